This design comes from an exercise in tuning for a short achievable clock period and few clock cycles on the open sky130 flow, not from production work.
RTL that was checked went through simulation tests only; none was proved equivalent to the original.
Runs are listed by start time; runs that overlapped did not see each other's results, and the first one shown may already differ from the original design.
The series may have gaps, and a smaller design here may also do less where the tests do not look.
For runs 3 to 6, 9, 10, 12 and 13, only the layout was checked, not whether the RTL still works.

[flow/config.mk]
export PLATFORM = sky130hd
export DESIGN_NAME = cpu_top
export DESIGN_NICKNAME = cpu_top
export VERILOG_FILES = /design/flow/design.v
export SDC_FILE = /design/flow/constraint.sdc
export NUM_CORES = 4
export LEC_CHECK = 0
export CAP_MARGIN = 20
export CORE_MARGIN = 2
export CORE_UTILIZATION = 40
export SLEW_MARGIN = 20
[flow/constraint.sdc]
create_clock -name core_clock -period 7.5 [get_ports {clk}]
set_input_delay 1.5000 -clock core_clock [delete_from_list [all_inputs] [get_ports {clk}]]
set_output_delay 1.5000 -clock core_clock [all_outputs]
set_load 0.01 [all_outputs]
[flow/design.v]
	localparam logic [3:0] OP_HALT     = 4'h0;
	localparam logic [3:0] OP_MOV      = 4'h1;
	localparam logic [3:0] OP_MOVNZ    = 4'h2;
	localparam logic [3:0] OP_MOVEZ    = 4'h3;
	localparam logic [3:0] OP_BUS      = 4'h4;
	localparam logic [3:0] OP_MEMR     = 4'h5;
	localparam logic [3:0] OP_SET      = 4'h6;
	localparam logic [3:0] OP_MEMW     = 4'h7;
	localparam logic [3:0] OP_AND      = 4'h8;
	localparam logic [3:0] OP_OR       = 4'h9;
	localparam logic [3:0] OP_XOR      = 4'hA;
	localparam logic [3:0] OP_ADD      = 4'hB;
	localparam logic [3:0] OP_SHFT     = 4'hC;
	localparam logic [3:0] OP_MUL      = 4'hD;
	localparam logic [3:0] OP_GT       = 4'hE;
	localparam logic [3:0] OP_EQ       = 4'hF;
	localparam int OP_FIELD_LSB   = 0;
	localparam int FROM_FIELD_LSB = 4;
	localparam int TO_FIELD_LSB   = 8;
	localparam int COND_FIELD_LSB = 12;
	localparam int NUM_REGS = 16;
	localparam logic [15:0] TRUE_WORD = 16'hFFFF;
	localparam int SHIFT_AMOUNT_BITS = 8;
	localparam logic [2:0] ST_FETCH     = 3'd0;
	localparam logic [2:0] ST_SET_FETCH = 3'd1;
	localparam logic [2:0] ST_DECODE    = 3'd2;
	localparam logic [2:0] ST_EXECUTE   = 3'd3;
	localparam logic [2:0] ST_WRITEBACK = 3'd4;
	localparam logic [2:0] ST_HALTED    = 3'd5;
`default_nettype none
module four_phase_requester #(
	parameter int PAYLOAD_W  = 1,
	parameter int RESPONSE_W = 1
) (
	input  logic                  clk,
	input  logic                  mem_read_ready_stor_reset,
	input  logic                  start,
	input  logic [PAYLOAD_W-1:0]  payload,
	output logic                  req,
	output logic [PAYLOAD_W-1:0]  req_payload,
	input  logic                  ack,
	input  logic [RESPONSE_W-1:0] ack_response,
	output logic                  done,
	output logic [RESPONSE_W-1:0] response
);
	logic busy;
	always_ff @(posedge clk) begin
		if (mem_read_ready_stor_reset) begin
			busy <= 1'b0;
			req <= 1'b0;
			done <= 1'b0;
		end else begin
			done <= 1'b0;
			if (!busy) begin
				if (start) begin
					busy <= 1'b1;
					req <= 1'b1;
				end
			end else if (req) begin
				if (ack) begin
					req <= 1'b0;
				end
			end else if (!ack) begin
				busy <= 1'b0;
				done <= 1'b1;
			end
		end
	end
	always_ff @(posedge clk) begin
		if (start && !busy) begin
			req_payload <= payload;
		end
		if (req && ack) begin
			response <= ack_response;
		end
	end
endmodule
`default_nettype wire
`default_nettype none
module instr_sequencer (
	input  logic        clk,
	input  logic        mem_read_ready_stor_reset,
	output logic        fetch_req,
	output logic [15:0] fetch_addr,
	input  logic        fetch_ack,
	input  logic [15:0] fetch_data,
	output logic        exec_start,
	output logic [3:0]  op,
	output logic [3:0]  from_sel,
	output logic [3:0]  to_sel,
	output logic [3:0]  cond_sel,
	output logic [15:0] set_value,
	input  logic        exec_done,
	output logic        halted
);
	localparam logic [3:0] OP_HALT     = 4'h0;
	localparam logic [3:0] OP_MOV      = 4'h1;
	localparam logic [3:0] OP_MOVNZ    = 4'h2;
	localparam logic [3:0] OP_MOVEZ    = 4'h3;
	localparam logic [3:0] OP_BUS      = 4'h4;
	localparam logic [3:0] OP_MEMR     = 4'h5;
	localparam logic [3:0] OP_SET      = 4'h6;
	localparam logic [3:0] OP_MEMW     = 4'h7;
	localparam logic [3:0] OP_AND      = 4'h8;
	localparam logic [3:0] OP_OR       = 4'h9;
	localparam logic [3:0] OP_XOR      = 4'hA;
	localparam logic [3:0] OP_ADD      = 4'hB;
	localparam logic [3:0] OP_SHFT     = 4'hC;
	localparam logic [3:0] OP_MUL      = 4'hD;
	localparam logic [3:0] OP_GT       = 4'hE;
	localparam logic [3:0] OP_EQ       = 4'hF;
	localparam int OP_FIELD_LSB   = 0;
	localparam int FROM_FIELD_LSB = 4;
	localparam int TO_FIELD_LSB   = 8;
	localparam int COND_FIELD_LSB = 12;
	localparam int NUM_REGS = 16;
	localparam logic [15:0] TRUE_WORD = 16'hFFFF;
	localparam int SHIFT_AMOUNT_BITS = 8;
	localparam logic [2:0] ST_FETCH     = 3'd0;
	localparam logic [2:0] ST_SET_FETCH = 3'd1;
	localparam logic [2:0] ST_DECODE    = 3'd2;
	localparam logic [2:0] ST_EXECUTE   = 3'd3;
	localparam logic [2:0] ST_WRITEBACK = 3'd4;
	localparam logic [2:0] ST_HALTED    = 3'd5;
	logic [2:0]  state;
	logic [15:0] pc;
	logic [15:0] ir;
	logic        fetch_issued;
	logic        fetch_start;
	logic        fetch_done;
	logic [15:0] fetch_payload;
	logic [15:0] fetch_word;
	logic        stop_op;
	assign op       = ir[OP_FIELD_LSB +: 4];
	assign from_sel = ir[FROM_FIELD_LSB +: 4];
	assign to_sel   = ir[TO_FIELD_LSB +: 4];
	assign cond_sel = ir[COND_FIELD_LSB +: 4];
	assign stop_op = (op == OP_HALT) || (op == OP_BUS);
	assign fetch_start = !fetch_issued &&
		((state == ST_FETCH) || (state == ST_SET_FETCH));
	assign fetch_payload = (state == ST_SET_FETCH) ? pc + 16'd1 : pc;
	assign exec_start = (state == ST_DECODE) && !stop_op;
	assign halted     = (state == ST_HALTED);
	four_phase_requester #(
		.PAYLOAD_W  (16),
		.RESPONSE_W (16)
	) u_fetch_requester (
		.clk                       (clk),
		.mem_read_ready_stor_reset (mem_read_ready_stor_reset),
		.start                     (fetch_start),
		.payload                   (fetch_payload),
		.req                       (fetch_req),
		.req_payload               (fetch_addr),
		.ack                       (fetch_ack),
		.ack_response              (fetch_data),
		.done                      (fetch_done),
		.response                  (fetch_word)
	);
	always_ff @(posedge clk) begin
		if (mem_read_ready_stor_reset) begin
			state <= ST_FETCH;
			pc <= '0;
			fetch_issued <= 1'b0;
		end else begin
			if (fetch_start) begin
				fetch_issued <= 1'b1;
			end else if (fetch_done) begin
				fetch_issued <= 1'b0;
			end
			case (state)
				ST_FETCH: begin
					if (fetch_done) begin
						if (fetch_word[OP_FIELD_LSB +: 4] == OP_SET) begin
							state <= ST_SET_FETCH;
						end else begin
							state <= ST_DECODE;
						end
					end
				end
				ST_SET_FETCH: begin
					if (fetch_done) begin
						state <= ST_DECODE;
					end
				end
				ST_DECODE: begin
					state <= stop_op ? ST_HALTED : ST_EXECUTE;
				end
				ST_EXECUTE: begin
					if (exec_done) begin
						state <= ST_WRITEBACK;
					end
				end
				ST_WRITEBACK: begin
					pc <= (op == OP_SET) ? pc + 16'd2 : pc + 16'd1;
					state <= ST_FETCH;
				end
				ST_HALTED: begin
					state <= ST_HALTED;
				end
				default: state <= ST_FETCH;
			endcase
		end
	end
	always_ff @(posedge clk) begin
		if (fetch_done && state == ST_FETCH) begin
			ir <= fetch_word;
		end
		if (fetch_done && state == ST_SET_FETCH) begin
			set_value <= fetch_word;
		end
	end
endmodule
`default_nettype wire
`default_nettype none
module execute_unit (
	input  logic        clk,
	input  logic        mem_read_ready_stor_reset,
	input  logic        exec_start,
	input  logic [3:0]  op,
	input  logic [15:0] set_value,
	input  logic [15:0] operand_a,
	input  logic [15:0] operand_b,
	output logic        mem_req,
	output logic        mem_we,
	output logic [15:0] mem_addr,
	output logic [15:0] mem_wdata,
	input  logic        mem_ack,
	input  logic [15:0] mem_rdata,
	output logic        exec_done,
	output logic        wb_en,
	output logic [15:0] wb_data
);
	localparam logic [3:0] OP_HALT     = 4'h0;
	localparam logic [3:0] OP_MOV      = 4'h1;
	localparam logic [3:0] OP_MOVNZ    = 4'h2;
	localparam logic [3:0] OP_MOVEZ    = 4'h3;
	localparam logic [3:0] OP_BUS      = 4'h4;
	localparam logic [3:0] OP_MEMR     = 4'h5;
	localparam logic [3:0] OP_SET      = 4'h6;
	localparam logic [3:0] OP_MEMW     = 4'h7;
	localparam logic [3:0] OP_AND      = 4'h8;
	localparam logic [3:0] OP_OR       = 4'h9;
	localparam logic [3:0] OP_XOR      = 4'hA;
	localparam logic [3:0] OP_ADD      = 4'hB;
	localparam logic [3:0] OP_SHFT     = 4'hC;
	localparam logic [3:0] OP_MUL      = 4'hD;
	localparam logic [3:0] OP_GT       = 4'hE;
	localparam logic [3:0] OP_EQ       = 4'hF;
	localparam int OP_FIELD_LSB   = 0;
	localparam int FROM_FIELD_LSB = 4;
	localparam int TO_FIELD_LSB   = 8;
	localparam int COND_FIELD_LSB = 12;
	localparam int NUM_REGS = 16;
	localparam logic [15:0] TRUE_WORD = 16'hFFFF;
	localparam int SHIFT_AMOUNT_BITS = 8;
	localparam logic [2:0] ST_FETCH     = 3'd0;
	localparam logic [2:0] ST_SET_FETCH = 3'd1;
	localparam logic [2:0] ST_DECODE    = 3'd2;
	localparam logic [2:0] ST_EXECUTE   = 3'd3;
	localparam logic [2:0] ST_WRITEBACK = 3'd4;
	localparam logic [2:0] ST_HALTED    = 3'd5;
	logic [15:0] alu_result;
	logic        move_taken;
	logic        is_mem_op;
	logic        reg_op_start;
	logic        mem_start;
	logic        mem_done;
	logic [32:0] mem_payload;
	logic [32:0] mem_out;
	logic [15:0] mem_response;
	assign is_mem_op    = (op == OP_MEMR) || (op == OP_MEMW);
	assign reg_op_start = exec_start && !is_mem_op;
	assign mem_start    = exec_start && is_mem_op;
	assign mem_payload = {(op == OP_MEMW), operand_a, operand_b};
	assign mem_we    = mem_out[32];
	assign mem_addr  = mem_out[31:16];
	assign mem_wdata = mem_out[15:0];
	four_phase_requester #(
		.PAYLOAD_W  (33),
		.RESPONSE_W (16)
	) u_mem_requester (
		.clk                       (clk),
		.mem_read_ready_stor_reset (mem_read_ready_stor_reset),
		.start                     (mem_start),
		.payload                   (mem_payload),
		.req                       (mem_req),
		.req_payload               (mem_out),
		.ack                       (mem_ack),
		.ack_response              (mem_rdata),
		.done                      (mem_done),
		.response                  (mem_response)
	);
	always_comb begin
		case (op)
			OP_MOVNZ: move_taken = |operand_b;
			OP_MOVEZ: move_taken = ~|operand_b;
			default:  move_taken = 1'b1;
		endcase
	end
	always_comb begin
		case (op)
			OP_SET: alu_result = set_value;
			OP_AND: alu_result = operand_a & operand_b;
			OP_OR:  alu_result = operand_a | operand_b;
			OP_XOR: alu_result = operand_a ^ operand_b;
			OP_ADD: alu_result = operand_a + operand_b;
			OP_MUL: alu_result = operand_a * operand_b;
			OP_GT:  alu_result = (operand_a > operand_b) ? TRUE_WORD : '0;
			OP_EQ:  alu_result = (operand_a == operand_b) ? TRUE_WORD : '0;
			OP_SHFT: begin
				if (|operand_b[15:SHIFT_AMOUNT_BITS]) begin
					alu_result = operand_a << operand_b[SHIFT_AMOUNT_BITS-1:0];
				end else begin
					alu_result = operand_a >> operand_b[SHIFT_AMOUNT_BITS-1:0];
				end
			end
			default: alu_result = operand_a;
		endcase
	end
	always_ff @(posedge clk) begin
		if (mem_read_ready_stor_reset) begin
			exec_done <= 1'b0;
			wb_en <= 1'b0;
		end else begin
			exec_done <= reg_op_start || mem_done;
			if (reg_op_start) begin
				wb_en <= move_taken;
			end else if (mem_done) begin
				wb_en <= (op == OP_MEMR);
			end
		end
	end
	always_ff @(posedge clk) begin
		if (reg_op_start) begin
			wb_data <= alu_result;
		end else if (mem_done) begin
			wb_data <= mem_response;
		end
	end
endmodule
`default_nettype wire
`default_nettype none
module register_file (
	input  logic        clk,
	input  logic        mem_read_ready_stor_reset,
	input  logic [3:0]  read_a_sel,
	input  logic [3:0]  read_b_sel,
	output logic [15:0] read_a,
	output logic [15:0] read_b,
	input  logic        write_en,
	input  logic [3:0]  write_sel,
	input  logic [15:0] write_data
);
	localparam logic [3:0] OP_HALT     = 4'h0;
	localparam logic [3:0] OP_MOV      = 4'h1;
	localparam logic [3:0] OP_MOVNZ    = 4'h2;
	localparam logic [3:0] OP_MOVEZ    = 4'h3;
	localparam logic [3:0] OP_BUS      = 4'h4;
	localparam logic [3:0] OP_MEMR     = 4'h5;
	localparam logic [3:0] OP_SET      = 4'h6;
	localparam logic [3:0] OP_MEMW     = 4'h7;
	localparam logic [3:0] OP_AND      = 4'h8;
	localparam logic [3:0] OP_OR       = 4'h9;
	localparam logic [3:0] OP_XOR      = 4'hA;
	localparam logic [3:0] OP_ADD      = 4'hB;
	localparam logic [3:0] OP_SHFT     = 4'hC;
	localparam logic [3:0] OP_MUL      = 4'hD;
	localparam logic [3:0] OP_GT       = 4'hE;
	localparam logic [3:0] OP_EQ       = 4'hF;
	localparam int OP_FIELD_LSB   = 0;
	localparam int FROM_FIELD_LSB = 4;
	localparam int TO_FIELD_LSB   = 8;
	localparam int COND_FIELD_LSB = 12;
	localparam int NUM_REGS = 16;
	localparam logic [15:0] TRUE_WORD = 16'hFFFF;
	localparam int SHIFT_AMOUNT_BITS = 8;
	localparam logic [2:0] ST_FETCH     = 3'd0;
	localparam logic [2:0] ST_SET_FETCH = 3'd1;
	localparam logic [2:0] ST_DECODE    = 3'd2;
	localparam logic [2:0] ST_EXECUTE   = 3'd3;
	localparam logic [2:0] ST_WRITEBACK = 3'd4;
	localparam logic [2:0] ST_HALTED    = 3'd5;
	logic [15:0] regs [NUM_REGS];
	assign read_a = regs[read_a_sel];
	assign read_b = regs[read_b_sel];
	always_ff @(posedge clk) begin
		if (mem_read_ready_stor_reset) begin
			for (int i = 0; i < NUM_REGS; i++) begin
				regs[i] <= '0;
			end
		end else if (write_en) begin
			regs[write_sel] <= write_data;
		end
	end
endmodule
`default_nettype wire
`default_nettype none
module cpu_top (
	input  logic        clk,
	input  logic        mem_read_ready_stor_reset,
	output logic        fetch_req,
	output logic [15:0] fetch_addr,
	input  logic        fetch_ack,
	input  logic [15:0] fetch_data,
	output logic        mem_req,
	output logic        mem_we,
	output logic [15:0] mem_addr,
	output logic [15:0] mem_wdata,
	input  logic        mem_ack,
	input  logic [15:0] mem_rdata,
	output logic        halted
);
	logic         exec_start;
	logic         exec_done;
	logic [3:0]   op;
	logic [3:0]   from_sel;
	logic [3:0]   to_sel;
	logic [3:0]   cond_sel;
	logic [15:0]  set_value;
	logic [15:0]  operand_a;
	logic [15:0]  operand_b;
	logic         wb_en;
	logic [15:0]  wb_data;
	logic         reg_write_en;
	assign reg_write_en = wb_en && exec_done;
	instr_sequencer u_instr_sequencer (
		.clk                       (clk),
		.mem_read_ready_stor_reset (mem_read_ready_stor_reset),
		.fetch_req                 (fetch_req),
		.fetch_addr                (fetch_addr),
		.fetch_ack                 (fetch_ack),
		.fetch_data                (fetch_data),
		.exec_start                (exec_start),
		.op                        (op),
		.from_sel                  (from_sel),
		.to_sel                    (to_sel),
		.cond_sel                  (cond_sel),
		.set_value                 (set_value),
		.exec_done                 (exec_done),
		.halted                    (halted)
	);
	execute_unit u_execute_unit (
		.clk                       (clk),
		.mem_read_ready_stor_reset (mem_read_ready_stor_reset),
		.exec_start                (exec_start),
		.op                        (op),
		.set_value                 (set_value),
		.operand_a                 (operand_a),
		.operand_b                 (operand_b),
		.mem_req                   (mem_req),
		.mem_we                    (mem_we),
		.mem_addr                  (mem_addr),
		.mem_wdata                 (mem_wdata),
		.mem_ack                   (mem_ack),
		.mem_rdata                 (mem_rdata),
		.exec_done                 (exec_done),
		.wb_en                     (wb_en),
		.wb_data                   (wb_data)
	);
	register_file u_register_file (
		.clk                       (clk),
		.mem_read_ready_stor_reset (mem_read_ready_stor_reset),
		.read_a_sel                (from_sel),
		.read_b_sel                (cond_sel),
		.read_a                    (operand_a),
		.read_b                    (operand_b),
		.write_en                  (reg_write_en),
		.write_sel                 (to_sel),
		.write_data                (wb_data)
	);
endmodule
`default_nettype wire
[flow/run.sh]
#!/bin/bash
# synth_recipe.tcl (not shown) runs the flow's synth.tcl, then flattens the netlist and writes it again
# the make line also repeats each setting of config.mk as NAME=value (left out here)
make -C /OpenROAD-flow-scripts/flow DESIGN_CONFIG=/design/flow/config.mk WORK_HOME=/design/flow/orfs CLKGATE_MAP_FILE= SYNTH_SCRIPT=/design/flow/synth_recipe.tcl finish
==> results of run 1 <==
-- layer usage --
metal	global-route usage (%)	routed length [um]
met4	10.2	3800
met1	37.1	37600
met3	5.33	8840
met5	0	13
met2	43.1	43000
-- synth_stat cells, types with 27 or more instances --
cell type	number	share of area (%)
a21oi_1	67	1.3
a22oi_1	28	0.79
and2_1	268	6.3
clkbuf_1	81	1.1
dfxtp_1	36	2.7
edfxtp_1	385	44
fa_1	81	6.1
ha_1	99	4.7
inv_1	166	2.3
mux4_2	124	11
nand2_1	160	2.3
nand3_1	29	0.55
nor2_1	183	2.6
nor3_1	27	0.51
o21ai_0	54	1.0
xnor2_1	48	1.6
-- sequential cells by signal, summed over array words and instances (netlist names), named ones only --
signal,flops
u_execute_unit.wb_data,16
u_instr_sequencer.set_value,16
u_instr_sequencer.pc,16
u_execute_unit.u_mem_requester.req,1
u_instr_sequencer.u_fetch_requester.req_payload,16
u_execute_unit.u_mem_requester.done,1
u_instr_sequencer.fetch_issued,1
u_instr_sequencer.u_fetch_requester.done,1
u_execute_unit.u_mem_requester.response,16
u_execute_unit.wb_en,1
u_execute_unit.exec_done,1
u_instr_sequencer.u_fetch_requester.response,16
u_instr_sequencer.ir,16
u_instr_sequencer.state,3
u_instr_sequencer.u_fetch_requester.busy,1
u_execute_unit.u_mem_requester.busy,1
u_instr_sequencer.u_fetch_requester.req,1
u_register_file.regs,256
u_execute_unit.u_mem_requester.req_payload,33
-- worst paths after layout --
check | endpoint | cells after the start | slack, ns
worst max-delay path | u_execute_unit.wb_data[15] | 25 | 0.24
worst min register to register | u_instr_sequencer.set_value[9] | 0 | 0.46
worst max register to register | u_execute_unit.wb_data[15] | 25 | 0.24
worst min-delay path | u_instr_sequencer.set_value[9] | 0 | 0.46
-- through the flow --
step	setup slack [ns]	util, %
2_1_floorplan	0.144	-
3_3_place_gp	0.228	43.9
3_5_place_dp	0.155	43.9
4_1_cts	0.122	46.2
5_1_grt	0.0125	46.5
6_report	0.244	46.5
-- placed cells by master, fill, tap and decap left out, types with 49 or more instances in the layout --
master / instances
nand2_1: 160
a21oi_1: 66
edfxtp_1: 385
buf_4: 111
o21ai_0: 54
inv_1: 164
ha_1: 99
clkbuf_16: 49
nor2_1: 173
fa_1: 81
and2_1: 266
mux4_2: 124
clkdlybuf4s50_1: 87
-- cell type report --
| class | instances | share of cell area, % |
|---|---|---|
| Inverter | 170 | 2.10 |
| Multi-Input combinational cell | 1477 | 42.8 |
| Sequential cell | 421 | 40.2 |
| Tap cell | 864 | 3.54 |
| Clock buffer | 62 | 4.16 |
| Clock inverter | 22 | 0.688 |
| Timing Repair Buffer | 212 | 6.46 |
-- logic make-up after synthesis --
group / share of synthesized area [%]
AND/OR/NAND/NOR: 14.4
XOR/XNOR: 2.60
flip-flops: 46.3
buffers and inverters: 4.86
adder cells (fa/ha/maj): 10.8
AO/OA/AOI/OAI: 7.25
multiplexers: 13.8
-- worst max-delay path: cells and delay by family (launching register included) --
family | cells | cell delay (ns)
AOI/OAI and AO/OA | 5 | 1.11
adders and majority gates | 8 | 3.58
and+or+nand+nor | 3 | 0.24
buffers and inverters | 6 | 0.55
muxes | 2 | 1.02
DFF | 1 | 0.41
xor gates and xnor gates | 1 | 0.08
-- repair_timing --
item / 4_1_cts / 5_1_grt
gates resized for setup: 0 / 17
endpoints found under the setup margin: 0 / 3
setup buffers: 0 / 12
==> impl.org, run 1 <==
** Worst setup path
- The largest individual stage delay along the critical path comes from the cell fa_1.
- Worst EP required :: roughly 7.8 ns
- By startpoint and endpoint, the worst setup path is classified as reg2reg.
- Most common cell type on the critical path :: fa_1
- STA puts the critical path data arrival time at roughly 7.6 ns.
- For this run, the slowest stage of the critical path takes ~0.53 ns.
- Kind of start point of the critical path :: flip-flop
- CP endpoint kind :: flip-flop
- Along the worst path, the maximum fanout reaches 5.

** Drt
- DR WL/cell :: approximately 29 um
- Drt initial violations :: 2264
- Detailed-route vias per instance :: ~6.0
- Final wirelength :: 93300 um
- Number of vias in the routed layout :: between 15000 and 20000
- For this run, design rule violations remaining after detail routing come to 0.
- Total iterations of the first detailed-routing run :: 8
- Final antenna-violating net count :: 0

** STA
- Aggregate negative setup slack :: 0 ns
- Number of hold violations in the final report :: 0
- The number of pins exceeding their max-slew limit in the final report is 0.
- Setup repair after global routing left no endpoint under its margin.
- For this run, the top clock speed supported by timing is ~140 MHz.
- Period utilization :: between 90% and 100%
- The routed design could run at a clock period as short as slightly above 7 ns.
- At the pin with the least slew margin, the transition time is between 1 and 1.5 ns.
- The tightest hold path in the finished design has a slack of ~0.46 ns.
- Headroom to the max-slew limit came out at around 28%.
- The clock arrives with around 0.033 ns of skew.
- Setup violations remaining at the end of the flow were counted as 0.

** Layout
- Compared with the post-synthesis result, the final layout area differs by 15.3%.
- Final non-filler cell total :: between 3000 and 4000
- Area used by sequential logic in the layout :: 0.0123 mm2
- Fill cell total of the finished layout :: ~5900
- Net count, final :: 2545
- Fin area :: roughly 0.03 mm2
- Diodes inserted :: 0
- Footprint of the multi-input gates :: approximately 0.013 mm2
- Fraction of final layout cells with drive strength greater than 1 :: between 10% and 20%

** Placed design
- In this run the tool buffered the top-level ports with 87 buffer cells.
- Last weighted congestion value of the routability-driven placer :: between 1 and 1.5
- In this run, placement finished with an instance count of between 3000 and 4000.
- After detailed placement, the total cell area comes to between 0.02 and 0.03 mm2.
- DP HPWL :: ~66000 um

** CTS
- Clock transition at the register clock pins on the worst setup and hold paths after CTS :: approximately 0.060 ns
- The H-tree was split into 2 levels.
- Clk sinks :: roughly 420
- Clock tree from TritonCTS :: done
- Clock root buffer :: clkbuf_16
- Number of CTS-inserted buffers :: 47
- No sink is reached through more buffers than the 3 on the longest clock path.
- Clk Latency, worst-skew pair :: 0.62 ns
- After clock tree synthesis, the flow added hold-fix buffers numbering 0.

** Synth
- The number of nets handed over by synthesis was around 2400.
- Mapped Cells :: about 2200
- The cell area that synthesis handed to floorplanning was approximately 0.027 mm2.
- Yosys cell types :: 80
- In the synthesized netlist the dominant register cell turns out to be edfxtp_1.
- Ys Warns :: 5
- Sequential elements use a little under half of the synthesized area.
- The synthesized design contains between 400 and 500 register bits.
- After synthesis, the share of flip-flops with an asynchronous set or reset is 0%.
- Yosys mapped a number of flops with a built-in enable equal to approximately 390.
- Synthesized area divided by synthesized cell count :: roughly 12 um2

** Die
- The floorplan step set the die width to between 200 and 300 um.
- Number of placement rows :: 94
- The core region is ~0.066 mm2.
- The floorplan step defined a die boundary enclosing ~0.068 mm2.
- Vertical die dimension :: 261 um
- IO Count :: slightly below 90
- For this configuration, the core starts out at a cell density of 40.3%.

** GRT
- Overflow left after global routing :: 0
- The via count of the first global-routing pass is between 15000 and 20000.
- GRT Total Usage :: 27.2%
- The first global-routing pass estimated between 100000 and 150000 um of wire.
- Largest net degree at the start of global routing :: 53
- The number of antenna violations at the first check in global routing is 3.

** Outcome
- The flow ran to the end and the layout has no timing, DRC or antenna violations.

** Flow run
- Max-cap violations in this run came to 0.

** Min path
- The worst hold path belongs to the class reg2reg.
- The startpoint identified for the worst hold timing path is u_instr_sequencer.u_fetch_requester.response[9].
Testbench counts, summed over its fixed seeds: cycles 126,160.
Power of run 1 is not shown: the default activity estimate is doubtful for this run.
==> run 2, diff against run 1 <==
==> flow/design.v (replaced) <==
	localparam logic [3:0] OP_HALT     = 4'h0;
	localparam logic [3:0] OP_MOV      = 4'h1;
	localparam logic [3:0] OP_MOVNZ    = 4'h2;
	localparam logic [3:0] OP_MOVEZ    = 4'h3;
	localparam logic [3:0] OP_BUS      = 4'h4;
	localparam logic [3:0] OP_MEMR     = 4'h5;
	localparam logic [3:0] OP_SET      = 4'h6;
	localparam logic [3:0] OP_MEMW     = 4'h7;
	localparam logic [3:0] OP_AND      = 4'h8;
	localparam logic [3:0] OP_OR       = 4'h9;
	localparam logic [3:0] OP_XOR      = 4'hA;
	localparam logic [3:0] OP_ADD      = 4'hB;
	localparam logic [3:0] OP_SHFT     = 4'hC;
	localparam logic [3:0] OP_MUL      = 4'hD;
	localparam logic [3:0] OP_GT       = 4'hE;
	localparam logic [3:0] OP_EQ       = 4'hF;
	localparam int NUM_REGS = 16;
	localparam logic [15:0] TRUE_WORD = 16'hFFFF;
`default_nettype none
module execute_unit (
	input  logic [3:0]  op,
	input  logic [15:0] a,
	input  logic [15:0] b,
	output logic [15:0] result
);
	localparam logic [3:0] OP_HALT     = 4'h0;
	localparam logic [3:0] OP_MOV      = 4'h1;
	localparam logic [3:0] OP_MOVNZ    = 4'h2;
	localparam logic [3:0] OP_MOVEZ    = 4'h3;
	localparam logic [3:0] OP_BUS      = 4'h4;
	localparam logic [3:0] OP_MEMR     = 4'h5;
	localparam logic [3:0] OP_SET      = 4'h6;
	localparam logic [3:0] OP_MEMW     = 4'h7;
	localparam logic [3:0] OP_AND      = 4'h8;
	localparam logic [3:0] OP_OR       = 4'h9;
	localparam logic [3:0] OP_XOR      = 4'hA;
	localparam logic [3:0] OP_ADD      = 4'hB;
	localparam logic [3:0] OP_SHFT     = 4'hC;
	localparam logic [3:0] OP_MUL      = 4'hD;
	localparam logic [3:0] OP_GT       = 4'hE;
	localparam logic [3:0] OP_EQ       = 4'hF;
	localparam int NUM_REGS = 16;
	localparam logic [15:0] TRUE_WORD = 16'hFFFF;
	always_comb begin
		case (op)
			OP_AND: result = a & b;
			OP_OR:  result = a | b;
			OP_XOR: result = a ^ b;
			OP_ADD: result = a + b;
			OP_MUL: result = a * b;
			OP_GT:  result = (a > b) ? TRUE_WORD : '0;
			OP_EQ:  result = (a == b) ? TRUE_WORD : '0;
			OP_SHFT: begin
				if (|b[15:8]) begin
					result = (|b[7:4]) ? '0 : (a << b[3:0]);
				end else begin
					result = (|b[7:4]) ? '0 : (a >> b[3:0]);
				end
			end
			default: result = a;
		endcase
	end
endmodule
`default_nettype wire
`default_nettype none
module register_file (
	input  logic        clk,
	input  logic        mem_read_ready_stor_reset,
	input  logic [3:0]  read_a_sel,
	input  logic [3:0]  read_b_sel,
	output logic [15:0] read_a,
	output logic [15:0] read_b,
	input  logic        write_en,
	input  logic [3:0]  write_sel,
	input  logic [15:0] write_data
);
	localparam logic [3:0] OP_HALT     = 4'h0;
	localparam logic [3:0] OP_MOV      = 4'h1;
	localparam logic [3:0] OP_MOVNZ    = 4'h2;
	localparam logic [3:0] OP_MOVEZ    = 4'h3;
	localparam logic [3:0] OP_BUS      = 4'h4;
	localparam logic [3:0] OP_MEMR     = 4'h5;
	localparam logic [3:0] OP_SET      = 4'h6;
	localparam logic [3:0] OP_MEMW     = 4'h7;
	localparam logic [3:0] OP_AND      = 4'h8;
	localparam logic [3:0] OP_OR       = 4'h9;
	localparam logic [3:0] OP_XOR      = 4'hA;
	localparam logic [3:0] OP_ADD      = 4'hB;
	localparam logic [3:0] OP_SHFT     = 4'hC;
	localparam logic [3:0] OP_MUL      = 4'hD;
	localparam logic [3:0] OP_GT       = 4'hE;
	localparam logic [3:0] OP_EQ       = 4'hF;
	localparam int NUM_REGS = 16;
	localparam logic [15:0] TRUE_WORD = 16'hFFFF;
	logic [15:0] regs [NUM_REGS];
	assign read_a = regs[read_a_sel];
	assign read_b = regs[read_b_sel];
	always_ff @(posedge clk) begin
		if (mem_read_ready_stor_reset) begin
			for (int i = 0; i < NUM_REGS; i++) begin
				regs[i] <= '0;
			end
		end else if (write_en) begin
			regs[write_sel] <= write_data;
		end
	end
endmodule
`default_nettype wire
`default_nettype none
module cpu_top (
	input  logic        clk,
	input  logic        mem_read_ready_stor_reset,
	output logic        fetch_req,
	output logic [15:0] fetch_addr,
	input  logic        fetch_ack,
	input  logic [15:0] fetch_data,
	output logic        mem_req,
	output logic        mem_we,
	output logic [15:0] mem_addr,
	output logic [15:0] mem_wdata,
	input  logic        mem_ack,
	input  logic [15:0] mem_rdata,
	output logic        halted
);
	localparam logic [3:0] OP_HALT     = 4'h0;
	localparam logic [3:0] OP_MOV      = 4'h1;
	localparam logic [3:0] OP_MOVNZ    = 4'h2;
	localparam logic [3:0] OP_MOVEZ    = 4'h3;
	localparam logic [3:0] OP_BUS      = 4'h4;
	localparam logic [3:0] OP_MEMR     = 4'h5;
	localparam logic [3:0] OP_SET      = 4'h6;
	localparam logic [3:0] OP_MEMW     = 4'h7;
	localparam logic [3:0] OP_AND      = 4'h8;
	localparam logic [3:0] OP_OR       = 4'h9;
	localparam logic [3:0] OP_XOR      = 4'hA;
	localparam logic [3:0] OP_ADD      = 4'hB;
	localparam logic [3:0] OP_SHFT     = 4'hC;
	localparam logic [3:0] OP_MUL      = 4'hD;
	localparam logic [3:0] OP_GT       = 4'hE;
	localparam logic [3:0] OP_EQ       = 4'hF;
	localparam int NUM_REGS = 16;
	localparam logic [15:0] TRUE_WORD = 16'hFFFF;
	logic rst;
	assign rst = mem_read_ready_stor_reset;
	logic        fetch_ack_q;
	logic        fetch_want;
	logic [15:0] fetch_pc;
	logic        fetch_got;
	logic [15:0] q0, q1;
	logic [1:0]  q_count;
	logic [1:0]  q_count_next;
	logic        q_pop;
	assign fetch_got  = fetch_ack && !fetch_ack_q;
	assign fetch_req  = fetch_want && !fetch_ack;
	assign fetch_addr = fetch_pc;
	always_comb begin
		q_count_next = q_count;
		if (fetch_got && !q_pop) q_count_next = q_count + 2'd1;
		if (!fetch_got && q_pop) q_count_next = q_count - 2'd1;
	end
	always_ff @(posedge clk) begin
		if (rst) begin
			fetch_ack_q <= 1'b0;
			fetch_want <= 1'b1;
			fetch_pc <= '0;
			q_count <= '0;
		end else begin
			fetch_ack_q <= fetch_ack;
			q_count <= q_count_next;
			if (fetch_got) begin
				fetch_pc <= fetch_pc + 16'd1;
			end
			if (!fetch_want || fetch_got) begin
				fetch_want <= (q_count_next != 2'd2);
			end
		end
	end
	always_ff @(posedge clk) begin
		if (fetch_got && (q_count == 2'd0 || (q_count == 2'd1 && q_pop))) begin
			q0 <= fetch_data;
		end else if (q_pop) begin
			q0 <= q1;
		end
		if (fetch_got && ((q_count == 2'd1 && !q_pop) || (q_count == 2'd2 && q_pop))) begin
			q1 <= fetch_data;
		end
	end
	logic        imm_pending;    
	logic [3:0]  imm_to;
	logic        stopped;        
	logic [3:0]  d_op, d_from, d_to, d_cond;
	assign d_op   = q0[3:0];
	assign d_from = q0[7:4];
	assign d_to   = q0[11:8];
	assign d_cond = q0[15:12];
	logic [15:0] rf_a, rf_b;
	logic        e_valid;
	logic [3:0]  e_op;
	logic [3:0]  e_to;
	logic [15:0] e_a, e_b;
	logic        e_mem, e_memw;
	logic        mem_ack_q;
	logic        mem_got;
	logic        e_done;
	logic        e_free;
	logic        e_wen;
	logic [15:0] e_result;
	logic [15:0] wb_data;
	logic        fwd_a, fwd_b;
	assign mem_got = mem_ack && !mem_ack_q;
	assign e_done  = e_valid && (!e_mem || mem_got);
	assign e_free  = !e_valid || (e_mem && mem_got);
	assign q_pop   = (q_count != 2'd0) && !stopped && e_free;
	assign fwd_a = e_valid && e_mem && !e_memw && mem_got && (e_to == d_from);
	assign fwd_b = e_valid && e_mem && !e_memw && mem_got && (e_to == d_cond);
	always_ff @(posedge clk) begin
		if (rst) begin
			imm_pending <= 1'b0;
			stopped <= 1'b0;
			e_valid <= 1'b0;
			mem_ack_q <= 1'b0;
		end else begin
			mem_ack_q <= mem_ack;
			if (e_done) begin
				e_valid <= 1'b0;
			end
			if (q_pop) begin
				if (imm_pending) begin
					imm_pending <= 1'b0;
					e_valid <= 1'b1;
				end else if (d_op == OP_SET) begin
					imm_pending <= 1'b1;
				end else if (d_op == OP_HALT || d_op == OP_BUS) begin
					stopped <= 1'b1;
				end else begin
					e_valid <= 1'b1;
				end
			end
		end
	end
	always_ff @(posedge clk) begin
		if (q_pop) begin
			if (imm_pending) begin
				e_op   <= OP_MOV;
				e_to   <= imm_to;
				e_a    <= q0;
				e_mem  <= 1'b0;
				e_memw <= 1'b0;
			end else begin
				e_op   <= d_op;
				e_to   <= d_to;
				e_a    <= fwd_a ? mem_rdata : rf_a;
				e_b    <= fwd_b ? mem_rdata : rf_b;
				e_mem  <= (d_op == OP_MEMR) || (d_op == OP_MEMW);
				e_memw <= (d_op == OP_MEMW);
			end
			if (!imm_pending) begin
				imm_to <= d_to;
			end
		end
	end
	execute_unit u_execute_unit (
		.op     (e_op),
		.a      (e_a),
		.b      (e_b),
		.result (e_result)
	);
	always_comb begin
		case (e_op)
			OP_MOVNZ: e_wen = |e_b;
			OP_MOVEZ: e_wen = ~|e_b;
			OP_MEMW:  e_wen = 1'b0;
			default:  e_wen = 1'b1;
		endcase
	end
	assign wb_data = e_mem ? mem_rdata : e_result;
	assign mem_req   = e_valid && e_mem && !mem_ack;
	assign mem_we    = e_memw;
	assign mem_addr  = e_a;
	assign mem_wdata = e_b;
	assign halted = stopped && !e_valid;
	register_file u_register_file (
		.clk                       (clk),
		.mem_read_ready_stor_reset (rst),
		.read_a_sel                (d_from),
		.read_b_sel                (d_cond),
		.read_a                    (rf_a),
		.read_b                    (rf_b),
		.write_en                  (e_done && e_wen),
		.write_sel                 (e_to),
		.write_data                (wb_data)
	);
endmodule
`default_nettype wire
==> run 2 against run 1 <==
Net effect: largest cell class unchanged; via count fell by 4.7%; setup slack improved by 0.24 ns; fmax rose by 3.4%; cell count fell by 5.8%; non-clock buffer count fell by 68; synthesized cell count fell by 3.3%; register-to-register slack improved by 0.24 ns; worst hold slack improved by 0.020 ns; sequential cell count fell by 59.
==> impl.org, run 2 <==
** Outcome
- Outcome :: no timing/DRC/antenna violations

** Die
- Vertical die dimension :: 256 um (-2.2%)
- The total I/O pin count came to 88 (unchanged).
- Effective utilization at floorplan :: 40.3% (about the same)
- Floorplan core area :: 0.0629 mm2 (-4.4%)
- Number of placement rows :: 92 (-2.1%)
- Area of the die :: 0.0654 mm2 (-4.4%)
- The floorplan die width is 256 um (-2.2%).

** Synth
- The number of flops mapped to enable cells by yosys is 330 (-14%).
- The cell area after technology mapping was 0.0253 mm2 (-4.5%).
- Yosys attributes the largest share of cell area to edfxtp_1 39%, mux4_2 16%, fa_1 6.4%.
- The share of the synthesized area in the top cell type is 39.1% (-4.5 points).
- Net count after synthesis :: 2351 (-2.9%)
- The mean post-synth cell area came to 11.9 um2 (-1.2%).
- Most used standard cell by instance count after synthesis :: nor2_1
- The sequential share of the synthesized area was 41.6% (-4.7 points).
- The register bit count reported by yosys is 362 (-14%).
- Mapped Cells :: 2132 (-3.3%)
- Cell type with the highest aggregate area in the netlist :: edfxtp_1
- Ys Warns :: 3 (-2)
- Share of flip-flops with an asynchronous set or reset :: 0% (unchanged)
- The count of distinct cell types in the synthesized netlist is 96 (+20%).
- Most common library cells after synthesis :: 361 x nor2_1, 330 x edfxtp_1, 182 x mux4_2, 168 x nand2_1, 160 x inv_1
- Most frequently used flop master after synthesis :: edfxtp_1

** Drt
- Drt initial violations :: 2180 (-3.7%)
- Remaining DRCs :: 0 (unchanged)
- DR WL/cell :: 27.8 um (-3.7%)
- The mean number of vias per cell is 6.05 (+1.2%).
- Final wirelength :: 84600 um (-9.3%)
- Number of vias in the routed layout :: 18400 (-4.7%)
- The post-route antenna net violation count was 0 (unchanged).
- Total iterations of the first detailed-routing run :: 7 (-1)

** Flow run
- The number of max-capacitance violations reported is 0 (unchanged).

** Worst setup path
- STA classifies the critical path startpoint as a flip-flop.
- In this run the critical register-to-register path is launched from e_b[5].
- The arrival time of the worst setup path came to 7.26 ns (-0.34 ns).
- Worst EP required :: 7.75 ns (-0.09 ns)
- Most common cell type on the critical path :: fa_1
- Series of cell instances along the critical path :: clkinv_1 -> nor2_1 -> fa_1 -> inv_1 -> fa_1 -> fa_1 -> fa_1 -> inv_1 -> fa_1 -> inv_1 -> fa_1 -> inv_1 -> ha_1 -> a21o_1 -> and2_1 -> a311o_1 -> xnor2_1 -> o2111ai_1 -> o21ai_2 -> nor2_1
- The flop-to-flop setup slack is 0.48 ns (+0.24 ns).
- Among all stages on the critical path, the largest delay is contributed by o21ai_2.
- The worst setup path is captured at a flip-flop.
- In this run the worst setup path begins at e_b[5].
- CP Class :: reg2reg
- Cell count of the worst reg-to-reg path :: 20 (-20%)
- The worst stage delay on the critical path came to 0.73 ns (+0.20 ns).
- Maximum net fanout on the critical path :: 16 (+11)
- In this run the critical register-to-register path is captured at u_register_file.regs[9][13].

** CTS
- Number of CTS-inserted buffers :: 39 (-17%)
- The maximum buffer depth of the clock tree is 3 (unchanged).
- Clk sinks :: 362 (-14%)
- Clock transition at the register clock pins on the worst setup and hold paths after CTS :: 0.08 ns (+0.02 ns)
- CTS placed an instance of clkbuf_16 at the clock tree root.
- Resized cells post-CTS :: 0 (unchanged)
- Clock tree from TritonCTS :: done
- The number of buffers added for setup after CTS came to 0 (unchanged).
- Hold-fix buffer count after cts :: 0 (unchanged)
- Clk Latency, worst-skew pair :: 0.56 ns (-0.06 ns)
- The level count of the clock H-tree was 2 (unchanged).

** GRT
- Global-route wire length before repair :: 125000 um (-5.6%)
- Overflow left after global routing :: 0 (unchanged)
- GRT Total Usage :: 25.7% (-1.5 points)
- The via count of the first global-routing pass is 19200 (+1.0%).
- The largest net degree at the start of global routing was 64 (+21%).
- The number of antenna violations at the first check in global routing was 1 (-2).

** Min path
- The count of cells along the worst hold path is 0 (unchanged).
- Type of the worst min-delay path :: reg2reg
- Endpoint with the worst hold slack :: e_to[0]
- Start point of the worst hold path :: q0[8]

** Layout
- From synthesis to final layout, the design area changed by 11.3%.
- The final net count came to 2381 (-6.4%).
- Fill cell total of the finished layout :: 5800 (-1.8%)
- Flip-flop count of the largest register after layout :: 256 (unchanged)
- The fraction of final layout cells sized beyond drive strength 1 came to 19.1% (+2.1 points).
- Highest-count cells in the layout ignoring fill and taps :: 360 x nor2_1, 330 x edfxtp_1, 182 x mux4_2, 160 x inv_1, 160 x nand2_1
- The library cell used most frequently in the layout, excluding fill and tap cells, is nor2_1.
- Most flop-heavy register :: u_register_file.regs

** STA
- Setup repair after global routing left no endpoint under its margin.
- Final Slew Violations :: 0 (unchanged)
- The worst slew slack as a fraction of its limit is 22.2% (-5.7 points).
- Period utilization :: 93.6% (-3.2 points)
- The count of endpoints failing hold in the final timing report came to 0 (unchanged).
- Aggregate negative setup slack :: 0 ns (unchanged)
- The time the worst path needs with I/O delays and setup was 7.02 ns (-0.240 ns).
- Transition at the pin with the smallest max-transition slack :: 1.16 ns (+0.0879 ns)
- Maximum achievable frequency :: 143 MHz (+3.4%)
- The final setup violation count came to 0 (unchanged).
- Clock skew :: 0.0392 ns (+0.00584 ns)

** Placed design
- The number of buffers inserted by port buffering was 87 (unchanged).
- DP HPWL :: 57700 um (-12%)
- Last weighted congestion value of the routability-driven placer :: 1.00 (-0.68%)
run 2: stage by stage:
| stage | hold WS [ns] | area [um2] | utilization [%] | std cells | setup WS, ns |
|---|---|---|---|---|---|
| after global routing | 0.499 | 28200 | 44.8 | 3039 | 0.270 |
| after floorplan | 0.427 | 25300 | - | 2132 | 1.08 |
| after CTS | 0.491 | 28100 | 44.8 | 3037 | 0.588 |
| final | 0.477 | 28200 | 44.9 | 3040 | 0.484 |
| after global placement | 0.467 | 26800 | 42.7 | 2964 | 0.718 |
| after detailed placement | 0.477 | 26900 | 42.7 | 2965 | 0.653 |
run 2: how the worst max path moves through the flow:
stage | slack [ns] | cells past startpoint | end
5_1_grt | 0.27 | 20 | u_register_file.regs[9][13]
3_5_place_dp | 0.65 | 20 | u_register_file.regs[6][13]
3_3_place_gp | 0.72 | 20 | u_register_file.regs[13][13]
6_report | 0.48 | 20 | u_register_file.regs[9][13]
2_1_floorplan | 1.08 | 22 | u_register_file.regs[12][15]
4_1_cts | 0.59 | 20 | u_register_file.regs[6][13]
run 2: logic make-up (layout without fill, tap and decap cells):
group / Yosys count / count (layout) / synth area share [%]
muxes: 258 / 258 / 19.6
xor gates and xnor gates: 72 / 72 / 2.52
and+or+nand+nor: 683 / 683 / 12.0
AOI/OAI and AO/OA: 251 / 251 / 6.95
buffers and inverters: 322 / 383 / 5.82
other: 0 / 1 / 0
DFF: 362 / 362 / 41.6
adders and majority gates: 184 / 184 / 11.5
run 2: layer usage:
layer / global-route usage (%) / vias to the layer above / routed length (um)
met1: 31.8 / 9264 / 30800
met5: 0 / - / 0
met2: 42.8 / 1086 / 40800
met3: 4.57 / 271 / 7800
li1: - / 7758 / -
met4: 14.5 / 0 / 5240
run 2: layout make-up:
cell class | instances | area [um2] | share of cell area (%)
clock buffer | 47 | 1050 | 3.72
sequential | 362 | 10600 | 37.5
timing repair buffer | 144 | 1330 | 4.73
antenna | 1 | 2.50 | 0.00888
tap | 846 | 1060 | 3.76
inverter | 167 | 627 | 2.22
clock inverter | 25 | 224 | 0.794
multi-input combinational | 1448 | 13300 | 47.3
run 2: worst max-delay path: cells and delay by family (launching register included):
family | cells | cell delay [ns]
adder cells (fa/ha/maj) | 7 | 3.22
AO/OA/AOI/OAI | 4 | 1.50
buffers and inverters | 5 | 0.67
flip-flops | 1 | 0.64
AND/OR/NAND/NOR | 3 | 0.50
XOR/XNOR | 1 | 0.17
Testbench counts for the RTL of run 2, summed over its fixed seeds: cycles 26,628.
Power of run 2 is left out: the tool's default activity adds up to more than one toggle a clock period on the data nets, which glitch-free logic cannot reach.
==> run 3, diff against run 2 <==
--- a/flow/design.v
+++ b/flow/design.v
@@ -21,7 +21,8 @@
 	input  logic [3:0]  op,
 	input  logic [15:0] a,
 	input  logic [15:0] b,
-	output logic [15:0] result
+	output logic [15:0] result,
+	output logic [63:0] mul_part
 );
 	localparam logic [3:0] OP_HALT     = 4'h0;
 	localparam logic [3:0] OP_MOV      = 4'h1;
@@ -42,12 +43,16 @@
 	localparam int NUM_REGS = 16;
 	localparam logic [15:0] TRUE_WORD = 16'hFFFF;
 	always_comb begin
+		for (int k = 0; k < 4; k++) begin
+			mul_part[16*k +: 16] = (a * b[4*k +: 4]) << (4 * k);
+		end
+	end
+	always_comb begin
 		case (op)
 			OP_AND: result = a & b;
 			OP_OR:  result = a | b;
 			OP_XOR: result = a ^ b;
 			OP_ADD: result = a + b;
-			OP_MUL: result = a * b;
 			OP_GT:  result = (a > b) ? TRUE_WORD : '0;
 			OP_EQ:  result = (a == b) ? TRUE_WORD : '0;
 			OP_SHFT: begin
@@ -199,6 +204,13 @@
 	logic [3:0]  e_to;
 	logic [15:0] e_a, e_b;
 	logic        e_mem, e_memw;
+	logic        e_mul;          
+	logic        e_mul2;         
+	logic [63:0] mul_part;
+	logic [63:0] mul_q;
+	logic [15:0] mul_sum;
+	logic        e_long_done;    
+	logic [15:0] fwd_data;
 	logic        mem_ack_q;
 	logic        mem_got;
 	logic        e_done;
@@ -208,19 +220,23 @@
 	logic [15:0] wb_data;
 	logic        fwd_a, fwd_b;
 	assign mem_got = mem_ack && !mem_ack_q;
-	assign e_done  = e_valid && (!e_mem || mem_got);
-	assign e_free  = !e_valid || (e_mem && mem_got);
+	assign e_long_done = e_valid && ((e_mem && mem_got) || e_mul2);
+	assign e_done  = e_valid && (e_mem ? mem_got : (!e_mul || e_mul2));
+	assign e_free  = !e_valid || e_long_done;
 	assign q_pop   = (q_count != 2'd0) && !stopped && e_free;
-	assign fwd_a = e_valid && e_mem && !e_memw && mem_got && (e_to == d_from);
-	assign fwd_b = e_valid && e_mem && !e_memw && mem_got && (e_to == d_cond);
+	assign fwd_data = e_mem ? mem_rdata : mul_sum;
+	assign fwd_a = e_long_done && !e_memw && (e_to == d_from);
+	assign fwd_b = e_long_done && !e_memw && (e_to == d_cond);
 	always_ff @(posedge clk) begin
 		if (rst) begin
 			imm_pending <= 1'b0;
 			stopped <= 1'b0;
 			e_valid <= 1'b0;
+			e_mul2 <= 1'b0;
 			mem_ack_q <= 1'b0;
 		end else begin
 			mem_ack_q <= mem_ack;
+			e_mul2 <= e_valid && e_mul && !e_mul2;
 			if (e_done) begin
 				e_valid <= 1'b0;
 			end
@@ -246,11 +262,13 @@
 				e_a    <= q0;
 				e_mem  <= 1'b0;
 				e_memw <= 1'b0;
+				e_mul  <= 1'b0;
 			end else begin
 				e_op   <= d_op;
 				e_to   <= d_to;
-				e_a    <= fwd_a ? mem_rdata : rf_a;
-				e_b    <= fwd_b ? mem_rdata : rf_b;
+				e_a    <= fwd_a ? fwd_data : rf_a;
+				e_b    <= fwd_b ? fwd_data : rf_b;
+				e_mul  <= (d_op == OP_MUL);
 				e_mem  <= (d_op == OP_MEMR) || (d_op == OP_MEMW);
 				e_memw <= (d_op == OP_MEMW);
 			end
@@ -263,8 +281,13 @@
 		.op     (e_op),
 		.a      (e_a),
 		.b      (e_b),
-		.result (e_result)
+		.result   (e_result),
+		.mul_part (mul_part)
 	);
+	always_ff @(posedge clk) begin
+		mul_q <= mul_part;
+	end
+	assign mul_sum = mul_q[15:0] + mul_q[31:16] + mul_q[47:32] + mul_q[63:48];
 	always_comb begin
 		case (e_op)
 			OP_MOVNZ: e_wen = |e_b;
@@ -273,7 +296,7 @@
 			default:  e_wen = 1'b1;
 		endcase
 	end
-	assign wb_data = e_mem ? mem_rdata : e_result;
+	assign wb_data = (e_mem || e_mul) ? fwd_data : e_result;
 	assign mem_req   = e_valid && e_mem && !mem_ack;
 	assign mem_we    = e_memw;
 	assign mem_addr  = e_a;
--- a/flow/config.mk
+++ b/flow/config.mk
@@ -5,7 +5,9 @@
 export SDC_FILE = /design/flow/constraint.sdc
 export NUM_CORES = 4
 export LEC_CHECK = 0
+export ABC_CLOCK_PERIOD_IN_PS = 3000
 export CAP_MARGIN = 20
 export CORE_MARGIN = 2
 export CORE_UTILIZATION = 40
+export SETUP_SLACK_MARGIN = 4.2
 export SLEW_MARGIN = 20
==> run 3 against run 2 <==
Net effect: global-route usage up 3.8 points; worst hold slack better by 0.0032 ns; clock skew increased by 0.0024 ns; critical path type unchanged; synthesized area grew 5.4%; still clean; first-iteration DRC count is 53% higher.
==> impl.org, run 3 <==
** Synth
- The fraction of synthesis flops using an asynchronous set or reset pin is 0% (unchanged).
- The most used flip-flop cell after synthesis is edfxtp_1.
- The number of flops mapped to enable cells by yosys was 331 (+0.30%).
- Largest family of logic cells by synthesized area :: multiplexers
- The post-synthesis compound-gate area fraction was 9.72% (+2.8 points).
- The cell area after technology mapping was 0.0267 mm2 (+5.4%).
- By area the synthesized netlist is led by edfxtp_1 37%, mux4_2 14%, dfxtp_1 5.5%.
- The register bit count reported by yosys was 404 (+12%).
- By instance count, the leading cell after synthesis is nor2_1.
- The cell count after synthesis was 2364 (+11%).
- The Yosys warning count is 3 (unchanged).
- Basic-gate share of the synthesized area counting and, or, nand and nor cells :: 11.9% (-0.10 points)
- The fraction of the mapped netlist area in adder cells was 10.1% (-1.4 points).
- Synthesized area divided by synthesized cell count :: 11.3 um2 (-5.0%)
- Cell type with the highest aggregate area in the netlist :: edfxtp_1
- The count of distinct cell types in the synthesized netlist is 88 (-8.3%).
- The sequential share of the synthesized area is 42.7% (+1.1 points).
- The mux contribution to synthesized area was 17.9% (-1.7 points).
- Xor and xnor area share after synthesis :: 2.66% (+0.14 points)
- The synthesized netlist net count was 2577 (+9.6%).
- Most common library cells after synthesis :: 338 x nor2_1, 331 x edfxtp_1, 172 x inv_1, 166 x mux4_2, 166 x nand2_1
- The share of the synthesized area in the top cell type was 37.2% (-1.9 points).

** Placed design
- Last weighted congestion value of the routability-driven placer :: 0.985 (-1.5%)
- Port-buffer cells :: 87 (unchanged)
- DP HPWL :: 65600 um (+14%)
- Instance area at placement :: 0.0288 mm2 (+7.2%)

** STA
- Final Slew Violations :: 0 (unchanged)
- The maximum achievable frequency is 278 MHz (+95%).
- Transition at the pin with the smallest max-transition slack :: 1.38 ns (+0.221 ns)
- Clock skew :: 0.0416 ns (+0.00242 ns)
- Number of hold violations in the final report :: 0 (unchanged)
- Period minus WS final :: 3.60 ns (-3.42 ns)
- Setup repair after global routing missed its margin :: yes
- The accumulated negative setup slack is 0 ns (unchanged).
- The fraction of the cycle the final worst path needs came to 48.0% (-46 points).
- Slew HR :: 7.52% (-15 points)
- Number of setup violations in the final report :: 0 (unchanged)

** Drt
- The average wire per standard cell was 29.7 um (+6.6%).
- Detailed-route vias per instance :: 6.31 (+4.4%)
- The number of violations reported at the end of detailed-routing iteration 0 is 3325 (+53%).
- Remaining DRCs :: 0 (unchanged)
- The total via count after detailed routing was 22400 (+22%).
- The total wire length is 105000 um (+24%).
- Total iterations of the first detailed-routing run :: 6 (-1)
- Final antenna-violating net count :: 0 (unchanged)

** CTS
- Deepest level of the CTS H-tree :: 2 (unchanged)
- The clock transition at the register clock pins on the worst setup and hold paths after CTS came to 0.06 ns (-0.02 ns).
- The number of CTS-inserted buffers came to 45 (+15%).
- Clock root buffer :: clkbuf_16
- The maximum buffer depth of the clock tree is 3 (unchanged).
- Clk Latency, worst-skew pair :: 0.61 ns (+0.05 ns)
- The count of clock tree sinks is 404 (+12%).
- Clock tree from TritonCTS :: done
- Hold-fix buffer count after cts :: 0 (unchanged)

** Layout
- Fill cell total of the finished layout :: 5463 (-5.8%)
- Area growth from synthesis to final layout :: 33.2%
- The library cell used most frequently in the layout, excluding fill and tap cells, is edfxtp_1.
- Fin area :: 0.0356 mm2 (+26%)
- Net count, final :: 2858 (+20%)
- u_register_file.regs holds more flip-flops than any other register.
- The library cells used most frequently in the layout, excluding fill and tap cells, are 331 x edfxtp_1, 221 x nor2_1, 193 x buf_4, 166 x mux4_2, 152 x nand2_1.
- Flip-flop count of the largest register after layout :: 256 (unchanged)
- The fraction of final layout cells sized beyond drive strength 1 came to 37.7% (+19 points).
- Final core utilization :: 54.0% (+9.1 points)
- Top flop regs :: u_register_file.regs (256), mul_q (40)

** Die
- Floorplan core area :: 0.0659 mm2 (+4.8%)
- IO Count :: 88 (unchanged)
- The area of the die came to 0.0688 mm2 (+5.3%).
- DIE WIDTH :: 262 um (+2.6%)
- Effective utilization at floorplan :: 40.5% (+0.22 points)
- Vertical die dimension :: 262 um (+2.6%)
- The number of placement rows came to 94 (+2.2%).

** Worst setup path
- Delay of the slowest critical-path stage :: 0.62 ns (-0.11 ns)
- Worst flop-to-flop path endpoint :: u_register_file.regs[14][6]
- Kind of start point of the critical path :: flip-flop
- Arrival time at the worst endpoint :: 3.95 ns (-3.31 ns)
- In this design, the critical path's most frequently occurring cell is buf_6.
- Worst R2R Start :: e_a[14]
- The maximum fanout along the worst path came to 8 (-8).
- Worst EP required :: 7.85 ns (+0.10 ns)
- Cell count of the worst reg-to-reg path :: 13 (-35%)
- Worst reg2reg setup slack :: 3.90 ns (+3.42 ns)
- CP endpoint kind :: flip-flop
- Series of cell instances along the critical path :: inv_2 -> ha_4 -> nor4_4 -> nand4_1 -> or4b_4 -> nand4_4 -> buf_6 -> o211ai_4 -> buf_6 -> o31ai_4 -> buf_12 -> clkbuf_16 -> nor2_4
- CP Class :: reg2reg
- Among all stages on the critical path, the largest delay is contributed by or4b_4.

** GRT
- Antenna violations before repair :: 2 (+1)
- Largest net degree at the start of global routing :: 58 (-9.4%)
- The global-route total usage across every layer is 29.5% (+3.8 points).
- Via count of the first global-routing pass :: 21600 (+13%)
- Global-route wire length before repair :: 150000 um (+19%)
- The total congestion overflow after global routing is 0 (unchanged).

** Flow run
- The number of max-capacitance violations reported is 0 (unchanged).

** Outcome
- The flow ran to the end and the layout has no timing, DRC or antenna violations.

** Min path
- The count of cells along the worst hold path came to 0 (unchanged).
- The startpoint identified for the worst hold timing path is q0[9].
- The worst hold path terminates at e_to[1].
- Type of the worst min-delay path :: reg2reg
## run 3: cell types whose count changed in the layout (fill, tap and decap cells not counted), moves of 23 or more
cell             previous run  this run
nor2_4                      2        92
nor2_1                    360       221
a211oi_1                   15        45
a21oi_2                     7        49
buf_6                       0        32
ha_4                        0        28
a21oi_1                    54        77
buf_12                      0        50
dfxtp_1                    26        64
nand2b_4                    0        26
clkdlybuf4s50_1            87        62
buf_4                      54       193
ha_1                      102        79
## run 3: metrics by stage
step	hold slack, ns	worst slack (ns)	cells
detailed placement	0.448	2.27	3208
floorplan	0.427	3.94	2364
global placement	0.453	2.30	3205
finish	0.480	3.90	3546
global route	0.501	3.88	3545
CTS	0.475	4.03	3489
## run 3: cell families (layout without fill, tap and decap cells)
| group | count (synthesis) | after routing |
|---|---|---|
| AND/OR/NAND/NOR | 699 | 708 |
| buffers and inverters | 340 | 648 |
| multiplexers | 263 | 263 |
| AO/OA/AOI/OAI | 399 | 399 |
| XOR/XNOR | 81 | 81 |
| other | 0 | 1 |
| adder cells (fa/ha/maj) | 178 | 178 |
| flip-flops | 404 | 404 |
## run 3: worst max-delay path, delay by kind of cell, from the launching register on
| family | cells | cell delay [ns] |
|---|---|---|
| AOI/OAI and AO/OA | 2 | 0.35 |
| adders and majority gates | 1 | 0.24 |
| buffers and inverters | 5 | 0.87 |
| DFF | 1 | 0.52 |
| and+or+nand+nor | 5 | 1.35 |
## run 3: area by class of cell
class	instances	area, um2	area share (%)
inverters	176	756	2.13
well taps	864	1080	3.04
repair buffers	387	4310	12.1
clock buffers	52	1180	3.31
repair inverters	2	25.0	0.0704
diodes	1	2.50	0.00704
multi-input cells	1629	16500	46.5
clock inverters	31	269	0.757
flip-flops and latches	404	11400	32.1
## run 3: timing repair
item / CTS / global route
pin swaps: 69 / 97
gates cloned: 25 / 5
resized for setup: 421 / 296
setup buffers: 173 / 51
setup endpoints to repair: 597 / 503
## run 3: metal layers
layer,global-route usage (%),up-vias,part of all wire (%)
met5,0,-,0.025
met4,18.2,4,7.5
met3,9.12,413,13
met2,44.4,1708,44
met1,37.2,11100,35
li1,-,9184,-
## run 3: how the worst max path moves through the flow
stage               cells past startpoint                 startpoint                           to  slack (ns)
floorplan                              18                     e_b[1]                    mul_q[15]        3.94
CTS                                     3                    mem_ack                      mem_req        4.03
finish                                 13                    e_a[14]  u_register_file.regs[14][6]        3.90
detailed placement                      8  mem_read_ready_stor_reset   u_register_file.regs[0][5]        2.27
global route                           14                  mul_q[12]  u_register_file.regs[6][13]        3.88
global placement                        8  mem_read_ready_stor_reset  u_register_file.regs[1][13]        2.30
Power of run 3 is left out for the same reason.
==> run 4, diff against run 3 <==
==> flow/config.mk (replaced) <==
export PLATFORM = sky130hd
export DESIGN_NAME = cpu_top
export DESIGN_NICKNAME = cpu_top
export VERILOG_FILES = /design/flow/design.v
export SDC_FILE = /design/flow/constraint.sdc
export NUM_CORES = 4
export LEC_CHECK = 0
export CAP_MARGIN = 20
export CORE_MARGIN = 2
export CORE_UTILIZATION = 40
export SETUP_SLACK_MARGIN = 3.5
export SLEW_MARGIN = 20
==> run 4 against run 3 <==
Net effect: cell area down 13%; first-iteration DRC count fell by 28%; critical path type is now in2reg; critical endpoint is now u_register_file.regs[10][11]; cell count down 6.3%; die area stayed put.
==> impl.org, run 4 <==
** Outcome
- Outcome :: no timing/DRC/antenna violations

** Layout
- Most common cell after layout, fill and taps aside :: nor2_1
- Flip-flop count of the largest register after layout :: 256 (unchanged)
- Fill cell total of the finished layout :: 5983 (+9.5%)
- Compared with the post-synthesis result, the final layout area differs by 15.4%.
- The final net count is 2636 (-7.8%).
- Fraction of final layout cells with drive strength greater than 1 :: 19.2% (-18 points)
- Most flop-heavy register :: u_register_file.regs
- The largest registers in the layout are u_register_file.regs (256), mul_q (40).
- In the layout the commonest cells are 336 x nor2_1, 331 x edfxtp_1, 168 x inv_1, 166 x mux4_2, 162 x nand2_1.

** Placed design
- Last weighted congestion value of the routability-driven placer :: 0.985 (about the same)
- Port-buffer cells :: 87 (unchanged)
- DP HPWL :: 64300 um (-2.0%)

** Synth
- In the synthesized netlist the dominant register cell turns out to be edfxtp_1.
- Synthesized area divided by synthesized cell count :: 11.3 um2 (unchanged)
- The mux contribution to synthesized area was 17.9% (unchanged).
- In the post-synthesis netlist, the cell with the most instances is nor2_1.
- Register area share after synthesis :: 42.7% (unchanged)
- Cell type with the highest aggregate area in the netlist :: edfxtp_1
- The synthesized netlist net count was 2577 (unchanged).
- The count of distinct cell types in the synthesized netlist is 88 (unchanged).
- The xor-xnor portion of the synthesized cell area was 2.66% (unchanged).
- The post-synthesis compound-gate area fraction is 9.72% (unchanged).
- Basic-gate share of the synthesized area counting and, or, nand and nor cells :: 11.9% (unchanged)
- Largest family of logic cells by synthesized area :: multiplexers
- The fraction of the mapped netlist area in adder cells is 10.1% (unchanged).
- Main area contributors after synthesis :: edfxtp_1 37%, mux4_2 14%, dfxtp_1 5.5%
- The fraction of synthesis flops using an asynchronous set or reset pin was 0% (unchanged).
- The cell area after technology mapping was 0.0267 mm2 (unchanged).
- Ys Warns :: 3 (unchanged)
- The share of the synthesized area in the top cell type came to 37.2% (unchanged).
- The register bit count reported by yosys is 404 (unchanged).
- Mapped Cells :: 2364 (unchanged)
- Number of enable-type register cells in the synthesized netlist :: 331 (unchanged)
- Most common library cells after synthesis :: 338 x nor2_1, 331 x edfxtp_1, 172 x inv_1, 166 x mux4_2, 166 x nand2_1

** Min path
- Start point of the worst hold path :: q0[9]
- Endpoint with the worst hold slack :: e_to[1]
- Type of the worst min-delay path :: reg2reg
- The count of cells along the worst hold path came to 0 (unchanged).

** GRT
- The global-route total usage across every layer came to 26.0% (-3.5 points).
- Via count of the first global-routing pass :: 20300 (-6.0%)
- Overflow left after global routing :: 0 (unchanged)
- Largest net degree at the start of global routing :: 58 (unchanged)
- The number of antenna violations at the first check in global routing was 2 (unchanged).
- The first-pass GRT wire length is 135000 um (-9.7%).

** Drt
- The post-route antenna net violation count was 0 (unchanged).
- The count of TritonRoute iterations in the first routing pass came to 6 (unchanged).
- The met1 routed wirelength after detailed routing is 35700 um (-3.0%).
- Wire length on met3 :: 8630 um (-39%)
- Remaining DRCs :: 0 (unchanged)
- Metal2 WL :: 42100 um (-9.3%)
- The number of violations reported at the end of detailed-routing iteration 0 is 2393 (-28%).
- Final wirelength :: 90800 um (-14%)
- Number of vias in the routed layout :: 20300 (-9.3%)
- In this run the top signal layer used is met5.
- The average wire per standard cell is 27.3 um (-7.9%).
- The mean number of vias per cell was 6.11 (-3.2%).

** Die
- Number of placement rows :: 94 (unchanged)
- DIE WIDTH :: 262 um (unchanged)
- Floorplan core area :: 0.0659 mm2 (unchanged)
- Vertical die dimension :: 262 um (unchanged)
- The total I/O pin count is 88 (unchanged).
- Area of the die :: 0.0688 mm2 (unchanged)
- The initial standard-cell utilization of the core was 40.5% (unchanged).

** Worst setup path
- The worst register-to-register path ends at u_register_file.regs[13][7].
- Worst R2R Start :: e_b[9]
- Worst EP required :: 7.79 ns (-0.06 ns)
- Maximum net fanout on the critical path :: 43 (+35)
- The path depth of the worst reg2reg path was 8 (-5).
- Kind of start point of the critical path :: input port
- The arrival time of the worst setup path was 4.26 ns (+0.31 ns).
- The worst setup path is captured at a flip-flop.
- Worst reg2reg setup slack :: 3.60 ns (-0.30 ns)
- Launch point of the worst path :: mem_read_ready_stor_reset
- The critical path is of the in2reg type.

** CTS
- The maximum buffer depth of the clock tree came to 3 (unchanged).
- The cell sitting at the root of the clock tree is a clkbuf_16.
- Clk sinks :: 404 (unchanged)
- The clock transition at the register clock pins on the worst setup and hold paths after CTS was 0.06 ns (about the same).
- The number of CTS-inserted buffers came to 46 (+2.2%).
- The level count of the clock H-tree was 2 (unchanged).
- TritonCTS built the clock tree.
- Clk Latency, worst-skew pair :: 0.61 ns (about the same)

** STA
- Number of hold violations in the final report :: 0 (unchanged)
- The worst slew slack as a fraction of its limit came to 26.4% (+19 points).
- Clock skew :: 0.0287 ns (-0.0129 ns)
- The accumulated negative setup slack came to 0 ns (unchanged).
- Period minus WS final :: 3.97 ns (+0.369 ns)
- Setup repair after global routing could not meet its margin everywhere.
- The actual transition at the worst max-transition pin was 1.10 ns (-0.284 ns).
- Final Slew Violations :: 0 (unchanged)
- Number of setup violations in the final report :: 0 (unchanged)
- The maximum achievable frequency is 252 MHz (-9.3%).
- The fraction of the cycle the final worst path needs came to 52.9% (+4.9 points).

** Flow run
- Maximum capacitance violations :: 0 (unchanged)
-- run 4: layer usage --
layer | GRT usage (%) | vias to the layer above
li1 | - | 8702
met1 | 34.3 | 10300
met2 | 41.7 | 1119
met3 | 5.38 | 187
met4 | 11.1 | 2
met5 | 0 | -
-- run 4: per-stage QoR --
stage / hold WS, ns / util, % / setup slack (ns) / instance area (um2) / instances
6_report: 0.461 / 46.8 / 3.53 / 30800 / 3321
5_1_grt: 0.480 / 46.8 / 3.39 / 30800 / 3320
4_1_cts: 0.451 / 46.3 / 3.48 / 30500 / 3300
3_5_place_dp: 0.438 / 43.2 / 1.97 / 28400 / 3195
3_3_place_gp: 0.452 / 43.2 / 2.06 / 28400 / 3195
2_1_floorplan: 0.427 / - / 3.55 / 26700 / 2364
-- run 4: how the worst max path moves through the flow --
stage / end / slack (ns) / cells after the start
2_1_floorplan: mul_q[15] / 3.55 / 16
5_1_grt: u_register_file.regs[10][11] / 3.39 / 10
6_report: u_register_file.regs[10][11] / 3.53 / 10
4_1_cts: u_register_file.regs[15][9] / 3.48 / 10
3_3_place_gp: u_register_file.regs[11][10] / 2.06 / 9
3_5_place_dp: u_register_file.regs[11][8] / 1.97 / 9
-- run 4: repair_timing --
action	4_1_cts	5_1_grt
hold buffers	0	0
cloned	0	4
gates resized for setup	57	37
endpoints found under the setup margin	521	301
hold endpoints to repair	0	0
pin swaps	12	5
setup buffers	24	15
-- run 4: cell type report --
type | count | area [um2] | share of cell area (%)
well taps | 864 | 1080 | 3.51
multi-input cells | 1623 | 14400 | 46.7
flip-flops and latches | 404 | 11400 | 37.1
diodes | 1 | 2.50 | 0.00813
clock buffers | 57 | 1210 | 3.94
inverters | 176 | 692 | 2.25
repair buffers | 172 | 1710 | 5.55
clock inverters | 24 | 299 | 0.971
-- run 4: cell families (layout without fill, tap and decap cells) --
group,count (synthesis),after routing
simple gates,699,702
flops,404,404
compound gates,399,399
buf+inv,340,429
mux,263,263
fa+ha+maj,178,178
xor+xnor,81,81
other cells,0,1
-- run 4: worst max-delay path: stages --
cell and delay (ns):
clkdlybuf4s50_1 0.41, buf_6 0.23, nand2b_1 0.22, a211oi_1 0.27, o31ai_1 0.17, a211oi_4 0.22, buf_12 0.18, and2b_1 0.28
nand3_2 0.38, nand2b_2 0.37
Power of run 4 is left out for the same reason.
==> run 5, diff against run 4 <==
--- a/flow/design.v
+++ b/flow/design.v
@@ -18,7 +18,16 @@
 	localparam logic [15:0] TRUE_WORD = 16'hFFFF;
 `default_nettype none
 module execute_unit (
-	input  logic [3:0]  op,
+	input  logic        is_and,
+	input  logic        is_or,
+	input  logic        is_xor,
+	input  logic        is_add,
+	input  logic        is_shl,      
+	input  logic        is_shr,      
+	input  logic        shift_out,   
+	input  logic        is_gt,
+	input  logic        is_eq,
+	input  logic        is_mov,      
 	input  logic [15:0] a,
 	input  logic [15:0] b,
 	output logic [15:0] result,
@@ -47,24 +56,25 @@
 			mul_part[16*k +: 16] = (a * b[4*k +: 4]) << (4 * k);
 		end
 	end
-	always_comb begin
-		case (op)
-			OP_AND: result = a & b;
-			OP_OR:  result = a | b;
-			OP_XOR: result = a ^ b;
-			OP_ADD: result = a + b;
-			OP_GT:  result = (a > b) ? TRUE_WORD : '0;
-			OP_EQ:  result = (a == b) ? TRUE_WORD : '0;
-			OP_SHFT: begin
-				if (|b[15:8]) begin
-					result = (|b[7:4]) ? '0 : (a << b[3:0]);
-				end else begin
-					result = (|b[7:4]) ? '0 : (a >> b[3:0]);
-				end
-			end
-			default: result = a;
-		endcase
-	end
+	logic [15:0] sum;
+	logic [15:0] shl;
+	logic [15:0] shr;
+	logic        gt;
+	logic        eq;
+	assign sum = a + b;
+	assign shl = a << b[3:0];
+	assign shr = a >> b[3:0];
+	assign gt  = a > b;
+	assign eq  = a == b;
+	assign result = ({16{is_and}} & (a & b))
+	              | ({16{is_or}}  & (a | b))
+	              | ({16{is_xor}} & (a ^ b))
+	              | ({16{is_add}} & sum)
+	              | ({16{is_shl && !shift_out}} & shl)
+	              | ({16{is_shr && !shift_out}} & shr)
+	              | ({16{is_gt && gt}})
+	              | ({16{is_eq && eq}})
+	              | ({16{is_mov}} & a);
 endmodule
 `default_nettype wire
 `default_nettype none
@@ -98,14 +108,18 @@
 	localparam int NUM_REGS = 16;
 	localparam logic [15:0] TRUE_WORD = 16'hFFFF;
 	logic [15:0] regs [NUM_REGS];
-	assign read_a = regs[read_a_sel];
-	assign read_b = regs[read_b_sel];
+	logic [NUM_REGS-1:0] written;
+	assign read_a = written[read_a_sel] ? regs[read_a_sel] : '0;
+	assign read_b = written[read_b_sel] ? regs[read_b_sel] : '0;
 	always_ff @(posedge clk) begin
 		if (mem_read_ready_stor_reset) begin
-			for (int i = 0; i < NUM_REGS; i++) begin
-				regs[i] <= '0;
-			end
+			written <= '0;
 		end else if (write_en) begin
+			written[write_sel] <= 1'b1;
+		end
+	end
+	always_ff @(posedge clk) begin
+		if (write_en) begin
 			regs[write_sel] <= write_data;
 		end
 	end
@@ -199,47 +213,61 @@
 	assign d_to   = q0[11:8];
 	assign d_cond = q0[15:12];
 	logic [15:0] rf_a, rf_b;
+	logic [15:0] d_a, d_b;
 	logic        e_valid;
-	logic [3:0]  e_op;
 	logic [3:0]  e_to;
 	logic [15:0] e_a, e_b;
-	logic        e_mem, e_memw;
+	logic        e_mem;          
+	logic        e_memw;
+	logic        e_mreq;         
 	logic        e_mul;          
 	logic        e_mul2;         
+	logic        e_wen;          
+	logic        e_and, e_or, e_xor, e_add, e_shl, e_shr, e_shout, e_gt, e_eq, e_mov;
 	logic [63:0] mul_part;
 	logic [63:0] mul_q;
 	logic [15:0] mul_sum;
-	logic        e_long_done;    
-	logic [15:0] fwd_data;
-	logic        mem_ack_q;
-	logic        mem_got;
+	logic [15:0] e_result;
 	logic        e_done;
 	logic        e_free;
-	logic        e_wen;
-	logic [15:0] e_result;
-	logic [15:0] wb_data;
+	logic        w_valid;
+	logic [3:0]  w_to;
+	logic [15:0] w_data;
+	logic        mem_ack_q;
+	logic        mem_got;
+	logic [15:0] fwd_data;
 	logic        fwd_a, fwd_b;
+	logic        wb_a, wb_b;
 	assign mem_got = mem_ack && !mem_ack_q;
-	assign e_long_done = e_valid && ((e_mem && mem_got) || e_mul2);
 	assign e_done  = e_valid && (e_mem ? mem_got : (!e_mul || e_mul2));
-	assign e_free  = !e_valid || e_long_done;
+	assign e_free  = !e_valid || e_mul2 || (e_mem && mem_got);
 	assign q_pop   = (q_count != 2'd0) && !stopped && e_free;
 	assign fwd_data = e_mem ? mem_rdata : mul_sum;
-	assign fwd_a = e_long_done && !e_memw && (e_to == d_from);
-	assign fwd_b = e_long_done && !e_memw && (e_to == d_cond);
+	assign fwd_a = e_valid && (e_mul2 || (e_mem && !e_memw)) && (e_to == d_from);
+	assign fwd_b = e_valid && (e_mul2 || (e_mem && !e_memw)) && (e_to == d_cond);
+	assign wb_a  = w_valid && (w_to == d_from);
+	assign wb_b  = w_valid && (w_to == d_cond);
+	assign d_a   = fwd_a ? fwd_data : (wb_a ? w_data : rf_a);
+	assign d_b   = fwd_b ? fwd_data : (wb_b ? w_data : rf_b);
 	always_ff @(posedge clk) begin
 		if (rst) begin
 			imm_pending <= 1'b0;
 			stopped <= 1'b0;
 			e_valid <= 1'b0;
+			e_mreq <= 1'b0;
 			e_mul2 <= 1'b0;
 			mem_ack_q <= 1'b0;
+			w_valid <= 1'b0;
 		end else begin
 			mem_ack_q <= mem_ack;
 			e_mul2 <= e_valid && e_mul && !e_mul2;
+			w_valid <= e_done && e_wen;
 			if (e_done) begin
 				e_valid <= 1'b0;
 			end
+			if (mem_got) begin
+				e_mreq <= 1'b0;
+			end
 			if (q_pop) begin
 				if (imm_pending) begin
 					imm_pending <= 1'b0;
@@ -250,6 +278,7 @@
 					stopped <= 1'b1;
 				end else begin
 					e_valid <= 1'b1;
+					e_mreq <= (d_op == OP_MEMR) || (d_op == OP_MEMW);
 				end
 			end
 		end
@@ -257,47 +286,75 @@
 	always_ff @(posedge clk) begin
 		if (q_pop) begin
 			if (imm_pending) begin
-				e_op   <= OP_MOV;
-				e_to   <= imm_to;
-				e_a    <= q0;
-				e_mem  <= 1'b0;
-				e_memw <= 1'b0;
-				e_mul  <= 1'b0;
+				e_to    <= imm_to;
+				e_a     <= q0;
+				e_mem   <= 1'b0;
+				e_memw  <= 1'b0;
+				e_mul   <= 1'b0;
+				e_wen   <= 1'b1;
+				e_and   <= 1'b0;
+				e_or    <= 1'b0;
+				e_xor   <= 1'b0;
+				e_add   <= 1'b0;
+				e_shl   <= 1'b0;
+				e_shr   <= 1'b0;
+				e_gt    <= 1'b0;
+				e_eq    <= 1'b0;
+				e_mov   <= 1'b1;
 			end else begin
-				e_op   <= d_op;
-				e_to   <= d_to;
-				e_a    <= fwd_a ? fwd_data : rf_a;
-				e_b    <= fwd_b ? fwd_data : rf_b;
-				e_mul  <= (d_op == OP_MUL);
-				e_mem  <= (d_op == OP_MEMR) || (d_op == OP_MEMW);
-				e_memw <= (d_op == OP_MEMW);
+				e_to    <= d_to;
+				e_a     <= d_a;
+				e_b     <= d_b;
+				e_mem   <= (d_op == OP_MEMR) || (d_op == OP_MEMW);
+				e_memw  <= (d_op == OP_MEMW);
+				e_mul   <= (d_op == OP_MUL);
+				case (d_op)
+					OP_MOVNZ: e_wen <= |d_b;
+					OP_MOVEZ: e_wen <= ~|d_b;
+					OP_MEMW:  e_wen <= 1'b0;
+					default:  e_wen <= 1'b1;
+				endcase
+				e_and   <= (d_op == OP_AND);
+				e_or    <= (d_op == OP_OR);
+				e_xor   <= (d_op == OP_XOR);
+				e_add   <= (d_op == OP_ADD);
+				e_shl   <= (d_op == OP_SHFT) && (|d_b[15:8]);
+				e_shr   <= (d_op == OP_SHFT) && !(|d_b[15:8]);
+				e_gt    <= (d_op == OP_GT);
+				e_eq    <= (d_op == OP_EQ);
+				e_mov   <= (d_op == OP_MOV) || (d_op == OP_MOVNZ) || (d_op == OP_MOVEZ);
 			end
+			e_shout <= |d_b[7:4];
 			if (!imm_pending) begin
 				imm_to <= d_to;
 			end
 		end
 	end
 	execute_unit u_execute_unit (
-		.op     (e_op),
-		.a      (e_a),
-		.b      (e_b),
-		.result   (e_result),
-		.mul_part (mul_part)
+		.is_and    (e_and),
+		.is_or     (e_or),
+		.is_xor    (e_xor),
+		.is_add    (e_add),
+		.is_shl    (e_shl),
+		.is_shr    (e_shr),
+		.shift_out (e_shout),
+		.is_gt     (e_gt),
+		.is_eq     (e_eq),
+		.is_mov    (e_mov),
+		.a         (e_a),
+		.b         (e_b),
+		.result    (e_result),
+		.mul_part  (mul_part)
 	);
 	always_ff @(posedge clk) begin
 		mul_q <= mul_part;
 	end
 	assign mul_sum = mul_q[15:0] + mul_q[31:16] + mul_q[47:32] + mul_q[63:48];
-	always_comb begin
-		case (e_op)
-			OP_MOVNZ: e_wen = |e_b;
-			OP_MOVEZ: e_wen = ~|e_b;
-			OP_MEMW:  e_wen = 1'b0;
-			default:  e_wen = 1'b1;
-		endcase
+	always_ff @(posedge clk) begin
+		w_to   <= e_to;
+		w_data <= e_mem ? mem_rdata : (e_mul ? mul_sum : e_result);
 	end
-	assign wb_data = (e_mem || e_mul) ? fwd_data : e_result;
-	assign mem_req   = e_valid && e_mem && !mem_ack;
+	assign mem_req   = e_mreq && !mem_ack;
 	assign mem_we    = e_memw;
 	assign mem_addr  = e_a;
 	assign mem_wdata = e_b;
@@ -309,9 +366,9 @@
 		.read_b_sel                (d_cond),
 		.read_a                    (rf_a),
 		.read_b                    (rf_b),
-		.write_en                  (e_done && e_wen),
-		.write_sel                 (e_to),
-		.write_data                (wb_data)
+		.write_en                  (w_valid),
+		.write_sel                 (w_to),
+		.write_data                (w_data)
 	);
 endmodule
 `default_nettype wire
--- a/flow/config.mk
+++ b/flow/config.mk
@@ -5,8 +5,9 @@
 export SDC_FILE = /design/flow/constraint.sdc
 export NUM_CORES = 4
 export LEC_CHECK = 0
+export ABC_CLOCK_PERIOD_IN_PS = 2500
 export CAP_MARGIN = 20
 export CORE_MARGIN = 2
-export CORE_UTILIZATION = 40
-export SETUP_SLACK_MARGIN = 3.5
+export CORE_UTILIZATION = 55
+export SETUP_SLACK_MARGIN = 4.6
 export SLEW_MARGIN = 20
==> run 5 against run 4 <==
Net effect: critical path depth grew 5; largest cell class unchanged; sequential share of layout area down 0.30 points; critical endpoint is now mul_q[14]; clock skew down 0.011 ns.
==> impl.org, run 5 <==
** Layout
- Fill cell total of the finished layout :: 3272 (-45%)
- Flip-flop count of the largest register after layout :: 256 (unchanged)
- Footprint of the multi-input gates :: 0.0144 mm2 (+0.43%)
- Most flop-heavy register :: u_register_file.regs
- The largest registers in the layout are u_register_file.regs (256), mul_q (40).
- The library cells used most frequently in the layout, excluding fill and tap cells, are 338 x edfxtp_1, 223 x nand2_1, 170 x buf_4, 164 x nor2_1, 164 x mux4_2.
- Area used by sequential logic in the layout :: 0.0124 mm2 (+8.6%)
- Area growth from synthesis to final layout :: 27.6%
- The fraction of final layout cells sized beyond drive strength 1 is 33.0% (+14 points).
- The final net count came to 2698 (+2.4%).
- Most common cell after layout, fill and taps aside :: edfxtp_1

** Drt
- Remaining DRCs :: 0 (unchanged)
- The average wire per standard cell came to 28.1 um (+2.9%).
- Drt initial violations :: 2433 (+1.7%)
- Final antenna-violating net count :: 0 (unchanged)
- The total wire length came to 88300 um (-2.7%).
- Total iterations of the first detailed-routing run :: 6 (unchanged)
- Number of vias in the routed layout :: 20300 (+0.14%)
- Detailed-route vias per instance :: 6.48 (+6.0%)

** Synth
- The fraction of the mapped netlist area in adder cells came to 10.4% (+0.32 points).
- The mux contribution to synthesized area came to 16.2% (-1.7 points).
- After synthesis, the cell types taking the most area are edfxtp_1 38%, mux4_2 14%, dfxtp_1 8.4%.
- Xor and xnor area share after synthesis :: 3.25% (+0.59 points)
- The Yosys warning count was 3 (unchanged).
- The number of flops mapped to enable cells by yosys was 338 (+2.1%).
- The mean post-synth cell area was 12.0 um2 (+6.7%).
- Cell type with the highest aggregate area in the netlist :: edfxtp_1
- The cell count after synthesis is 2193 (-7.2%).
- Most frequently used flop master after synthesis :: edfxtp_1
- The synthesized netlist net count is 2410 (-6.5%).
- Most used standard cell by instance count after synthesis :: edfxtp_1
- Proportion of netlist area held by the largest area contributor :: 38.4% (+1.2 points)
- By area, the combinational part of the netlist is dominated by multiplexers.
- Ranked by instance count, the synthesized netlist is headed by 338 x edfxtp_1, 232 x nand2_1, 187 x nor2_1, 164 x mux4_2, 142 x inv_1.
- Basic-gate share of the synthesized area counting and, or, nand and nor cells :: 9.24% (-2.6 points)
- The post-synthesis compound-gate area fraction was 9.95% (+0.23 points).
- The count of distinct cell types in the synthesized netlist came to 74 (-16%).
- Share of flip-flops with an asynchronous set or reset :: 0% (unchanged)
- Synthesis-stage register bit count :: 449 (+11%)
- Cell area after synthesis :: 0.0264 mm2 (-1.0%)
- The sequential share of the synthesized area was 46.8% (+4.1 points).

** STA
- Post-layout worst setup margin :: 3.61 ns (+0.0720 ns)
- Final Slew Violations :: 0 (unchanged)
- The time the worst path needs with I/O delays and setup is 3.89 ns (-0.0720 ns).
- The maximum achievable frequency is 257 MHz (+1.8%).
- Setup repair after global routing could not meet its margin everywhere.
- The fraction of the cycle the final worst path needs came to 51.9% (-0.96 points).
- The final worst hold slack was 0.478 ns (+0.0166 ns).
- Number of setup violations in the final report :: 0 (unchanged)
- The actual transition at the worst max-transition pin came to 1.12 ns (+0.0226 ns).
- Aggregate negative setup slack :: 0 ns (unchanged)
- Slew HR :: 25.0% (-1.4 points)
- Clock skew :: 0.0177 ns (-0.0110 ns)
- Number of hold violations in the final report :: 0 (unchanged)

** Worst setup path
- The path depth of the worst reg2reg path is 15 (+7).
- The maximum fanout along the worst path was 3 (-93%).
- In this run the worst setup path begins at e_b[3].
- The flop-to-flop setup slack came to 3.61 ns (about the same).
- End point of the critical path :: mul_q[14]
- The arrival time of the worst setup path is 4.36 ns (+0.10 ns).
- The critical path required time came to 7.97 ns (+0.18 ns).
- Worst R2R Start :: e_b[3]
- Worst flop-to-flop path endpoint :: mul_q[14]
- Kind of start point of the critical path :: flip-flop
- The worst setup path is captured at a flip-flop.
- CP Class :: reg2reg

** Min path
- Hold path cells :: 0 (unchanged)
- The startpoint identified for the worst hold timing path is q0[10].
- The worst hold path belongs to the class reg2reg.

** Die
- Effective utilization at floorplan :: 55.6% (+15 points)
- IO Count :: 88 (unchanged)
- DIE WIDTH :: 223 um (-15%)
- Vertical die dimension :: 223 um (-15%)
- Number of placement rows :: 80 (-15%)
- The area of the die came to 0.0498 mm2 (-28%).
- Floorplan core area :: 0.0475 mm2 (-28%)

** Placed design
- Worst setup slack before clock tree synthesis :: 2.86 ns (+0.883 ns)
- The final weighted congestion of routability-driven global placement came to 0.979 (-0.59%).
- DP HPWL :: 55100 um (-14%)
- Port-buffer cells :: 87 (unchanged)

** GRT
- GRT Total Usage :: 35.2% (+9.2 points)
- Overflow left after global routing :: 0 (unchanged)
- The first-pass GRT wire length is 128000 um (-5.3%).
- Antenna violations before repair :: 5 (+3)
- The via count of the first global-routing pass came to 19800 (-2.4%).
- Largest net degree at the start of global routing :: 64 (+10%)

** CTS
- The number of buffers added to fix hold violations after cts was 0 (unchanged).
- Number of buffers between clock root and the deepest sink :: 3 (unchanged)
- Clock root buffer :: clkbuf_16
- TritonCTS built the clock tree.
- The clock latency at the later pin of the worst-skew pair came to 0.60 ns (about the same).
- The count of clock tree sinks is 449 (+11%).
- The level count of the clock H-tree was 2 (unchanged).
- Clock transition at the register clock pins on the worst setup and hold paths after CTS :: 0.06 ns (about the same)
- The number of CTS-inserted buffers is 49 (+6.5%).

** Outcome
- Outcome :: no timing/DRC/antenna violations

** Flow run
- The number of max-capacitance violations reported is 0 (unchanged).
[run 5: worst max-delay path: stages, from the launching register on]
cell      delay [ns]
edfxtp_1        0.51
buf_4           0.17
nand2_1         0.08
fa_1            0.58
inv_2           0.06
fa_1            0.56
ha_4            0.23
a21o_1          0.21
a21oi_4         0.20
o21bai_4        0.09
a21oi_2         0.14
nor2b_1         0.07
o21a_1          0.21
o31a_1          0.28
o41ai_2         0.25
xnor2_1         0.12
[run 5: metrics by stage]
step | instances | cell area (um2) | util [%]
CTS | 3085 | 32800 | 68.9
finish | 3138 | 33700 | 70.9
global placement | 2810 | 28100 | 59.2
floorplan | 2193 | 26800 | -
global route | 3138 | 33700 | 70.9
detailed placement | 2811 | 28100 | 59.2
[run 5: routing by layer]
metal | track usage, % | share of wire [%] | vias up
li1 | - | - | 8712
met1 | 48.9 | 40 | 10100
met2 | 53.5 | 45 | 1219
met3 | 8.14 | 10 | 276
met4 | 15.3 | 5.2 | 10
met5 | 0 | 0.13 | -
[run 5: cells by family after synthesis]
family	Yosys count
fa+ha+maj	182
buf+inv	277
flops	449
xor+xnor	98
compound gates	408
simple gates	559
mux	220
[run 5: worst min-delay path by stage]
stage	end
2_1_floorplan	w_to[0]
3_3_place_gp	e_to[3]
3_5_place_dp	w_to[3]
4_1_cts	w_to[3]
5_1_grt	w_to[3]
6_report	e_to[2]
[run 5: final cells by class]
class / instances / area share (%)
Inverter: 146 / 1.77
Clock buffer: 63 / 4.00
Timing Repair inverter: 1 / 0.0148
Clock inverter: 29 / 1.14
Sequential cell: 449 / 36.8
Multi-Input combinational cell: 1469 / 42.8
Antenna cell: 1 / 0.00742
Tap cell: 615 / 2.28
Timing Repair Buffer: 365 / 11.2
[run 5: what timing repair did]
action                     in CTS  in global routing
setup endpoints to repair     212                110
cloned                          8                  2
pin swaps                      71                 84
resized for setup             467                121
setup buffers                 174                 50
Power of run 5 is not shown: the default activity estimate is doubtful for this run.
==> run 6, diff against run 5 <==
==> flow/config.mk (replaced) <==
export PLATFORM = sky130hd
export DESIGN_NAME = cpu_top
export DESIGN_NICKNAME = cpu_top
export VERILOG_FILES = /design/flow/design.v
export SDC_FILE = /design/flow/constraint.sdc
export NUM_CORES = 4
export LEC_CHECK = 0
export ABC_CLOCK_PERIOD_IN_PS = 3000
export CAP_MARGIN = 20
export CORE_MARGIN = 2
export CORE_UTILIZATION = 40
export SETUP_SLACK_MARGIN = 4.3
export SLEW_MARGIN = 20
==> run 6 against run 5 <==
Net effect: still clean on timing, DRC and antenna; utilization is 21 points lower; wire length down 1.8%; synthesized area is the same; critical path depth fell by 1; die area grew 37%; register-to-register slack barely moved; non-clock buffer count decreased by 80; synthesized cell count did not move; highest routed layer is now met4.
==> impl.org, run 6 <==
** Synth
- Register area share after synthesis :: 46.8% (unchanged)
- Main area contributors after synthesis :: edfxtp_1 38%, mux4_2 14%, dfxtp_1 8.4%
- The Yosys warning count was 3 (unchanged).
- Synthesis-stage register bit count :: 449 (unchanged)
- Mapped Cells :: 2193 (unchanged)
- Number of enable-type register cells in the synthesized netlist :: 338 (unchanged)
- The most used flip-flop cell after synthesis is edfxtp_1.
- After synthesis, the most frequently instantiated cells are 338 x edfxtp_1, 232 x nand2_1, 187 x nor2_1, 164 x mux4_2, 142 x inv_1.
- The share of the synthesized area in the top cell type was 38.4% (unchanged).
- The mean post-synth cell area is 12.0 um2 (unchanged).
- The cell area after technology mapping was 0.0264 mm2 (unchanged).
- The count of distinct cell types in the synthesized netlist is 74 (unchanged).
- Cell type with the highest aggregate area in the netlist :: edfxtp_1
- Most used standard cell by instance count after synthesis :: edfxtp_1
- The synthesized netlist net count came to 2410 (unchanged).
- The fraction of synthesis flops using an asynchronous set or reset pin was 0% (unchanged).

** CTS
- Deepest level of the CTS H-tree :: 2 (unchanged)
- Number of buffers between clock root and the deepest sink :: 3 (unchanged)
- Hold-fix buffer count after cts :: 0 (unchanged)
- The number of CTS-inserted buffers is 49 (unchanged).
- Clock transition at the register clock pins on the worst setup and hold paths after CTS :: 0.06 ns (about the same)
- Clk sinks :: 449 (unchanged)
- Clk Latency, worst-skew pair :: 0.61 ns (about the same)
- The tree is rooted in a clkbuf_16.
- TritonCTS built the clock tree.

** Placed design
- The number of buffers inserted by port buffering is 87 (unchanged).
- The HPWL after detailed placement is 57500 um (+4.5%).
- Last weighted congestion value of the routability-driven placer :: 1.03 (+5.3%)

** Min path
- The startpoint identified for the worst hold timing path is e_to[0].
- Endpoint with the worst hold slack :: w_to[0]
- The worst hold path belongs to the class reg2reg.
- Hold path cells :: 0 (unchanged)

** STA
- The count of endpoints failing hold in the final timing report came to 0 (unchanged).
- The fraction of the cycle the final worst path needs was 51.9% (about the same).
- Clock skew :: 0.0265 ns (+0.00882 ns)
- The maximum achievable frequency is 257 MHz (about the same).
- The number of pins exceeding their max-slew limit in the final report came to 0 (unchanged).
- The time the worst path needs with I/O delays and setup is 3.89 ns (-0.00192 ns).
- Setup repair after global routing could not meet its margin everywhere.
- Aggregate negative setup slack :: 0 ns (unchanged)
- Number of setup violations in the final report :: 0 (unchanged)
- The worst slew slack as a fraction of its limit was 28.3% (+3.2 points).
- Transition at the pin with the smallest max-transition slack :: 1.07 ns (-0.0511 ns)

** Drt
- The number of design rule violations left after detail routing was 0 (unchanged).
- The count of TritonRoute iterations in the first routing pass came to 6 (unchanged).
- The average wire per standard cell was 26.2 um (-6.8%).
- The total wire length is 86600 um (-1.8%).
- Detailed-route vias per instance :: 5.92 (-8.6%)
- Number of vias in the routed layout :: 19600 (-3.7%)
- Final antenna-violating net count :: 0 (unchanged)
- Drt initial violations :: 2094 (-14%)

** Worst setup path
- The critical path required time was 7.94 ns (-0.03 ns).
- The maximum fanout along the worst path came to 5 (+2).
- STA classifies the critical path startpoint as a flip-flop.
- The worst register-to-register path ends at e_wen.
- The arrival time of the worst setup path was 4.34 ns (-0.02 ns).
- The worst setup path is captured at a flip-flop.
- The startpoint identified for the worst register-to-register timing path is mul_q[24].
- The worst setup path is of the reg2reg kind.
- Cell count of the worst reg-to-reg path :: 14 (-1)
- The flop-to-flop setup slack was 3.61 ns (about the same).

** Layout
- Fill cell total of the finished layout :: 5738 (+75%)
- Most flop-heavy register :: u_register_file.regs
- Relative to the synthesized area, the layout overhead comes to 23.0%.
- The final net count is 2618 (-3.0%).
- Highest-count cells in the layout ignoring fill and taps :: 338 x edfxtp_1, 225 x nand2_1, 168 x nor2_1, 164 x mux4_2, 148 x buf_4
- The fraction of final layout cells sized beyond drive strength 1 is 26.8% (-6.2 points).
- The flip-flop count of the largest register, all copies and words added was 256 (unchanged).
- Top flop regs :: u_register_file.regs (256), mul_q (40)
- Most common cell after layout, fill and taps aside :: edfxtp_1

** Die
- Area of the die :: 0.0681 mm2 (+37%)
- IO Count :: 88 (unchanged)
- The placeable core region is 0.0656 mm2 (+38%).
- The floorplan die width is 261 um (+17%).
- Effective utilization at floorplan :: 40.3% (-15 points)
- Vertical die dimension :: 261 um (+17%)
- Number of placement rows :: 94 (+18%)

** GRT
- Via count of the first global-routing pass :: 19700 (-0.41%)
- Overflow left after global routing :: 0 (unchanged)
- The largest net degree at the start of global routing was 64 (unchanged).
- The global-route total usage across every layer is 25.4% (-9.8 points).
- The first-pass GRT wire length is 128000 um (-0.11%).
- Antenna violations before repair :: 1 (-4)

** Flow run
- Maximum capacitance violations :: 0 (unchanged)

** Outcome
- Outcome :: no timing/DRC/antenna violations
[run 6: cell counts after synthesis]
No cell type changed its count.
[run 6: worst max-delay path, stage by stage, from the launching register on]
cell and delay [ns]:
dfxtp_2 0.32, inv_2 0.03, fa_1 0.55, inv_2 0.05, ha_4 0.27, ha_4 0.22, a21o_1 0.20, a211oi_4 0.35
o31ai_4 0.10, nand2_1 0.14, o21ai_2 0.08, or4_1 0.48, or3_4 0.41, and4bb_2 0.34, mux2i_1 0.20
[run 6: repair_timing]
| action | in CTS | in global routing |
|---|---|---|
| setup endpoints to repair | 155 | 51 |
| pin swaps | 61 | 75 |
| cloned | 10 | 0 |
| setup buffers | 103 | 36 |
| endpoints found under the hold margin | 0 | 0 |
| gates resized for setup | 236 | 88 |
[run 6: per-stage QoR]
stage               area [um2]  util (%)  instances  worst slack (ns)  hold WS, ns
floorplan                26600         -       2193              3.52        0.410
global placement         28400      43.2       3065              2.75        0.445
detailed placement       28400      43.2       3065              2.67        0.439
CTS                      31800      48.5       3269              3.62        0.457
global route             32500      49.5       3306              3.48        0.477
finish                   32500      49.5       3306              3.61        0.463
[run 6: worst max path at each step]
stage	startpoint	endpoint	slack (ns)	cells after the start
after floorplan	e_b[1]	mul_q[14]	3.52	18
after global placement	e_b[2]	mul_q[14]	2.75	16
after detailed placement	e_b[2]	w_data[7]	2.67	13
after CTS	mul_q[11]	e_wen	3.62	13
after global routing	mul_q[24]	e_wen	3.48	14
final	mul_q[24]	e_wen	3.61	14
[run 6: per-layer routing]
| metal | global-route usage (%) | wire length [um] |
|---|---|---|
| met1 | 32.6 | 33800 |
| met2 | 42.0 | 41400 |
| met3 | 4.70 | 6780 |
| met4 | 11.6 | 4600 |
| met5 | 0 | 0 |
[run 6: area by class of cell]
class                      count  area, um2  share of cell area, %
tap                          864       1080                   3.33
multi-input combinational   1470      14100                   43.3
sequential                   449      12400                   38.1
clock buffer                  59       1260                   3.89
clock inverter                32        303                  0.932
timing repair buffer         285       2800                   8.63
inverter                     146        593                   1.83
antenna                        1       2.50                0.00770
[run 6: cells by family (layout without fill, tap and decap cells)]
logic type | count (synthesis) | after routing | synth area share (%)
AND/OR/NAND/NOR | 559 | 562 | 9.24
flip-flops | 449 | 449 | 46.8
AO/OA/AOI/OAI | 408 | 408 | 9.95
buffers and inverters | 277 | 522 | 4.12
multiplexers | 220 | 220 | 16.2
adder cells (fa/ha/maj) | 182 | 182 | 10.4
XOR/XNOR | 98 | 98 | 3.25
other | 0 | 1 | 0
Power of run 6 is not shown: the default activity estimate is doubtful for this run.
==> run 7, diff against run 6 <==
--- a/flow/design.v
+++ b/flow/design.v
@@ -22,16 +22,14 @@
 	input  logic        is_or,
 	input  logic        is_xor,
 	input  logic        is_add,
-	input  logic        is_shl,      
-	input  logic        is_shr,      
-	input  logic        shift_out,   
+	input  logic        is_shft,
 	input  logic        is_gt,
 	input  logic        is_eq,
 	input  logic        is_mov,      
 	input  logic [15:0] a,
 	input  logic [15:0] b,
 	output logic [15:0] result,
-	output logic [63:0] mul_part
+	output logic [127:0] mul_part
 );
 	localparam logic [3:0] OP_HALT     = 4'h0;
 	localparam logic [3:0] OP_MOV      = 4'h1;
@@ -52,13 +50,15 @@
 	localparam int NUM_REGS = 16;
 	localparam logic [15:0] TRUE_WORD = 16'hFFFF;
 	always_comb begin
-		for (int k = 0; k < 4; k++) begin
-			mul_part[16*k +: 16] = (a * b[4*k +: 4]) << (4 * k);
+		for (int k = 0; k < 8; k++) begin
+			mul_part[16*k +: 16] = ((b[2*k] ? a : 16'd0) + (b[2*k+1] ? {a[14:0], 1'b0} : 16'd0)) << (2 * k);
 		end
 	end
 	logic [15:0] sum;
 	logic [15:0] shl;
 	logic [15:0] shr;
+	logic        shift_left;
+	logic        shift_out;
 	logic        gt;
 	logic        eq;
 	assign sum = a + b;
@@ -66,12 +66,14 @@
 	assign shr = a >> b[3:0];
 	assign gt  = a > b;
 	assign eq  = a == b;
+	assign shift_left = |b[15:8];
+	assign shift_out  = |b[7:4];
 	assign result = ({16{is_and}} & (a & b))
 	              | ({16{is_or}}  & (a | b))
 	              | ({16{is_xor}} & (a ^ b))
 	              | ({16{is_add}} & sum)
-	              | ({16{is_shl && !shift_out}} & shl)
-	              | ({16{is_shr && !shift_out}} & shr)
+	              | ({16{is_shft && !shift_out && shift_left}} & shl)
+	              | ({16{is_shft && !shift_out && !shift_left}} & shr)
 	              | ({16{is_gt && gt}})
 	              | ({16{is_eq && eq}})
 	              | ({16{is_mov}} & a);
@@ -222,14 +224,19 @@
 	logic        e_mreq;         
 	logic        e_mul;          
 	logic        e_mul2;         
+	logic        e_mul3;         
+	logic        e_movnz, e_movez, e_memr;
 	logic        e_wen;          
-	logic        e_and, e_or, e_xor, e_add, e_shl, e_shr, e_shout, e_gt, e_eq, e_mov;
-	logic [63:0] mul_part;
-	logic [63:0] mul_q;
+	logic        e_and, e_or, e_xor, e_add, e_shft, e_gt, e_eq, e_mov;
+	logic [127:0] mul_part;
+	logic [127:0] mul_q;
+	logic [31:0] mul_q2;
 	logic [15:0] mul_sum;
 	logic [15:0] e_result;
 	logic        e_done;
 	logic        e_free;
+	logic        d_noexec;
+	logic        e_load;
 	logic        w_valid;
 	logic [3:0]  w_to;
 	logic [15:0] w_data;
@@ -239,12 +246,15 @@
 	logic        fwd_a, fwd_b;
 	logic        wb_a, wb_b;
 	assign mem_got = mem_ack && !mem_ack_q;
-	assign e_done  = e_valid && (e_mem ? mem_got : (!e_mul || e_mul2));
-	assign e_free  = !e_valid || e_mul2 || (e_mem && mem_got);
-	assign q_pop   = (q_count != 2'd0) && !stopped && e_free;
+	assign e_done  = e_valid && (e_mem ? mem_got : (!e_mul || e_mul3));
+	assign e_free  = !e_valid || e_mul3 || (e_mem && mem_got) ||
+		(!e_mem && !e_mul && !(e_to == d_from || e_to == d_cond));
+	assign d_noexec = !imm_pending && (d_op == OP_SET || d_op == OP_HALT || d_op == OP_BUS);
+	assign q_pop    = (q_count != 2'd0) && !stopped && (e_free || d_noexec);
+	assign e_load   = q_pop && !d_noexec;
 	assign fwd_data = e_mem ? mem_rdata : mul_sum;
-	assign fwd_a = e_valid && (e_mul2 || (e_mem && !e_memw)) && (e_to == d_from);
-	assign fwd_b = e_valid && (e_mul2 || (e_mem && !e_memw)) && (e_to == d_cond);
+	assign fwd_a = e_valid && (e_mul3 || e_memr) && (e_to == d_from);
+	assign fwd_b = e_valid && (e_mul3 || e_memr) && (e_to == d_cond);
 	assign wb_a  = w_valid && (w_to == d_from);
 	assign wb_b  = w_valid && (w_to == d_cond);
 	assign d_a   = fwd_a ? fwd_data : (wb_a ? w_data : rf_a);
@@ -256,11 +266,13 @@
 			e_valid <= 1'b0;
 			e_mreq <= 1'b0;
 			e_mul2 <= 1'b0;
+			e_mul3 <= 1'b0;
 			mem_ack_q <= 1'b0;
 			w_valid <= 1'b0;
 		end else begin
 			mem_ack_q <= mem_ack;
-			e_mul2 <= e_valid && e_mul && !e_mul2;
+			e_mul2 <= e_valid && e_mul && !e_mul2 && !e_mul3;
+			e_mul3 <= e_mul2;
 			w_valid <= e_done && e_wen;
 			if (e_done) begin
 				e_valid <= 1'b0;
@@ -284,20 +296,24 @@
 		end
 	end
 	always_ff @(posedge clk) begin
-		if (q_pop) begin
+		if (q_pop && !imm_pending) begin
+			imm_to <= d_to;
+		end
+		if (e_load) begin
 			if (imm_pending) begin
 				e_to    <= imm_to;
 				e_a     <= q0;
 				e_mem   <= 1'b0;
+				e_memr  <= 1'b0;
 				e_memw  <= 1'b0;
 				e_mul   <= 1'b0;
-				e_wen   <= 1'b1;
+				e_movnz <= 1'b0;
+				e_movez <= 1'b0;
 				e_and   <= 1'b0;
 				e_or    <= 1'b0;
 				e_xor   <= 1'b0;
 				e_add   <= 1'b0;
-				e_shl   <= 1'b0;
-				e_shr   <= 1'b0;
+				e_shft  <= 1'b0;
 				e_gt    <= 1'b0;
 				e_eq    <= 1'b0;
 				e_mov   <= 1'b1;
@@ -306,38 +322,29 @@
 				e_a     <= d_a;
 				e_b     <= d_b;
 				e_mem   <= (d_op == OP_MEMR) || (d_op == OP_MEMW);
+				e_memr  <= (d_op == OP_MEMR);
 				e_memw  <= (d_op == OP_MEMW);
 				e_mul   <= (d_op == OP_MUL);
-				case (d_op)
-					OP_MOVNZ: e_wen <= |d_b;
-					OP_MOVEZ: e_wen <= ~|d_b;
-					OP_MEMW:  e_wen <= 1'b0;
-					default:  e_wen <= 1'b1;
-				endcase
+				e_movnz <= (d_op == OP_MOVNZ);
+				e_movez <= (d_op == OP_MOVEZ);
 				e_and   <= (d_op == OP_AND);
 				e_or    <= (d_op == OP_OR);
 				e_xor   <= (d_op == OP_XOR);
 				e_add   <= (d_op == OP_ADD);
-				e_shl   <= (d_op == OP_SHFT) && (|d_b[15:8]);
-				e_shr   <= (d_op == OP_SHFT) && !(|d_b[15:8]);
+				e_shft  <= (d_op == OP_SHFT);
 				e_gt    <= (d_op == OP_GT);
 				e_eq    <= (d_op == OP_EQ);
 				e_mov   <= (d_op == OP_MOV) || (d_op == OP_MOVNZ) || (d_op == OP_MOVEZ);
 			end
-			e_shout <= |d_b[7:4];
-			if (!imm_pending) begin
-				imm_to <= d_to;
-			end
 		end
 	end
+	assign e_wen = !e_memw && !(e_movnz && ~|e_b) && !(e_movez && |e_b);
 	execute_unit u_execute_unit (
 		.is_and    (e_and),
 		.is_or     (e_or),
 		.is_xor    (e_xor),
 		.is_add    (e_add),
-		.is_shl    (e_shl),
-		.is_shr    (e_shr),
-		.shift_out (e_shout),
+		.is_shft   (e_shft),
 		.is_gt     (e_gt),
 		.is_eq     (e_eq),
 		.is_mov    (e_mov),
@@ -348,8 +355,10 @@
 	);
 	always_ff @(posedge clk) begin
 		mul_q <= mul_part;
+		mul_q2[15:0]  <= mul_q[15:0] + mul_q[31:16] + mul_q[47:32] + mul_q[63:48];
+		mul_q2[31:16] <= mul_q[79:64] + mul_q[95:80] + mul_q[111:96] + mul_q[127:112];
 	end
-	assign mul_sum = mul_q[15:0] + mul_q[31:16] + mul_q[47:32] + mul_q[63:48];
+	assign mul_sum = mul_q2[15:0] + mul_q2[31:16];
 	always_ff @(posedge clk) begin
 		w_to   <= e_to;
 		w_data <= e_mem ? mem_rdata : (e_mul ? mul_sum : e_result);
--- a/flow/config.mk
+++ b/flow/config.mk
@@ -8,6 +8,6 @@
 export ABC_CLOCK_PERIOD_IN_PS = 3000
 export CAP_MARGIN = 20
 export CORE_MARGIN = 2
-export CORE_UTILIZATION = 40
-export SETUP_SLACK_MARGIN = 4.3
+export CORE_UTILIZATION = 55
+export SETUP_SLACK_MARGIN = 4.4
 export SLEW_MARGIN = 20
==> run 7 against run 6 <==
Net effect: critical path type is now in2out; cell area increased by 3.0%; critical path depth shrank 11; first-iteration DRC count is 3.3% higher; utilization increased by 16 points; largest cell class unchanged.
==> impl.org, run 7 <==
** CTS
- Deepest level of the CTS H-tree :: 2 (unchanged)
- Clk Latency, worst-skew pair :: 0.63 ns (+0.02 ns)
- TritonCTS built the clock tree.
- Hold-fix buffer count after cts :: 0 (unchanged)
- Clock root buffer :: clkbuf_16
- Clk sinks :: 510 (+14%)
- Number of buffers between clock root and the deepest sink :: 3 (unchanged)
- The number of CTS-inserted buffers was 53 (+8.2%).
- The clock transition at the register clock pins on the worst setup and hold paths after CTS is 0.06 ns (about the same).

** Worst setup path
- Cell count of the worst reg-to-reg path :: 9 (-5)
- CP endpoint kind :: output port
- The worst setup path is launched from an input port.
- Maximum net fanout on the critical path :: 2 (-3)
- The startpoint identified for the worst register-to-register timing path is e_b[5].
- The critical path in this run is classified as in2out.
- Worst EP required :: 6.00 ns (-1.94 ns)
- Worst flop-to-flop path endpoint :: w_data[15]
- Slowest cell on the critical path :: buf_8
- Delay of the slowest critical-path stage :: 0.10 ns (-0.45 ns)
- The arrival time of the worst setup path came to 1.80 ns (-2.54 ns).
- The signal on the critical path passes through buf_8 -> nor2b_4 -> buf_6.
- Worst reg2reg setup slack :: 4.28 ns (+0.67 ns)

** Die
- The total I/O pin count is 88 (unchanged).
- Floorplan core area :: 0.0513 mm2 (-22%)
- Effective utilization at floorplan :: 55.5% (+15 points)
- Vertical die dimension :: 232 um (-11%)
- The area of the die was 0.0536 mm2 (-21%).
- The floorplan die width was 232 um (-11%).
- The number of placement rows was 83 (-12%).

** Drt
- Total iterations of the first detailed-routing run :: 8 (+2)
- Number of vias in the routed layout :: 20600 (+5.2%)
- The average wire per standard cell is 27.6 um (+5.4%).
- Final wirelength :: 88900 um (+2.6%)
- The post-route antenna net violation count is 0 (unchanged).
- Remaining DRCs :: 0 (unchanged)
- Detailed-route vias per instance :: 6.40 (+8.1%)
- Drt initial violations :: 2164 (+3.3%)

** Synth
- The cell count after synthesis was 2334 (+6.4%).
- Most common library cells after synthesis :: 342 x edfxtp_1, 260 x nor2_1, 180 x mux4_2, 168 x dfxtp_1, 152 x nand2_1
- Main area contributors after synthesis :: edfxtp_1 36%, mux4_2 14%, dfxtp_1 12%
- Synthesis-stage register bit count :: 510 (+14%)
- The number of flops mapped to enable cells by yosys is 342 (+1.2%).
- The Yosys warning count was 3 (unchanged).
- Register area share after synthesis :: 47.9% (+1.0 points)
- Most used standard cell by instance count after synthesis :: edfxtp_1
- The fraction of synthesis flops using an asynchronous set or reset pin came to 0% (unchanged).
- The count of distinct cell types in the synthesized netlist came to 75 (+1.4%).
- Synthesized area divided by synthesized cell count :: 12.2 um2 (+1.3%)
- The cell area after technology mapping was 0.0285 mm2 (+7.8%).
- Cell type with the highest aggregate area in the netlist :: edfxtp_1
- Most frequently used flop master after synthesis :: edfxtp_1
- Proportion of netlist area held by the largest area contributor :: 36.1% (-2.4 points)
- Net count after synthesis :: 2549 (+5.8%)

** Layout
- The final net count is 2705 (+3.3%).
- Area growth from synthesis to final layout :: 17.6%
- In the layout the commonest cells are 342 x edfxtp_1, 241 x nor2_1, 180 x mux4_2, 159 x dfxtp_1, 152 x nand2_1.
- Flip-flop count of the largest register after layout :: 256 (unchanged)
- The fraction of final layout cells sized beyond drive strength 1 is 23.0% (-3.8 points).
- The library cell used most frequently in the layout, excluding fill and tap cells, is edfxtp_1.
- In the final layout, the registers with the most flip-flops are u_register_file.regs (256), mul_q (72), mul_q2 (24).
- Most flop-heavy register :: u_register_file.regs

** Flow run
- The number of max-capacitance violations reported was 0 (unchanged).

** GRT
- Antenna violations before repair :: 2 (+1)
- Global-route wire length before repair :: 131000 um (+2.6%)
- Overflow left after global routing :: 0 (unchanged)
- Via count of the first global-routing pass :: 20500 (+3.6%)
- The global-route total usage across every layer was 33.2% (+7.8 points).
- The largest net degree at the start of global routing came to 64 (unchanged).

** Min path
- The worst hold path belongs to the class reg2reg.
- Start point of the worst hold path :: mul_q[72]
- The path with the worst hold slack has its endpoint at mul_q2[24].
- The count of cells along the worst hold path was 0 (unchanged).

** STA
- The final worst hold slack was 0.326 ns (-0.137 ns).
- The fraction of the cycle the final worst path needs is 43.9% (-7.9 points).
- Setup repair after global routing missed its margin :: yes
- The final setup violation count came to 0 (unchanged).
- The maximum achievable frequency is 303 MHz (+18%).
- The accumulated negative setup slack came to 0 ns (unchanged).
- The number of pins exceeding their max-slew limit in the final report came to 0 (unchanged).
- Number of hold violations in the final report :: 0 (unchanged)
- Post-layout worst setup margin :: 4.20 ns (+0.596 ns)
- The actual transition at the worst max-transition pin was 0.999 ns (-0.0728 ns).
- The final clock skew was 0.0315 ns (+0.00494 ns).
- Period minus WS final :: 3.30 ns (-0.596 ns)
- Slew HR :: 33.0% (+4.8 points)

** Outcome
- The flow ran to the end and the layout has no timing, DRC or antenna violations.

** Placed design
- The number of buffers inserted by port buffering is 87 (unchanged).
- Last weighted congestion value of the routability-driven placer :: 0.970 (-6.0%)
- Worst setup slack before clock tree synthesis :: 2.95 ns (+0.281 ns)
- The HPWL after detailed placement came to 58400 um (+1.6%).
run 7: worst max-delay path by stage:
stage             from  endpoint  cells past startpoint
2_1_floorplan  mem_ack    e_a[0]                      7
3_3_place_gp   mem_ack    e_a[3]                      6
3_5_place_dp   mem_ack    e_a[7]                      6
4_1_cts        mem_ack   mem_req                      3
5_1_grt        mem_ack   mem_req                      3
6_report       mem_ack   mem_req                      3
run 7: cell families (layout without fill, tap and decap cells):
| kind of cell | Yosys count | count (layout) | synth area share (%) |
|---|---|---|---|
| xor+xnor | 127 | 127 | 3.91 |
| compound gates | 435 | 435 | 10.1 |
| other cells | 0 | 2 | 0 |
| fa+ha+maj | 181 | 181 | 8.83 |
| buf+inv | 241 | 441 | 3.32 |
| simple gates | 600 | 601 | 9.48 |
| mux | 240 | 240 | 16.5 |
| flops | 510 | 510 | 47.9 |
run 7: layout make-up:
cell class	count	area [um2]
clock inverters	31	277
inverters	111	472
flip-flops and latches	510	13600
multi-input cells	1584	14400
clock buffers	69	1440
diodes	2	5.00
fillers	3896	17800
repair buffers	230	2410
well taps	680	851
run 7: metrics by stage:
| step | utilization (%) | cells | area, um2 |
|---|---|---|---|
| finish | 65.3 | 3217 | 33500 |
| detailed placement | 58.8 | 3020 | 30200 |
| global placement | 58.8 | 3020 | 30200 |
| floorplan | - | 2334 | 28600 |
| global route | 65.3 | 3215 | 33500 |
| CTS | 64.3 | 3190 | 33000 |
run 7: worst max-delay path: cells and delay by family:
| family | cells | cell delay [ns] |
|---|---|---|
| buffers and inverters | 2 | 0.20 |
| and+or+nand+nor | 1 | 0.10 |
run 7: layer usage:
layer / GRT usage, % / part of all wire [%]
met2: 55.1 / 49
met1: 42.7 / 38
met5: 0 / 0
met3: 6.39 / 8.5
met4: 14.8 / 4.7
run 7: what timing repair did:
action	4_1_cts	5_1_grt
gates resized for setup	159	64
gates cloned	7	2
setup buffers	63	23
setup endpoints to repair	222	77
pin swaps	11	11
Testbench counts for the RTL of run 7, summed over its fixed seeds: cycles 26,648.
Power of run 7 is not shown: the default activity estimate is doubtful for this run.
==> run 8, diff against run 7 <==
--- a/flow/config.mk
+++ b/flow/config.mk
@@ -8,6 +8,6 @@
 export ABC_CLOCK_PERIOD_IN_PS = 3000
 export CAP_MARGIN = 20
 export CORE_MARGIN = 2
-export CORE_UTILIZATION = 55
+export CORE_UTILIZATION = 40
 export SETUP_SLACK_MARGIN = 4.4
 export SLEW_MARGIN = 20
==> run 8 against run 7 <==
Net effect: still clean on timing, DRC and antenna; wire length up 1.3%; clock skew down 0.0061 ns; synthesized area unchanged; die area up 37%; utilization down 17 points; setup slack worse by 0.00056 ns; global-route usage down 9.1 points; worst hold slack better by 0.00054 ns; fmax about the same; via count up 0.57%; first-iteration DRC count up 4.4%.
==> impl.org, run 8 <==
** Worst setup path
- Slowest cell on the critical path :: buf_8
- Worst EP required :: 6.00 ns (about the same)
- The maximum fanout along the worst path was 2 (unchanged).
- CP endpoint kind :: output port
- Cell family with the largest share of critical-path delay :: buffers and inverters
- The combined buffer and inverter count along the critical path came to 2 (unchanged).
- Series of cell instances along the critical path :: buf_8 -> nor2b_4 -> buf_6
- Delay of the slowest critical-path stage :: 0.10 ns (about the same)
- The worst setup path is of the in2out kind.
- The worst setup path is launched from an input port.
- The arrival time of the worst setup path is 1.80 ns (about the same).

** STA
- The number of pins exceeding their max-slew limit in the final report was 0 (unchanged).
- The worst slew slack as a fraction of its limit came to 34.0% (+0.99 points).
- The final clock skew was 0.0254 ns (-0.00607 ns).
- The time the worst path needs with I/O delays and setup came to 3.30 ns (+0.000560 ns).
- The fraction of the cycle the final worst path needs is 44.0% (about the same).
- The count of endpoints failing hold in the final timing report is 0 (unchanged).
- Setup repair after global routing missed its margin :: yes
- Aggregate negative setup slack :: 0 ns (unchanged)
- The maximum achievable frequency came to 303 MHz (about the same).
- The actual transition at the worst max-transition pin came to 0.985 ns (-0.0148 ns).
- Number of setup violations in the final report :: 0 (unchanged)

** Synth
- The mux contribution to synthesized area came to 16.5% (unchanged).
- Basic-gate share of the synthesized area counting and, or, nand and nor cells :: 9.48% (unchanged)
- Synthesis-stage register bit count :: 510 (unchanged)
- The Yosys warning count was 3 (unchanged).
- Largest family of logic cells by synthesized area :: multiplexers
- Cell area after synthesis :: 0.0285 mm2 (unchanged)
- Main area contributors after synthesis :: edfxtp_1 36%, mux4_2 14%, dfxtp_1 12%
- The sequential share of the synthesized area came to 47.9% (unchanged).
- The synthesized netlist net count was 2549 (unchanged).
- The cell count after synthesis came to 2334 (unchanged).
- Most frequently used flop master after synthesis :: edfxtp_1
- The post-synthesis compound-gate area fraction came to 10.1% (unchanged).
- Adder-cell area share of the yosys netlist :: 8.83% (unchanged)
- By count the netlist is led by 342 x edfxtp_1, 260 x nor2_1, 180 x mux4_2, 168 x dfxtp_1, 152 x nand2_1.
- Number of enable-type register cells in the synthesized netlist :: 342 (unchanged)
- The mean post-synth cell area came to 12.2 um2 (unchanged).
- Yosys cell types :: 75 (unchanged)
- Most used standard cell by instance count after synthesis :: edfxtp_1
- The fraction of synthesis flops using an asynchronous set or reset pin was 0% (unchanged).
- The xor-xnor portion of the synthesized cell area is 3.91% (unchanged).
- Summed over all instances, the cell type with the most area after synthesis is edfxtp_1.
- The share of the synthesized area in the top cell type is 36.1% (unchanged).

** CTS
- Hold-fix buffer count after cts :: 0 (unchanged)
- The maximum buffer depth of the clock tree came to 3 (unchanged).
- Number of CTS-inserted buffers :: 55 (+3.8%)
- Clk sinks :: 510 (unchanged)
- The clock transition at the register clock pins on the worst setup and hold paths after CTS is 0.05 ns (about the same).
- Clock root buffer :: clkbuf_16
- The level count of the clock H-tree came to 2 (unchanged).
- The clock latency at the later pin of the worst-skew pair was 0.63 ns (about the same).
- TritonCTS built the clock tree.

** Drt
- The mean number of vias per cell came to 5.93 (-7.4%).
- Final wirelength :: 90000 um (+1.3%)
- Number of vias in the routed layout :: 20700 (+0.57%)
- Final antenna-violating net count :: 0 (unchanged)
- Total iterations of the first detailed-routing run :: 8 (unchanged)
- The number of design rule violations left after detail routing is 0 (unchanged).
- Drt initial violations :: 2259 (+4.4%)
- The average wire per standard cell is 25.8 um (-6.7%).

** GRT
- Antenna violations before repair :: 8 (+6)
- Global-route wire length before repair :: 133000 um (+1.5%)
- The global-route total usage across every layer was 24.1% (-9.1 points).
- Overflow left after global routing :: 0 (unchanged)
- Via count of the first global-routing pass :: 20600 (+0.76%)
- Largest net degree at the start of global routing :: 59 (-7.8%)

** Placed design
- The HPWL after detailed placement came to 59500 um (+1.8%).
- Port-buffer cells :: 87 (unchanged)
- Last weighted congestion value of the routability-driven placer :: 0.953 (-1.7%)

** Die
- The initial standard-cell utilization of the core is 40.5% (-15 points).
- Number of placement rows :: 97 (+17%)
- IO Count :: 88 (unchanged)
- DIE WIDTH :: 271 um (+17%)
- Floorplan core area :: 0.0703 mm2 (+37%)
- The area of the die was 0.0733 mm2 (+37%).
- Vertical die dimension :: 271 um (+17%)

** Layout
- Fill cell total of the finished layout :: 6191 (+59%)
- The final net count came to 2719 (+0.52%).
- Most flop-heavy register :: u_register_file.regs
- Top flop regs :: u_register_file.regs (256), mul_q (72), mul_q2 (24)
- The library cell used most frequently in the layout, excluding fill and tap cells, is edfxtp_1.
- The flip-flop count of the largest register, all copies and words added came to 256 (unchanged).
- Area growth from synthesis to final layout :: 18.9%
- The fraction of final layout cells sized beyond drive strength 1 was 23.2% (+0.23 points).
- In the layout the commonest cells are 342 x edfxtp_1, 241 x nor2_1, 180 x mux4_2, 163 x dfxtp_1, 152 x nand2_1.

** Flow run
- The number of max-capacitance violations reported came to 0 (unchanged).

** Min path
- The worst hold path belongs to the class reg2reg.

** Outcome
- The flow ran to the end and the layout has no timing, DRC or antenna violations.
[run 8: repair_timing]
item / CTS / global route
gates resized for setup: 152 / 67
endpoints found under the hold margin: 0 / 0
pin swaps: 11 / 17
gates cloned: 4 / 2
endpoints found under the setup margin: 235 / 56
setup buffers: 70 / 33
[run 8: routing by layer]
metal	vias up	GRT usage [%]	wire, um
li1	9140	-	-
met1	10400	31.2	35300
met2	955	40.0	43200
met3	207	4.08	7420
met4	10	10.4	4020
met5	-	0	64
[run 8: per-stage QoR]
stage / setup WS, ns / cell area, um2 / std cells / hold WS (ns) / utilization, %
floorplan: 4.17 / 28600 / 2334 / 0.310 / -
global placement: 2.96 / 30500 / 3278 / 0.312 / 43.4
detailed placement: 2.92 / 30500 / 3278 / 0.312 / 43.4
CTS: 4.13 / 33300 / 3454 / 0.328 / 47.3
global route: 4.19 / 33900 / 3490 / 0.329 / 48.2
finish: 4.20 / 33900 / 3493 / 0.326 / 48.2
[run 8: path summary, 6_finish.rpt]
| check | from | to | slack, ns | cells past startpoint |
|---|---|---|---|---|
| setup / recovery | fetch_ack | fetch_req | 4.20 | 3 |
| hold / removal | mul_q[0] | mul_q2[0] | 0.33 | 0 |
| setup reg to reg | mul_q[6] | mul_q2[10] | 4.37 | 12 |
| hold reg to reg | mul_q[0] | mul_q2[0] | 0.33 | 0 |
[run 8: kinds of logic after synthesis]
family,count (synthesis)
xor gates and xnor gates,127
DFF,510
muxes,240
adders and majority gates,181
AOI/OAI and AO/OA,435
and+or+nand+nor,600
buffers and inverters,241
[run 8: cell type report]
type | count | area, um2 | area share, %
diodes | 4 | 10.0 | 0.0296
clock buffers | 75 | 1540 | 4.55
clock inverters | 27 | 238 | 0.702
inverters | 111 | 464 | 1.37
multi-input cells | 1585 | 14400 | 42.6
flip-flops and latches | 510 | 13600 | 40.3
well taps | 940 | 1180 | 3.47
repair buffers | 241 | 2380 | 7.02
Power of run 8 is not shown: the default activity estimate is doubtful for this run.
==> run 9, diff against run 8 <==
--- a/flow/design.v
+++ b/flow/design.v
@@ -163,47 +163,42 @@
 	localparam logic [15:0] TRUE_WORD = 16'hFFFF;
 	logic rst;
 	assign rst = mem_read_ready_stor_reset;
-	logic        fetch_ack_q;
-	logic        fetch_want;
-	logic [15:0] fetch_pc;
-	logic        fetch_got;
-	logic [15:0] q0, q1;
-	logic [1:0]  q_count;
-	logic [1:0]  q_count_next;
-	logic        q_pop;
-	assign fetch_got  = fetch_ack && !fetch_ack_q;
-	assign fetch_req  = fetch_want && !fetch_ack;
+	localparam int QN = 8;           
+	localparam int QW = $clog2(QN + 1);
+	logic          fetch_taken;      
+	logic          fetch_hold;       
+	logic [15:0]   fetch_pc;
+	logic          fetch_got;
+	logic [15:0]   q [QN];           
+	logic [15:0]   q0;
+	logic [QW-1:0] q_count;
+	logic          q_pop;
+	assign fetch_hold = (q_count == QW'(QN)) && !fetch_taken;
+	assign fetch_got  = fetch_ack && !fetch_hold && !fetch_taken;
+	assign fetch_req  = !(fetch_ack && !fetch_hold);
 	assign fetch_addr = fetch_pc;
-	always_comb begin
-		q_count_next = q_count;
-		if (fetch_got && !q_pop) q_count_next = q_count + 2'd1;
-		if (!fetch_got && q_pop) q_count_next = q_count - 2'd1;
-	end
+	assign q0         = q[0];
 	always_ff @(posedge clk) begin
 		if (rst) begin
-			fetch_ack_q <= 1'b0;
-			fetch_want <= 1'b1;
+			fetch_taken <= 1'b0;
 			fetch_pc <= '0;
 			q_count <= '0;
 		end else begin
-			fetch_ack_q <= fetch_ack;
-			q_count <= q_count_next;
+			fetch_taken <= fetch_ack && (fetch_taken || fetch_got);
+			if (fetch_got && !q_pop) q_count <= q_count + 1'b1;
+			if (!fetch_got && q_pop) q_count <= q_count - 1'b1;
 			if (fetch_got) begin
 				fetch_pc <= fetch_pc + 16'd1;
 			end
-			if (!fetch_want || fetch_got) begin
-				fetch_want <= (q_count_next != 2'd2);
-			end
 		end
 	end
 	always_ff @(posedge clk) begin
-		if (fetch_got && (q_count == 2'd0 || (q_count == 2'd1 && q_pop))) begin
-			q0 <= fetch_data;
-		end else if (q_pop) begin
-			q0 <= q1;
-		end
-		if (fetch_got && ((q_count == 2'd1 && !q_pop) || (q_count == 2'd2 && q_pop))) begin
-			q1 <= fetch_data;
+		for (int i = 0; i < QN; i++) begin
+			if (fetch_got && (q_pop ? (q_count == QW'(i + 1)) : (q_count == QW'(i)))) begin
+				q[i] <= fetch_data;
+			end else if (q_pop && i < QN - 1) begin
+				q[i] <= q[(i < QN - 1) ? i + 1 : i];
+			end
 		end
 	end
 	logic        imm_pending;    
@@ -241,6 +236,8 @@
 	logic [3:0]  w_to;
 	logic [15:0] w_data;
 	logic        mem_ack_q;
+	logic        mem_req_q;      
+	logic        d_mem;
 	logic        mem_got;
 	logic [15:0] fwd_data;
 	logic        fwd_a, fwd_b;
@@ -250,8 +247,9 @@
 	assign e_free  = !e_valid || e_mul3 || (e_mem && mem_got) ||
 		(!e_mem && !e_mul && !(e_to == d_from || e_to == d_cond));
 	assign d_noexec = !imm_pending && (d_op == OP_SET || d_op == OP_HALT || d_op == OP_BUS);
-	assign q_pop    = (q_count != 2'd0) && !stopped && (e_free || d_noexec);
+	assign q_pop    = (q_count != '0) && !stopped && (e_free || d_noexec);
 	assign e_load   = q_pop && !d_noexec;
+	assign d_mem    = !imm_pending && (d_op == OP_MEMR || d_op == OP_MEMW);
 	assign fwd_data = e_mem ? mem_rdata : mul_sum;
 	assign fwd_a = e_valid && (e_mul3 || e_memr) && (e_to == d_from);
 	assign fwd_b = e_valid && (e_mul3 || e_memr) && (e_to == d_cond);
@@ -268,9 +266,15 @@
 			e_mul2 <= 1'b0;
 			e_mul3 <= 1'b0;
 			mem_ack_q <= 1'b0;
+			mem_req_q <= 1'b0;
 			w_valid <= 1'b0;
 		end else begin
 			mem_ack_q <= mem_ack;
+			if (mem_req_q) begin
+				mem_req_q <= !mem_ack;
+			end else begin
+				mem_req_q <= !mem_ack && (e_load ? d_mem : (e_mreq && !mem_got));
+			end
 			e_mul2 <= e_valid && e_mul && !e_mul2 && !e_mul3;
 			e_mul3 <= e_mul2;
 			w_valid <= e_done && e_wen;
@@ -363,7 +367,7 @@
 		w_to   <= e_to;
 		w_data <= e_mem ? mem_rdata : (e_mul ? mul_sum : e_result);
 	end
-	assign mem_req   = e_mreq && !mem_ack;
+	assign mem_req   = mem_req_q;
 	assign mem_we    = e_memw;
 	assign mem_addr  = e_a;
 	assign mem_wdata = e_b;
==> run 9 against run 8 <==
Net effect: sequential cell count grew 98; clock skew is 0.0015 ns lower; via count increased by 12%; non-clock buffer count is 6 higher; fmax up 0.24%; count of clock-buffer cells in the layout up 6; utilization down 0.12 points; global-route usage is 0.79 points lower.
==> impl.org, run 9 <==
** Min path
- Start point of the worst hold path :: mul_q[0]
- Hold path cells :: 0 (unchanged)
- The min-delay analysis places its worst path in the category reg2reg.
- Endpoint with the worst hold slack :: mul_q2[0]

** STA
- Clock skew :: 0.0239 ns (-0.00146 ns)
- The fraction of the cycle the final worst path needs is 43.8% (-0.11 points).
- Number of hold violations in the final report :: 0 (unchanged)
- Period minus WS final :: 3.29 ns (-0.00800 ns)
- Transition at the pin with the smallest max-transition slack :: 1.09 ns (+0.104 ns)
- Setup repair after global routing could not meet its margin everywhere.
- Final Slew Violations :: 0 (unchanged)
- The final worst hold slack is 0.328 ns (+0.00167 ns).
- The maximum achievable frequency was 304 MHz (+0.24%).
- The accumulated negative setup slack was 0 ns (unchanged).
- Number of setup violations in the final report :: 0 (unchanged)
- Slew HR :: 27.3% (-6.7 points)

** Synth
- Most used standard cell by instance count after synthesis :: edfxtp_1
- Net count after synthesis :: 2830 (+11%)
- Main area contributors after synthesis :: edfxtp_1 40%, mux4_2 12%, dfxtp_1 10%
- Cell type with the highest aggregate area in the netlist :: edfxtp_1
- The cell area after technology mapping came to 0.0329 mm2 (+16%).
- Counting instances in the post-synthesis netlist gives the leading cell types as 438 x edfxtp_1, 273 x nor2_1, 171 x mux4_2, 171 x nand2_1, 170 x dfxtp_1.
- Proportion of netlist area held by the largest area contributor :: 40.0% (+3.9 points)
- Mapped Cells :: 2613 (+12%)
- Most frequently used flop master after synthesis :: edfxtp_1
- Synthesis-stage register bit count :: 608 (+19%)
- The number of flops mapped to enable cells by yosys was 438 (+28%).
- The count of distinct cell types in the synthesized netlist came to 82 (+9.3%).
- Synthesized area divided by synthesized cell count :: 12.6 um2 (+3.2%)
- Register area share after synthesis :: 50.3% (+2.4 points)
- Share of flip-flops with an asynchronous set or reset :: 0% (unchanged)
- Ys Warns :: 4 (+1)

** CTS
- Clock root buffer :: clkbuf_16
- Clk sinks :: 608 (+19%)
- The level count of the clock H-tree is 3 (+1).
- Clock transition at the register clock pins on the worst setup and hold paths after CTS :: 0.06 ns (about the same)
- Number of CTS-inserted buffers :: 69 (+25%)
- The clock latency at the later pin of the worst-skew pair was 0.63 ns (about the same).
- Hold-fix buffer count after cts :: 0 (unchanged)
- Number of buffers between clock root and the deepest sink :: 3 (unchanged)
- Clock tree from TritonCTS :: done

** Worst setup path
- Walking the worst path, the cells encountered are buf_8 -> o21ai_2 -> buf_2.
- The startpoint identified for the worst register-to-register timing path is mul_q[38].
- The maximum fanout along the worst path was 2 (unchanged).
- Cell family with the largest share of critical-path delay :: buffers and inverters
- Worst reg2reg setup slack :: 4.41 ns (+0.04 ns)
- STA classifies the critical path startpoint as an input port.
- Cell count of the worst reg-to-reg path :: 12 (unchanged)
- The combined buffer and inverter count along the critical path is 2 (unchanged).
- The worst setup path is of the in2out kind.
- Slowest cell on the critical path :: buf_2
- The endpoint identified for the worst register-to-register timing path is mul_q2[14].
- Arrival time at the worst endpoint :: 1.79 ns (about the same)
- CP endpoint kind :: output port
- The critical path required time is 6.00 ns (about the same).
- The worst stage delay on the critical path was 0.14 ns (+0.04 ns).

** Die
- The floorplan die width was 291 um (+7.4%).
- The placeable core region came to 0.0817 mm2 (+16%).
- The vertical die dimension was 291 um (+7.4%).
- The area of the die is 0.0846 mm2 (+15%).
- IO Count :: 88 (unchanged)
- The initial standard-cell utilization of the core was 40.3% (-0.25 points).
- Number of placement rows :: 105 (+8.2%)

** GRT
- Via count of the first global-routing pass :: 23300 (+13%)
- Antenna violations before repair :: 4 (-4)
- The total congestion overflow after global routing was 0 (unchanged).
- GRT Total Usage :: 23.3% (-0.79 points)
- Global-route wire length before repair :: 149000 um (+12%)
- Largest net degree at the start of global routing :: 62 (+5.1%)

** Layout
- Diodes inserted :: 0 (-4)
- Fill cell total of the finished layout :: 7127 (+15%)
- Area growth from synthesis to final layout :: 19.4%
- The final net count was 3008 (+11%).
- The multi-input logic area came to 0.0159 mm2 (+10%).
- The fraction of final layout cells sized beyond drive strength 1 was 24.9% (+1.7 points).
- The register with the most flip-flops in the final layout is u_register_file.regs.
- Fin area :: 0.0393 mm2 (+16%)
- In the layout the commonest cells are 438 x edfxtp_1, 255 x nor2_1, 171 x mux4_2, 164 x nand2_1, 164 x dfxtp_1.
- The area used by sequential logic in the layout came to 0.0166 mm2 (+21%).
- The largest registers in the layout are u_register_file.regs (256), q (128), mul_q (72).
- Most common cell after layout, fill and taps aside :: edfxtp_1
- Flip-flop count of the largest register after layout :: 256 (unchanged)
- The number of standard cells in the final layout excluding fillers was 3917 (+12%).

** Drt
- DR WL/cell :: 25.7 um (-0.25%)
- The total wire length came to 101000 um (+12%).
- The mean number of vias per cell came to 5.90 (-0.50%).
- The count of TritonRoute iterations in the first routing pass came to 7 (-1).
- Final antenna-violating net count :: 0 (unchanged)
- Drt initial violations :: 2282 (+1.0%)
- Number of vias in the routed layout :: 23100 (+12%)
- The number of design rule violations left after detail routing came to 0 (unchanged).

** Placed design
- DP HPWL :: 65300 um (+9.7%)
- The count of placed standard cells including taps was 3681 (+12%).
- Last weighted congestion value of the routability-driven placer :: 0.949 (-0.44%)
- Instance area at placement :: 0.0352 mm2 (+15%)
- Port-buffer cells :: 87 (unchanged)

** Flow run
- Maximum capacitance violations :: 0 (unchanged)

** Outcome
- The flow ran to the end and the layout has no timing, DRC or antenna violations.
## run 9: cell count changes in the layout (fill, tap and decap cells not counted), moves of 9 or more
cell / before / now
clkbuf_16: 57 / 70
clkinvlp_4: 10 / 21
dlygate4sd2_1: 47 / 37
edfxtp_1: 342 / 438
mux2_2: 43 / 58
mux2_4: 0 / 59
mux2i_1: 17 / 29
mux4_2: 180 / 171
nand2_1: 152 / 164
nand3_1: 26 / 39
nor2_1: 241 / 255
o211ai_1: 21 / 11
o21ai_0: 67 / 96
## run 9: worst max-delay path by stage
stage / slack, ns / cells after the start / from / to
floorplan: 4.14 / 9 / mem_ack / q[2][10]
CTS: 4.21 / 3 / fetch_ack / fetch_req
global placement: 2.80 / 8 / mem_ack / q[5][4]
global route: 4.19 / 3 / fetch_ack / fetch_req
detailed placement: 2.70 / 8 / mem_ack / q[6][15]
finish: 4.21 / 3 / fetch_ack / fetch_req
## run 9: repair_timing
action	CTS	global route
pin swaps	25	31
endpoints found under the hold margin	0	0
cloned	9	1
resized for setup	144	66
setup buffers	81	18
endpoints found under the setup margin	409	104
## run 9: worst register-to-register path, stage by stage (launching register included)
cell and delay [ns]:
dfxtp_1 0.30, inv_1 0.05, fa_1 0.49, fa_1 0.55, inv_2 0.06, ha_4 0.23
a21o_1 0.23, a21oi_2 0.19, o21bai_1 0.10, a21oi_2 0.20, o21ai_2 0.09, or4_1 0.42
nand4_1 0.12
## run 9: cells by family after synthesis
kind of cell             after synthesis  synth area share (%)
AO/OA/AOI/OAI                        459                  9.10
XOR/XNOR                             124                  3.30
adder cells (fa/ha/maj)              181                  7.66
buffers and inverters                262                  3.26
flip-flops                           608                  50.3
multiplexers                         320                  17.2
AND/OR/NAND/NOR                      659                  9.18
## run 9: per-layer routing
metal	vias up	GRT usage [%]	routed length [um]
met4	4	8.32	3830
met5	-	0	25
met1	11700	30.7	40800
li1	10200	-	-
met3	219	4.45	7830
met2	1017	38.6	48200
## run 9: per-stage QoR
step / setup slack, ns / util [%]
2_1_floorplan: 4.14 / -
5_1_grt: 4.19 / 48.1
3_3_place_gp: 2.80 / 43.0
4_1_cts: 4.21 / 47.6
6_report: 4.21 / 48.1
3_5_place_dp: 2.70 / 43.1
## run 9: area by class of cell
class | count | area share [%]
Timing Repair inverter | 1 | 0.0191
Inverter | 120 | 1.29
Clock buffer | 81 | 4.54
Timing Repair Buffer | 247 | 6.62
Clock inverter | 46 | 1.43
Sequential cell | 608 | 42.2
Multi-Input combinational cell | 1744 | 40.5
Tap cell | 1070 | 3.41
Power of run 9 is not shown: the default activity estimate is doubtful for this run.
==> run 10, diff against run 9 <==
--- a/flow/design.v
+++ b/flow/design.v
@@ -165,26 +165,24 @@
 	assign rst = mem_read_ready_stor_reset;
 	localparam int QN = 8;           
 	localparam int QW = $clog2(QN + 1);
-	logic          fetch_taken;      
-	logic          fetch_hold;       
+	logic          fetch_ack_q;
 	logic [15:0]   fetch_pc;
 	logic          fetch_got;
 	logic [15:0]   q [QN];           
 	logic [15:0]   q0;
 	logic [QW-1:0] q_count;
 	logic          q_pop;
-	assign fetch_hold = (q_count == QW'(QN)) && !fetch_taken;
-	assign fetch_got  = fetch_ack && !fetch_hold && !fetch_taken;
-	assign fetch_req  = !(fetch_ack && !fetch_hold);
+	assign fetch_got  = fetch_ack && !fetch_ack_q && (q_count != QW'(QN));
+	assign fetch_req  = !fetch_ack;
 	assign fetch_addr = fetch_pc;
 	assign q0         = q[0];
 	always_ff @(posedge clk) begin
 		if (rst) begin
-			fetch_taken <= 1'b0;
+			fetch_ack_q <= 1'b0;
 			fetch_pc <= '0;
 			q_count <= '0;
 		end else begin
-			fetch_taken <= fetch_ack && (fetch_taken || fetch_got);
+			fetch_ack_q <= fetch_ack;
 			if (fetch_got && !q_pop) q_count <= q_count + 1'b1;
 			if (!fetch_got && q_pop) q_count <= q_count - 1'b1;
 			if (fetch_got) begin
==> run 10 against run 9 <==
Net effect: non-clock buffer count is 31 higher; cell count fell by 0.89%; critical path type unchanged; setup slack improved by 0.060 ns.
==> impl.org, run 10 <==
** STA
- Setup repair after global routing could not meet its margin everywhere.
- Clock skew :: 0.0335 ns (+0.00951 ns)
- The worst slew slack as a fraction of its limit was 31.3% (+3.9 points).
- The time the worst path needs with I/O delays and setup came to 3.23 ns (-0.0598 ns).
- The final setup violation count was 0 (unchanged).
- The accumulated negative setup slack is 0 ns (unchanged).
- The count of endpoints failing hold in the final timing report was 0 (unchanged).
- Period utilization :: 43.1% (-0.80 points)
- Maximum achievable frequency :: 310 MHz (+1.9%)
- The actual transition at the worst max-transition pin is 1.03 ns (-0.0581 ns).
- Final Slew Violations :: 0 (unchanged)

** Worst setup path
- Kind of start point of the critical path :: input port
- The arrival time of the worst setup path is 1.73 ns (-0.06 ns).
- CP Class :: in2out
- The worst setup path is captured at an output port.
- Maximum net fanout on the critical path :: 2 (unchanged)
- Worst EP required :: 6.00 ns (about the same)

** Placed design
- Port-buffer cells :: 87 (unchanged)
- Last weighted congestion value of the routability-driven placer :: 0.948 (-0.12%)
- The count of placed standard cells including taps is 3613 (-1.8%).
- The HPWL after detailed placement is 65000 um (-0.40%).

** GRT
- The largest net degree at the start of global routing came to 59 (-4.8%).
- GRT Total Usage :: 23.4% (about the same)
- Overflow left after global routing :: 0 (unchanged)
- Global-route wire length before repair :: 149000 um (-0.20%)
- The via count of the first global-routing pass was 23200 (-0.18%).
- Antenna violations before repair :: 3 (-1)

** Die
- The placeable core region came to 0.0808 mm2 (-1.1%).
- The vertical die dimension came to 290 um (-0.19%).
- Number of placement rows :: 104 (-0.95%)
- The area of the die was 0.0843 mm2 (-0.37%).
- IO Count :: 88 (unchanged)
- Effective utilization at floorplan :: 40.6% (+0.30 points)
- DIE WIDTH :: 290 um (-0.19%)

** CTS
- Deepest level of the CTS H-tree :: 3 (unchanged)
- The number of buffers added to fix hold violations after cts is 0 (unchanged).
- The number of CTS-inserted buffers came to 68 (-1.4%).
- Number of buffers between clock root and the deepest sink :: 3 (unchanged)
- The clock transition at the register clock pins on the worst setup and hold paths after CTS came to 0.05 ns (about the same).
- The clock latency at the later pin of the worst-skew pair came to 0.62 ns (about the same).
- TritonCTS built the clock tree.
- The count of clock tree sinks came to 608 (unchanged).
- The tree is rooted in a clkbuf_16.

** Synth
- By count the netlist is led by 438 x edfxtp_1, 267 x nor2_1, 172 x mux4_2, 170 x dfxtp_1, 154 x nand2_1.
- Cell area after synthesis :: 0.0328 mm2 (-0.38%)
- The register bit count reported by yosys came to 608 (unchanged).
- Yosys instantiated no cell more often than edfxtp_1.
- Register area share after synthesis :: 50.5% (+0.19 points)
- Number of enable-type register cells in the synthesized netlist :: 438 (unchanged)
- Ys Warns :: 4 (unchanged)
- The cell count after synthesis was 2562 (-2.0%).
- Main area contributors after synthesis :: edfxtp_1 40%, mux4_2 12%, dfxtp_1 10%
- The fraction of synthesis flops using an asynchronous set or reset pin was 0% (unchanged).
- Yosys cell types :: 83 (+1.2%)
- Proportion of netlist area held by the largest area contributor :: 40.1% (+0.15 points)
- Cell type with the highest aggregate area in the netlist :: edfxtp_1
- Net count after synthesis :: 2779 (-1.8%)
- For this run, the leading register cell type out of synthesis is edfxtp_1.
- Synthesized area divided by synthesized cell count :: 12.8 um2 (+1.6%)

** Layout
- Top flop regs :: u_register_file.regs (256), q (128), mul_q (72)
- The register with the most flip-flops in the final layout is u_register_file.regs.
- Fraction of final layout cells with drive strength greater than 1 :: 25.9% (+0.98 points)
- Highest-count cells in the layout ignoring fill and taps :: 438 x edfxtp_1, 250 x nor2_1, 172 x mux4_2, 163 x dfxtp_1, 151 x nand2_1
- The library cell used most frequently in the layout, excluding fill and tap cells, is edfxtp_1.
- The layout overhead on the synthesized area is 19.3% (about the same).
- Final non-filler cell total :: 3882 (-0.89%)
- The flip-flop count of the largest register, all copies and words added is 256 (unchanged).
- Net count, final :: 2989 (-0.63%)
- The number of filler cells placed in the layout was 7029 (-1.4%).

** Outcome
- Outcome :: no timing/DRC/antenna violations

** Drt
- Drt initial violations :: 2480 (+8.7%)
- Detailed-route vias per instance :: 5.96 (+1.0%)
- Final wirelength :: 101000 um (about the same)
- Remaining DRCs :: 0 (unchanged)
- DR WL/cell :: 26.0 um (+0.99%)
- Final antenna-violating net count :: 0 (unchanged)
- Number of vias in the routed layout :: 23100 (+0.13%)
- The count of TritonRoute iterations in the first routing pass was 6 (-1).

** Min path
- The worst hold path belongs to the class reg2reg.

** Flow run
- Maximum capacitance violations :: 0 (unchanged)
## run 10: cell types whose count changed after synthesis, sizes merged, moves of 7 or more
cell    previous run  this run
o21ai            104        68
mux2             117       140
nand3             39        21
nand2            171       154
mux2i             32        48
a221o              0         8
a221oi            11        19
clkbuf            96        88
a211oi            29        22
nor2             278       271
nor3b             12        19
or3               16         9
## run 10: cell families after synthesis
logic type	synth area share, %
xor+xnor	3.37
compound gates	8.81
fa+ha+maj	7.68
flops	50.5
simple gates	8.26
mux	18.2
buf+inv	3.16
## run 10: path summary, 6_finish.rpt
| kind | from | endpoint | slack, ns | depth (start not counted) |
|---|---|---|---|---|
| setup / recovery | fetch_ack | fetch_req | 4.27 | 3 |
| hold / removal | mul_q[73] | mul_q2[25] | 0.32 | 0 |
| setup reg to reg | e_b[3] | w_data[11] | 4.32 | 12 |
| hold reg to reg | mul_q[73] | mul_q2[25] | 0.32 | 0 |
## run 10: routing by layer
metal,share of wire [%],routed length (um),global-route usage (%),vias up
met5,0.027,27,0,-
met4,4.6,4680,9.78,4
met3,7.8,7830,4.50,289
met2,48,48600,39.0,1094
met1,39,39600,29.8,11700
li1,-,-,-,10100
## run 10: area by class of cell
| type | count | area, um2 | share of cell area (%) |
|---|---|---|---|
| well taps | 1060 | 1330 | 3.39 |
| clock inverters | 28 | 241 | 0.618 |
| inverters | 117 | 505 | 1.29 |
| multi-input cells | 1699 | 15900 | 40.7 |
| diodes | 2 | 5.00 | 0.0128 |
| clock buffers | 90 | 1840 | 4.69 |
| repair buffers | 278 | 2700 | 6.91 |
| flip-flops and latches | 608 | 16600 | 42.4 |
## run 10: repair_timing
item,4_1_cts,5_1_grt
endpoints found under the setup margin,410,204
pin swaps,15,20
setup buffers,97,42
cloned,3,6
resized for setup,133,61
## run 10: through the flow
step,utilization (%),worst slack [ns],hold slack [ns],instance area [um2]
2_1_floorplan,-,4.11,0.310,33200
3_3_place_gp,43.5,3.08,0.312,35100
3_5_place_dp,43.5,2.98,0.314,35100
4_1_cts,47.5,4.22,0.327,38400
5_1_grt,48.4,4.21,0.343,39100
6_report,48.4,4.27,0.325,39100
## run 10: worst max-delay path, stage by stage
cell and delay, ns:
buf_6 0.10, inv_4 0.04, buf_6 0.09
Power of run 10 is not shown: the default activity estimate is doubtful for this run.
==> run 11, diff against run 10 <==
--- a/flow/design.v
+++ b/flow/design.v
@@ -164,7 +164,7 @@
 	logic rst;
 	assign rst = mem_read_ready_stor_reset;
 	localparam int QN = 8;           
-	localparam int QW = $clog2(QN + 1);
+	localparam int QW = 4;           
 	logic          fetch_ack_q;
 	logic [15:0]   fetch_pc;
 	logic          fetch_got;
==> run 11 against run 10 <==
Net effect: still clean; synthesized cell count is the same; die area is the same; utilization is the same; critical path depth is the same; setup slack is the same; non-clock buffer count is the same; critical path type unchanged; critical endpoint unchanged.
==> impl.org, run 11 <==
** Synth
- The number of flops mapped to enable cells by yosys is 438 (unchanged).
- The most common cell in the synthesized netlist is edfxtp_1.
- The cell count after synthesis was 2562 (unchanged).
- Of all cell types, the one taking the most synthesized area is edfxtp_1.
- Share of flip-flops with an asynchronous set or reset :: 0% (unchanged)
- Synthesis-stage register bit count :: 608 (unchanged)
- Register area share after synthesis :: 50.5% (unchanged)
- The synthesized netlist net count is 2779 (unchanged).
- The Yosys warning count was 4 (unchanged).
- By count the netlist is led by 438 x edfxtp_1, 267 x nor2_1, 172 x mux4_2, 170 x dfxtp_1, 154 x nand2_1.
- In the synthesized netlist the dominant register cell turns out to be edfxtp_1.
- The share of the synthesized area in the top cell type came to 40.1% (unchanged).
- Synthesized area divided by synthesized cell count :: 12.8 um2 (unchanged)
- Main area contributors after synthesis :: edfxtp_1 40%, mux4_2 12%, dfxtp_1 10%
- The count of distinct cell types in the synthesized netlist came to 83 (unchanged).
- The cell area after technology mapping was 0.0328 mm2 (unchanged).

** Min path
- The count of cells along the worst hold path is 0 (unchanged).
- Endpoint with the worst hold slack :: mul_q2[25]
- In this run the most critical hold path is launched from mul_q[73].
- The min-delay analysis places its worst path in the category reg2reg.

** Layout
- The flip-flop count of the largest register, all copies and words added was 256 (unchanged).
- The multi-input logic area was 0.0159 mm2 (unchanged).
- The library cell used most frequently in the layout, excluding fill and tap cells, is edfxtp_1.
- The register with the most flip-flops in the final layout is u_register_file.regs.
- The largest registers in the layout are u_register_file.regs (256), q (128), mul_q (72).
- The final core area utilization is 48.4% (unchanged).
- The final instance area was 0.0391 mm2 (unchanged).
- The final net count came to 2989 (unchanged).
- Fraction of final layout cells with drive strength greater than 1 :: 25.9% (unchanged)
- The number of standard cells in the final layout excluding fillers came to 3882 (unchanged).
- Highest-count cells in the layout ignoring fill and taps :: 438 x edfxtp_1, 250 x nor2_1, 172 x mux4_2, 163 x dfxtp_1, 151 x nand2_1
- Area growth from synthesis to final layout :: 19.3% (unchanged)
- The number of filler cells placed in the layout was 7029 (unchanged).
- Area used by sequential logic in the layout :: 0.0166 mm2 (unchanged)

** CTS
- Clk Latency, worst-skew pair :: 0.62 ns (about the same)
- Clock tree from TritonCTS :: done
- Number of buffers between clock root and the deepest sink :: 3 (unchanged)
- Clock tree synthesis selected as its root buffer the cell clkbuf_16.
- The number of CTS-inserted buffers was 68 (unchanged).
- Clk sinks :: 608 (unchanged)
- Clock transition at the register clock pins on the worst setup and hold paths after CTS :: 0.05 ns (about the same)
- The level count of the clock H-tree is 3 (unchanged).

** Worst setup path
- The arrival time of the worst setup path was 1.73 ns (about the same).
- Maximum net fanout on the critical path :: 2 (unchanged)
- Kind of start point of the critical path :: input port
- The flop-to-flop setup slack came to 4.32 ns (about the same).
- Worst flop-to-flop path endpoint :: w_data[11]
- The path depth of the worst reg2reg path came to 12 (unchanged).
- The startpoint identified for the worst register-to-register timing path is e_b[3].
- The worst setup path is of the in2out kind.
- The critical path required time is 6.00 ns (about the same).
- CP endpoint kind :: output port

** Die
- The floorplan die width was 290 um (unchanged).
- The area of the die is 0.0843 mm2 (unchanged).
- Floorplan core area :: 0.0808 mm2 (unchanged)
- The number of placement rows is 104 (unchanged).
- The vertical die dimension came to 290 um (unchanged).
- IO Count :: 88 (unchanged)
- The initial standard-cell utilization of the core came to 40.6% (unchanged).

** STA
- Number of setup violations in the final report :: 0 (unchanged)
- Period utilization :: 43.1% (unchanged)
- The number of pins exceeding their max-slew limit in the final report came to 0 (unchanged).
- Maximum achievable frequency :: 310 MHz (unchanged)
- Slew HR :: 31.3% (unchanged)
- The accumulated negative setup slack is 0 ns (unchanged).
- Clock skew :: 0.0335 ns (unchanged)
- Period minus WS final :: 3.23 ns (unchanged)
- The count of endpoints failing hold in the final timing report is 0 (unchanged).
- Transition at the pin with the smallest max-transition slack :: 1.03 ns (unchanged)
- Setup repair after global routing missed its margin :: yes

** Drt
- The post-route antenna net violation count was 0 (unchanged).
- The number of design rule violations left after detail routing is 0 (unchanged).
- The count of TritonRoute iterations in the first routing pass was 6 (unchanged).
- Final wirelength :: 101000 um (unchanged)
- DR WL/cell :: 26.0 um (unchanged)
- The number of violations reported at the end of detailed-routing iteration 0 came to 2480 (unchanged).
- The mean number of vias per cell came to 5.96 (unchanged).
- Number of vias in the routed layout :: 23100 (unchanged)

** GRT
- The largest net degree at the start of global routing is 59 (unchanged).
- The total congestion overflow after global routing was 0 (unchanged).
- Global-route wire length before repair :: 149000 um (unchanged)
- Via count of the first global-routing pass :: 23200 (unchanged)
- Antenna violations before repair :: 3 (unchanged)
- GRT Total Usage :: 23.4% (unchanged)

** Flow run
- The number of max-capacitance violations reported came to 0 (unchanged).

** Placed design
- Dpl cells :: 3613 (unchanged)
- The final weighted congestion of routability-driven global placement came to 0.948 (unchanged).
- The HPWL after detailed placement was 65000 um (unchanged).
- The total cell area at the placement stage is 0.0351 mm2 (unchanged).
- Port-buffer cells :: 87 (unchanged)

** Outcome
- The flow ran to the end and the layout has no timing, DRC or antenna violations.
-- run 11: cell families (layout without fill, tap and decap cells) --
logic type	count (synthesis)	after routing	share of synthesized area, %
mux	360	360	18.2
fa+ha+maj	181	181	7.68
xor+xnor	126	126	3.37
simple gates	601	601	8.26
other cells	0	2	0
compound gates	429	431	8.81
buf+inv	257	513	3.16
flops	608	608	50.5
-- run 11: worst max path at each step --
| stage | start | end | slack [ns] | depth (start not counted) |
|---|---|---|---|---|
| 6_report | fetch_ack | fetch_req | 4.27 | 3 |
| 5_1_grt | mul_q[6] | mul_q2[14] | 4.21 | 12 |
| 3_3_place_gp | mem_ack | q[1][10] | 3.08 | 8 |
| 3_5_place_dp | mem_ack | q[1][10] | 2.98 | 8 |
| 2_1_floorplan | mem_ack | q_count[3] | 4.11 | 12 |
| 4_1_cts | e_a[3] | mul_q[47] | 4.22 | 10 |
-- run 11: layout make-up --
class	instances	share of cell area [%]
sequential	608	42.4
multi-input combinational	1699	40.7
timing repair buffer	278	6.91
clock buffer	90	4.69
tap	1060	3.39
inverter	117	1.29
clock inverter	28	0.618
antenna	2	0.0128
-- run 11: timing repair --
action                                 4_1_cts  5_1_grt
hold buffers                                 0        0
pin swaps                                   15       20
setup endpoints to repair                  410      204
endpoints found under the hold margin        0        0
gates cloned                                 3        6
setup buffers                               97       42
resized for setup                          133       61
-- run 11: critical path: stages --
cell and delay (ns):
buf_6 0.10, inv_4 0.04, buf_6 0.09
-- run 11: metrics by stage --
step,hold WS [ns],setup slack (ns)
global placement,0.312,3.08
CTS,0.327,4.22
detailed placement,0.314,2.98
finish,0.325,4.27
global route,0.343,4.21
floorplan,0.310,4.11
-- run 11: routing by layer --
layer	global-route usage (%)	up-vias	wire length, um
li1	-	10100	-
met1	29.8	11700	39600
met2	39.0	1094	48600
met3	4.50	289	7830
met4	9.78	4	4680
met5	0	-	27
Testbench counts for the RTL of run 11, summed over its fixed seeds: cycles 26,628.
Power of run 11 is not shown: the default activity estimate is doubtful for this run.
==> run 12, diff against run 11 <==
--- a/flow/design.v
+++ b/flow/design.v
@@ -28,6 +28,8 @@
 	input  logic        is_mov,      
 	input  logic [15:0] a,
 	input  logic [15:0] b,
+	input  logic [15:0] mul_a,
+	input  logic [15:0] mul_b,
 	output logic [15:0] result,
 	output logic [127:0] mul_part
 );
@@ -51,7 +53,8 @@
 	localparam logic [15:0] TRUE_WORD = 16'hFFFF;
 	always_comb begin
 		for (int k = 0; k < 8; k++) begin
-			mul_part[16*k +: 16] = ((b[2*k] ? a : 16'd0) + (b[2*k+1] ? {a[14:0], 1'b0} : 16'd0)) << (2 * k);
+			mul_part[16*k +: 16] = ((mul_b[2*k] ? mul_a : 16'd0) +
+				(mul_b[2*k+1] ? {mul_a[14:0], 1'b0} : 16'd0)) << (2 * k);
 		end
 	end
 	logic [15:0] sum;
@@ -218,12 +221,15 @@
 	logic        e_mul;          
 	logic        e_mul2;         
 	logic        e_mul3;         
+	logic        e_mul4;         
+	logic [15:0] m_a, m_b;       
 	logic        e_movnz, e_movez, e_memr;
 	logic        e_wen;          
 	logic        e_and, e_or, e_xor, e_add, e_shft, e_gt, e_eq, e_mov;
 	logic [127:0] mul_part;
 	logic [127:0] mul_q;
-	logic [31:0] mul_q2;
+	logic [63:0] mul_q2;
+	logic [31:0] mul_q3;
 	logic [15:0] mul_sum;
 	logic [15:0] e_result;
 	logic        e_done;
@@ -233,6 +239,9 @@
 	logic        w_valid;
 	logic [3:0]  w_to;
 	logic [15:0] w_data;
+	logic [15:0] w_alu;          
+	logic [15:0] w_other;        
+	logic        w_is_alu;
 	logic        mem_ack_q;
 	logic        mem_req_q;      
 	logic        d_mem;
@@ -241,16 +250,16 @@
 	logic        fwd_a, fwd_b;
 	logic        wb_a, wb_b;
 	assign mem_got = mem_ack && !mem_ack_q;
-	assign e_done  = e_valid && (e_mem ? mem_got : (!e_mul || e_mul3));
-	assign e_free  = !e_valid || e_mul3 || (e_mem && mem_got) ||
+	assign e_done  = e_valid && (e_mem ? mem_got : (!e_mul || e_mul4));
+	assign e_free  = !e_valid || e_mul4 || (e_mem && mem_got) ||
 		(!e_mem && !e_mul && !(e_to == d_from || e_to == d_cond));
 	assign d_noexec = !imm_pending && (d_op == OP_SET || d_op == OP_HALT || d_op == OP_BUS);
 	assign q_pop    = (q_count != '0) && !stopped && (e_free || d_noexec);
 	assign e_load   = q_pop && !d_noexec;
 	assign d_mem    = !imm_pending && (d_op == OP_MEMR || d_op == OP_MEMW);
 	assign fwd_data = e_mem ? mem_rdata : mul_sum;
-	assign fwd_a = e_valid && (e_mul3 || e_memr) && (e_to == d_from);
-	assign fwd_b = e_valid && (e_mul3 || e_memr) && (e_to == d_cond);
+	assign fwd_a = e_valid && (e_mul4 || e_memr) && (e_to == d_from);
+	assign fwd_b = e_valid && (e_mul4 || e_memr) && (e_to == d_cond);
 	assign wb_a  = w_valid && (w_to == d_from);
 	assign wb_b  = w_valid && (w_to == d_cond);
 	assign d_a   = fwd_a ? fwd_data : (wb_a ? w_data : rf_a);
@@ -263,6 +272,7 @@
 			e_mreq <= 1'b0;
 			e_mul2 <= 1'b0;
 			e_mul3 <= 1'b0;
+			e_mul4 <= 1'b0;
 			mem_ack_q <= 1'b0;
 			mem_req_q <= 1'b0;
 			w_valid <= 1'b0;
@@ -273,8 +283,9 @@
 			end else begin
 				mem_req_q <= !mem_ack && (e_load ? d_mem : (e_mreq && !mem_got));
 			end
-			e_mul2 <= e_valid && e_mul && !e_mul2 && !e_mul3;
+			e_mul2 <= e_valid && e_mul && !e_mul2 && !e_mul3 && !e_mul4;
 			e_mul3 <= e_mul2;
+			e_mul4 <= e_mul3;
 			w_valid <= e_done && e_wen;
 			if (e_done) begin
 				e_valid <= 1'b0;
@@ -323,6 +334,10 @@
 				e_to    <= d_to;
 				e_a     <= d_a;
 				e_b     <= d_b;
+				if (d_op == OP_MUL) begin
+					m_a <= d_a;
+					m_b <= d_b;
+				end
 				e_mem   <= (d_op == OP_MEMR) || (d_op == OP_MEMW);
 				e_memr  <= (d_op == OP_MEMR);
 				e_memw  <= (d_op == OP_MEMW);
@@ -352,19 +367,28 @@
 		.is_mov    (e_mov),
 		.a         (e_a),
 		.b         (e_b),
+		.mul_a     (m_a),
+		.mul_b     (m_b),
 		.result    (e_result),
 		.mul_part  (mul_part)
 	);
 	always_ff @(posedge clk) begin
 		mul_q <= mul_part;
-		mul_q2[15:0]  <= mul_q[15:0] + mul_q[31:16] + mul_q[47:32] + mul_q[63:48];
-		mul_q2[31:16] <= mul_q[79:64] + mul_q[95:80] + mul_q[111:96] + mul_q[127:112];
+		for (int k = 0; k < 4; k++) begin
+			mul_q2[16*k +: 16] <= mul_q[32*k +: 16] + mul_q[32*k+16 +: 16];
+		end
+		for (int k = 0; k < 2; k++) begin
+			mul_q3[16*k +: 16] <= mul_q2[32*k +: 16] + mul_q2[32*k+16 +: 16];
+		end
 	end
-	assign mul_sum = mul_q2[15:0] + mul_q2[31:16];
+	assign mul_sum = mul_q3[15:0] + mul_q3[31:16];
 	always_ff @(posedge clk) begin
 		w_to   <= e_to;
-		w_data <= e_mem ? mem_rdata : (e_mul ? mul_sum : e_result);
+		w_alu    <= e_result;
+		w_other  <= e_mem ? mem_rdata : mul_sum;
+		w_is_alu <= !(e_mem || e_mul);
 	end
+	assign w_data = w_is_alu ? w_alu : w_other;
 	assign mem_req   = mem_req_q;
 	assign mem_we    = e_memw;
 	assign mem_addr  = e_a;
==> run 12 against run 11 <==
Net effect: still clean; critical path depth increased by 18; non-clock buffer count shrank 30; worst hold slack got worse by 0.015 ns; sequential share of layout area grew 2.2 points; cell area increased by 7.3%; wire length decreased by 0.19%; via count rose by 3.6%; first-iteration DRC count is 16% lower; register-to-register slack improved by 0.13 ns; utilization shrank 0.91 points; count of clock-buffer cells in the layout increased by 8.
==> impl.org, run 12 <==
** Outcome
- The run finished with no timing, DRC or antenna violations.

** Layout
- Area growth from synthesis to final layout :: 17.6%
- Footprint of the multi-input gates :: 0.0163 mm2 (+2.3%)
- The final net count was 3192 (+6.8%).
- Most flop-heavy register :: u_register_file.regs
- Top flop regs :: u_register_file.regs (256), q (128), mul_q (72)
- The number of filler cells placed in the layout came to 7745 (+10%).
- Most common cell after layout, fill and taps aside :: edfxtp_1
- Area used by sequential logic in the layout :: 0.0187 mm2 (+13%)
- Final core utilization :: 47.5% (-0.91 points)
- Fraction of final layout cells with drive strength greater than 1 :: 22.1% (-3.8 points)
- Highest-count cells in the layout ignoring fill and taps :: 470 x edfxtp_1, 218 x dfxtp_1, 161 x ha_1, 160 x mux4_2, 154 x nand2_1
- The flip-flop count of the largest register, all copies and words added is 256 (unchanged).

** Die
- Area of the die :: 0.0916 mm2 (+8.7%)
- The vertical die dimension came to 303 um (+4.3%).
- The placeable core region is 0.0884 mm2 (+9.4%).
- The initial standard-cell utilization of the core is 40.4% (-0.20 points).
- The total I/O pin count is 88 (unchanged).
- DIE WIDTH :: 303 um (+4.3%)
- Number of placement rows :: 109 (+4.8%)

** CTS
- Clock tree from TritonCTS :: done
- The clock transition at the register clock pins on the worst setup and hold paths after CTS came to 0.06 ns (about the same).
- The count of clock tree sinks was 698 (+15%).
- Deepest level of the CTS H-tree :: 3 (unchanged)
- The clock latency at the later pin of the worst-skew pair was 0.64 ns (+0.02 ns).
- Clock root buffer :: clkbuf_16
- The number of CTS-inserted buffers is 78 (+15%).
- The maximum buffer depth of the clock tree is 3 (unchanged).

** Drt
- The number of design rule violations left after detail routing was 0 (unchanged).
- Detailed-route vias per instance :: 5.69 (-4.5%)
- Final wirelength :: 101000 um (-0.19%)
- Drt initial violations :: 2080 (-16%)
- The total via count after detailed routing came to 24000 (+3.6%).
- DR WL/cell :: 23.9 um (-8.0%)
- The post-route antenna net violation count is 0 (unchanged).
- The count of TritonRoute iterations in the first routing pass was 7 (+1).

** Synth
- The Yosys warning count was 4 (unchanged).
- Synthesis-stage register bit count :: 698 (+15%)
- Most used standard cell by instance count after synthesis :: edfxtp_1
- Yosys cell types :: 75 (-9.6%)
- The number of flops mapped to enable cells by yosys came to 470 (+7.3%).
- Synthesized area divided by synthesized cell count :: 12.8 um2 (+0.23%)
- Cell type with the highest aggregate area in the netlist :: edfxtp_1
- By area the synthesized netlist is led by edfxtp_1 40%, dfxtp_1 13%, mux4_2 10%.
- By count the netlist is led by 470 x edfxtp_1, 228 x dfxtp_1, 164 x ha_1, 162 x nor2_1.
- Proportion of netlist area held by the largest area contributor :: 39.5% (-0.56 points)
- The fraction of synthesis flops using an asynchronous set or reset pin is 0% (unchanged).
- The most used flip-flop cell after synthesis is edfxtp_1.
- The sequential share of the synthesized area is 52.3% (+1.8 points).
- The synthesized netlist net count came to 2996 (+7.8%).
- The cell area after technology mapping was 0.0357 mm2 (+8.8%).
- The cell count after synthesis is 2782 (+8.6%).

** Worst setup path
- Worst flop-to-flop path endpoint :: w_alu[3]
- Worst R2R Start :: e_a[9]
- Cell count of the worst reg-to-reg path :: 11 (-1)
- Arrival time at the worst endpoint :: 3.84 ns (+2.11 ns)
- CP Class :: in2reg
- Maximum net fanout on the critical path :: 2 (unchanged)
- Most common cell type on the critical path :: buf_4
- The slowest stage of the critical path belongs to the cell buf_4.
- CP endpoint kind :: flip-flop
- The critical path required time was 8.07 ns (+2.07 ns).
- The worst setup path is launched from an input port.
- Delay of the slowest critical-path stage :: 0.12 ns (+0.02 ns)
- Series of cell instances along the critical path :: buf_8 -> inv_4 -> buf_4 -> buf_4 -> buf_4 -> buf_4 -> buf_4 -> buf_4 -> buf_4 -> buf_4 -> buf_4 -> buf_4 -> buf_4 -> buf_4 -> buf_4 -> buf_4 -> buf_4 -> buf_4 -> buf_4 -> buf_4 -> nor2_1
- The flop-to-flop setup slack is 4.45 ns (+0.13 ns).

** Flow run
- The number of max-capacitance violations reported is 0 (unchanged).

** STA
- The final worst hold slack is 0.310 ns (-0.0145 ns).
- The maximum achievable frequency was 305 MHz (-1.4%).
- Clock skew :: 0.0261 ns (-0.00739 ns)
- The number of pins exceeding their max-slew limit in the final report was 0 (unchanged).
- Setup repair after global routing missed its margin :: yes
- Slew HR :: 30.5% (-0.74 points)
- Number of setup violations in the final report :: 0 (unchanged)
- Period utilization :: 43.7% (+0.61 points)
- Aggregate negative setup slack :: 0 ns (unchanged)
- The post-layout worst setup margin is 4.23 ns (-0.0457 ns).
- The count of endpoints failing hold in the final timing report is 0 (unchanged).
- The time the worst path needs with I/O delays and setup came to 3.27 ns (+0.0457 ns).
- The actual transition at the worst max-transition pin is 1.04 ns (+0.00842 ns).

** GRT
- The number of antenna violations at the first check in global routing was 6 (+3).
- Largest net degree at the start of global routing :: 47 (-20%)
- Global-route wire length before repair :: 152000 um (+2.0%)
- The global-route total usage across every layer was 21.9% (-1.4 points).
- The via count of the first global-routing pass came to 24400 (+5.2%).
- The total congestion overflow after global routing is 0 (unchanged).

** Placed design
- DP HPWL :: 66700 um (+2.6%)
- Port-buffer cells :: 87 (unchanged)
- The final weighted congestion of routability-driven global placement is 0.890 (-6.1%).
- Worst setup slack before clock tree synthesis :: 3.36 ns (+0.373 ns)

** Min path
- Hold path cells :: 0 (unchanged)
- Endpoint with the worst hold slack :: mul_q2[1]
- In this run the most critical hold path is launched from mul_q[1].
- The worst hold path belongs to the class reg2reg.
## run 12: kinds of logic after synthesis
logic type	synth area share (%)
DFF	52.3
buffers and inverters	3.19
and+or+nand+nor	9.54
xor gates and xnor gates	3.43
adders and majority gates	6.54
muxes	16.7
AOI/OAI and AO/OA	8.24
## run 12: timing repair
action,in CTS,in global routing
endpoints found under the setup margin,425,221
resized for setup,94,41
gates cloned,5,1
pin swaps,7,6
setup buffers,91,17
hold buffers,0,0
## run 12: metrics by stage
| step | cell area [um2] | instances |
|---|---|---|
| floorplan | 35800 | 2782 |
| global placement | 37900 | 3948 |
| detailed placement | 37900 | 3948 |
| CTS | 41500 | 4190 |
| global route | 42000 | 4209 |
| finish | 42000 | 4211 |
## run 12: layout make-up
| cell class | count | share of cell area, % |
|---|---|---|
| inverters | 135 | 1.25 |
| well taps | 1165 | 3.47 |
| clock inverters | 48 | 1.13 |
| clock buffers | 98 | 4.93 |
| flip-flops and latches | 698 | 44.6 |
| multi-input cells | 1817 | 38.8 |
| repair buffers | 248 | 5.83 |
| diodes | 2 | 0.0119 |
## run 12: how the worst max path moves through the flow
stage          slack (ns)          end      start  cells after the start
2_1_floorplan        4.15   q_count[3]    mem_ack                     11
3_3_place_gp         3.41      q[4][4]    mem_ack                      8
3_5_place_dp         3.36      q[6][0]    mem_ack                      8
4_1_cts              4.13    fetch_req  fetch_ack                      3
5_1_grt              4.18  fetch_ack_q  fetch_ack                     21
6_report             4.23  fetch_ack_q  fetch_ack                     21
## run 12: metal layers
metal  track usage, %  routed length (um)
met1             29.2               42300
met2             34.9               46300
met3             4.19                7380
met4             9.81                4560
met5                0                  28
## run 12: worst max-delay path, delay by kind of cell
family                 cells  cell delay [ns]
buffers and inverters     20             2.27
and+or+nand+nor            1             0.08
Power of run 12 is not shown: the default activity estimate is doubtful for this run.
==> run 13, diff against run 12 <==
==> flow/config.mk (replaced) <==
export PLATFORM = sky130hd
export DESIGN_NAME = cpu_top
export DESIGN_NICKNAME = cpu_top
export VERILOG_FILES = /design/flow/design.v
export SDC_FILE = /design/flow/constraint.sdc
export NUM_CORES = 4
export LEC_CHECK = 0
export ABC_CLOCK_PERIOD_IN_PS = 2500
export CAP_MARGIN = 20
export CORE_MARGIN = 2
export CORE_UTILIZATION = 40
export SETUP_SLACK_MARGIN = 5.0
export SLEW_MARGIN = 20
==> run 13 against run 12 <==
Net effect: register-to-register slack gained 0.14 ns; via count grew 5.6%; count of clock-buffer cells in the layout down 1; sequential share of layout area down 4.1 points; cell area up 10%; die area stayed put; cell count is 4.7% higher; critical path depth shrank 18; fmax increased by 1.0%; first-iteration DRC count is 12% higher; utilization increased by 4.9 points; synthesized cell count did not move; highest routed layer unchanged.
==> impl.org, run 13 <==
** Outcome
- Outcome :: no timing/DRC/antenna violations

** STA
- Setup repair after global routing missed its margin :: yes
- Clock skew :: 0.0507 ns (+0.0246 ns)
- Aggregate negative setup slack :: 0 ns (unchanged)
- Number of hold violations in the final report :: 0 (unchanged)
- The final setup violation count is 0 (unchanged).
- The maximum achievable frequency is 309 MHz (+1.0%).
- Slew HR :: 40.6% (+10 points)
- The time the worst path needs with I/O delays and setup was 3.24 ns (-0.0335 ns).
- The actual transition at the worst max-transition pin was 0.891 ns (-0.148 ns).
- The fraction of the cycle the final worst path needs was 43.2% (-0.45 points).
- The number of pins exceeding their max-slew limit in the final report was 0 (unchanged).

** CTS
- Number of CTS-inserted buffers :: 78 (unchanged)
- The count of clock tree sinks was 698 (unchanged).
- Clock tree from TritonCTS :: done
- The number of buffers added to fix hold violations after cts is 0 (unchanged).
- The tree is rooted in a clkbuf_16.
- The maximum buffer depth of the clock tree is 3 (unchanged).
- Clk Latency, worst-skew pair :: 0.67 ns (+0.03 ns)
- The level count of the clock H-tree was 3 (unchanged).
- The clock transition at the register clock pins on the worst setup and hold paths after CTS was 0.06 ns (about the same).

** Worst setup path
- CP Class :: in2out
- The arrival time of the worst setup path is 1.74 ns (-2.10 ns).
- Kind of start point of the critical path :: input port
- The critical path required time came to 6.00 ns (-2.07 ns).
- Worst reg2reg setup slack :: 4.59 ns (+0.14 ns)
- CP endpoint kind :: output port
- Maximum net fanout on the critical path :: 2 (unchanged)

** Synth
- Net count after synthesis :: 2996 (unchanged)
- Proportion of netlist area held by the largest area contributor :: 39.5% (unchanged)
- Cell type with the highest aggregate area in the netlist :: edfxtp_1
- Yosys cell types :: 75 (unchanged)
- Ys Warns :: 4 (unchanged)
- The fraction of synthesis flops using an asynchronous set or reset pin came to 0% (unchanged).
- Most common library cells after synthesis :: 470 x edfxtp_1, 228 x dfxtp_1, 164 x ha_1, 162 x nor2_1
- The register bit count reported by yosys came to 698 (unchanged).
- Register area share after synthesis :: 52.3% (unchanged)
- Most used standard cell by instance count after synthesis :: edfxtp_1
- The number of flops mapped to enable cells by yosys was 470 (unchanged).
- For this run, the leading register cell type out of synthesis is edfxtp_1.
- The cell count after synthesis was 2782 (unchanged).
- Sorting the synthesized cells by area gives the leading types as edfxtp_1 40%, dfxtp_1 13%, mux4_2 10%.
- Synthesized area divided by synthesized cell count :: 12.8 um2 (unchanged)
- Cell area after synthesis :: 0.0357 mm2 (unchanged)

** GRT
- The global-route total usage across every layer was 22.8% (+0.86 points).
- The first-pass GRT wire length is 157000 um (+3.9%).
- The number of antenna violations at the first check in global routing came to 2 (-4).
- The largest net degree at the start of global routing was 48 (+2.1%).
- Via count of the first global-routing pass :: 25300 (+3.6%)
- The total congestion overflow after global routing came to 0 (unchanged).

** Layout
- Ranked by flip-flop count, first place goes to u_register_file.regs.
- The final net count was 3393 (+6.3%).
- Flip-flop count of the largest register after layout :: 256 (unchanged)
- Area growth from synthesis to final layout :: 29.6%
- The fraction of final layout cells sized beyond drive strength 1 is 36.2% (+14 points).
- Highest-count cells in the layout ignoring fill and taps :: 470 x edfxtp_1, 206 x buf_4, 200 x dfxtp_1, 160 x mux4_2
- Leaving out fill and tap cells, the most frequent cell in the layout is edfxtp_1.
- Top flop regs :: u_register_file.regs (256), q (128), mul_q (72)

** Die
- The placeable core region came to 0.0884 mm2 (unchanged).
- DIE WIDTH :: 303 um (unchanged)
- Area of the die :: 0.0916 mm2 (unchanged)
- The initial standard-cell utilization of the core is 40.4% (unchanged).
- IO Count :: 88 (unchanged)
- The number of placement rows is 109 (unchanged).
- Vertical die dimension :: 303 um (unchanged)

** Placed design
- Port-buffer cells :: 87 (unchanged)
- Last weighted congestion value of the routability-driven placer :: 0.910 (+2.2%)
- The HPWL after detailed placement was 65900 um (-1.3%).

** Drt
- The detailed-routed wire length on met2 is 51400 um (+11%).
- DR WL/cell :: 24.3 um (+1.7%)
- Remaining DRCs :: 0 (unchanged)
- Detailed-route vias per instance :: 5.74 (+0.88%)
- In this run the top signal layer used is met5.
- The count of TritonRoute iterations in the first routing pass was 7 (unchanged).
- The total via count after detailed routing came to 25300 (+5.6%).
- Final antenna-violating net count :: 0 (unchanged)
- The met1 routed wirelength after detailed routing is 43400 um (+2.5%).
- The met3 wire length is 7730 um (+4.7%).
- Final wirelength :: 107000 um (+6.5%)
- The number of violations reported at the end of detailed-routing iteration 0 was 2333 (+12%).

** Min path
- The tightest min-delay check is of the reg2reg type.

** Flow run
- The number of max-capacitance violations reported was 0 (unchanged).
## run 13: layout make-up
cell class                 instances  area, um2
antenna                            1       2.50
clock buffer                      97       2070
clock inverter                    46        452
fill                            7295      42100
inverter                         135        552
multi-input combinational       1819      18100
sequential                       698      18700
tap                             1165       1460
timing repair buffer             447       4880
## run 13: worst paths after layout
| kind | start | to | depth (start not counted) |
|---|---|---|---|
| setup reg to reg | q[0][12] | q[5][7] | 10 |
| hold reg to reg | mul_q2[2] | mul_q3[2] | 0 |
| setup / recovery | fetch_ack | fetch_req | 3 |
| hold / removal | mul_q2[2] | mul_q3[2] | 0 |
## run 13: kinds of logic (layout without fill, tap and decap cells)
group                      Yosys count  after routing  synth area share (%)
DFF                                698            698                  52.3
and+or+nand+nor                    679            680                  9.54
AOI/OAI and AO/OA                  446            448                  8.24
muxes                              375            375                  16.7
buffers and inverters              268            725                  3.19
adders and majority gates          178            178                  6.54
xor gates and xnor gates           138            138                  3.43
other                                0              1                     0
## run 13: stage by stage
step | util [%] | worst slack (ns) | instance area (um2) | cells | hold slack, ns
after floorplan | - | 4.17 | 36000 | 2782 | 0.310
after global placement | 43.0 | 3.24 | 38000 | 3947 | 0.310
after detailed placement | 43.0 | 3.20 | 38000 | 3947 | 0.312
after CTS | 50.5 | 4.26 | 44700 | 4328 | 0.322
after global routing | 52.3 | 4.26 | 46300 | 4407 | 0.332
final | 52.3 | 4.26 | 46300 | 4408 | 0.322
## run 13: worst max-delay path: stages
cell and delay [ns]:
buf_12 0.11, inv_12 0.04, buf_6 0.08
## run 13: routing by layer
layer	track usage, %	vias up
met5	0	-
met3	3.92	248
li1	-	11200
met1	29.7	12700
met2	37.8	1070
met4	9.37	4
## run 13: timing repair
item	CTS	global route
gates resized for setup	678	191
setup buffers	222	73
endpoints found under the setup margin	519	415
gates cloned	16	6
pin swaps	67	73
Power of run 13 is not shown: the default activity estimate is doubtful for this run.

-- separate check: timing with driven ports --
How much do the figures lean on ideal ports? The routed layouts below were timed once more, with nothing changed but the port constraints. Step 1, drivers: a clkbuf_16 drives clk and a buf_2 each remaining input, both assumed. Step 2 times the ports against the registers' clock, not the clock port: input delays grow and output delays shrink by t, the midpoint of the rising clock arrivals with the driver on. a / b / c = no drivers / after step 1 / after step 2; a / b = the first two.
run	t (ns)	slack for setup (ns)	worst setup path after step 2	clock arrival spread, ns	cell pins on the clock port's net
run 1	0.659	0.244 / 0.244 / 0.244	register to register	0.034 / 0.033	1
run 2	0.594	0.484 / 0.484 / 0.484	register to register	0.040 / 0.040	1
run 3	0.658	3.903 / 3.903 / 3.333	input to register	0.042 / 0.042	1
run 4	0.655	3.534 / 3.570 / 2.915	input to register	0.028 / 0.029	1
run 5	0.650	3.606 / 3.606 / 3.373	input to register	0.020 / 0.020	1
run 6	0.663	3.608 / 3.608 / 3.179	input to register	0.029 / 0.030	1
run 7	0.678	4.204 / 4.164 / 3.946	input to register	0.036 / 0.036	1
run 8	0.682	4.203 / 4.159 / 3.866	input to register	0.026 / 0.026	1
run 9	0.683	4.211 / 4.165 / 3.801	input to register	0.025 / 0.025	1
run 10	0.674	4.271 / 4.237 / 3.828	input to register	0.035 / 0.036	1
run 11	0.674	4.271 / 4.237 / 3.828	input to register	0.035 / 0.036	1
run 12	0.684	4.226 / 4.204 / 3.532	input to register	0.027 / 0.027	1
run 13	0.712	4.259 / 4.208 / 3.858	input to register	0.051 / 0.051	1
After both steps every run listed still meets setup and hold. The setup slack of run 12, which loses most, moves by -0.022 ns with the drivers and by -0.694 ns with both steps.
